Background: an optimization exercise with open tools, aiming at small area, a short achievable clock period and few clock cycles per item. Do not read the settings as production practice.
Only simulation tests tie the RTL to the original design; equivalence was not proved.
Order is by start time. A run may have started before the one above it ended, and the first run may already hold edits.
Not every run is shown, and edits may drop behaviour that the tests do not exercise.
In runs 9 to 15 the design's own scripts or RTL, not TritonCTS, make the clock network.
The flow treats the clock pin as an ideal source. Dropping or thinning the clock tree relies on that and would not hold on a real chip.

===== flow/config.mk =====
export PLATFORM = sky130hd
export DESIGN_NAME = des_core
export DESIGN_NICKNAME = des_core
export VERILOG_FILES = /design/flow/design.v
export SDC_FILE = /design/flow/constraint.sdc
export NUM_CORES = 4
export LEC_CHECK = 0
export CAP_MARGIN = 20
export CORE_MARGIN = 2
export CORE_UTILIZATION = 45
export PLACE_DENSITY = 0.6
export SLEW_MARGIN = 20

===== flow/design.v =====
package des_types_pkg;
	typedef logic [64-1:0]  block_t;
	typedef logic [32-1:0]   half_t;
	typedef logic [28-1:0]     cd_t;
	typedef logic [48-1:0] subkey_t;
	typedef logic [4-1:0]  round_t;
	typedef union packed {
		logic [5:0] raw;
		struct packed {
			logic       row_hi;
			logic [3:0] column;
			logic       row_lo;
		} fields;
	} sbox_in_u;
endpackage
package des_tables_pkg;
	localparam logic [64*8-1:0] IP_TAB = {
		8'd6, 8'd14, 8'd22, 8'd30, 8'd38, 8'd46, 8'd54, 8'd62, 8'd4, 8'd12, 8'd20, 8'd28, 8'd36, 8'd44, 8'd52, 8'd60,
		8'd2, 8'd10, 8'd18, 8'd26, 8'd34, 8'd42, 8'd50, 8'd58, 8'd0, 8'd8, 8'd16, 8'd24, 8'd32, 8'd40, 8'd48, 8'd56,
		8'd7, 8'd15, 8'd23, 8'd31, 8'd39, 8'd47, 8'd55, 8'd63, 8'd5, 8'd13, 8'd21, 8'd29, 8'd37, 8'd45, 8'd53, 8'd61,
		8'd3, 8'd11, 8'd19, 8'd27, 8'd35, 8'd43, 8'd51, 8'd59, 8'd1, 8'd9, 8'd17, 8'd25, 8'd33, 8'd41, 8'd49, 8'd57
	};
	function automatic integer ip_tab(input integer i);
		ip_tab = {24'd0, IP_TAB[8*(64-1-i) +: 8]};
	endfunction
	localparam logic [64*8-1:0] FP_TAB = {
		8'd24, 8'd56, 8'd16, 8'd48, 8'd8, 8'd40, 8'd0, 8'd32, 8'd25, 8'd57, 8'd17, 8'd49, 8'd9, 8'd41, 8'd1, 8'd33,
		8'd26, 8'd58, 8'd18, 8'd50, 8'd10, 8'd42, 8'd2, 8'd34, 8'd27, 8'd59, 8'd19, 8'd51, 8'd11, 8'd43, 8'd3, 8'd35,
		8'd28, 8'd60, 8'd20, 8'd52, 8'd12, 8'd44, 8'd4, 8'd36, 8'd29, 8'd61, 8'd21, 8'd53, 8'd13, 8'd45, 8'd5, 8'd37,
		8'd30, 8'd62, 8'd22, 8'd54, 8'd14, 8'd46, 8'd6, 8'd38, 8'd31, 8'd63, 8'd23, 8'd55, 8'd15, 8'd47, 8'd7, 8'd39
	};
	function automatic integer fp_tab(input integer i);
		fp_tab = {24'd0, FP_TAB[8*(64-1-i) +: 8]};
	endfunction
	localparam logic [48*8-1:0] E_TAB = {
		8'd0, 8'd31, 8'd30, 8'd29, 8'd28, 8'd27, 8'd28, 8'd27, 8'd26, 8'd25, 8'd24, 8'd23, 8'd24, 8'd23, 8'd22, 8'd21,
		8'd20, 8'd19, 8'd20, 8'd19, 8'd18, 8'd17, 8'd16, 8'd15, 8'd16, 8'd15, 8'd14, 8'd13, 8'd12, 8'd11, 8'd12, 8'd11,
		8'd10, 8'd9, 8'd8, 8'd7, 8'd8, 8'd7, 8'd6, 8'd5, 8'd4, 8'd3, 8'd4, 8'd3, 8'd2, 8'd1, 8'd0, 8'd31
	};
	function automatic integer e_tab(input integer i);
		e_tab = {24'd0, E_TAB[8*(48-1-i) +: 8]};
	endfunction
	localparam logic [32*8-1:0] P_TAB = {
		8'd16, 8'd25, 8'd12, 8'd11, 8'd3, 8'd20, 8'd4, 8'd15, 8'd31, 8'd17, 8'd9, 8'd6, 8'd27, 8'd14, 8'd1, 8'd22,
		8'd30, 8'd24, 8'd8, 8'd18, 8'd0, 8'd5, 8'd29, 8'd23, 8'd13, 8'd19, 8'd2, 8'd26, 8'd10, 8'd21, 8'd28, 8'd7
	};
	function automatic integer p_tab(input integer i);
		p_tab = {24'd0, P_TAB[8*(32-1-i) +: 8]};
	endfunction
	localparam logic [56*8-1:0] PC1_TAB = {
		8'd7, 8'd15, 8'd23, 8'd31, 8'd39, 8'd47, 8'd55, 8'd63, 8'd6, 8'd14, 8'd22, 8'd30, 8'd38, 8'd46, 8'd54, 8'd62,
		8'd5, 8'd13, 8'd21, 8'd29, 8'd37, 8'd45, 8'd53, 8'd61, 8'd4, 8'd12, 8'd20, 8'd28, 8'd1, 8'd9, 8'd17, 8'd25,
		8'd33, 8'd41, 8'd49, 8'd57, 8'd2, 8'd10, 8'd18, 8'd26, 8'd34, 8'd42, 8'd50, 8'd58, 8'd3, 8'd11, 8'd19, 8'd27,
		8'd35, 8'd43, 8'd51, 8'd59, 8'd36, 8'd44, 8'd52, 8'd60
	};
	function automatic integer pc1_tab(input integer i);
		pc1_tab = {24'd0, PC1_TAB[8*(56-1-i) +: 8]};
	endfunction
	localparam logic [48*8-1:0] PC2_TAB = {
		8'd42, 8'd39, 8'd45, 8'd32, 8'd55, 8'd51, 8'd53, 8'd28, 8'd41, 8'd50, 8'd35, 8'd46, 8'd33, 8'd37, 8'd44, 8'd52,
		8'd30, 8'd48, 8'd40, 8'd49, 8'd29, 8'd36, 8'd43, 8'd54, 8'd15, 8'd4, 8'd25, 8'd19, 8'd9, 8'd1, 8'd26, 8'd16,
		8'd5, 8'd11, 8'd23, 8'd8, 8'd12, 8'd7, 8'd17, 8'd0, 8'd22, 8'd3, 8'd10, 8'd14, 8'd6, 8'd20, 8'd27, 8'd24
	};
	function automatic integer pc2_tab(input integer i);
		pc2_tab = {24'd0, PC2_TAB[8*(48-1-i) +: 8]};
	endfunction
	localparam logic [15:0] SHIFT_TWO = 16'b0111111011111100;
	function automatic logic shift_two(input logic [3:0] i);
		shift_two = SHIFT_TWO[i];
	endfunction
	localparam logic [512*4-1:0] SBOX_TAB = {
		4'd11, 4'd6, 4'd5, 4'd3, 4'd0, 4'd9, 4'd12, 4'd15, 4'd13, 4'd8, 4'd10, 4'd4, 4'd7, 4'd14, 4'd1, 4'd2,
		4'd8, 4'd5, 4'd3, 4'd15, 4'd13, 4'd10, 4'd6, 4'd0, 4'd2, 4'd14, 4'd12, 4'd9, 4'd1, 4'd4, 4'd11, 4'd7,
		4'd2, 4'd9, 4'd14, 4'd0, 4'd11, 4'd6, 4'd5, 4'd12, 4'd4, 4'd7, 4'd3, 4'd10, 4'd8, 4'd13, 4'd15, 4'd1,
		4'd7, 4'd12, 4'd0, 4'd5, 4'd14, 4'd3, 4'd9, 4'd10, 4'd1, 4'd11, 4'd15, 4'd6, 4'd4, 4'd8, 4'd2, 4'd13,
		4'd12, 4'd3, 4'd2, 4'd14, 4'd15, 4'd0, 4'd5, 4'd9, 4'd7, 4'd10, 4'd4, 4'd1, 4'd8, 4'd13, 4'd11, 4'd6,
		4'd2, 4'd9, 4'd5, 4'd0, 4'd8, 4'd6, 4'd15, 4'd10, 4'd14, 4'd7, 4'd3, 4'd12, 4'd13, 4'd11, 4'd4, 4'd1,
		4'd6, 4'd8, 4'd15, 4'd2, 4'd12, 4'd5, 4'd3, 4'd14, 4'd10, 4'd1, 4'd9, 4'd4, 4'd7, 4'd11, 4'd0, 4'd13,
		4'd1, 4'd6, 4'd10, 4'd5, 4'd7, 4'd9, 4'd12, 4'd3, 4'd13, 4'd8, 4'd0, 4'd15, 4'd14, 4'd2, 4'd11, 4'd4,
		4'd13, 4'd8, 4'd0, 4'd6, 4'd7, 4'd1, 4'd14, 4'd11, 4'd10, 4'd15, 4'd5, 4'd9, 4'd12, 4'd2, 4'd3, 4'd4,
		4'd6, 4'd11, 4'd13, 4'd1, 4'd10, 4'd4, 4'd0, 4'd7, 4'd3, 4'd12, 4'd8, 4'd2, 4'd5, 4'd15, 4'd14, 4'd9,
		4'd8, 4'd3, 4'd11, 4'd0, 4'd14, 4'd13, 4'd1, 4'd6, 4'd5, 4'd9, 4'd12, 4'd7, 4'd2, 4'd4, 4'd15, 4'd10,
		4'd11, 4'd5, 4'd7, 4'd14, 4'd4, 4'd3, 4'd13, 4'd0, 4'd8, 4'd6, 4'd2, 4'd9, 4'd15, 4'd10, 4'd1, 4'd12,
		4'd3, 4'd5, 4'd4, 4'd10, 4'd9, 4'd0, 4'd15, 4'd6, 4'd13, 4'd2, 4'd14, 4'd1, 4'd7, 4'd12, 4'd8, 4'd11,
		4'd14, 4'd0, 4'd3, 4'd6, 4'd5, 4'd12, 4'd9, 4'd15, 4'd8, 4'd7, 4'd13, 4'd10, 4'd11, 4'd1, 4'd2, 4'd4,
		4'd6, 4'd8, 4'd9, 4'd3, 4'd10, 4'd15, 4'd0, 4'd5, 4'd1, 4'd13, 4'd7, 4'd4, 4'd12, 4'd2, 4'd11, 4'd14,
		4'd9, 4'd14, 4'd0, 4'd13, 4'd15, 4'd3, 4'd5, 4'd8, 4'd6, 4'd11, 4'd10, 4'd7, 4'd1, 4'd4, 4'd12, 4'd2,
		4'd14, 4'd2, 4'd7, 4'd12, 4'd11, 4'd5, 4'd4, 4'd9, 4'd8, 4'd13, 4'd1, 4'd10, 4'd6, 4'd0, 4'd15, 4'd3,
		4'd4, 4'd8, 4'd2, 4'd5, 4'd14, 4'd3, 4'd1, 4'd15, 4'd13, 4'd7, 4'd11, 4'd12, 4'd0, 4'd9, 4'd6, 4'd10,
		4'd9, 4'd14, 4'd10, 4'd1, 4'd12, 4'd2, 4'd7, 4'd4, 4'd3, 4'd0, 4'd15, 4'd6, 4'd5, 4'd11, 4'd8, 4'd13,
		4'd15, 4'd4, 4'd12, 4'd11, 4'd5, 4'd8, 4'd2, 4'd1, 4'd10, 4'd9, 4'd6, 4'd0, 4'd3, 4'd14, 4'd13, 4'd7,
		4'd12, 4'd2, 4'd5, 4'd11, 4'd3, 4'd14, 4'd15, 4'd4, 4'd7, 4'd8, 4'd9, 4'd6, 4'd0, 4'd13, 4'd10, 4'd1,
		4'd7, 4'd14, 4'd10, 4'd5, 4'd12, 4'd2, 4'd1, 4'd11, 4'd0, 4'd3, 4'd15, 4'd8, 4'd9, 4'd4, 4'd6, 4'd13,
		4'd1, 4'd15, 4'd11, 4'd12, 4'd14, 4'd5, 4'd8, 4'd2, 4'd10, 4'd6, 4'd4, 4'd3, 4'd9, 4'd0, 4'd7, 4'd13,
		4'd8, 4'd2, 4'd4, 4'd11, 4'd7, 4'd12, 4'd13, 4'd1, 4'd5, 4'd15, 4'd3, 4'd6, 4'd14, 4'd9, 4'd0, 4'd10,
		4'd9, 4'd14, 4'd5, 4'd0, 4'd12, 4'd7, 4'd6, 4'd11, 4'd2, 4'd4, 4'd15, 4'd3, 4'd1, 4'd10, 4'd8, 4'd13,
		4'd15, 4'd2, 4'd3, 4'd9, 4'd6, 4'd12, 4'd8, 4'd5, 4'd1, 4'd13, 4'd4, 4'd10, 4'd11, 4'd7, 4'd14, 4'd0,
		4'd5, 4'd11, 4'd9, 4'd6, 4'd10, 4'd1, 4'd0, 4'd12, 4'd14, 4'd8, 4'd2, 4'd15, 4'd7, 4'd4, 4'd13, 4'd3,
		4'd10, 4'd5, 4'd0, 4'd12, 4'd13, 4'd2, 4'd7, 4'd9, 4'd4, 4'd3, 4'd11, 4'd6, 4'd14, 4'd8, 4'd1, 4'd15,
		4'd13, 4'd6, 4'd0, 4'd10, 4'd14, 4'd3, 4'd11, 4'd5, 4'd7, 4'd1, 4'd9, 4'd4, 4'd2, 4'd8, 4'd12, 4'd15,
		4'd0, 4'd5, 4'd10, 4'd3, 4'd7, 4'd9, 4'd12, 4'd15, 4'd11, 4'd2, 4'd6, 4'd13, 4'd8, 4'd14, 4'd1, 4'd4,
		4'd8, 4'd3, 4'd5, 4'd9, 4'd11, 4'd12, 4'd6, 4'd10, 4'd1, 4'd13, 4'd2, 4'd14, 4'd4, 4'd7, 4'd15, 4'd0,
		4'd7, 4'd0, 4'd9, 4'd5, 4'd12, 4'd6, 4'd10, 4'd3, 4'd8, 4'd11, 4'd15, 4'd2, 4'd1, 4'd13, 4'd4, 4'd14
	};
	function automatic logic [3:0] sbox_tab(input logic [2:0] box, input logic [1:0] row, input logic [3:0] column);
		sbox_tab = 4'(SBOX_TAB >> {box, row, column, 2'b00});
	endfunction
endpackage
`timescale 1ns/1ps
module des_input_stage (
	input  logic                      clk,
	input  logic                      rst_n,
	input  logic                      start,
	input  logic                      encipher_en,
	input  des_types_pkg::block_t     data,
	input  logic [64-1:0]     key,
	output des_types_pkg::half_t      l0,
	output des_types_pkg::half_t      r0,
	output des_types_pkg::cd_t        c0,
	output des_types_pkg::cd_t        d0,
	output logic                      decrypt
);
	des_types_pkg::block_t     data_q;
	logic [64-1:0]     key_q;
	des_types_pkg::block_t     ip_out;
	logic [2*28-1:0]    pc1_out;
	always_ff @(posedge clk) begin
		if (start) begin
			data_q <= data;
			key_q  <= key;
		end
	end
	always_ff @(posedge clk or negedge rst_n) begin
		if (!rst_n)
			decrypt <= 1'b0;
		else if (start)
			decrypt <= ~encipher_en;
	end
	always_comb begin
		for (int i = 0; i < 64; i++)
			ip_out[64-1-i] = data_q[des_tables_pkg::ip_tab(i)];
		for (int i = 0; i < 2*28; i++)
			pc1_out[2*28-1-i] = key_q[des_tables_pkg::pc1_tab(i)];
	end
	assign l0 = ip_out[64-1:32];
	assign r0 = ip_out[32-1:0];
	assign c0 = pc1_out[2*28-1:28];
	assign d0 = pc1_out[28-1:0];
endmodule
`timescale 1ns/1ps
module des_control (
	input  logic                    clk,
	input  logic                    rst_n,
	input  logic                    encipher_en,
	input  logic                    decipher_en,
	output logic                    start,
	output logic                    active,
	output des_types_pkg::round_t   round,
	output logic                    rounds_done,
	output logic                    ready
);
	logic busy;
	logic last_round;
	assign ready = ~busy;
	assign start = ready & (encipher_en | decipher_en);
	assign last_round = active &
		(round == des_types_pkg::round_t'(16 - 1));
	always_ff @(posedge clk or negedge rst_n) begin
		if (!rst_n) begin
			busy        <= 1'b0;
			active      <= 1'b0;
			round       <= '0;
			rounds_done <= 1'b0;
		end else begin
			rounds_done <= last_round;
			if (start) begin
				busy   <= 1'b1;
				active <= 1'b1;
				round  <= '0;
			end else begin
				if (active)
					round <= round + 1'b1;
				if (last_round)
					active <= 1'b0;
				if (rounds_done)
					busy <= 1'b0;
			end
		end
	end
endmodule
`timescale 1ns/1ps
module des_key_schedule (
	input  logic                    clk,
	input  logic                    rst_n,
	input  logic                    active,
	input  des_types_pkg::round_t   round,
	input  logic                    decrypt,
	input  des_types_pkg::cd_t      c0,
	input  des_types_pkg::cd_t      d0,
	output des_types_pkg::subkey_t  subkey
);
	des_types_pkg::cd_t     c_q, d_q;
	des_types_pkg::cd_t     src_c, src_d;
	des_types_pkg::cd_t     used_c, used_d;
	des_types_pkg::cd_t     next_c, next_d;
	des_types_pkg::round_t  back_idx;
	logic [2*28-1:0] cd_used;
	function automatic des_types_pkg::cd_t rot_left(input des_types_pkg::cd_t x, input logic two);
		rot_left = two ? {x[28-3:0], x[28-1:28-2]}
		               : {x[28-2:0], x[28-1]};
	endfunction
	function automatic des_types_pkg::cd_t rot_right(input des_types_pkg::cd_t x, input logic two);
		rot_right = two ? {x[1:0], x[28-1:2]}
		                : {x[0], x[28-1:1]};
	endfunction
	assign back_idx = ~round;
	always_comb begin
		src_c = (round == '0) ? c0 : c_q;
		src_d = (round == '0) ? d0 : d_q;
		if (decrypt) begin
			used_c = src_c;
			used_d = src_d;
			next_c = rot_right(src_c, des_tables_pkg::shift_two(back_idx));
			next_d = rot_right(src_d, des_tables_pkg::shift_two(back_idx));
		end else begin
			used_c = rot_left(src_c, des_tables_pkg::shift_two(round));
			used_d = rot_left(src_d, des_tables_pkg::shift_two(round));
			next_c = used_c;
			next_d = used_d;
		end
		cd_used = {used_c, used_d};
		for (int i = 0; i < 48; i++)
			subkey[48-1-i] = cd_used[des_tables_pkg::pc2_tab(i)];
	end
	always_ff @(posedge clk or negedge rst_n) begin
		if (!rst_n) begin
			c_q <= '0;
			d_q <= '0;
		end else if (active) begin
			c_q <= next_c;
			d_q <= next_d;
		end
	end
endmodule
`timescale 1ns/1ps
module des_round (
	input  logic                    clk,
	input  logic                    rst_n,
	input  logic                    active,
	input  des_types_pkg::round_t   round,
	input  des_types_pkg::half_t    l0,
	input  des_types_pkg::half_t    r0,
	input  des_types_pkg::subkey_t  subkey,
	output des_types_pkg::half_t    l16,
	output des_types_pkg::half_t    r16
);
	des_types_pkg::half_t     l_q, r_q;
	des_types_pkg::half_t     l_src, r_src;
	des_types_pkg::subkey_t   r_exp;
	des_types_pkg::subkey_t   mixed;
	des_types_pkg::sbox_in_u  sb_in;
	des_types_pkg::half_t     s_out;
	des_types_pkg::half_t     f_val;
	assign l_src = (round == '0) ? l0 : l_q;
	assign r_src = (round == '0) ? r0 : r_q;
	always_comb begin
		for (int i = 0; i < 48; i++)
			r_exp[48-1-i] = r_src[des_tables_pkg::e_tab(i)];
		mixed = r_exp ^ subkey;
		for (int b = 0; b < 8; b++) begin
			sb_in.raw = mixed[48-1-6*b -: 6];
			s_out[32-1-4*b -: 4] = des_tables_pkg::sbox_tab(3'(b),
				{sb_in.fields.row_hi, sb_in.fields.row_lo},
				sb_in.fields.column);
		end
		for (int i = 0; i < 32; i++)
			f_val[32-1-i] = s_out[des_tables_pkg::p_tab(i)];
	end
	always_ff @(posedge clk or negedge rst_n) begin
		if (!rst_n) begin
			l_q <= '0;
			r_q <= '0;
		end else if (active) begin
			l_q <= r_src;
			r_q <= l_src ^ f_val;
		end
	end
	assign l16 = l_q;
	assign r16 = r_q;
endmodule
`timescale 1ns/1ps
module des_output_stage (
	input  logic                  clk,
	input  logic                  rst_n,
	input  logic                  rounds_done,
	input  des_types_pkg::half_t  l16,
	input  des_types_pkg::half_t  r16,
	output des_types_pkg::block_t result,
	output logic                  done
);
	des_types_pkg::block_t pre_out;
	des_types_pkg::block_t fp_out;
	assign pre_out = {r16, l16};
	always_comb begin
		for (int i = 0; i < 64; i++)
			fp_out[64-1-i] = pre_out[des_tables_pkg::fp_tab(i)];
	end
	always_ff @(posedge clk or negedge rst_n) begin
		if (!rst_n) begin
			result <= '0;
			done   <= 1'b0;
		end else begin
			done <= rounds_done;
			if (rounds_done)
				result <= fp_out;
		end
	end
endmodule
`timescale 1ns/1ps
module des_core (
	input  logic                   clk,
	input  logic                   rst_n,
	input  logic                   encipher_en,
	input  logic                   decipher_en,
	input  des_types_pkg::block_t  data,
	input  logic [64-1:0]  key,
	output des_types_pkg::block_t  result,
	output logic                   ready,
	output logic                   done
);
	logic                    start;
	logic                    active;
	logic                    rounds_done;
	logic                    decrypt;
	des_types_pkg::round_t   round;
	des_types_pkg::half_t    l0, r0;
	des_types_pkg::half_t    l16, r16;
	des_types_pkg::cd_t      c0, d0;
	des_types_pkg::subkey_t  subkey;
	des_input_stage u_input (
		.clk         (clk),
		.rst_n       (rst_n),
		.start       (start),
		.encipher_en (encipher_en),
		.data        (data),
		.key         (key),
		.l0          (l0),
		.r0          (r0),
		.c0          (c0),
		.d0          (d0),
		.decrypt     (decrypt)
	);
	des_control u_control (
		.clk         (clk),
		.rst_n       (rst_n),
		.encipher_en (encipher_en),
		.decipher_en (decipher_en),
		.start       (start),
		.active      (active),
		.round       (round),
		.rounds_done (rounds_done),
		.ready       (ready)
	);
	des_key_schedule u_key_schedule (
		.clk     (clk),
		.rst_n   (rst_n),
		.active  (active),
		.round   (round),
		.decrypt (decrypt),
		.c0      (c0),
		.d0      (d0),
		.subkey  (subkey)
	);
	des_round u_round (
		.clk    (clk),
		.rst_n  (rst_n),
		.active (active),
		.round  (round),
		.l0     (l0),
		.r0     (r0),
		.subkey (subkey),
		.l16    (l16),
		.r16    (r16)
	);
	des_output_stage u_output (
		.clk         (clk),
		.rst_n       (rst_n),
		.rounds_done (rounds_done),
		.l16         (l16),
		.r16         (r16),
		.result      (result),
		.done        (done)
	);
endmodule

===== flow/constraint.sdc =====
create_clock -name core_clock -period 8.0 [get_ports {clk}]
set_input_delay 1.6000 -clock core_clock [delete_from_list [all_inputs] [get_ports {clk}]]
set_output_delay 1.6000 -clock core_clock [all_outputs]
set_load 0.01 [all_outputs]

===== flow/run.sh =====
#!/bin/bash
# synth_recipe.tcl (not shown) runs the flow's synth.tcl, then flattens the netlist and writes it again
# the make line also repeats each setting of config.mk as NAME=value (left out here)
make -C /OpenROAD-flow-scripts/flow DESIGN_CONFIG=/design/flow/config.mk WORK_HOME=/design/flow/orfs CLKGATE_MAP_FILE= SYNTH_SCRIPT=/design/flow/synth_recipe.tcl finish

==> out/metrics.yaml, run 1 <==
finalCritPeriodShare_pct: 73.5
grt_max_degree: 170
gp_congestion: 0.962
synthTopCellsByCount: "239 x nand2_1, 202 x nor2_1, 193 x dfrtp_1"
worstPathRequired_ns: 8.41
grt_antenna_before_repair: 2
worst_ep_arrival_time_ns: 6.29
timing.slew.headroom_pct: 26.4
grt_pass1_wl_um: 112000
status: "complete, no violations"
synth_edf_count: 120
detail_route.iter0.violations: 1987
dr.pass1.iters: 6
cts_buffers: 38
rows: 80
synth_most_common_cell: "nand2_1"
hold_path.class: "register to register"
dp_hpwl_um: 52300
finalWirelength_um: 73500
fillers: 4308
finalHoldViolCount: 0
synth-main-ff-cell: "dfrtp_1"
cp-end-kind: "register"
fin_setup_tns_ns: 0
yosys.area.top_type_share_pct: 22.0
postCtsHoldBufs: 0
insertion_delay_ns: 0.56
drc_errors: 0
ys.warnings.count: 5
synth-seq-cells: 313
syn-cell-area_mm2: 0.0219
wl_per_cell_um: 23.8
avgSynthCellArea_um2: 9.50
synth_nets: 2505
setup_viol: 0
cts-root-buf: "clkbuf_16"
drive_gt1_share_pct: 12.3
cts.repair.resized: 0
worst_pin_slew_ns: 1.10
async_flop_share_pct: 61.7
startpoint_type: "register"
start_util_pct: 45.7
die-area_mm2: 0.0505
vias: 19500
die_y_um: 225
die_x_um: 225
track_usage_pct: 28.8
max_freq_mhz: 170
io_buffer_count: 189
grt_pass1_vias: 18800
htree_levels: 2
drv_slew: 0
cts_tree: "done"
ios: 198
netlist_instances: 2309
core_mm2: 0.0479
ant_nets: 0
syn_to_final_growth_pct: 16.7
cp_max_fo: 35
yosysTopAreaCell: "dfrtp_1"
fin_util_pct: 53.4
rsz0062_at_grt: "no"
path_class: "register to register"
fin_nets: 2631
ys_types: 113
fin_hold_ws_ns: 0.504
synth.top_cells.by_area: "dfrtp_1 22%, edfxtp_1 16%, mux2i_1 6.7%"
overflow: 0
fin_crit_ns: 5.88
clock_path_buffers: 3
cts.sinks: 313
vias_per_cell: 6.32
fin_skew_ns: 0.0290
cts_setup_buffers: 0
clk_pin_slew_worst_paths_ns: 0.06
ys_seq_area_share_pct: 38.5
maxCapViolCount: 0
-- cells by family after synthesis --
logic type | count (synthesis) | synth area share, %
AOI/OAI and AO/OA | 650 | 20.6
buffers and inverters | 210 | 4.23
muxes | 271 | 14.5
xor gates and xnor gates | 73 | 3.10
adders and majority gates | 66 | 3.74
DFF | 313 | 38.5
and+or+nand+nor | 726 | 15.4
-- per-stage QoR --
step | cell area, um^2 | setup slack (ns) | std cells
after floorplan | 21900 | 0.492 | 2309
after global placement | 24300 | 2.21 | 3010
after detailed placement | 24300 | 2.24 | 3010
after CTS | 25600 | 2.21 | 3079
after global routing | 25600 | 1.68 | 3080
final | 25600 | 2.12 | 3082
-- final cells by class --
cell class / instances / area, um^2 / share of cell area [%]
well taps: 615 / 769 / 3.01
flip-flops and latches: 313 / 8440 / 33.0
clock buffers: 52 / 1040 / 4.08
multi-input cells: 1786 / 12600 / 49.3
diodes: 3 / 7.51 / 0.0293
inverters: 55 / 206 / 0.807
repair buffers: 241 / 2300 / 8.98
clock inverters: 17 / 196 / 0.768
-- cell usage in the layout (no fill, tap or decap), types with 22 or more instances in the layout --
| master | instances |
|---|---|
| clkbuf_16 | 39 |
| clkdlybuf4s50_1 | 188 |
| mux2_2 | 92 |
| nand2_1 | 239 |
| ha_1 | 64 |
| buf_4 | 51 |
| a21o_1 | 22 |
| a21oi_1 | 167 |
| dfrtp_1 | 190 |
| nor2_1 | 200 |
| edfxtp_1 | 120 |
| and3_1 | 34 |
| nand3_1 | 98 |
| o211ai_1 | 53 |
| nor3_1 | 39 |
| mux2i_1 | 146 |
| a31oi_1 | 40 |
| a211oi_1 | 49 |
| inv_1 | 51 |
| o21ai_0 | 83 |
| xnor2_1 | 49 |
-- sequential cells by signal, indices dropped and copies added (netlist names) --
name and flops:
u_input.data_q 64, u_input.key_q 56, u_output.result 64, u_key_schedule.d_q 28
u_input.decrypt 1, u_control.round 4, u_key_schedule.c_q 28, u_round.r_q 32
u_output.done 1, u_round.l_q 32, u_control.busy 1, u_control.active 1
u_control.rounds_done 1
-- worst paths after layout --
| kind | start | to | slack, ns | depth (start not counted) |
|---|---|---|---|---|
| min reg2reg | u_output.result[34]$_DFFE_PN0P_ | u_output.result[34]$_DFFE_PN0P_ | 0.50 | 1 |
| max reg2reg | u_control.round[1]$_DFFE_PN0P_ | u_round.r_q[21]$_DFFE_PN0P_ | 2.12 | 17 |
| min in group asynchronous | rst_n | u_round.r_q[29]$_DFFE_PN0P_ | 1.07 | 1 |
| max in group asynchronous | rst_n | u_input.decrypt$_DFFE_PN0P_ | 5.62 | 2 |
| min | u_output.result[34]$_DFFE_PN0P_ | u_output.result[34]$_DFFE_PN0P_ | 0.50 | 1 |
| max | u_control.round[1]$_DFFE_PN0P_ | u_round.r_q[21]$_DFFE_PN0P_ | 2.12 | 17 |
-- critical path: stages (launching register included) --
cell	delay (ns)
dfrtp_1	0.53
inv_1	0.12
ha_1	0.31
or3b_4	0.82
buf_4	0.41
mux2i_1	0.57
a22oi_1	0.26
and3b_1	0.29
nor2_2	0.41
ha_1	0.39
inv_1	0.17
and4_1	0.18
or4_1	0.52
o221ai_2	0.18
o2bb2ai_1	0.14
a221oi_1	0.15
xnor2_1	0.18
a21oi_1	0.08
-- layer usage --
metal	share of wire, %	wire, um	vias to the layer above	GRT usage (%)
met5	0	0	-	0
li1	-	-	8961	-
met1	42	31000	9524	38.4
met2	46	34000	839	46.1
met4	4.8	3550	0	13.4
met3	6.7	4940	151	4.44
Testbench counts, summed over its fixed seeds: cycles 28,808, items 1,600.
Power of run 1 is left out: the tool's default activity adds up to more than one toggle a clock period on the data nets, which glitch-free logic cannot reach.
==> run 2, diff against run 1 <==
==> flow/design.v (replaced) <==
package des_types_pkg;
	typedef logic [64-1:0]  block_t;
	typedef logic [32-1:0]   half_t;
	typedef logic [28-1:0]     cd_t;
	typedef logic [48-1:0] subkey_t;
	typedef logic [4-1:0]  round_t;
	typedef union packed {
		logic [5:0] raw;
		struct packed {
			logic       row_hi;
			logic [3:0] column;
			logic       row_lo;
		} fields;
	} sbox_in_u;
endpackage
package des_tables_pkg;
	localparam logic [64*8-1:0] IP_TAB = {
		8'd6, 8'd14, 8'd22, 8'd30, 8'd38, 8'd46, 8'd54, 8'd62, 8'd4, 8'd12, 8'd20, 8'd28, 8'd36, 8'd44, 8'd52, 8'd60,
		8'd2, 8'd10, 8'd18, 8'd26, 8'd34, 8'd42, 8'd50, 8'd58, 8'd0, 8'd8, 8'd16, 8'd24, 8'd32, 8'd40, 8'd48, 8'd56,
		8'd7, 8'd15, 8'd23, 8'd31, 8'd39, 8'd47, 8'd55, 8'd63, 8'd5, 8'd13, 8'd21, 8'd29, 8'd37, 8'd45, 8'd53, 8'd61,
		8'd3, 8'd11, 8'd19, 8'd27, 8'd35, 8'd43, 8'd51, 8'd59, 8'd1, 8'd9, 8'd17, 8'd25, 8'd33, 8'd41, 8'd49, 8'd57
	};
	function automatic integer ip_tab(input integer i);
		ip_tab = {24'd0, IP_TAB[8*(64-1-i) +: 8]};
	endfunction
	localparam logic [64*8-1:0] FP_TAB = {
		8'd24, 8'd56, 8'd16, 8'd48, 8'd8, 8'd40, 8'd0, 8'd32, 8'd25, 8'd57, 8'd17, 8'd49, 8'd9, 8'd41, 8'd1, 8'd33,
		8'd26, 8'd58, 8'd18, 8'd50, 8'd10, 8'd42, 8'd2, 8'd34, 8'd27, 8'd59, 8'd19, 8'd51, 8'd11, 8'd43, 8'd3, 8'd35,
		8'd28, 8'd60, 8'd20, 8'd52, 8'd12, 8'd44, 8'd4, 8'd36, 8'd29, 8'd61, 8'd21, 8'd53, 8'd13, 8'd45, 8'd5, 8'd37,
		8'd30, 8'd62, 8'd22, 8'd54, 8'd14, 8'd46, 8'd6, 8'd38, 8'd31, 8'd63, 8'd23, 8'd55, 8'd15, 8'd47, 8'd7, 8'd39
	};
	function automatic integer fp_tab(input integer i);
		fp_tab = {24'd0, FP_TAB[8*(64-1-i) +: 8]};
	endfunction
	localparam logic [48*8-1:0] E_TAB = {
		8'd0, 8'd31, 8'd30, 8'd29, 8'd28, 8'd27, 8'd28, 8'd27, 8'd26, 8'd25, 8'd24, 8'd23, 8'd24, 8'd23, 8'd22, 8'd21,
		8'd20, 8'd19, 8'd20, 8'd19, 8'd18, 8'd17, 8'd16, 8'd15, 8'd16, 8'd15, 8'd14, 8'd13, 8'd12, 8'd11, 8'd12, 8'd11,
		8'd10, 8'd9, 8'd8, 8'd7, 8'd8, 8'd7, 8'd6, 8'd5, 8'd4, 8'd3, 8'd4, 8'd3, 8'd2, 8'd1, 8'd0, 8'd31
	};
	function automatic integer e_tab(input integer i);
		e_tab = {24'd0, E_TAB[8*(48-1-i) +: 8]};
	endfunction
	localparam logic [32*8-1:0] P_TAB = {
		8'd16, 8'd25, 8'd12, 8'd11, 8'd3, 8'd20, 8'd4, 8'd15, 8'd31, 8'd17, 8'd9, 8'd6, 8'd27, 8'd14, 8'd1, 8'd22,
		8'd30, 8'd24, 8'd8, 8'd18, 8'd0, 8'd5, 8'd29, 8'd23, 8'd13, 8'd19, 8'd2, 8'd26, 8'd10, 8'd21, 8'd28, 8'd7
	};
	function automatic integer p_tab(input integer i);
		p_tab = {24'd0, P_TAB[8*(32-1-i) +: 8]};
	endfunction
	localparam logic [56*8-1:0] PC1_TAB = {
		8'd7, 8'd15, 8'd23, 8'd31, 8'd39, 8'd47, 8'd55, 8'd63, 8'd6, 8'd14, 8'd22, 8'd30, 8'd38, 8'd46, 8'd54, 8'd62,
		8'd5, 8'd13, 8'd21, 8'd29, 8'd37, 8'd45, 8'd53, 8'd61, 8'd4, 8'd12, 8'd20, 8'd28, 8'd1, 8'd9, 8'd17, 8'd25,
		8'd33, 8'd41, 8'd49, 8'd57, 8'd2, 8'd10, 8'd18, 8'd26, 8'd34, 8'd42, 8'd50, 8'd58, 8'd3, 8'd11, 8'd19, 8'd27,
		8'd35, 8'd43, 8'd51, 8'd59, 8'd36, 8'd44, 8'd52, 8'd60
	};
	function automatic integer pc1_tab(input integer i);
		pc1_tab = {24'd0, PC1_TAB[8*(56-1-i) +: 8]};
	endfunction
	localparam logic [48*8-1:0] PC2_TAB = {
		8'd42, 8'd39, 8'd45, 8'd32, 8'd55, 8'd51, 8'd53, 8'd28, 8'd41, 8'd50, 8'd35, 8'd46, 8'd33, 8'd37, 8'd44, 8'd52,
		8'd30, 8'd48, 8'd40, 8'd49, 8'd29, 8'd36, 8'd43, 8'd54, 8'd15, 8'd4, 8'd25, 8'd19, 8'd9, 8'd1, 8'd26, 8'd16,
		8'd5, 8'd11, 8'd23, 8'd8, 8'd12, 8'd7, 8'd17, 8'd0, 8'd22, 8'd3, 8'd10, 8'd14, 8'd6, 8'd20, 8'd27, 8'd24
	};
	function automatic integer pc2_tab(input integer i);
		pc2_tab = {24'd0, PC2_TAB[8*(48-1-i) +: 8]};
	endfunction
	localparam logic [15:0] SHIFT_TWO = 16'b0111111011111100;
	function automatic logic shift_two(input logic [3:0] i);
		shift_two = SHIFT_TWO[i];
	endfunction
	localparam logic [512*4-1:0] SBOX_TAB = {
		4'd11, 4'd6, 4'd5, 4'd3, 4'd0, 4'd9, 4'd12, 4'd15, 4'd13, 4'd8, 4'd10, 4'd4, 4'd7, 4'd14, 4'd1, 4'd2,
		4'd8, 4'd5, 4'd3, 4'd15, 4'd13, 4'd10, 4'd6, 4'd0, 4'd2, 4'd14, 4'd12, 4'd9, 4'd1, 4'd4, 4'd11, 4'd7,
		4'd2, 4'd9, 4'd14, 4'd0, 4'd11, 4'd6, 4'd5, 4'd12, 4'd4, 4'd7, 4'd3, 4'd10, 4'd8, 4'd13, 4'd15, 4'd1,
		4'd7, 4'd12, 4'd0, 4'd5, 4'd14, 4'd3, 4'd9, 4'd10, 4'd1, 4'd11, 4'd15, 4'd6, 4'd4, 4'd8, 4'd2, 4'd13,
		4'd12, 4'd3, 4'd2, 4'd14, 4'd15, 4'd0, 4'd5, 4'd9, 4'd7, 4'd10, 4'd4, 4'd1, 4'd8, 4'd13, 4'd11, 4'd6,
		4'd2, 4'd9, 4'd5, 4'd0, 4'd8, 4'd6, 4'd15, 4'd10, 4'd14, 4'd7, 4'd3, 4'd12, 4'd13, 4'd11, 4'd4, 4'd1,
		4'd6, 4'd8, 4'd15, 4'd2, 4'd12, 4'd5, 4'd3, 4'd14, 4'd10, 4'd1, 4'd9, 4'd4, 4'd7, 4'd11, 4'd0, 4'd13,
		4'd1, 4'd6, 4'd10, 4'd5, 4'd7, 4'd9, 4'd12, 4'd3, 4'd13, 4'd8, 4'd0, 4'd15, 4'd14, 4'd2, 4'd11, 4'd4,
		4'd13, 4'd8, 4'd0, 4'd6, 4'd7, 4'd1, 4'd14, 4'd11, 4'd10, 4'd15, 4'd5, 4'd9, 4'd12, 4'd2, 4'd3, 4'd4,
		4'd6, 4'd11, 4'd13, 4'd1, 4'd10, 4'd4, 4'd0, 4'd7, 4'd3, 4'd12, 4'd8, 4'd2, 4'd5, 4'd15, 4'd14, 4'd9,
		4'd8, 4'd3, 4'd11, 4'd0, 4'd14, 4'd13, 4'd1, 4'd6, 4'd5, 4'd9, 4'd12, 4'd7, 4'd2, 4'd4, 4'd15, 4'd10,
		4'd11, 4'd5, 4'd7, 4'd14, 4'd4, 4'd3, 4'd13, 4'd0, 4'd8, 4'd6, 4'd2, 4'd9, 4'd15, 4'd10, 4'd1, 4'd12,
		4'd3, 4'd5, 4'd4, 4'd10, 4'd9, 4'd0, 4'd15, 4'd6, 4'd13, 4'd2, 4'd14, 4'd1, 4'd7, 4'd12, 4'd8, 4'd11,
		4'd14, 4'd0, 4'd3, 4'd6, 4'd5, 4'd12, 4'd9, 4'd15, 4'd8, 4'd7, 4'd13, 4'd10, 4'd11, 4'd1, 4'd2, 4'd4,
		4'd6, 4'd8, 4'd9, 4'd3, 4'd10, 4'd15, 4'd0, 4'd5, 4'd1, 4'd13, 4'd7, 4'd4, 4'd12, 4'd2, 4'd11, 4'd14,
		4'd9, 4'd14, 4'd0, 4'd13, 4'd15, 4'd3, 4'd5, 4'd8, 4'd6, 4'd11, 4'd10, 4'd7, 4'd1, 4'd4, 4'd12, 4'd2,
		4'd14, 4'd2, 4'd7, 4'd12, 4'd11, 4'd5, 4'd4, 4'd9, 4'd8, 4'd13, 4'd1, 4'd10, 4'd6, 4'd0, 4'd15, 4'd3,
		4'd4, 4'd8, 4'd2, 4'd5, 4'd14, 4'd3, 4'd1, 4'd15, 4'd13, 4'd7, 4'd11, 4'd12, 4'd0, 4'd9, 4'd6, 4'd10,
		4'd9, 4'd14, 4'd10, 4'd1, 4'd12, 4'd2, 4'd7, 4'd4, 4'd3, 4'd0, 4'd15, 4'd6, 4'd5, 4'd11, 4'd8, 4'd13,
		4'd15, 4'd4, 4'd12, 4'd11, 4'd5, 4'd8, 4'd2, 4'd1, 4'd10, 4'd9, 4'd6, 4'd0, 4'd3, 4'd14, 4'd13, 4'd7,
		4'd12, 4'd2, 4'd5, 4'd11, 4'd3, 4'd14, 4'd15, 4'd4, 4'd7, 4'd8, 4'd9, 4'd6, 4'd0, 4'd13, 4'd10, 4'd1,
		4'd7, 4'd14, 4'd10, 4'd5, 4'd12, 4'd2, 4'd1, 4'd11, 4'd0, 4'd3, 4'd15, 4'd8, 4'd9, 4'd4, 4'd6, 4'd13,
		4'd1, 4'd15, 4'd11, 4'd12, 4'd14, 4'd5, 4'd8, 4'd2, 4'd10, 4'd6, 4'd4, 4'd3, 4'd9, 4'd0, 4'd7, 4'd13,
		4'd8, 4'd2, 4'd4, 4'd11, 4'd7, 4'd12, 4'd13, 4'd1, 4'd5, 4'd15, 4'd3, 4'd6, 4'd14, 4'd9, 4'd0, 4'd10,
		4'd9, 4'd14, 4'd5, 4'd0, 4'd12, 4'd7, 4'd6, 4'd11, 4'd2, 4'd4, 4'd15, 4'd3, 4'd1, 4'd10, 4'd8, 4'd13,
		4'd15, 4'd2, 4'd3, 4'd9, 4'd6, 4'd12, 4'd8, 4'd5, 4'd1, 4'd13, 4'd4, 4'd10, 4'd11, 4'd7, 4'd14, 4'd0,
		4'd5, 4'd11, 4'd9, 4'd6, 4'd10, 4'd1, 4'd0, 4'd12, 4'd14, 4'd8, 4'd2, 4'd15, 4'd7, 4'd4, 4'd13, 4'd3,
		4'd10, 4'd5, 4'd0, 4'd12, 4'd13, 4'd2, 4'd7, 4'd9, 4'd4, 4'd3, 4'd11, 4'd6, 4'd14, 4'd8, 4'd1, 4'd15,
		4'd13, 4'd6, 4'd0, 4'd10, 4'd14, 4'd3, 4'd11, 4'd5, 4'd7, 4'd1, 4'd9, 4'd4, 4'd2, 4'd8, 4'd12, 4'd15,
		4'd0, 4'd5, 4'd10, 4'd3, 4'd7, 4'd9, 4'd12, 4'd15, 4'd11, 4'd2, 4'd6, 4'd13, 4'd8, 4'd14, 4'd1, 4'd4,
		4'd8, 4'd3, 4'd5, 4'd9, 4'd11, 4'd12, 4'd6, 4'd10, 4'd1, 4'd13, 4'd2, 4'd14, 4'd4, 4'd7, 4'd15, 4'd0,
		4'd7, 4'd0, 4'd9, 4'd5, 4'd12, 4'd6, 4'd10, 4'd3, 4'd8, 4'd11, 4'd15, 4'd2, 4'd1, 4'd13, 4'd4, 4'd14
	};
	function automatic logic [3:0] sbox_tab(input logic [2:0] box, input logic [1:0] row, input logic [3:0] column);
		sbox_tab = 4'(SBOX_TAB >> {box, row, column, 2'b00});
	endfunction
endpackage
`timescale 1ns/1ps
module des_core (
	input  logic                   clk,
	input  logic                   rst_n,
	input  logic                   encipher_en,
	input  logic                   decipher_en,
	input  des_types_pkg::block_t  data,
	input  logic [64-1:0]  key,
	output des_types_pkg::block_t  result,
	output logic                   ready,
	output logic                   done
);
	localparam int CW = 28;
	logic       busy;
	logic       decrypt;
	logic [3:0] cnt;
	logic       start;
	logic       last;
	logic       two;
	assign ready = ~busy;
	assign start = ~busy & (encipher_en | decipher_en);
	assign last  = (cnt == 4'd15);
	assign two = ~((cnt == 4'd0) | (cnt == 4'd7) | (cnt == 4'd14));
	always_ff @(posedge clk or negedge rst_n) begin
		if (!rst_n) begin
			busy    <= 1'b0;
			done    <= 1'b0;
			cnt     <= '0;
			decrypt <= 1'b0;
		end else begin
			done <= busy & last;
			if (start) begin
				busy    <= 1'b1;
				cnt     <= '0;
				decrypt <= ~encipher_en;
			end else begin
				cnt <= cnt + 1'b1;
				if (last)
					busy <= 1'b0;
			end
		end
	end
	logic [2*CW-1:0] cd0;
	logic [CW-1:0]   c_q, d_q;
	logic [CW-1:0]   c_n, d_n;
	logic [CW-1:0]   c_u, d_u;
	logic [2*CW-1:0] cd_used;
	des_types_pkg::subkey_t subkey;
	always_comb begin
		for (int i = 0; i < 2*CW; i++)
			cd0[2*CW-1-i] = key[des_tables_pkg::pc1_tab(i)];
	end
	always_comb begin
		case ({decrypt, two})
			2'b00: begin c_n = {c_q[CW-2:0], c_q[CW-1]};    d_n = {d_q[CW-2:0], d_q[CW-1]};    end
			2'b01: begin c_n = {c_q[CW-3:0], c_q[CW-1:CW-2]}; d_n = {d_q[CW-3:0], d_q[CW-1:CW-2]}; end
			2'b10: begin c_n = {c_q[0], c_q[CW-1:1]};       d_n = {d_q[0], d_q[CW-1:1]};       end
			default: begin c_n = {c_q[1:0], c_q[CW-1:2]};   d_n = {d_q[1:0], d_q[CW-1:2]};     end
		endcase
		if (decrypt) begin
			c_u = c_q;
			d_u = d_q;
		end else begin
			c_u = {c_q[CW-2:0], c_q[CW-1]};
			d_u = {d_q[CW-2:0], d_q[CW-1]};
		end
		cd_used = {c_u, d_u};
		for (int i = 0; i < 48; i++)
			subkey[48-1-i] = cd_used[des_tables_pkg::pc2_tab(i)];
	end
	always_ff @(posedge clk) begin
		if (start) begin
			c_q <= cd0[2*CW-1:CW];
			d_q <= cd0[CW-1:0];
		end else begin
			c_q <= c_n;
			d_q <= d_n;
		end
	end
	des_types_pkg::block_t    ip_out;
	des_types_pkg::half_t     l_q, r_q;
	des_types_pkg::subkey_t   mixed;
	des_types_pkg::half_t     s_out;
	des_types_pkg::half_t     f_val;
	logic [5:0]               six;
	always_comb begin
		for (int i = 0; i < 64; i++)
			ip_out[64-1-i] = data[des_tables_pkg::ip_tab(i)];
	end
	always_comb begin
		for (int i = 0; i < 48; i++)
			mixed[48-1-i] = r_q[des_tables_pkg::e_tab(i)] ^ subkey[48-1-i];
		for (int b = 0; b < 8; b++) begin
			six = mixed[48-1-6*b -: 6];
			s_out[32-1-4*b -: 4] = des_tables_pkg::sbox_tab(3'(b),
				{six[5], six[0]}, six[4:1]);
		end
		for (int i = 0; i < 32; i++)
			f_val[32-1-i] = s_out[des_tables_pkg::p_tab(i)];
	end
	always_ff @(posedge clk) begin
		if (start) begin
			l_q <= ip_out[64-1:32];
			r_q <= ip_out[32-1:0];
		end else begin
			l_q <= r_q;
			r_q <= l_q ^ f_val;
		end
	end
	des_types_pkg::block_t pre_out;
	assign pre_out = {r_q, l_q};
	always_comb begin
		for (int i = 0; i < 64; i++)
			result[64-1-i] = pre_out[des_tables_pkg::fp_tab(i)];
	end
endmodule
==> run 2 against run 1 <==
Still clean; final cell count decreased by 34%; setup slack improved by 1.5 ns; non-clock buffer count decreased by 34; sequential share of layout area decreased by 16 points; via count decreased by 40%; final area decreased by 40%; clock-buffer cell count decreased by 33; critical path type unchanged; largest cell class unchanged; highest routed layer unchanged.
==> out/metrics.yaml, run 2 <==
drc_errors: 0
worst_ep_arrival_time_ns: 4.72
yosys.area.top_type_share_pct: 18.9
synth_edf_count: 0
cts-root-buf: "clkbuf_16"
postCtsHoldBufs: 0
finalHoldViolCount: 0
dr.pass1.iters: 5
ios: 198
status: "complete, no violations"
netlist_instances: 1513
fin_crit_ns: 4.37
die_y_um: 172
synth-seq-cells: 127
grt_max_degree: 74
dr_wl_met3_um: 2290
grt_pass1_wl_um: 60800
fillers: 2695
crit_cells: 11
antenna_cells: 0
mostFrequentLayoutCells: "271 x nor2_1, 191 x nand2_1, 189 x clkdlybuf4s50_1, 120 x dfxtp_1, 81 x mux2i_1"
cp-end-kind: "register"
dp_worst_setup_slack_ns: 3.65
r2r_slack_ns: 3.63
syn-cell-area_mm2: 0.0127
syn_to_final_growth_pct: 20.7
ys_types: 90
async_flop_share_pct: 5.51
core_mm2: 0.0278
timing.rr.end: "r_q[5]$_DFF_P_"
start_util_pct: 45.7
rsz0062_at_grt: "no"
gp_congestion: 0.908
r2r_start: "decrypt$_DFFE_PN0P_"
setup_viol: 0
fin_nets: 1837
cts.sinks: 127
worst_pin_slew_ns: 1.03
synth-main-ff-cell: "dfxtp_1"
yosysTopAreaCell: "dfxtp_1"
drt-met1-wl_um: 17500
cp_max_fo: 41
drive_gt1_share_pct: 12.3
timing.slew.headroom_pct: 30.5
grt_antenna_before_repair: 0
crit_path_end: "r_q[5]$_DFF_P_"
synthTopCellsByCount: "272 x nor2_1, 191 x nand2_1, 120 x dfxtp_1"
wl_met2_um: 17900
ys.warnings.count: 1
cp-startpoint: "decrypt$_DFFE_PN0P_"
vias: 11700
synth_most_common_cell: "nor2_1"
fin_skew_ns: 0.0142
cpLargestDelayFamily: "buffers and inverters"
clock_path_buffers: 2
wl_per_cell_um: 19.3
top_regs: "l_q x32, r_q x32"
grt_pass1_vias: 11000
insertion_delay_ns: 0.43
worstPathRequired_ns: 8.35
hold_path.class: "register to register"
synth_nets: 1710
cts.repair.resized: 0
path_class: "register to register"
clk_pin_slew_worst_paths_ns: 0.07
top_layer: "met4"
die-area_mm2: 0.0296
finalWirelength_um: 39200
cp_num_buf_inv: 2
die_x_um: 172
reg2regPathDepth: 11
ant_nets: 0
worst_slack_ns: 3.63
fin_setup_tns_ns: 0
cp_slowest_stage_delay_ns: 0.76
overflow: 0
detail_route.iter0.violations: 872
cts_tree: "done"
fin_util_pct: 55.2
ys_seq_area_share_pct: 20.3
synth.top_cells.by_area: "dfxtp_1 19%, mux4_2 10%, nor2_1 8.0%"
cts_setup_buffers: 0
crit_slowest_cell: "dfrtp_4"
drv_slew: 0
maxCapViolCount: 0
max_freq_mhz: 229
finalCritPeriodShare_pct: 54.6
vias_per_cell: 5.78
io_buffer_count: 189
startpoint_type: "register"
avgSynthCellArea_um2: 8.40
layout_commonest_cell: "nor2_1"
path_cells: "buf_4 -> mux2i_1 -> xnor2_2 -> inv_1 -> ha_1 -> or2_2 -> nor2_1 -> o21ai_0 -> a311o_1 -> a21o_1 -> a31oi_1"
dp_hpwl_um: 28900
htree_levels: 4
rows: 61
cts_buffers: 17
track_usage_pct: 26.4
[run 2: final cells by class]
cell class	count	area, um^2	share of cell area (%)
sequential	127	2580	16.8
multi-input combinational	1252	9560	62.3
clock inverter	13	114	0.742
clock buffer	19	454	2.96
timing repair buffer	207	2030	13.2
tap	378	473	3.08
inverter	35	131	0.856
[run 2: metrics by stage]
stage | cells | hold WS (ns) | instance area [um^2]
after detailed placement | 1999 | 0.497 | 14800
after global placement | 1999 | 0.482 | 14800
after floorplan | 1513 | 0.455 | 12700
final | 2031 | 0.496 | 15300
after CTS | 2031 | 0.507 | 15300
after global routing | 2031 | 0.530 | 15300
[run 2: layer usage]
metal  vias up  GRT usage [%]
met5         -              0
met1      5604           35.5
met4         0           10.9
li1       5703              -
met2       372           42.1
met3        70           4.58
[run 2: worst min-delay path by stage]
stage | from | to | slack (ns) | cells after the start
3_3_place_gp | cnt[0]$_DFF_PN0_ | cnt[0]$_DFF_PN0_ | 0.48 | 1
4_1_cts | cnt[0]$_DFF_PN0_ | cnt[0]$_DFF_PN0_ | 0.51 | 1
5_1_grt | cnt[0]$_DFF_PN0_ | cnt[0]$_DFF_PN0_ | 0.53 | 1
2_1_floorplan | cnt[0]$_DFF_PN0_ | cnt[0]$_DFF_PN0_ | 0.45 | 1
3_5_place_dp | cnt[0]$_DFF_PN0_ | cnt[0]$_DFF_PN0_ | 0.50 | 1
6_report | cnt[0]$_DFF_PN0_ | cnt[0]$_DFF_PN0_ | 0.50 | 1
[run 2: logic make-up (layout without fill, tap and decap cells)]
kind of cell / Yosys count / in the layout / share of synthesized area (%)
AND/OR/NAND/NOR: 620 / 620 / 20.9
AO/OA/AOI/OAI: 283 / 283 / 16.2
multiplexers: 177 / 177 / 21.3
buffers and inverters: 134 / 274 / 4.79
flip-flops: 127 / 127 / 20.3
XOR/XNOR: 106 / 106 / 10.1
adder cells (fa/ha/maj): 66 / 66 / 6.48
Testbench counts for the RTL of run 2, summed over its fixed seeds: cycles 27,208, items 1,600.
Power of run 2 is left out for the same reason.
==> run 3, diff against run 2 <==
--- a/flow/design.v
+++ b/flow/design.v
@@ -131,16 +131,14 @@
 	assign two = ~((cnt == 4'd0) | (cnt == 4'd7) | (cnt == 4'd14));
 	always_ff @(posedge clk or negedge rst_n) begin
 		if (!rst_n) begin
-			busy    <= 1'b0;
-			done    <= 1'b0;
-			cnt     <= '0;
-			decrypt <= 1'b0;
+			busy <= 1'b0;
+			done <= 1'b0;
+			cnt  <= '0;
 		end else begin
 			done <= busy & last;
 			if (start) begin
-				busy    <= 1'b1;
-				cnt     <= '0;
-				decrypt <= ~encipher_en;
+				busy <= 1'b1;
+				cnt  <= '0;
 			end else begin
 				cnt <= cnt + 1'b1;
 				if (last)
@@ -148,11 +146,14 @@
 			end
 		end
 	end
+	always_ff @(posedge clk) begin
+		if (!busy)
+			decrypt <= ~encipher_en;
+	end
 	logic [2*CW-1:0] cd0;
 	logic [CW-1:0]   c_q, d_q;
 	logic [CW-1:0]   c_n, d_n;
-	logic [CW-1:0]   c_u, d_u;
-	logic [2*CW-1:0] cd_used;
+	logic [2*CW-1:0] cd_q;
 	des_types_pkg::subkey_t subkey;
 	always_comb begin
 		for (int i = 0; i < 2*CW; i++)
@@ -165,21 +166,19 @@
 			2'b10: begin c_n = {c_q[0], c_q[CW-1:1]};       d_n = {d_q[0], d_q[CW-1:1]};       end
 			default: begin c_n = {c_q[1:0], c_q[CW-1:2]};   d_n = {d_q[1:0], d_q[CW-1:2]};     end
 		endcase
-		if (decrypt) begin
-			c_u = c_q;
-			d_u = d_q;
-		end else begin
-			c_u = {c_q[CW-2:0], c_q[CW-1]};
-			d_u = {d_q[CW-2:0], d_q[CW-1]};
-		end
-		cd_used = {c_u, d_u};
+		cd_q = {c_q, d_q};
 		for (int i = 0; i < 48; i++)
-			subkey[48-1-i] = cd_used[des_tables_pkg::pc2_tab(i)];
+			subkey[48-1-i] = cd_q[des_tables_pkg::pc2_tab(i)];
 	end
 	always_ff @(posedge clk) begin
-		if (start) begin
-			c_q <= cd0[2*CW-1:CW];
-			d_q <= cd0[CW-1:0];
+		if (!busy) begin
+			if (encipher_en) begin
+				c_q <= {cd0[2*CW-2:CW], cd0[2*CW-1]};
+				d_q <= {cd0[CW-2:0], cd0[CW-1]};
+			end else begin
+				c_q <= cd0[2*CW-1:CW];
+				d_q <= cd0[CW-1:0];
+			end
 		end else begin
 			c_q <= c_n;
 			d_q <= d_n;
@@ -207,7 +206,7 @@
 			f_val[32-1-i] = s_out[des_tables_pkg::p_tab(i)];
 	end
 	always_ff @(posedge clk) begin
-		if (start) begin
+		if (!busy) begin
 			l_q <= ip_out[64-1:32];
 			r_q <= ip_out[32-1:0];
 		end else begin
--- a/flow/config.mk
+++ b/flow/config.mk
@@ -5,8 +5,10 @@
 export SDC_FILE = /design/flow/constraint.sdc
 export NUM_CORES = 4
 export LEC_CHECK = 0
+export ABC_AREA = 1
 export CAP_MARGIN = 20
 export CORE_MARGIN = 2
 export CORE_UTILIZATION = 45
 export PLACE_DENSITY = 0.6
+export SETUP_SLACK_MARGIN = 5
 export SLEW_MARGIN = 20
==> run 3 against run 2 <==
Sequential share of layout area increased by 1.2 points; via count increased by 24%; sequential cell count unchanged; global-route usage increased by 6.5 points; die area decreased by 6.0%; final cell count increased by 27%; fmax increased by 47%; final area decreased by 4.0%; register-to-register slack improved by 1.8 ns; synthesized cell count increased by 38%; synthesized area decreased by 6.1%; clock-buffer cell count unchanged; largest cell class unchanged.
==> out/metrics.yaml, run 3 <==
synth.top_cells.by_area: "nand2_1 27%, dfxtp_1 20%, nand3_1 16%"
fillers: 2691
ios: 198
track_usage_pct: 32.9
cts-root-buf: "clkbuf_16"
overflow: 0
drive_gt1_share_pct: 6.28
cp-end-kind: "primary output"
grt_pass1_vias: 13000
cp_max_fo: 3
core_mm2: 0.0261
insertion_delay_ns: 0.44
postCtsHoldBufs: 0
yosysTopAreaCell: "nand2_1"
synth_most_common_cell: "nand2_1"
ys_seq_area_share_pct: 21.6
worstPathRequired_ns: 6.40
top_layer: "met4"
worst_ep_arrival_time_ns: 1.37
cts.sinks: 127
yosys.area.top_type_share_pct: 27.0
grt_antenna_before_repair: 1
startpoint_type: "register"
rows: 59
cpLargestDelayFamily: "buffers and inverters"
finalWirelength_um: 47000
fin_cells: 2579
wl_met2_um: 20700
status: "complete, no violations"
finalCritPeriodShare_pct: 37.2
cp_num_buf_inv: 1
detail_route.iter0.violations: 1688
layout_commonest_cell: "nand2_1"
grt_pass1_wl_um: 72900
dp_hpwl_um: 34200
drt-met1-wl_um: 20400
clk_pin_slew_worst_paths_ns: 0.06
synth_nets: 2289
synth-main-ff-cell: "dfxtp_1"
synth_edf_count: 1
ant_nets: 0
ys.warnings.count: 1
dr.pass1.iters: 6
timing.slew.headroom_pct: 29.8
seqCellArea_mm2: 0.00265
syn_to_final_growth_pct: 23.4
setup_viol: 0
io_buffer_count: 189
cp_slowest_stage_delay_ns: 0.55
dr_wl_met3_um: 3770
placedCellCount: 2537
synthTopCellsByCount: "859 x nand2_1, 392 x nand3_1, 182 x inv_1"
die-area_mm2: 0.0278
htree_levels: 4
vias: 14600
multi_input_comb_area_mm2: 0.00814
ys_types: 36
fin_crit_ns: 2.97
fin_nets: 2427
clock_path_buffers: 2
grt_max_degree: 85
worst_pin_slew_ns: 1.04
path_cells: "clkdlybuf4s50_1"
mostFrequentLayoutCells: "859 x nand2_1, 392 x nand3_1, 181 x inv_1, 145 x clkdlybuf4s50_1, 91 x dfxtp_1"
avgSynthCellArea_um2: 5.70
rsz0062_at_grt: "no"
drv_slew: 0
start_util_pct: 45.8
async_flop_share_pct: 4.72
synth-seq-cells: 127
max_freq_mhz: 336
antenna_cells: 0
path_class: "register to primary output"
vias_per_cell: 5.67
syn-cell-area_mm2: 0.0119
die_x_um: 167
crit_slowest_cell: "clkdlybuf4s50_1"
fin_hold_ws_ns: 0.478
die_y_um: 167
fin_skew_ns: 0.0110
top_regs: "l_q x32, r_q x32"
drc_errors: 0
cts_tree: "done"
fin_setup_tns_ns: 0
wl_per_cell_um: 18.2
finalHoldViolCount: 0
cts_buffers: 17
netlist_instances: 2093
maxCapViolCount: 0
r2r_slack_ns: 5.39
hold_path.class: "register to register"
gp_congestion: 0.913
run 3: changes by cell type in the layout (fill, tap and decap cells not counted), sizes merged, moves of 58 or more:
| cell | delta |
|---|---|
| o21ai | +60 |
| inv | +173 |
| mux4 | -58 |
| nand3 | +353 |
| nand2 | +684 |
| nor2 | -225 |
| mux2i | -98 |
run 3: final timing paths:
check                                       from                to  cells after the start
max in group asynchronous                  rst_n  busy$_DFFE_PN0P_                      1
worst max register to register  cnt[1]$_DFF_PN0_   c_q[18]$_DFF_P_                     11
worst min register to register  cnt[0]$_DFF_PN0_  cnt[0]$_DFF_PN0_                      1
worst min-delay path            cnt[0]$_DFF_PN0_  cnt[0]$_DFF_PN0_                      1
min in group asynchronous                  rst_n  cnt[2]$_DFF_PN0_                      1
worst max-delay path             l_q[18]$_DFF_P_        result[45]                      1
run 3: timing repair:
item                       in CTS  in global routing
resized for setup              65                 25
setup buffers                   4                  3
gates cloned                    3                  0
setup endpoints to repair      64                 26
run 3: through the flow:
step           utilization [%]  setup slack [ns]  cell area (um^2)
6_report                  56.5              5.03             14700
5_1_grt                   56.5              5.00             14700
4_1_cts                   56.1              4.76             14600
3_5_place_dp              53.2              4.30             13900
3_3_place_gp              53.2              4.29             13900
2_1_floorplan                -              5.16             11900
run 3: cell type report:
| type | count | share of cell area, % |
|---|---|---|
| Sequential cell | 127 | 18.0 |
| Inverter | 210 | 5.49 |
| Timing Repair Buffer | 203 | 13.9 |
| Tap cell | 335 | 2.85 |
| Timing Repair inverter | 3 | 0.170 |
| Clock buffer | 19 | 3.15 |
| Multi-Input combinational cell | 1669 | 55.3 |
| Clock inverter | 13 | 1.18 |
run 3: kinds of logic after synthesis:
logic type	after synthesis	share of synthesized area, %
simple gates	1330	46.7
buf+inv	297	10.2
compound gates	251	12.4
flops	127	21.6
fa+ha+maj	64	6.71
xor+xnor	20	2.10
mux	4	0.336
run 3: routing by layer:
| metal | vias up | global-route usage, % |
|---|---|---|
| li1 | 7087 | - |
| met2 | 773 | 51.6 |
| met4 | 0 | 13.2 |
| met1 | 6639 | 45.2 |
| met3 | 115 | 4.99 |
| met5 | - | 0 |
Testbench counts for the RTL of run 3, summed over its fixed seeds: cycles 27,208, items 1,600.
Power of run 3 is not shown: the default activity estimate is doubtful for this run.
==> run 4, diff against run 3 <==
--- a/flow/config.mk
+++ b/flow/config.mk
@@ -10,5 +10,4 @@
 export CORE_MARGIN = 2
 export CORE_UTILIZATION = 45
 export PLACE_DENSITY = 0.6
-export SETUP_SLACK_MARGIN = 5
 export SLEW_MARGIN = 20
==> run 4 against run 3 <==
Still clean; register-to-register slack got worse by 0.11 ns; clock skew barely moved; setup slack got worse by 1.0 ns; utilization fell by 0.79 points; routed wire length fell by 2.6%.
==> out/metrics.yaml, run 4 <==
status: "complete, no violations"
fin_crit_ns: 4.02
io_buffer_count: 189
insertion_delay_ns: 0.44
cts-root-buf: "clkbuf_16"
antenna_cells: 0
ys.warnings.count: 1
fin_util_pct: 55.7
maxCapViolCount: 0
finalHoldViolCount: 0
timing.slew.headroom_pct: 25.1
path_class: "register to primary output"
netlist_instances: 2093
syn_to_final_growth_pct: 21.7
grt_pass1_wl_um: 71200
async_flop_share_pct: 4.72
vias_per_cell: 5.65
cts_setup_buffers: 0
worstPathRequired_ns: 6.40
synth-main-ff-cell: "dfxtp_1"
drive_gt1_share_pct: 4.52
dp_hpwl_um: 34200
detail_route.iter0.violations: 1580
cts_buffers: 17
syn-cell-area_mm2: 0.0119
cts.repair.resized: 0
layout_commonest_cell: "nand2_1"
synth-seq-cells: 127
postCtsHoldBufs: 0
clock_path_buffers: 2
grt_pass1_vias: 12800
finalCritPeriodShare_pct: 50.2
wl_per_cell_um: 17.8
worst_pin_slew_ns: 1.12
synth_edf_count: 1
vias: 14500
gp_congestion: 0.913
fillers: 2710
seqCellArea_mm2: 0.00259
die_y_um: 167
die-area_mm2: 0.0278
overflow: 0
multi_input_comb_area_mm2: 0.00814
fin_hold_ws_ns: 0.481
start_util_pct: 45.8
avgSynthCellArea_um2: 5.70
ys_types: 36
setup_viol: 0
fin_nets: 2417
startpoint_type: "register"
drc_errors: 0
max_freq_mhz: 249
fin_skew_ns: 0.0115
cts_tree: "done"
dr.pass1.iters: 6
drv_slew: 0
top_regs: "l_q x32, r_q x32"
die_x_um: 167
ant_nets: 0
synthTopCellsByCount: "859 x nand2_1, 392 x nand3_1, 182 x inv_1"
ios: 198
cp-end-kind: "primary output"
synth_nets: 2289
cts.sinks: 127
htree_levels: 4
cp_max_fo: 74
core_mm2: 0.0261
grt_max_degree: 84
fin_cells: 2569
ys_seq_area_share_pct: 21.6
rows: 59
yosys.area.top_type_share_pct: 27.0
rsz0062_at_grt: "no"
placedCellCount: 2537
synth_most_common_cell: "nand2_1"
hold_path.class: "register to register"
finalWirelength_um: 45800
mostFrequentLayoutCells: "859 x nand2_1, 392 x nand3_1, 188 x clkdlybuf4s50_1, 182 x inv_1, 120 x dfxtp_1"
fin_setup_tns_ns: 0
worst_ep_arrival_time_ns: 2.42
track_usage_pct: 32.0
grt_antenna_before_repair: 1
synth.top_cells.by_area: "nand2_1 27%, dfxtp_1 20%, nand3_1 16%"
yosysTopAreaCell: "nand2_1"
clk_pin_slew_worst_paths_ns: 0.06
==> run 4: area by class of cell <==
class	count	share of cell area, %
clock inverter	13	1.20
multi-input combinational	1669	56.1
sequential	127	17.8
clock buffer	19	3.20
timing repair buffer	196	13.4
inverter	210	5.45
tap	335	2.89
==> run 4: metrics by stage <==
step           worst slack [ns]  instance area [um^2]
2_1_floorplan              5.16                 11900
3_3_place_gp               4.29                 13900
3_5_place_dp               4.30                 13900
4_1_cts                    3.93                 14500
5_1_grt                    3.90                 14500
6_report                   3.98                 14500
==> run 4: cell families after synthesis <==
kind of cell             count (synthesis)  share of synthesized area (%)
AO/OA/AOI/OAI                          251                           12.4
XOR/XNOR                                20                           2.10
adder cells (fa/ha/maj)                 64                           6.71
buffers and inverters                  297                           10.2
flip-flops                             127                           21.6
multiplexers                             4                          0.336
AND/OR/NAND/NOR                       1330                           46.7
==> run 4: per-layer routing <==
layer | global-route usage [%] | vias up | wire length (um)
li1 | - | 7072 | -
met1 | 44.3 | 6645 | 20100
met2 | 50.2 | 698 | 20400
met3 | 4.78 | 96 | 3530
met4 | 12.2 | 0 | 1720
met5 | 0 | - | 0
==> run 4: critical path: stages, from the launching register on <==
cell and delay (ns):
dfrtp_4 0.63, inv_4 0.63, clkdlybuf4s50_1 0.68
==> run 4: final timing paths <==
kind / to / slack [ns] / from / cells past startpoint
max in group asynchronous: busy$_DFFE_PN0P_ / 6.33 / rst_n / 1
setup reg to reg: c_q[10]$_DFF_P_ / 5.28 / busy$_DFFE_PN0P_ / 5
hold / removal: cnt[0]$_DFF_PN0_ / 0.48 / cnt[0]$_DFF_PN0_ / 1
setup / recovery: ready / 3.98 / busy$_DFFE_PN0P_ / 2
min in group asynchronous: done$_DFF_PN0_ / 1.42 / rst_n / 1
hold reg to reg: cnt[0]$_DFF_PN0_ / 0.48 / cnt[0]$_DFF_PN0_ / 1
Power of run 4 is not shown: the default activity estimate is doubtful for this run.
==> run 5, diff against run 4 <==
--- a/flow/design.v
+++ b/flow/design.v
@@ -119,16 +119,45 @@
 	output logic                   done
 );
 	localparam int CW = 28;
+	function automatic logic [CW-1:0] rotl(input logic [CW-1:0] x, input int n);
+		rotl = (x << n) | (x >> (CW - n));
+	endfunction
+	function automatic logic [CW-1:0] rotr(input logic [CW-1:0] x, input int n);
+		rotr = (x >> n) | (x << (CW - n));
+	endfunction
+	function automatic des_types_pkg::half_t f_func(input des_types_pkg::half_t r,
+	                                                input des_types_pkg::subkey_t k);
+		des_types_pkg::subkey_t mixed;
+		des_types_pkg::half_t   s_out;
+		logic [5:0]             six;
+		for (int i = 0; i < 48; i++)
+			mixed[48-1-i] = r[des_tables_pkg::e_tab(i)] ^ k[48-1-i];
+		for (int b = 0; b < 8; b++) begin
+			six = mixed[48-1-6*b -: 6];
+			s_out[32-1-4*b -: 4] = des_tables_pkg::sbox_tab(3'(b),
+				{six[5], six[0]}, six[4:1]);
+		end
+		for (int i = 0; i < 32; i++)
+			f_func[32-1-i] = s_out[des_tables_pkg::p_tab(i)];
+	endfunction
+	function automatic des_types_pkg::subkey_t pc2(input logic [CW-1:0] c, input logic [CW-1:0] d);
+		logic [2*CW-1:0] cd;
+		cd = {c, d};
+		for (int i = 0; i < 48; i++)
+			pc2[48-1-i] = cd[des_tables_pkg::pc2_tab(i)];
+	endfunction
 	logic       busy;
 	logic       decrypt;
-	logic [3:0] cnt;
+	logic [2:0] cnt;
 	logic       start;
 	logic       last;
-	logic       two;
+	logic       one;
+	logic       three;
 	assign ready = ~busy;
 	assign start = ~busy & (encipher_en | decipher_en);
-	assign last  = (cnt == 4'd15);
-	assign two = ~((cnt == 4'd0) | (cnt == 4'd7) | (cnt == 4'd14));
+	assign last  = (cnt == 3'd7);
+	assign one   = (cnt == 3'd0) | (cnt == 3'd7);
+	assign three = (cnt == 3'd0) | (cnt == 3'd3);
 	always_ff @(posedge clk or negedge rst_n) begin
 		if (!rst_n) begin
 			busy <= 1'b0;
@@ -152,66 +181,55 @@
 	end
 	logic [2*CW-1:0] cd0;
 	logic [CW-1:0]   c_q, d_q;
-	logic [CW-1:0]   c_n, d_n;
-	logic [2*CW-1:0] cd_q;
-	des_types_pkg::subkey_t subkey;
+	logic [CW-1:0]   c_b, d_b;
+	des_types_pkg::subkey_t k_a, k_b;
 	always_comb begin
 		for (int i = 0; i < 2*CW; i++)
 			cd0[2*CW-1-i] = key[des_tables_pkg::pc1_tab(i)];
 	end
 	always_comb begin
-		case ({decrypt, two})
-			2'b00: begin c_n = {c_q[CW-2:0], c_q[CW-1]};    d_n = {d_q[CW-2:0], d_q[CW-1]};    end
-			2'b01: begin c_n = {c_q[CW-3:0], c_q[CW-1:CW-2]}; d_n = {d_q[CW-3:0], d_q[CW-1:CW-2]}; end
-			2'b10: begin c_n = {c_q[0], c_q[CW-1:1]};       d_n = {d_q[0], d_q[CW-1:1]};       end
-			default: begin c_n = {c_q[1:0], c_q[CW-1:2]};   d_n = {d_q[1:0], d_q[CW-1:2]};     end
-		endcase
-		cd_q = {c_q, d_q};
-		for (int i = 0; i < 48; i++)
-			subkey[48-1-i] = cd_q[des_tables_pkg::pc2_tab(i)];
+		if (decrypt) begin
+			c_b = one ? rotr(c_q, 1) : rotr(c_q, 2);
+			d_b = one ? rotr(d_q, 1) : rotr(d_q, 2);
+		end else begin
+			c_b = one ? rotl(c_q, 1) : rotl(c_q, 2);
+			d_b = one ? rotl(d_q, 1) : rotl(d_q, 2);
+		end
+		k_a = pc2(c_q, d_q);
+		k_b = pc2(c_b, d_b);
 	end
 	always_ff @(posedge clk) begin
 		if (!busy) begin
 			if (encipher_en) begin
-				c_q <= {cd0[2*CW-2:CW], cd0[2*CW-1]};
-				d_q <= {cd0[CW-2:0], cd0[CW-1]};
+				c_q <= rotl(cd0[2*CW-1:CW], 1);
+				d_q <= rotl(cd0[CW-1:0], 1);
 			end else begin
 				c_q <= cd0[2*CW-1:CW];
 				d_q <= cd0[CW-1:0];
 			end
-		end else begin
-			c_q <= c_n;
-			d_q <= d_n;
+		end else if (decrypt) begin
+			c_q <= three ? rotr(c_q, 3) : rotr(c_q, 4);
+			d_q <= three ? rotr(d_q, 3) : rotr(d_q, 4);
+		end else begin
+			c_q <= three ? rotl(c_q, 3) : rotl(c_q, 4);
+			d_q <= three ? rotl(d_q, 3) : rotl(d_q, 4);
 		end
 	end
 	des_types_pkg::block_t    ip_out;
 	des_types_pkg::half_t     l_q, r_q;
-	des_types_pkg::subkey_t   mixed;
-	des_types_pkg::half_t     s_out;
-	des_types_pkg::half_t     f_val;
-	logic [5:0]               six;
+	des_types_pkg::half_t     r_mid;
 	always_comb begin
 		for (int i = 0; i < 64; i++)
 			ip_out[64-1-i] = data[des_tables_pkg::ip_tab(i)];
 	end
-	always_comb begin
-		for (int i = 0; i < 48; i++)
-			mixed[48-1-i] = r_q[des_tables_pkg::e_tab(i)] ^ subkey[48-1-i];
-		for (int b = 0; b < 8; b++) begin
-			six = mixed[48-1-6*b -: 6];
-			s_out[32-1-4*b -: 4] = des_tables_pkg::sbox_tab(3'(b),
-				{six[5], six[0]}, six[4:1]);
-		end
-		for (int i = 0; i < 32; i++)
-			f_val[32-1-i] = s_out[des_tables_pkg::p_tab(i)];
-	end
+	assign r_mid = l_q ^ f_func(r_q, k_a);
 	always_ff @(posedge clk) begin
 		if (!busy) begin
 			l_q <= ip_out[64-1:32];
 			r_q <= ip_out[32-1:0];
 		end else begin
-			l_q <= r_q;
-			r_q <= l_q ^ f_val;
+			l_q <= r_mid;
+			r_q <= r_q ^ f_func(r_mid, k_b);
 		end
 	end
 	des_types_pkg::block_t pre_out;
--- a/flow/config.mk
+++ b/flow/config.mk
@@ -10,4 +10,5 @@
 export CORE_MARGIN = 2
 export CORE_UTILIZATION = 45
 export PLACE_DENSITY = 0.6
+export SETUP_SLACK_MARGIN = 5
 export SLEW_MARGIN = 20
==> run 5 against run 4 <==
Critical path depth up 26; routed wire length increased by 95%; final cell count rose by 72%; global-route usage is 5.4 points higher; critical endpoint is now r_q[22]$_DFF_P_; hold slack improved by 0.021 ns; critical path type is now register to register.
==> out/metrics.yaml, run 5 <==
status: "complete, no violations"
detail_route.iter0.violations: 3787
vias: 26500
die_y_um: 209
timing.slew.headroom_pct: 38.5
grt_pass1_wl_um: 128000
core_mm2: 0.0418
async_flop_share_pct: 3.97
placedCellCount: 4113
worstPathRequired_ns: 8.40
synth_most_common_cell: "nand2_1"
path_class: "register to register"
drv_slew: 0
startpoint_type: "register"
grt_pass1_vias: 23200
dp_worst_setup_slack_ns: 3.57
yosys.area.top_type_share_pct: 26.3
hold_path.class: "register to register"
ant_nets: 0
ys.warnings.count: 1
setup_viol: 0
synth_nets: 3767
rows: 75
multi_input_comb_area_mm2: 0.0186
fin_cells: 4423
fin_skew_ns: 0.0258
maxCapViolCount: 0
synth_edf_count: 1
grt_max_degree: 96
cpMostUsedCell: "nand2_1"
ys_seq_area_share_pct: 13.5
layout_commonest_cell: "nand2_1"
fin_nets: 4123
avgSynthCellArea_um2: 5.40
worst_ep_arrival_time_ns: 3.54
seqCellArea_mm2: 0.00275
synthTopCellsByCount: "1328 x nand2_1, 850 x nand3_1, 277 x inv_1"
place_area_mm2: 0.0211
worst_slack_ns: 4.86
ys_types: 46
io_buffer_count: 189
netlist_instances: 3514
ios: 198
cts.sinks: 126
vias_per_cell: 5.98
clk_pin_slew_worst_paths_ns: 0.07
syn-cell-area_mm2: 0.0190
mostFrequentLayoutCells: "1098 x nand2_1, 657 x nand3_1, 228 x inv_1, 216 x buf_4, 191 x o21ai_0"
start_util_pct: 45.4
finalWirelength_um: 89500
fin_setup_tns_ns: 0
top_regs: "l_q x32, r_q x32"
synth-main-ff-cell: "dfxtp_1"
die-area_mm2: 0.0438
cts_tree: "done"
crit_slowest_cell: "dfxtp_4"
drive_gt1_share_pct: 29.1
fin_crit_ns: 3.14
dp_hpwl_um: 59000
wl_per_cell_um: 20.2
cp-end-kind: "register"
cts-root-buf: "clkbuf_16"
synth.top_cells.by_area: "nand2_1 26%, nand3_1 22%, dfxtp_1 13%"
finalCritPeriodShare_pct: 39.3
cts_buffers: 17
grt_antenna_before_repair: 3
syn_to_final_growth_pct: 49.5
track_usage_pct: 37.4
max_freq_mhz: 318
drc_errors: 0
fillers: 3629
cp_slowest_stage_delay_ns: 0.44
insertion_delay_ns: 0.52
die_x_um: 209
cp_max_fo: 6
synth-seq-cells: 126
overflow: 0
dr.pass1.iters: 7
final_area_mm2: 0.0283
gp_congestion: 0.959
worst_pin_slew_ns: 0.923
rsz0062_at_grt: "yes"
clock_path_buffers: 2
finalHoldViolCount: 0
htree_levels: 4
yosysTopAreaCell: "nand2_1"
==> run 5: cell count changes in the layout (fill, tap and decap cells not counted), moves of 42 or more <==
cell             previous run  this run
buf_4                       7       216
dfxtp_4                     0        43
nor2_1                     45       142
clkdlybuf4s50_1           188       124
nand3_2                     0       161
dfxtp_1                   120        53
nand3_4                     0        42
inv_1                     182       228
nand3_1                   392       657
dlygate4sd2_1               0        57
nand2_2                    16       173
nand2_4                     0       107
nand2_1                   859      1098
o21ai_0                    83       191
==> run 5: path summary, 6_finish.rpt <==
check	slack, ns	to	depth (start not counted)	from
max	4.86	r_q[22]$_DFF_P_	28	r_q[20]$_DFF_P_
min	0.50	cnt[0]$_DFF_PN0_	1	cnt[0]$_DFF_PN0_
max reg2reg	4.86	r_q[22]$_DFF_P_	28	r_q[20]$_DFF_P_
min reg2reg	0.50	cnt[0]$_DFF_PN0_	1	cnt[0]$_DFF_PN0_
max in group asynchronous	6.47	busy$_DFFE_PN0P_	1	rst_n
min in group asynchronous	1.31	done$_DFF_PN0_	1	rst_n
==> run 5: per-layer routing <==
layer  up-vias  part of all wire (%)  wire (um)  global-route usage [%]
li1      12300                     -          -                       -
met2      1643                    44      39700                    58.9
met4         4                   6.3       5680                    20.1
met5         -                 0.028         25                       0
met1     12200                    39      35000                    48.3
met3       320                    10       9020                    7.15
==> run 5: timing repair <==
action / in CTS / in global routing
resized for setup: 655 / 480
endpoints found under the setup margin: 121 / 71
pin swaps: 123 / 190
hold buffers: 0 / 0
cloned: 9 / 8
setup buffers: 147 / 113
==> run 5: layout make-up <==
type	instances	area share (%)
timing repair inverter	7	0.243
sequential	126	9.72
inverter	305	4.58
clock buffer	20	1.61
clock inverter	12	0.388
tap	539	2.38
multi-input combinational	2949	65.7
antenna	1	0.00883
timing repair buffer	464	15.4
==> run 5: metrics by stage <==
| step | util [%] | hold WS [ns] |
|---|---|---|
| floorplan | - | 0.430 |
| global placement | 50.4 | 0.442 |
| detailed placement | 50.4 | 0.481 |
| CTS | 60.7 | 0.505 |
| global route | 67.9 | 0.535 |
| finish | 67.9 | 0.501 |
==> run 5: cells by family after synthesis <==
family / count (synthesis) / synth area share, %
compound gates: 329 / 9.46
xor+xnor: 60 / 3.62
fa+ha+maj: 121 / 7.98
buf+inv: 444 / 9.82
flops: 126 / 13.5
simple gates: 2434 / 55.6
==> run 5: critical path, delay by kind of cell, from the launching register on <==
family	cells	cell delay [ns]
adder cells (fa/ha/maj)	2	0.58
buffers and inverters	4	0.36
flip-flops	1	0.44
AND/OR/NAND/NOR	22	1.65
Testbench counts for the RTL of run 5, summed over its fixed seeds: cycles 14,408, items 1,600.
Power of run 5 is left out: the tool's default activity adds up to more than one toggle a clock period on the data nets, which glitch-free logic cannot reach.
==> run 6, diff against run 5 <==
--- a/flow/design.v
+++ b/flow/design.v
@@ -119,45 +119,16 @@
 	output logic                   done
 );
 	localparam int CW = 28;
-	function automatic logic [CW-1:0] rotl(input logic [CW-1:0] x, input int n);
-		rotl = (x << n) | (x >> (CW - n));
-	endfunction
-	function automatic logic [CW-1:0] rotr(input logic [CW-1:0] x, input int n);
-		rotr = (x >> n) | (x << (CW - n));
-	endfunction
-	function automatic des_types_pkg::half_t f_func(input des_types_pkg::half_t r,
-	                                                input des_types_pkg::subkey_t k);
-		des_types_pkg::subkey_t mixed;
-		des_types_pkg::half_t   s_out;
-		logic [5:0]             six;
-		for (int i = 0; i < 48; i++)
-			mixed[48-1-i] = r[des_tables_pkg::e_tab(i)] ^ k[48-1-i];
-		for (int b = 0; b < 8; b++) begin
-			six = mixed[48-1-6*b -: 6];
-			s_out[32-1-4*b -: 4] = des_tables_pkg::sbox_tab(3'(b),
-				{six[5], six[0]}, six[4:1]);
-		end
-		for (int i = 0; i < 32; i++)
-			f_func[32-1-i] = s_out[des_tables_pkg::p_tab(i)];
-	endfunction
-	function automatic des_types_pkg::subkey_t pc2(input logic [CW-1:0] c, input logic [CW-1:0] d);
-		logic [2*CW-1:0] cd;
-		cd = {c, d};
-		for (int i = 0; i < 48; i++)
-			pc2[48-1-i] = cd[des_tables_pkg::pc2_tab(i)];
-	endfunction
 	logic       busy;
 	logic       decrypt;
-	logic [2:0] cnt;
+	logic [3:0] cnt;
 	logic       start;
 	logic       last;
-	logic       one;
-	logic       three;
+	logic       two;
 	assign ready = ~busy;
 	assign start = ~busy & (encipher_en | decipher_en);
-	assign last  = (cnt == 3'd7);
-	assign one   = (cnt == 3'd0) | (cnt == 3'd7);
-	assign three = (cnt == 3'd0) | (cnt == 3'd3);
+	assign last  = (cnt == 4'd15);
+	assign two = ~((cnt == 4'd0) | (cnt == 4'd7) | (cnt == 4'd14));
 	always_ff @(posedge clk or negedge rst_n) begin
 		if (!rst_n) begin
 			busy <= 1'b0;
@@ -181,55 +152,67 @@
 	end
 	logic [2*CW-1:0] cd0;
 	logic [CW-1:0]   c_q, d_q;
-	logic [CW-1:0]   c_b, d_b;
-	des_types_pkg::subkey_t k_a, k_b;
+	logic [CW-1:0]   c_n, d_n;
+	logic [2*CW-1:0] cd_q;
+	des_types_pkg::subkey_t subkey;
 	always_comb begin
 		for (int i = 0; i < 2*CW; i++)
 			cd0[2*CW-1-i] = key[des_tables_pkg::pc1_tab(i)];
 	end
-	always_comb begin
-		if (decrypt) begin
-			c_b = one ? rotr(c_q, 1) : rotr(c_q, 2);
-			d_b = one ? rotr(d_q, 1) : rotr(d_q, 2);
+	logic [CW-1:0] c_s, d_s;
+	logic          sel_right, sel_two;
+	assign sel_right = busy & decrypt;
+	assign sel_two   = busy ? two : encipher_en;
+	always_comb begin
+		if (busy) begin
+			c_s = c_q;
+			d_s = d_q;
 		end else begin
-			c_b = one ? rotl(c_q, 1) : rotl(c_q, 2);
-			d_b = one ? rotl(d_q, 1) : rotl(d_q, 2);
-		end
-		k_a = pc2(c_q, d_q);
-		k_b = pc2(c_b, d_b);
+			c_s = {cd0[CW], cd0[2*CW-1:CW+1]};
+			d_s = {cd0[0], cd0[CW-1:1]};
+		end
+		case ({sel_right, sel_two})
+			2'b00: begin c_n = {c_s[CW-2:0], c_s[CW-1]};      d_n = {d_s[CW-2:0], d_s[CW-1]};      end
+			2'b01: begin c_n = {c_s[CW-3:0], c_s[CW-1:CW-2]}; d_n = {d_s[CW-3:0], d_s[CW-1:CW-2]}; end
+			2'b10: begin c_n = {c_s[0], c_s[CW-1:1]};         d_n = {d_s[0], d_s[CW-1:1]};         end
+			default: begin c_n = {c_s[1:0], c_s[CW-1:2]};     d_n = {d_s[1:0], d_s[CW-1:2]};       end
+		endcase
+		cd_q = {c_q, d_q};
+		for (int i = 0; i < 48; i++)
+			subkey[48-1-i] = cd_q[des_tables_pkg::pc2_tab(i)];
 	end
 	always_ff @(posedge clk) begin
-		if (!busy) begin
-			if (encipher_en) begin
-				c_q <= rotl(cd0[2*CW-1:CW], 1);
-				d_q <= rotl(cd0[CW-1:0], 1);
-			end else begin
-				c_q <= cd0[2*CW-1:CW];
-				d_q <= cd0[CW-1:0];
-			end
-		end else if (decrypt) begin
-			c_q <= three ? rotr(c_q, 3) : rotr(c_q, 4);
-			d_q <= three ? rotr(d_q, 3) : rotr(d_q, 4);
-		end else begin
-			c_q <= three ? rotl(c_q, 3) : rotl(c_q, 4);
-			d_q <= three ? rotl(d_q, 3) : rotl(d_q, 4);
-		end
+		c_q <= c_n;
+		d_q <= d_n;
 	end
 	des_types_pkg::block_t    ip_out;
 	des_types_pkg::half_t     l_q, r_q;
-	des_types_pkg::half_t     r_mid;
+	des_types_pkg::subkey_t   mixed;
+	des_types_pkg::half_t     s_out;
+	des_types_pkg::half_t     f_val;
+	logic [5:0]               six;
 	always_comb begin
 		for (int i = 0; i < 64; i++)
 			ip_out[64-1-i] = data[des_tables_pkg::ip_tab(i)];
 	end
-	assign r_mid = l_q ^ f_func(r_q, k_a);
+	always_comb begin
+		for (int i = 0; i < 48; i++)
+			mixed[48-1-i] = r_q[des_tables_pkg::e_tab(i)] ^ subkey[48-1-i];
+		for (int b = 0; b < 8; b++) begin
+			six = mixed[48-1-6*b -: 6];
+			s_out[32-1-4*b -: 4] = des_tables_pkg::sbox_tab(3'(b),
+				{six[5], six[0]}, six[4:1]);
+		end
+		for (int i = 0; i < 32; i++)
+			f_val[32-1-i] = s_out[des_tables_pkg::p_tab(i)];
+	end
 	always_ff @(posedge clk) begin
 		if (!busy) begin
 			l_q <= ip_out[64-1:32];
 			r_q <= ip_out[32-1:0];
 		end else begin
-			l_q <= r_mid;
-			r_q <= r_q ^ f_func(r_mid, k_b);
+			l_q <= r_q;
+			r_q <= l_q ^ f_val;
 		end
 	end
 	des_types_pkg::block_t pre_out;
==> run 6 against run 5 <==
Setup slack improved by 0.16 ns; final cell count fell by 42%; largest cell class unchanged; hold slack got worse by 0.010 ns; routed wire length fell by 54%; critical path depth fell by 27; final area fell by 50%; via count fell by 48%; clock skew fell by 0.014 ns; global-route usage fell by 6.3 points; still clean; sequential cell count rose by 1.
==> out/metrics.yaml, run 6 <==
status: "complete, no violations"
fin_nets: 2398
postCtsHoldBufs: 0
syn_to_final_growth_pct: 24.9
drv_slew: 0
syn-cell-area_mm2: 0.0114
grt_antenna_before_repair: 0
ios: 198
startpoint_type: "register"
fin_crit_ns: 2.98
fin_skew_ns: 0.0114
ant_nets: 0
cts_tree: "done"
timing.slew.headroom_pct: 35.4
avgSynthCellArea_um2: 5.54
wl_per_cell_um: 16.3
grt_pass1_vias: 12300
synth.top_cells.by_area: "nand2_1 36%, dfxtp_1 21%, nand3_1 14%"
setup_viol: 0
cts-root-buf: "clkbuf_16"
top_layer: "met4"
path_cells: "clkdlybuf4s50_1"
drt-met1-wl_um: 18600
detail_route.iter0.violations: 1347
die-area_mm2: 0.0266
fin_util_pct: 56.9
io_buffer_count: 189
rsz0062_at_grt: "no"
fin_cells: 2545
core_mm2: 0.0250
cp_max_fo: 4
vias_per_cell: 5.40
dp_worst_setup_slack_ns: 4.57
synthTopCellsByCount: "1098 x nand2_1, 324 x nand3_1, 169 x inv_1"
max_freq_mhz: 335
mostFrequentLayoutCells: "1098 x nand2_1, 323 x nand3_1, 169 x inv_1, 148 x clkdlybuf4s50_1, 88 x dfxtp_1"
synth-main-ff-cell: "dfxtp_1"
hold_path.class: "register to register"
grt_pass1_wl_um: 64700
ys_types: 31
start_util_pct: 45.5
die_x_um: 163
ys_seq_area_share_pct: 22.7
insertion_delay_ns: 0.44
path_class: "register to primary output"
synth-seq-cells: 127
async_flop_share_pct: 4.72
rows: 58
finalHoldViolCount: 0
die_y_um: 163
worstPathRequired_ns: 6.40
finalCritPeriodShare_pct: 37.3
yosys.area.top_type_share_pct: 36.3
dr_wl_met3_um: 3580
worst_pin_slew_ns: 0.961
top_regs: "l_q x32, r_q x32"
clock_path_buffers: 2
clk_pin_slew_worst_paths_ns: 0.06
maxCapViolCount: 0
drc_errors: 0
placedCellCount: 2504
worst_slack_ns: 5.02
r2r_slack_ns: 5.20
cpLargestDelayFamily: "buffers and inverters"
wl_met2_um: 17900
htree_levels: 4
cp_num_buf_inv: 1
cts_buffers: 17
netlist_instances: 2051
yosysTopAreaCell: "nand2_1"
synth_most_common_cell: "nand2_1"
fin_setup_tns_ns: 0
dr.pass1.iters: 6
synth_edf_count: 1
synth_nets: 2247
gp_congestion: 0.909
track_usage_pct: 31.0
cts.sinks: 127
layout_commonest_cell: "nand2_1"
cp-end-kind: "primary output"
finalWirelength_um: 41600
worst_ep_arrival_time_ns: 1.38
crit_slowest_cell: "clkdlybuf4s50_1"
vias: 13700
drive_gt1_share_pct: 4.97
cp_slowest_stage_delay_ns: 0.56
overflow: 0
antenna_cells: 0
grt_max_degree: 101
ys.warnings.count: 1
dp_hpwl_um: 30500
==> run 6: layer usage <==
metal	global-route usage, %	vias up
met3	6.06	94
met2	47.8	633
met4	11.6	0
li1	-	6799
met1	42.9	6211
met5	0	-
==> run 6: layout make-up <==
| class | instances | area (um^2) |
|---|---|---|
| clock buffers | 18 | 429 |
| inverters | 180 | 706 |
| clock inverters | 14 | 183 |
| flip-flops and latches | 127 | 2640 |
| multi-input cells | 1674 | 7770 |
| repair inverters | 2 | 17.5 |
| fillers | 2601 | 10800 |
| repair buffers | 200 | 2030 |
| well taps | 330 | 413 |
==> run 6: stage by stage <==
stage | hold WS [ns] | cell area (um^2)
floorplan | 0.450 | 11400
global placement | 0.470 | 13400
detailed placement | 0.481 | 13400
CTS | 0.490 | 14100
global route | 0.524 | 14200
finish | 0.491 | 14200
==> run 6: what timing repair did <==
| action | in CTS | in global routing |
|---|---|---|
| setup buffers | 4 | 1 |
| pin swaps | 0 | 2 |
| cloned | 2 | 2 |
| resized for setup | 65 | 24 |
| setup endpoints to repair | 98 | 55 |
==> run 6: cell families (layout without fill, tap and decap cells) <==
group	after synthesis	after routing	synth area share, %
AND/OR/NAND/NOR	1508	1510	54.9
buffers and inverters	252	414	9.35
flip-flops	127	127	22.7
AO/OA/AOI/OAI	77	77	3.41
adder cells (fa/ha/maj)	64	64	7.04
XOR/XNOR	23	23	2.60
==> run 6: worst paths after layout <==
path / to / startpoint / cells past startpoint
setup / recovery: result[42] / r_q[10]$_DFF_P_ / 1
hold / removal: cnt[0]$_DFF_PN0_ / cnt[0]$_DFF_PN0_ / 1
setup reg to reg: d_q[20]$_DFF_P_ / busy$_DFFE_PN0P_ / 9
hold reg to reg: cnt[0]$_DFF_PN0_ / cnt[0]$_DFF_PN0_ / 1
max in group asynchronous: busy$_DFFE_PN0P_ / rst_n / 1
min in group asynchronous: cnt[2]$_DFF_PN0_ / rst_n / 1
Testbench counts for the RTL of run 6, summed over its fixed seeds: cycles 27,208, items 1,600.
Power of run 6 is not shown: the default activity estimate is doubtful for this run.
==> run 7, diff against run 6 <==
--- a/flow/design.v
+++ b/flow/design.v
@@ -125,7 +125,6 @@
 	logic       start;
 	logic       last;
 	logic       two;
-	assign ready = ~busy;
 	assign start = ~busy & (encipher_en | decipher_en);
 	assign last  = (cnt == 4'd15);
 	assign two = ~((cnt == 4'd0) | (cnt == 4'd7) | (cnt == 4'd14));
@@ -146,6 +145,14 @@
 			end
 		end
 	end
+	always_ff @(posedge clk or negedge rst_n) begin
+		if (!rst_n)
+			ready <= 1'b1;
+		else if (start)
+			ready <= 1'b0;
+		else if (last)
+			ready <= 1'b1;
+	end
 	always_ff @(posedge clk) begin
 		if (!busy)
 			decrypt <= ~encipher_en;
==> flow/flow/run.sh (new file) <==
#!/bin/bash
# Own layout flow: the standard ORFS flow (standard.sh) with
#  - a copy of the ORFS scripts whose area ABC script (flow/abc_area.script)
#    runs deeper logic optimisation before mapping,
#  - plain buf_1 cells as the port buffers,
#  - a larger setup margin for timing repair.
# make's output goes to standard.log; ORFS keeps each step's log under orfs/logs.
set -euo pipefail
W=$(pwd)
rm -rf "$W/scripts_mod"
cp -r "$FLOW_HOME/scripts" "$W/scripts_mod"
cp "$W/flow/abc_area.script" "$W/scripts_mod/abc_area.script"
bash "$W/standard.sh" "SCRIPTS_DIR=$W/scripts_mod" SETUP_SLACK_MARGIN=5.6 \
	"BUFFER_PORTS_ARGS=-buffer_cell sky130_fd_sc_hd__buf_1" finish > "$W/standard.log" 2>&1
==> flow/flow/abc_area.script (new file) <==
strash
&get -n
&deepsyn -T 60
&put
dch -f
map -a
topo
dnsize -c
==> flow/standard.sh (new file) <==
#!/bin/bash
# synth_recipe.tcl (not shown) runs the flow's synth.tcl, then flattens the netlist and writes it again
# the make line also repeats each setting of config.mk as NAME=value (left out here)
make -C /OpenROAD-flow-scripts/flow DESIGN_CONFIG=/design/flow/config.mk WORK_HOME=/design/flow/orfs CLKGATE_MAP_FILE= SYNTH_SCRIPT=/design/flow/synth_recipe.tcl "${@:-finish}"
removed: flow/run.sh
==> run 7 against run 6 <==
Fmax up 12%; first-iteration DRC count down 16%; setup slack better by 0.31 ns; via count down 11%; sequential cell count up 1; critical path depth unchanged; clock-buffer cell count down 1; synthesized cell count down 24%; clock skew down 0.0030 ns; critical path type unchanged; critical endpoint is now ready; highest routed layer unchanged.
==> out/metrics.yaml, run 7 <==
worst_ep_arrival_time_ns: 1.07
path_cells: "buf_6"
path_class: "register to primary output"
synth-seq-cells: 128
syn-cell-area_mm2: 0.0100
cts_buffers: 17
synth_edf_count: 1
cts-root-buf: "clkbuf_16"
cp-end-kind: "primary output"
multi_input_comb_area_mm2: 0.00739
postCtsHoldBufs: 0
mostFrequentLayoutCells: "253 x nand2_1, 184 x clkinv_1, 184 x nor2_1, 141 x o21ai_0, 137 x a21oi_1"
insertion_delay_ns: 0.43
clock_path_buffers: 2
yosysTopAreaCell: "dfxtp_1"
synth.top_cells.by_area: "dfxtp_1 24%, nand2_1 11%, clkinv_1 8.7%"
final_area_mm2: 0.0144
finalHoldViolCount: 0
fin_cells: 2189
synth_most_common_cell: "nand2_1"
syn_to_final_growth_pct: 43.4
drc_errors: 0
cts_tree: "done"
detail_route.iter0.violations: 1129
setup_viol: 0
core_mm2: 0.0219
worstPathRequired_ns: 6.40
synth_nets: 1756
avgSynthCellArea_um2: 6.44
cp_slowest_stage_delay_ns: 0.54
timing.slew.headroom_pct: 42.5
dr.pass1.iters: 5
die-area_mm2: 0.0235
layout_commonest_cell: "nand2_1"
clk_pin_slew_worst_paths_ns: 0.06
finalWirelength_um: 37300
hold_path.class: "register to register"
vias: 12300
die_y_um: 153
track_usage_pct: 28.9
max_freq_mhz: 374
maxCapViolCount: 0
ys_seq_area_share_pct: 26.0
io_buffer_count: 189
ys.warnings.count: 1
grt_pass1_vias: 10800
htree_levels: 4
grt_max_degree: 170
fin_nets: 2092
yosys.area.top_type_share_pct: 23.9
synthTopCellsByCount: "291 x nand2_1, 232 x clkinv_1, 214 x nor2_1"
fin_setup_tns_ns: 0
fin_skew_ns: 0.00838
netlist_instances: 1560
placedCellCount: 2036
overflow: 0
ys_types: 38
die_x_um: 153
wl_per_cell_um: 17.0
cts.sinks: 128
rows: 54
top_regs: "l_q x32, r_q x32"
drive_gt1_share_pct: 25.8
status: "complete, no violations"
antenna_cells: 0
async_flop_share_pct: 5.47
crit_slowest_cell: "dfstp_2"
cp_num_buf_inv: 1
place_area_mm2: 0.0113
drv_slew: 0
gp_congestion: 0.962
ios: 198
finalCritPeriodShare_pct: 33.4
seqCellArea_mm2: 0.00274
ant_nets: 0
fillers: 1961
start_util_pct: 45.9
vias_per_cell: 5.60
fin_crit_ns: 2.67
grt_antenna_before_repair: 0
rsz0062_at_grt: "yes"
cpLargestDelayFamily: "flip-flops"
worst_pin_slew_ns: 0.857
cp_max_fo: 2
startpoint_type: "register"
synth-main-ff-cell: "dfxtp_1"
grt_pass1_wl_um: 55100
dp_hpwl_um: 24900
[run 7: final timing paths]
kind / startpoint / end / slack, ns / depth (start not counted)
max in group asynchronous: rst_n / ready$_DFFE_PN1P_ / 6.64 / 1
hold / removal: r_q[18]$_DFF_P_ / l_q[18]$_DFF_P_ / 0.48 / 2
min in group asynchronous: rst_n / busy$_DFFE_PN0P_ / 1.05 / 1
setup / recovery: ready$_DFFE_PN1P_ / ready / 5.33 / 1
hold reg to reg: r_q[18]$_DFF_P_ / l_q[18]$_DFF_P_ / 0.48 / 2
setup reg to reg: r_q[20]$_DFF_P_ / r_q[2]$_DFF_P_ / 5.55 / 14
[run 7: stage by stage]
step                utilization [%]  hold slack, ns  setup slack, ns
global route                   65.8           0.501             5.30
CTS                            60.6           0.472             5.32
finish                         65.8           0.479             5.33
floorplan                         -           0.462             5.15
global placement               51.4           0.470             4.80
detailed placement             51.4           0.463             4.79
[run 7: area by class of cell]
| cell class | count | area share [%] |
|---|---|---|
| multi-input cells | 1200 | 51.3 |
| flip-flops and latches | 128 | 19.0 |
| repair buffers | 316 | 15.9 |
| inverters | 232 | 7.12 |
| clock buffers | 17 | 2.96 |
| well taps | 280 | 2.43 |
| clock inverters | 15 | 1.17 |
| repair inverters | 1 | 0.0348 |
[run 7: cells by family after synthesis]
kind of cell               synth area share, %
AOI/OAI and AO/OA                         30.9
xor gates and xnor gates                  3.14
adders and majority gates                 7.98
buffers and inverters                     8.67
DFF                                       26.0
muxes                                   0.0997
and+or+nand+nor                           23.3
[run 7: per-layer routing]
layer	GRT usage, %	routed length [um]	vias to the layer above
met5	0	0	-
met4	12.4	1470	0
met3	5.05	2240	84
met2	46.5	17600	505
met1	38.1	16000	5626
li1	-	-	6048
[run 7: repair_timing]
action / in CTS / in global routing
endpoints found under the setup margin: 154 / 138
gates cloned: 0 / 5
setup buffers: 57 / 59
resized for setup: 313 / 173
pin swaps: 6 / 46
Testbench counts for the RTL of run 7, summed over its fixed seeds: cycles 27,208, items 1,600.
Power of run 7 is not shown: default switching activity piles up to over one toggle a cycle in this logic, so the estimate is an artifact.
==> run 8, diff against run 7 <==
--- a/flow/design.v
+++ b/flow/design.v
@@ -119,15 +119,44 @@
 	output logic                   done
 );
 	localparam int CW = 28;
+	function automatic logic [CW-1:0] rotl(input logic [CW-1:0] x, input int n);
+		rotl = (x << n) | (x >> (CW - n));
+	endfunction
+	function automatic logic [CW-1:0] rotr(input logic [CW-1:0] x, input int n);
+		rotr = (x >> n) | (x << (CW - n));
+	endfunction
+	function automatic des_types_pkg::half_t f_func(input des_types_pkg::half_t r,
+	                                                input des_types_pkg::subkey_t k);
+		des_types_pkg::subkey_t mixed;
+		des_types_pkg::half_t   s_out;
+		logic [5:0]             six;
+		for (int i = 0; i < 48; i++)
+			mixed[48-1-i] = r[des_tables_pkg::e_tab(i)] ^ k[48-1-i];
+		for (int b = 0; b < 8; b++) begin
+			six = mixed[48-1-6*b -: 6];
+			s_out[32-1-4*b -: 4] = des_tables_pkg::sbox_tab(3'(b),
+				{six[5], six[0]}, six[4:1]);
+		end
+		for (int i = 0; i < 32; i++)
+			f_func[32-1-i] = s_out[des_tables_pkg::p_tab(i)];
+	endfunction
+	function automatic des_types_pkg::subkey_t pc2(input logic [CW-1:0] c, input logic [CW-1:0] d);
+		logic [2*CW-1:0] cd;
+		cd = {c, d};
+		for (int i = 0; i < 48; i++)
+			pc2[48-1-i] = cd[des_tables_pkg::pc2_tab(i)];
+	endfunction
 	logic       busy;
 	logic       decrypt;
-	logic [3:0] cnt;
+	logic [2:0] cnt;
 	logic       start;
 	logic       last;
-	logic       two;
+	logic       one;
+	logic       three;
 	assign start = ~busy & (encipher_en | decipher_en);
-	assign last  = (cnt == 4'd15);
-	assign two = ~((cnt == 4'd0) | (cnt == 4'd7) | (cnt == 4'd14));
+	assign last  = (cnt == 3'd7);
+	assign one   = (cnt == 3'd0) | (cnt == 3'd7);
+	assign three = (cnt == 3'd0) | (cnt == 3'd3);
 	always_ff @(posedge clk or negedge rst_n) begin
 		if (!rst_n) begin
 			busy <= 1'b0;
@@ -159,67 +188,55 @@
 	end
 	logic [2*CW-1:0] cd0;
 	logic [CW-1:0]   c_q, d_q;
-	logic [CW-1:0]   c_n, d_n;
-	logic [2*CW-1:0] cd_q;
-	des_types_pkg::subkey_t subkey;
+	logic [CW-1:0]   c_b, d_b;
+	des_types_pkg::subkey_t k_a, k_b;
 	always_comb begin
 		for (int i = 0; i < 2*CW; i++)
 			cd0[2*CW-1-i] = key[des_tables_pkg::pc1_tab(i)];
 	end
-	logic [CW-1:0] c_s, d_s;
-	logic          sel_right, sel_two;
-	assign sel_right = busy & decrypt;
-	assign sel_two   = busy ? two : encipher_en;
-	always_comb begin
-		if (busy) begin
-			c_s = c_q;
-			d_s = d_q;
-		end else begin
-			c_s = {cd0[CW], cd0[2*CW-1:CW+1]};
-			d_s = {cd0[0], cd0[CW-1:1]};
-		end
-		case ({sel_right, sel_two})
-			2'b00: begin c_n = {c_s[CW-2:0], c_s[CW-1]};      d_n = {d_s[CW-2:0], d_s[CW-1]};      end
-			2'b01: begin c_n = {c_s[CW-3:0], c_s[CW-1:CW-2]}; d_n = {d_s[CW-3:0], d_s[CW-1:CW-2]}; end
-			2'b10: begin c_n = {c_s[0], c_s[CW-1:1]};         d_n = {d_s[0], d_s[CW-1:1]};         end
-			default: begin c_n = {c_s[1:0], c_s[CW-1:2]};     d_n = {d_s[1:0], d_s[CW-1:2]};       end
-		endcase
-		cd_q = {c_q, d_q};
-		for (int i = 0; i < 48; i++)
-			subkey[48-1-i] = cd_q[des_tables_pkg::pc2_tab(i)];
+	always_comb begin
+		if (decrypt) begin
+			c_b = one ? rotr(c_q, 1) : rotr(c_q, 2);
+			d_b = one ? rotr(d_q, 1) : rotr(d_q, 2);
+		end else begin
+			c_b = one ? rotl(c_q, 1) : rotl(c_q, 2);
+			d_b = one ? rotl(d_q, 1) : rotl(d_q, 2);
+		end
+		k_a = pc2(c_q, d_q);
+		k_b = pc2(c_b, d_b);
 	end
 	always_ff @(posedge clk) begin
-		c_q <= c_n;
-		d_q <= d_n;
+		if (!busy) begin
+			if (encipher_en) begin
+				c_q <= rotl(cd0[2*CW-1:CW], 1);
+				d_q <= rotl(cd0[CW-1:0], 1);
+			end else begin
+				c_q <= cd0[2*CW-1:CW];
+				d_q <= cd0[CW-1:0];
+			end
+		end else if (decrypt) begin
+			c_q <= three ? rotr(c_q, 3) : rotr(c_q, 4);
+			d_q <= three ? rotr(d_q, 3) : rotr(d_q, 4);
+		end else begin
+			c_q <= three ? rotl(c_q, 3) : rotl(c_q, 4);
+			d_q <= three ? rotl(d_q, 3) : rotl(d_q, 4);
+		end
 	end
 	des_types_pkg::block_t    ip_out;
 	des_types_pkg::half_t     l_q, r_q;
-	des_types_pkg::subkey_t   mixed;
-	des_types_pkg::half_t     s_out;
-	des_types_pkg::half_t     f_val;
-	logic [5:0]               six;
+	des_types_pkg::half_t     r_mid;
 	always_comb begin
 		for (int i = 0; i < 64; i++)
 			ip_out[64-1-i] = data[des_tables_pkg::ip_tab(i)];
 	end
-	always_comb begin
-		for (int i = 0; i < 48; i++)
-			mixed[48-1-i] = r_q[des_tables_pkg::e_tab(i)] ^ subkey[48-1-i];
-		for (int b = 0; b < 8; b++) begin
-			six = mixed[48-1-6*b -: 6];
-			s_out[32-1-4*b -: 4] = des_tables_pkg::sbox_tab(3'(b),
-				{six[5], six[0]}, six[4:1]);
-		end
-		for (int i = 0; i < 32; i++)
-			f_val[32-1-i] = s_out[des_tables_pkg::p_tab(i)];
-	end
+	assign r_mid = l_q ^ f_func(r_q, k_a);
 	always_ff @(posedge clk) begin
 		if (!busy) begin
 			l_q <= ip_out[64-1:32];
 			r_q <= ip_out[32-1:0];
 		end else begin
-			l_q <= r_q;
-			r_q <= l_q ^ f_val;
+			l_q <= r_mid;
+			r_q <= r_q ^ f_func(r_mid, k_b);
 		end
 	end
 	des_types_pkg::block_t pre_out;
--- a/flow/flow/run.sh
+++ b/flow/flow/run.sh
@@ -10,5 +10,5 @@
 rm -rf "$W/scripts_mod"
 cp -r "$FLOW_HOME/scripts" "$W/scripts_mod"
 cp "$W/flow/abc_area.script" "$W/scripts_mod/abc_area.script"
-bash "$W/standard.sh" "SCRIPTS_DIR=$W/scripts_mod" SETUP_SLACK_MARGIN=5.6 \
+bash "$W/standard.sh" "SCRIPTS_DIR=$W/scripts_mod" SETUP_SLACK_MARGIN=4.8 \
 	"BUFFER_PORTS_ARGS=-buffer_cell sky130_fd_sc_hd__buf_1" finish > "$W/standard.log" 2>&1
==> run 8 against run 7 <==
Die area is 52% higher; non-clock buffer count is 301 higher; setup slack worse by 1.8 ns; fmax is 40% lower; clock skew is 0.013 ns higher; utilization is 12 points higher; sequential share of layout area is 8.6 points lower; hold slack worse by 0.0057 ns; synthesized cell count is 62% higher; first-iteration DRC count grew to 2.8 times the previous value; routed wire length is 120% higher.
==> out/metrics.yaml, run 8 <==
status: "complete, no violations"
io_buffer_count: 189
yosysTopAreaCell: "dfxtp_1"
cp_max_fo: 5
worst_pin_slew_ns: 1.10
fin_util_pct: 77.6
wl_per_cell_um: 22.8
dr.pass1.iters: 9
netlist_instances: 2531
clock_path_buffers: 2
drc_errors: 0
synth-seq-cells: 127
core_mm2: 0.0336
path_cells: "or2_4 -> nand2_4 -> clkinv_4 -> ha_4 -> buf_6 -> nand2_2 -> nand2_2 -> buf_4 -> a21oi_1 -> a21oi_4 -> xnor2_4 -> buf_12 -> xor2_4 -> buf_12 -> ha_4 -> a21oi_1 -> o221ai_2 -> clkinv_1 -> o211ai_1 -> a31oi_1 -> a21oi_1"
cts.sinks: 127
cpLargestDelayFamily: "compound AO/OA/AOI/OAI gates"
die-area_mm2: 0.0356
finalWirelength_um: 82600
grt_pass1_vias: 20900
finalCritPeriodShare_pct: 55.3
vias: 23400
ys_seq_area_share_pct: 16.8
fin_crit_ns: 4.43
track_usage_pct: 41.2
layout_commonest_cell: "buf_4"
syn-cell-area_mm2: 0.0154
ys.warnings.count: 1
ios: 198
drive_gt1_share_pct: 42.3
max_freq_mhz: 226
synth_most_common_cell: "nor2_1"
cpMostUsedCell: "a21oi_1"
setup_viol: 0
synthTopCellsByCount: "452 x nor2_1, 377 x nand2_1, 375 x clkinv_1"
detail_route.iter0.violations: 3197
async_flop_share_pct: 4.72
vias_per_cell: 6.44
grt_max_degree: 57
cts_buffers: 17
grt_pass1_wl_um: 116000
rsz0062_at_grt: "yes"
crit_slowest_cell: "a21oi_1"
dp_hpwl_um: 49100
hold_path.class: "register to register"
r2r_slack_ns: 3.57
syn_to_final_growth_pct: 69.8
yosys.area.top_type_share_pct: 15.6
insertion_delay_ns: 0.47
cp_num_buf_inv: 6
fin_setup_tns_ns: 0
drv_slew: 0
maxCapViolCount: 0
rows: 67
htree_levels: 4
die_x_um: 189
gp_congestion: 0.984
start_util_pct: 45.7
ant_nets: 0
ys_types: 48
avgSynthCellArea_um2: 6.07
synth_nets: 2784
top_regs: "l_q x32, r_q x32"
path_class: "register to register"
worst_ep_arrival_time_ns: 4.76
synth-main-ff-cell: "dfxtp_1"
finalHoldViolCount: 0
fin_skew_ns: 0.0213
synth_edf_count: 1
grt_antenna_before_repair: 4
die_y_um: 189
mostFrequentLayoutCells: "344 x buf_4, 305 x nand2_1, 273 x nor2_1, 189 x buf_1, 166 x clkinv_1"
startpoint_type: "register"
clk_pin_slew_worst_paths_ns: 0.06
synth.top_cells.by_area: "dfxtp_1 16%, nor2_1 11%, ha_1 9.9%"
cts_tree: "done"
cts-root-buf: "clkbuf_16"
overflow: 0
fin_nets: 3416
cp-end-kind: "register"
timing.slew.headroom_pct: 26.9
cp_slowest_stage_delay_ns: 0.60
worstPathRequired_ns: 8.33
[run 8: cell types whose count changed after synthesis, sizes merged, moves of 57 or more]
cell,before,now
o21ai,160,243
clkinv,232,375
o22ai,5,96
nand2,291,377
ha,64,121
nor2,214,452
[run 8: stage by stage]
step | area, um^2 | std cells | hold slack, ns | worst slack (ns)
final | 26100 | 3625 | 0.473 | 3.57
after global routing | 26100 | 3622 | 0.491 | 3.49
after CTS | 23700 | 3498 | 0.476 | 4.09
after detailed placement | 17200 | 3178 | 0.469 | 1.84
after global placement | 17200 | 3178 | 0.452 | 1.75
after floorplan | 15800 | 2531 | 0.440 | 2.25
[run 8: worst paths after layout]
| path | startpoint | end | depth (start not counted) |
|---|---|---|---|
| max | r_q[4]$_DFF_P_ | r_q[5]$_DFF_P_ | 21 |
| min | cnt[0]$_DFF_PN0_ | cnt[0]$_DFF_PN0_ | 1 |
| max reg2reg | r_q[4]$_DFF_P_ | r_q[5]$_DFF_P_ | 21 |
| min reg2reg | cnt[0]$_DFF_PN0_ | cnt[0]$_DFF_PN0_ | 1 |
| max in group asynchronous | rst_n | ready$_DFFE_PN1P_ | 1 |
| min in group asynchronous | rst_n | done$_DFF_PN0_ | 1 |
[run 8: worst register-to-register path, cell delays in order (launching register included)]
cell and delay, ns:
dfxtp_4 0.38, or2_4 0.27, nand2_4 0.10, clkinv_4 0.08, ha_4 0.27, buf_6 0.13
nand2_2 0.07, nand2_2 0.08, buf_4 0.14, a21oi_1 0.21, a21oi_4 0.11, xnor2_4 0.16
buf_12 0.14, xor2_4 0.26, buf_12 0.15, ha_4 0.23, a21oi_1 0.60, o221ai_2 0.35
clkinv_1 0.12, o211ai_1 0.13, a31oi_1 0.22, a21oi_1 0.10
[run 8: area by class of cell]
cell class	count	area [um^2]
clock buffers	24	493
clock inverters	6	57.6
fillers	2340	7510
repair buffers	617	4350
multi-input cells	2025	15900
well taps	448	561
diodes	3	7.51
inverters	375	2030
flip-flops and latches	127	2730
[run 8: logic make-up (layout without fill, tap and decap cells)]
kind of cell	after synthesis	after routing	share of synthesized area [%]
other cells	0	3	0
flops	127	127	16.8
compound gates	793	793	31.8
simple gates	1006	1006	26.3
buf+inv	379	1022	9.26
fa+ha+maj	121	121	9.85
xor+xnor	105	105	5.98
[run 8: metal layers]
metal  global-route usage [%]  vias to the layer above  wire, um
li1                         -                    10100         -
met1                     52.4                    10800     29900
met2                     65.3                     1930     36200
met3                     8.42                      507     10100
met4                     22.8                        0      6360
met5                        0                        -         0
[run 8: timing repair]
action	4_1_cts	5_1_grt
pin swaps	261	251
setup buffers	290	123
gates cloned	0	1
gates resized for setup	968	389
setup endpoints to repair	104	33
hold buffers	0	0
Testbench counts for the RTL of run 8, summed over its fixed seeds: cycles 14,408, items 1,600.
Power of run 8 is left out for the same reason.
==> run 9, diff against run 8 <==
==> flow/design.v: back to that of run 7 <==
==> flow/flow/run.sh (replaced) <==
#!/bin/bash
# Own layout flow: the standard ORFS flow (standard.sh) run on a copy of
# the ORFS scripts with these changes:
#  - the area ABC script (flow/abc_area.script) runs deeper logic
#    optimisation and area mapping; Yosys's adder extraction is off,
#  - CTS builds a two-level inverter clock tree by hand
#    (flow/manual_cts.tcl) instead of TritonCTS's buffer H-tree: four
#    clkinv_16 on the clock port, twelve clkinv_8 leaves, every register
#    behind exactly two inverters,
#  - plain buf_1 cells as the port buffers,
#  - a larger setup margin for timing repair.
# make's output goes to standard.log; ORFS keeps each step's log under orfs/logs.
set -euo pipefail
W=$(pwd)
S="$W/scripts_mod"
rm -rf "$S"
cp -r "$FLOW_HOME/scripts" "$S"
cp "$W/flow/abc_area.script" "$S/abc_area.script"
cp "$W/flow/manual_cts.tcl" "$S/manual_cts.tcl"
python3 - "$S/cts.tcl" <<'PY'
import sys
p = sys.argv[1]
s = open(p).read()
old = 'log_cmd clock_tree_synthesis {*}$cts_args'
assert old in s
s = s.replace(old, 'source $::env(SCRIPTS_DIR)/manual_cts.tcl\n'
    'log_cmd manual_clock_tree clk 4 12 sky130_fd_sc_hd__clkinv_16 sky130_fd_sc_hd__clkinv_8\n'
    'set_propagated_clock [all_clocks]')
open(p, 'w').write(s)
PY
bash "$W/standard.sh" "SCRIPTS_DIR=$S" ADDER_MAP_FILE= SETUP_SLACK_MARGIN=5.5 \
	"BUFFER_PORTS_ARGS=-buffer_cell sky130_fd_sc_hd__buf_1" finish > "$W/standard.log" 2>&1
==> flow/flow/abc_area.script (replaced) <==
strash
&get -n
&deepsyn -T 60
&put
dch -f
amap
topo
dnsize -c
==> flow/flow/manual_cts.tcl (new file) <==
# Two-level clock tree built by hand: the clock port drives N1 buffers, each of
# which drives N2/N1 leaf buffers; each leaf buffer drives one group of
# registers. Groups are formed by position (capacity-limited k-means), and
# every register sees the same number of buffers on its clock path.

proc mct_kmeans { pts k } {
  # pts: list of {id x y}; returns list of group indices (balanced sizes)
  set n [llength $pts]
  set sorted [lsort -integer -index 1 $pts]
  set cents {}
  for {set i 0} {$i < $k} {incr i} {
    set s [lindex $sorted [expr {int(($i + 0.5) * $n / $k)}]]
    lappend cents [list [lindex $s 1] [lindex $s 2]]
  }
  set cap [expr {($n + $k - 1) / $k}]
  for {set iter 0} {$iter < 20} {incr iter} {
    set pairs {}
    set i 0
    foreach p $pts {
      for {set c 0} {$c < $k} {incr c} {
        lassign [lindex $cents $c] cx cy
        lappend pairs [list $i $c [expr {abs([lindex $p 1]-$cx) + abs([lindex $p 2]-$cy)}]]
      }
      incr i
    }
    set pairs [lsort -real -index 2 $pairs]
    set assign [lrepeat $n -1]
    set count [lrepeat $k 0]
    foreach q $pairs {
      lassign $q i c d
      if {[lindex $assign $i] >= 0} continue
      if {[lindex $count $c] >= $cap} continue
      lset assign $i $c
      lset count $c [expr {[lindex $count $c] + 1}]
    }
    set newc {}
    for {set c 0} {$c < $k} {incr c} {
      set sx 0; set sy 0; set m 0
      foreach p $pts a $assign { if {$a == $c} { set sx [expr {$sx + [lindex $p 1]}]; set sy [expr {$sy + [lindex $p 2]}]; incr m } }
      if {$m > 0} { lappend newc [list [expr {$sx / $m}] [expr {$sy / $m}]] } else { lappend newc [lindex $cents $c] }
    }
    set cents $newc
  }
  return [list $assign $cents]
}

proc mct_buffer { block master name x y innet } {
  set inst [odb::dbInst_create $block $master $name]
  $inst setLocation [expr {int($x)}] [expr {int($y)}]
  $inst setPlacementStatus PLACED
  $inst setSourceType TIMING
  set net [odb::dbNet_create $block "${name}_net"]
  $net setSigType CLOCK
  [$inst findITerm A] connect $innet
  set o [$inst findITerm X]; if {$o eq "NULL" || $o eq ""} { set o [$inst findITerm Y] }; $o connect $net
  return $net
}

proc manual_clock_tree { clkname n1 n2 buf1 buf2 } {
  set block [ord::get_db_block]
  set db [ord::get_db]
  set clknet [$block findNet $clkname]
  $clknet setSigType CLOCK
  set sinks {}
  set pts {}
  set i 0
  foreach it [$clknet getITerms] {
    set inst [$it getInst]
    lassign [$inst getLocation] x y
    set m [$inst getMaster]
    set x [expr {$x + [$m getWidth] / 2}]
    set y [expr {$y + [$m getHeight] / 2}]
    lappend sinks $it
    lappend pts [list $i $x $y]
    incr i
  }
  lassign [mct_kmeans $pts $n2] a2 c2
  set lpts {}
  for {set c 0} {$c < $n2} {incr c} { lappend lpts [list $c {*}[lindex $c2 $c]] }
  lassign [mct_kmeans $lpts $n1] a1 c1
  set m1 [$db findMaster $buf1]
  set m2 [$db findMaster $buf2]
  set nets1 {}
  for {set c 0} {$c < $n1} {incr c} {
    lassign [lindex $c1 $c] x y
    lappend nets1 [mct_buffer $block $m1 "clkbuf_l1_$c" $x $y $clknet]
  }
  set nets2 {}
  for {set c 0} {$c < $n2} {incr c} {
    lassign [lindex $c2 $c] x y
    lappend nets2 [mct_buffer $block $m2 "clkbuf_l2_$c" $x $y [lindex $nets1 [lindex $a1 $c]]]
  }
  foreach it $sinks a $a2 {
    $it disconnect
    $it connect [lindex $nets2 $a]
  }
}
==> run 9 against run 8 <==
Clock skew fell by 0.0092 ns; critical path depth shrank 14; utilization decreased by 12 points; synthesized area is 47% lower; sequential share of layout area rose by 12 points; sequential cell count grew 1; final cell count decreased by 50%; first-iteration DRC count fell by 75%; die area is 46% lower; register-to-register slack better by 1.9 ns.
==> out/metrics.yaml, run 9 <==
grt_pass1_vias: 9251
placedCellCount: 1680
track_usage_pct: 28.6
ant_nets: 0
ys_seq_area_share_pct: 31.9
synth.top_cells.by_area: "dfxtp_1 29%, nor2_1 16%, o21ai_0 10%"
status: "complete, no violations"
fin_cells: 1796
rsz0062_at_grt: "yes"
netlist_instances: 1257
maxCapViolCount: 0
crit_slowest_cell: "nand2b_4"
synth_most_common_cell: "nor2_1"
fin_skew_ns: 0.0121
setup_viol: 0
fin_nets: 1700
synth_edf_count: 1
hold_path.class: "register to register"
ios: 198
r2r_slack_ns: 5.44
dp_hpwl_um: 20100
wl_per_cell_um: 18.4
path_cells: "buf_8 -> o21ai_4 -> buf_12 -> nand2b_4 -> nor2_1 -> nor2_1 -> o21ai_0"
clk_pin_slew_worst_paths_ns: 0.05
drc_errors: 0
avgSynthCellArea_um2: 6.51
vias_per_cell: 6.00
path_class: "input port to register"
ys.warnings.count: 1
async_flop_share_pct: 5.47
synth_nets: 1389
worstPathRequired_ns: 7.99
grt_max_degree: 142
synth-seq-cells: 128
finalCritPeriodShare_pct: 32.1
cp-end-kind: "register"
io_buffer_count: 189
synth-main-ff-cell: "dfxtp_1"
ys_types: 40
synthTopCellsByCount: "356 x nor2_1, 171 x o21ai_0, 124 x o22ai_1"
startpoint_type: "input port"
worst_ep_arrival_time_ns: 2.56
gp_congestion: 0.958
syn_to_final_growth_pct: 42.7
die_y_um: 139
cpMostUsedCell: "nor2_1"
fin_setup_tns_ns: 0
vias: 10800
grt_pass1_wl_um: 46500
finalHoldViolCount: 0
drive_gt1_share_pct: 23.4
yosys.area.top_type_share_pct: 29.4
overflow: 0
timing.slew.headroom_pct: 37.7
start_util_pct: 45.7
layout_commonest_cell: "nor2_1"
cp_max_fo: 8
detail_route.iter0.violations: 802
worst_pin_slew_ns: 0.925
grt_antenna_before_repair: 2
yosysTopAreaCell: "dfxtp_1"
rows: 49
finalWirelength_um: 33000
drv_slew: 0
die_x_um: 139
dr.pass1.iters: 5
cpLargestDelayFamily: "simple AND/OR/NAND/NOR gates"
mostFrequentLayoutCells: "299 x nor2_1, 188 x buf_1, 122 x o21ai_0, 120 x o22ai_1, 103 x dfxtp_1"
die-area_mm2: 0.0193
cp_slowest_stage_delay_ns: 0.24
core_mm2: 0.0179
syn-cell-area_mm2: 0.00818
insertion_delay_ns: 0.14
max_freq_mhz: 389
cp_num_buf_inv: 2
top_regs: "l_q x32, r_q x32"
fin_crit_ns: 2.57
==> run 9: per-layer routing <==
metal / GRT usage, % / share of wire (%) / vias to the layer above
met1: 38.3 / 42 / 5004
met3: 4.45 / 7.1 / 92
met2: 48.1 / 48 / 508
met4: 7.60 / 3.3 / 2
met5: 0 / 0.036 / -
li1: - / - / 5176
==> run 9: worst paths after layout <==
path,start,to,cells past startpoint
min in group asynchronous,rst_n,cnt[1]$_DFF_PN0_,1
max in group asynchronous,rst_n,ready$_DFFE_PN1P_,1
setup / recovery,encipher_en,c_q[4]$_DFF_P_,7
setup reg to reg,r_q[29]$_DFF_P_,r_q[1]$_DFF_P_,14
hold reg to reg,cnt[0]$_DFF_PN0_,cnt[0]$_DFF_PN0_,1
hold / removal,cnt[0]$_DFF_PN0_,cnt[0]$_DFF_PN0_,1
==> run 9: timing repair <==
item	in CTS	in global routing
hold buffers	0	0
gates resized for setup	170	203
pin swaps	26	105
endpoints found under the hold margin	0	0
setup endpoints to repair	89	88
gates cloned	4	5
setup buffers	23	67
==> run 9: area by class of cell <==
type / instances / area (um^2)
Antenna cell: 1 / 2.50
Timing Repair Buffer: 284 / 1490
Fill cell: 1670 / 6230
Multi-Input combinational cell: 1026 / 6360
Tap cell: 229 / 287
Clock inverter: 16 / 315
Sequential cell: 128 / 2640
Inverter: 112 / 578
==> run 9: kinds of logic (layout without fill, tap and decap cells) <==
family | after synthesis | in the layout | share of synthesized area [%]
xor gates and xnor gates | 19 | 19 | 2.03
and+or+nand+nor | 511 | 520 | 25.0
AOI/OAI and AO/OA | 487 | 487 | 35.9
DFF | 128 | 128 | 31.9
other | 0 | 1 | 0
buffers and inverters | 112 | 412 | 5.14
==> run 9: through the flow <==
step                      cell area (um^2)  hold WS (ns)  setup slack, ns  utilization (%)
after floorplan                       8300         0.431             5.45                -
after global placement                9330         0.451             4.74             52.1
after detailed placement              9330         0.457             4.76             52.1
after CTS                            10500         0.463             5.48             58.7
after global routing                 11700         0.482             5.29             65.2
final                                11700         0.462             5.43             65.2
Testbench counts for the RTL of run 9, summed over its fixed seeds: cycles 27,208, items 1,600.
Power of run 9 is left out for the same reason.
==> run 10, diff against run 9 <==
--- a/flow/design.v
+++ b/flow/design.v
@@ -213,14 +213,11 @@
 		for (int i = 0; i < 32; i++)
 			f_val[32-1-i] = s_out[des_tables_pkg::p_tab(i)];
 	end
+	des_types_pkg::half_t l_sel;
+	assign l_sel = busy ? l_q : ip_out[32-1:0];
 	always_ff @(posedge clk) begin
-		if (!busy) begin
-			l_q <= ip_out[64-1:32];
-			r_q <= ip_out[32-1:0];
-		end else begin
-			l_q <= r_q;
-			r_q <= l_q ^ f_val;
-		end
+		l_q <= busy ? r_q : ip_out[64-1:32];
+		r_q <= l_sel ^ (f_val & {32{busy}});
 	end
 	des_types_pkg::block_t pre_out;
 	assign pre_out = {r_q, l_q};
--- a/flow/flow/run.sh
+++ b/flow/flow/run.sh
@@ -5,7 +5,7 @@
 #    optimisation and area mapping; Yosys's adder extraction is off,
 #  - CTS builds a two-level inverter clock tree by hand
 #    (flow/manual_cts.tcl) instead of TritonCTS's buffer H-tree: four
-#    clkinv_16 on the clock port, twelve clkinv_8 leaves, every register
+#    inv_8 on the clock port, twelve inv_6 leaves, every register
 #    behind exactly two inverters,
 #  - plain buf_1 cells as the port buffers,
 #  - a larger setup margin for timing repair.
@@ -24,7 +24,7 @@
 old = 'log_cmd clock_tree_synthesis {*}$cts_args'
 assert old in s
 s = s.replace(old, 'source $::env(SCRIPTS_DIR)/manual_cts.tcl\n'
-    'log_cmd manual_clock_tree clk 4 12 sky130_fd_sc_hd__clkinv_16 sky130_fd_sc_hd__clkinv_8\n'
+    'log_cmd manual_clock_tree clk 4 12 sky130_fd_sc_hd__inv_8 sky130_fd_sc_hd__inv_6\n'
     'set_propagated_clock [all_clocks]')
 open(p, 'w').write(s)
 PY
==> flow/flow/abc_area.script (replaced) <==
strash
&get -n
&deepsyn -T 60
&put
dch -f
amap
topo
stime -c
buffer -c
upsize -c
dnsize -c
--- a/flow/config.mk
+++ b/flow/config.mk
@@ -6,9 +6,9 @@
 export NUM_CORES = 4
 export LEC_CHECK = 0
 export ABC_AREA = 1
+export ABC_CLOCK_PERIOD_IN_PS = 2000
 export CAP_MARGIN = 20
 export CORE_MARGIN = 2
 export CORE_UTILIZATION = 45
 export PLACE_DENSITY = 0.6
-export SETUP_SLACK_MARGIN = 5
 export SLEW_MARGIN = 20
==> run 10 against run 9 <==
Final area is 9.7% lower; setup slack gained 0.039 ns; synthesized area up 4.5%; sequential cell count is the same; hold slack got worse by 0.011 ns; sequential share of layout area is 2.3 points higher; global-route usage hardly changed; routed wire length decreased by 4.1%; final cell count is 2.4% lower; register-to-register slack improved by 0.12 ns; first-iteration DRC count rose by 8.4%; highest routed layer is now met4.
==> out/metrics.yaml, run 10 <==
setup_viol: 0
cp-end-kind: "register"
dr.pass1.iters: 5
worstPathRequired_ns: 7.99
worst_pin_slew_ns: 0.964
ant_nets: 0
synth_nets: 1463
fillers: 1915
antenna_cells: 0
ios: 198
layout_commonest_cell: "nor2_1"
multi_input_comb_area_mm2: 0.00609
synth-seq-cells: 128
worst_slack_ns: 5.47
track_usage_pct: 28.6
worst_ep_arrival_time_ns: 2.52
maxCapViolCount: 0
synth_edf_count: 1
yosysTopAreaCell: "dfxtp_1"
seqCellArea_mm2: 0.00263
core_mm2: 0.0186
drc_errors: 0
status: "complete, no violations"
avgSynthCellArea_um2: 6.42
fin_setup_tns_ns: 0
finalCritPeriodShare_pct: 31.6
grt_pass1_vias: 8628
netlist_instances: 1331
startpoint_type: "input port"
async_flop_share_pct: 5.47
synthTopCellsByCount: "341 x nor2_1, 165 x o21ai_0, 151 x o22ai_1"
ys_seq_area_share_pct: 30.5
cpMostUsedCell: "nor2_1"
finalHoldViolCount: 0
vias_per_cell: 5.89
synth-main-ff-cell: "dfxtp_1"
insertion_delay_ns: 0.13
grt_max_degree: 101
timing.slew.headroom_pct: 35.0
rsz0062_at_grt: "yes"
yosys.area.top_type_share_pct: 28.1
clk_pin_slew_worst_paths_ns: 0.08
fin_nets: 1652
synth.top_cells.by_area: "dfxtp_1 28%, nor2_1 15%, o22ai_1 11%"
overflow: 0
dp_hpwl_um: 21800
syn_to_final_growth_pct: 23.3
io_buffer_count: 189
ys.warnings.count: 1
die-area_mm2: 0.0201
path_cells: "buf_8 -> o21ai_4 -> buf_6 -> nand2b_4 -> nor2_1 -> nor2_1 -> o21ai_0"
fin_crit_ns: 2.53
vias: 10300
synth_most_common_cell: "nor2_1"
wl_per_cell_um: 18.0
postCtsHoldBufs: 0
syn-cell-area_mm2: 0.00855
grt_antenna_before_repair: 0
die_x_um: 142
grt_pass1_wl_um: 46400
finalWirelength_um: 31600
gp_congestion: 0.984
crit_slowest_cell: "nand2b_4"
ys_types: 59
mostFrequentLayoutCells: "284 x nor2_1, 188 x buf_1, 149 x o22ai_1, 147 x o21ai_0, 111 x nand2_1"
top_regs: "l_q x32, r_q x32"
start_util_pct: 45.9
cp_max_fo: 7
max_freq_mhz: 395
r2r_slack_ns: 5.56
detail_route.iter0.violations: 869
dp_worst_setup_slack_ns: 4.63
fin_skew_ns: 0.0179
drv_slew: 0
hold_path.class: "register to register"
drive_gt1_share_pct: 17.1
die_y_um: 142
cp_slowest_stage_delay_ns: 0.23
rows: 50
path_class: "input port to register"
==> run 10: cell type report <==
| type | count | share of cell area (%) |
|---|---|---|
| inverter | 107 | 3.98 |
| clock inverter | 16 | 1.42 |
| multi-input combinational | 1050 | 57.8 |
| sequential | 128 | 24.9 |
| tap | 234 | 2.78 |
| timing repair buffer | 217 | 9.14 |
==> run 10: cell families after synthesis <==
logic type,after synthesis,share of synthesized area [%]
flops,128,30.5
compound gates,516,37.1
buf+inv,162,7.60
simple gates,525,24.8
==> run 10: repair_timing <==
action / 4_1_cts / 5_1_grt
resized for setup: 45 / 179
endpoints found under the setup margin: 106 / 87
setup buffers: 5 / 20
gates cloned: 7 / 2
pin swaps: 2 / 87
==> run 10: metal layers <==
layer | GRT usage [%] | routed length (um) | share of wire, % | vias up
li1 | - | - | - | 5130
met1 | 42.9 | 14500 | 46 | 4680
met2 | 44.1 | 14000 | 44 | 451
met3 | 2.46 | 2170 | 6.9 | 53
met4 | 7.11 | 918 | 2.9 | 0
met5 | 0 | 0 | 0 | -
==> run 10: critical path: cells and delay by family <==
family	cells	cell delay (ns)
buffers and inverters	2	0.25
and+or+nand+nor	3	0.42
AOI/OAI and AO/OA	2	0.25
==> run 10: worst paths after layout <==
check | startpoint | end | depth (start not counted)
hold / removal | cnt[0]$_DFF_PN0_ | cnt[0]$_DFF_PN0_ | 1
setup reg to reg | busy$_DFFE_PN0P_ | c_q[12]$_DFF_P_ | 5
max in group asynchronous | rst_n | ready$_DFFE_PN1P_ | 1
min in group asynchronous | rst_n | done$_DFF_PN0_ | 1
setup / recovery | encipher_en | c_q[24]$_DFF_P_ | 7
hold reg to reg | cnt[0]$_DFF_PN0_ | cnt[0]$_DFF_PN0_ | 1
==> run 10: stage by stage <==
stage	hold slack (ns)	cells	instance area [um^2]	util [%]
after global placement	0.445	1702	9340	50.1
after global routing	0.479	1752	10500	56.5
final	0.451	1752	10500	56.5
after detailed placement	0.441	1702	9340	50.1
after floorplan	0.425	1331	8580	-
after CTS	0.452	1730	9780	52.5
Testbench counts for the RTL of run 10, summed over its fixed seeds: cycles 27,208, items 1,600.
Power of run 10 is left out for the same reason.
==> run 11, diff against run 10 <==
--- a/flow/flow/run.sh
+++ b/flow/flow/run.sh
@@ -28,5 +28,5 @@
     'set_propagated_clock [all_clocks]')
 open(p, 'w').write(s)
 PY
-bash "$W/standard.sh" "SCRIPTS_DIR=$S" ADDER_MAP_FILE= SETUP_SLACK_MARGIN=5.5 \
+bash "$W/standard.sh" "SCRIPTS_DIR=$S" ADDER_MAP_FILE= SETUP_SLACK_MARGIN=5.35 \
 	"BUFFER_PORTS_ARGS=-buffer_cell sky130_fd_sc_hd__buf_1" finish > "$W/standard.log" 2>&1
==> run 11 against run 10 <==
Still clean on timing, DRC and antenna; fmax down 6.2%; clock skew up 0.011 ns; routed wire length up 3.1%; final cell count down 0.23%; synthesized area unchanged; setup slack worse by 0.17 ns; final area down 3.0%; synthesized cell count unchanged; die area unchanged; first-iteration DRC count up 26%; hold slack better by 0.0066 ns; utilization down 1.7 points; highest routed layer unchanged.
==> out/metrics.yaml, run 11 <==
status: "complete, no violations"
die_x_um: 142
dp_hpwl_um: 22200
worstPathRequired_ns: 7.99
fin_setup_tns_ns: 0
syn-cell-area_mm2: 0.00855
synth_edf_count: 1
avgSynthCellArea_um2: 6.42
timing.slew.headroom_pct: 44.3
worst_ep_arrival_time_ns: 2.69
top_regs: "l_q x32, r_q x32"
path_cells: "clkbuf_2 -> o21ai_4 -> nand2b_2 -> nor2_1 -> nor2_1 -> o21ai_0"
drv_slew: 0
fin_nets: 1648
synth.top_cells.by_area: "dfxtp_1 28%, nor2_1 15%, o22ai_1 11%"
crit_slowest_cell: "nand2b_2"
detail_route.iter0.violations: 1091
netlist_instances: 1331
grt_pass1_vias: 8798
ios: 198
dr.pass1.iters: 5
start_util_pct: 45.9
maxCapViolCount: 0
fin_crit_ns: 2.70
rsz0062_at_grt: "yes"
grt_max_degree: 99
die-area_mm2: 0.0201
layout_commonest_cell: "nor2_1"
async_flop_share_pct: 5.47
synthTopCellsByCount: "341 x nor2_1, 165 x o21ai_0, 151 x o22ai_1"
core_mm2: 0.0186
cp-end-kind: "register"
fillers: 1976
setup_viol: 0
cp_max_fo: 7
syn_to_final_growth_pct: 19.6
ys.warnings.count: 1
worst_pin_slew_ns: 0.827
reg2regPathDepth: 15
gp_congestion: 0.966
crit_cells: 6
finalCritPeriodShare_pct: 33.7
seqCellArea_mm2: 0.00262
drive_gt1_share_pct: 12.3
yosysTopAreaCell: "dfxtp_1"
cp_slowest_stage_delay_ns: 0.35
ys_seq_area_share_pct: 30.5
worstHoldPathCells: 1
dp_worst_setup_slack_ns: 4.59
finalHoldViolCount: 0
path_class: "input port to register"
hold_path.class: "register to register"
synth_most_common_cell: "nor2_1"
mostFrequentLayoutCells: "320 x nor2_1, 188 x buf_1, 153 x o21ai_0, 151 x o22ai_1, 116 x dfxtp_1"
finalWirelength_um: 32600
cpMostUsedCell: "nor2_1"
yosys.area.top_type_share_pct: 28.1
antenna_cells: 0
ant_nets: 0
cp_num_buf_inv: 1
rows: 50
fin_skew_ns: 0.0292
clk_pin_slew_worst_paths_ns: 0.08
ys_types: 59
startpoint_type: "input port"
overflow: 0
synth_nets: 1463
synth-main-ff-cell: "dfxtp_1"
wl_per_cell_um: 18.6
max_freq_mhz: 370
worst_slack_ns: 5.30
multi_input_comb_area_mm2: 0.00584
drc_errors: 0
io_buffer_count: 189
vias: 10400
grt_antenna_before_repair: 0
die_y_um: 142
vias_per_cell: 5.96
insertion_delay_ns: 0.14
grt_pass1_wl_um: 46800
cpLargestDelayFamily: "simple AND/OR/NAND/NOR gates"
synth-seq-cells: 128
track_usage_pct: 28.7
[run 11: cell types whose count changed in the layout (fill, tap and decap cells not counted), moves of 6 or more]
cell,change
inv_1,+8
o21ai_0,+6
nor2_1,+36
inv_2,-6
buf_4,-7
dfxtp_1,+6
nor2_4,-14
nor2_2,-22
dfxtp_2,-6
[run 11: stage by stage]
step           area [um^2]  utilization [%]  cells  hold WS, ns
2_1_floorplan         8560                -   1331        0.425
3_3_place_gp          9340             50.1   1701        0.446
3_5_place_dp          9340             50.1   1701        0.451
4_1_cts               9630             51.7   1723        0.460
5_1_grt              10200             54.8   1748        0.490
6_report             10200             54.8   1748        0.457
[run 11: area by class of cell]
cell class / instances / share of cell area, %
Timing Repair Buffer: 210 / 8.92
Tap cell: 234 / 2.86
Multi-Input combinational cell: 1053 / 57.1
Sequential cell: 128 / 25.6
Clock inverter: 16 / 1.47
Inverter: 107 / 4.03
[run 11: worst reg2reg max path: stages, from the launching register on]
cell,delay (ns)
dfxtp_2,0.35
inv_4,0.09
nor2_2,0.06
a21oi_4,0.25
inv_2,0.10
buf_4,0.16
nor2_2,0.22
nor2_2,0.11
nor2_4,0.16
o22ai_4,0.09
nor2b_4,0.14
or3_1,0.32
a21oi_2,0.12
o21ai_1,0.09
nor2_1,0.13
a21oi_1,0.05
[run 11: timing repair]
item / 4_1_cts / 5_1_grt
hold endpoints to repair: 0 / 0
hold buffers: 0 / 0
pin swaps: 1 / 16
gates resized for setup: 19 / 106
gates cloned: 3 / 9
setup buffers: 3 / 16
endpoints found under the setup margin: 83 / 85
[run 11: cell families (layout without fill, tap and decap cells)]
group / Yosys count / count (layout) / share of synthesized area (%)
compound gates: 516 / 518 / 37.1
simple gates: 525 / 535 / 24.8
flops: 128 / 128 / 30.5
buf+inv: 162 / 333 / 7.60
[run 11: final timing paths]
path	startpoint	end	slack, ns
max reg2reg	r_q[28]$_DFF_P_	r_q[15]$_DFF_P_	5.41
max in group asynchronous	rst_n	ready$_DFFE_PN1P_	6.33
min	cnt[0]$_DFF_PN0_	cnt[0]$_DFF_PN0_	0.46
min reg2reg	cnt[0]$_DFF_PN0_	cnt[0]$_DFF_PN0_	0.46
max	encipher_en	d_q[26]$_DFF_P_	5.30
min in group asynchronous	rst_n	done$_DFF_PN0_	1.36
[run 11: per-layer routing]
metal	track usage [%]	share of wire, %	vias to the layer above	wire (um)
li1	-	-	5126	-
met1	42.3	45	4660	14500
met2	43.3	42	546	13800
met3	4.52	9.2	82	2990
met4	8.42	4.0	0	1300
met5	0	0	-	0
Power of run 11 is left out for the same reason.
==> run 12, diff against run 11 <==
--- a/flow/flow/run.sh
+++ b/flow/flow/run.sh
@@ -28,5 +28,5 @@
     'set_propagated_clock [all_clocks]')
 open(p, 'w').write(s)
 PY
-bash "$W/standard.sh" "SCRIPTS_DIR=$S" ADDER_MAP_FILE= SETUP_SLACK_MARGIN=5.35 \
+bash "$W/standard.sh" "SCRIPTS_DIR=$S" ADDER_MAP_FILE= SETUP_SLACK_MARGIN=5.4 \
 	"BUFFER_PORTS_ARGS=-buffer_cell sky130_fd_sc_hd__buf_1" finish > "$W/standard.log" 2>&1
==> run 12 against run 11 <==
Still clean on timing, DRC and antenna; sequential share of layout area grew 0.18 points; fmax up 5.3%; routed wire length is 4.9% lower; first-iteration DRC count is 2.4% lower; register-to-register slack gained 0.13 ns; clock skew grew 0.018 ns; utilization shrank 0.34 points; via count is 1.1% lower.
==> out/metrics.yaml, run 12 <==
finalCritPeriodShare_pct: 32.1
vias: 10300
startpoint_type: "input port"
detail_route.iter0.violations: 1065
io_buffer_count: 189
ant_nets: 0
hold_path.class: "register to register"
synth.top_cells.by_area: "dfxtp_1 28%, nor2_1 15%, o22ai_1 11%"
synth_most_common_cell: "nor2_1"
path_class: "input port to register"
clk_pin_slew_worst_paths_ns: 0.08
fillers: 1917
reg2regPathDepth: 13
yosysTopAreaCell: "dfxtp_1"
ys.warnings.count: 1
placedCellCount: 1703
async_flop_share_pct: 5.47
worst_ep_arrival_time_ns: 2.56
avgSynthCellArea_um2: 6.42
fin_nets: 1641
gp_congestion: 0.976
drc_errors: 0
timing.slew.headroom_pct: 41.1
antenna_cells: 0
seqCellArea_mm2: 0.00262
ys_types: 59
dr.pass1.iters: 6
maxCapViolCount: 0
start_util_pct: 45.9
grt_pass1_wl_um: 46100
netlist_instances: 1331
max_freq_mhz: 390
core_mm2: 0.0186
die-area_mm2: 0.0201
finalHoldViolCount: 0
hold_end: "cnt[0]$_DFF_PN0_"
dp_hpwl_um: 21600
worstPathRequired_ns: 7.99
yosys.area.top_type_share_pct: 28.1
die_x_um: 142
hp-start: "cnt[0]$_DFF_PN0_"
fin_hold_ws_ns: 0.471
grt_max_degree: 106
fin_skew_ns: 0.0476
fin_crit_ns: 2.56
synth_nets: 1463
ys_seq_area_share_pct: 30.5
drv_slew: 0
top_regs: "l_q x32, r_q x32"
synth-seq-cells: 128
die_y_um: 142
fin_setup_tns_ns: 0
finalWirelength_um: 31000
grt_antenna_before_repair: 0
vias_per_cell: 5.92
overflow: 0
syn-cell-area_mm2: 0.00855
worstHoldPathCells: 1
r2r_start: "c_q[7]$_DFF_P_"
dp_worst_setup_slack_ns: 4.64
drive_gt1_share_pct: 12.3
status: "complete, no violations"
grt_pass1_vias: 8610
worst_pin_slew_ns: 0.875
multi_input_comb_area_mm2: 0.00579
setup_viol: 0
cp-end-kind: "register"
insertion_delay_ns: 0.15
layout_commonest_cell: "nor2_1"
wl_per_cell_um: 17.8
cp_max_fo: 7
synth_edf_count: 1
worst_slack_ns: 5.44
synth-main-ff-cell: "dfxtp_1"
timing.rr.end: "r_q[30]$_DFF_P_"
synthTopCellsByCount: "341 x nor2_1, 165 x o21ai_0, 151 x o22ai_1"
r2r_slack_ns: 5.54
fin_cells: 1741
track_usage_pct: 28.2
syn_to_final_growth_pct: 18.8
rsz0062_at_grt: "yes"
ios: 198
mostFrequentLayoutCells: "325 x nor2_1, 188 x buf_1, 154 x o21ai_0, 151 x o22ai_1, 114 x dfxtp_1"
rows: 50
[run 12: cell counts after synthesis]
No cell type changed its count.
[run 12: logic make-up after synthesis]
| kind of cell | after synthesis | share of synthesized area (%) |
|---|---|---|
| AOI/OAI and AO/OA | 516 | 37.1 |
| buffers and inverters | 162 | 7.60 |
| and+or+nand+nor | 525 | 24.8 |
| DFF | 128 | 30.5 |
[run 12: cell type report]
class	instances	area share, %
Multi-Input combinational cell	1049	57.0
Sequential cell	128	25.8
Timing Repair Buffer	207	8.83
Inverter	107	4.00
Tap cell	234	2.88
Clock inverter	16	1.48
[run 12: worst max path at each step]
stage               slack, ns             from  depth (start not counted)              end
finish                   5.44      encipher_en                          7   c_q[5]$_DFF_P_
global route             5.36  r_q[16]$_DFF_P_                         14   r_q[6]$_DFF_P_
CTS                      5.39  r_q[25]$_DFF_P_                         12  r_q[30]$_DFF_P_
detailed placement       4.64      encipher_en                          6  c_q[15]$_DFF_P_
global placement         4.64      encipher_en                          6  c_q[16]$_DFF_P_
floorplan                5.40      encipher_en                          7  c_q[13]$_DFF_P_
[run 12: layer usage]
layer	part of all wire, %	wire, um	up-vias	track usage, %
met1	47	14500	4674	41.7
met3	7.3	2280	57	2.83
li1	-	-	5110	-
met2	43	13500	459	44.6
met4	2.6	799	0	6.00
met5	0	0	-	0
[run 12: through the flow]
step / cell area, um^2 / util [%]
finish: 10200 / 54.5
global placement: 9350 / 50.2
detailed placement: 9350 / 50.2
floorplan: 8560 / -
global route: 10200 / 54.5
CTS: 9720 / 52.1
[run 12: what timing repair did]
action                     in CTS  in global routing
pin swaps                       2                 22
hold buffers                    0                  0
setup endpoints to repair     109                 81
gates resized for setup        25                100
cloned                          5                  3
setup buffers                   4                 10
[run 12: worst max-delay path: stages]
cell and delay [ns]:
clkbuf_2 0.12, o21ai_4 0.20, buf_12 0.15, nand2b_4 0.21
nor2_1 0.08, nor2_1 0.11, o21ai_0 0.09
Power of run 12 is left out for the same reason.
==> run 13, diff against run 12 <==
--- a/flow/flow/run.sh
+++ b/flow/flow/run.sh
@@ -5,7 +5,7 @@
 #    optimisation and area mapping; Yosys's adder extraction is off,
 #  - CTS builds a two-level inverter clock tree by hand
 #    (flow/manual_cts.tcl) instead of TritonCTS's buffer H-tree: four
-#    inv_8 on the clock port, twelve inv_6 leaves, every register
+#    inv_12 on the clock port, twelve inv_8 leaves, every register
 #    behind exactly two inverters,
 #  - plain buf_1 cells as the port buffers,
 #  - a larger setup margin for timing repair.
@@ -24,7 +24,7 @@
 old = 'log_cmd clock_tree_synthesis {*}$cts_args'
 assert old in s
 s = s.replace(old, 'source $::env(SCRIPTS_DIR)/manual_cts.tcl\n'
-    'log_cmd manual_clock_tree clk 4 12 sky130_fd_sc_hd__inv_8 sky130_fd_sc_hd__inv_6\n'
+    'log_cmd manual_clock_tree clk 4 12 sky130_fd_sc_hd__inv_12 sky130_fd_sc_hd__inv_8\n'
     'set_propagated_clock [all_clocks]')
 open(p, 'w').write(s)
 PY
==> run 13 against run 12 <==
Hold slack worse by 0.0037 ns; sequential share of layout area shrank 0.10 points; final area rose by 0.39%; routed wire length shrank 0.37%; sequential cell count did not move; fmax grew 0.68%; final cell count unchanged; via count fell by 0.64%; clock skew down 0.011 ns; die area stayed put; register-to-register slack barely moved; largest cell class unchanged; highest routed layer unchanged.
==> out/metrics.yaml, run 13 <==
ant_nets: 0
fillers: 1916
finalCritPeriodShare_pct: 31.8
grt_use_met2_pct: 44.4
hold_path.class: "register to register"
timing.slew.headroom_pct: 38.9
maxCapViolCount: 0
setup_viol: 0
synth_most_common_cell: "nor2_1"
ys_types: 59
synthTopCellsByCount: "341 x nor2_1, 165 x o21ai_0, 151 x o22ai_1"
drive_gt1_share_pct: 12.1
r2r_slack_ns: 5.53
top_regs: "l_q x32, r_q x32"
worst_slack_ns: 5.45
die_x_um: 142
worst_ep_arrival_time_ns: 2.52
busiest_layer: "met2"
io_buffer_count: 189
overflow: 0
track_usage_pct: 28.1
reg2regPathDepth: 13
mostFrequentLayoutCells: "325 x nor2_1, 188 x buf_1, 159 x o21ai_0, 151 x o22ai_1, 114 x dfxtp_1"
synth-main-ff-cell: "dfxtp_1"
finalHoldViolCount: 0
antenna_cells: 0
timing.rr.end: "r_q[30]$_DFF_P_"
rows: 50
fin_nets: 1641
rsz0062_at_grt: "yes"
finalWirelength_um: 30900
avgSynthCellArea_um2: 6.42
die-area_mm2: 0.0201
hp-start: "cnt[0]$_DFF_PN0_"
worst_pin_slew_ns: 0.907
ys.warnings.count: 1
multi_input_comb_area_mm2: 0.00578
postCtsHoldBufs: 0
fin_crit_ns: 2.55
hold_end: "cnt[0]$_DFF_PN0_"
startpoint_type: "input port"
status: "complete, no violations"
detail_route.iter0.violations: 1142
vias: 10200
path_class: "input port to register"
clk_pin_slew_worst_paths_ns: 0.06
core_mm2: 0.0186
netlist_instances: 1331
die_y_um: 142
use_met3_pct: 2.83
cp_max_fo: 7
grt_util_met1_pct: 41.5
worstHoldPathCells: 1
yosys.area.top_type_share_pct: 28.1
synth-seq-cells: 128
syn_to_final_growth_pct: 19.3
synth.top_cells.by_area: "dfxtp_1 28%, nor2_1 15%, o22ai_1 11%"
wl_per_cell_um: 17.7
dr.pass1.iters: 6
ys_seq_area_share_pct: 30.5
dp_worst_setup_slack_ns: 4.64
place_area_mm2: 0.00935
gp_congestion: 0.976
syn-cell-area_mm2: 0.00855
insertion_delay_ns: 0.13
worstPathRequired_ns: 7.97
seqCellArea_mm2: 0.00262
yosysTopAreaCell: "dfxtp_1"
grt_pass1_vias: 8570
drv_slew: 0
drc_errors: 0
grt_antenna_before_repair: 0
r2r_start: "c_q[7]$_DFF_P_"
grt_pass1_wl_um: 45900
fin_skew_ns: 0.0367
cp-end-kind: "register"
layout_commonest_cell: "nor2_1"
grt_max_degree: 106
fin_setup_tns_ns: 0
final_area_mm2: 0.0102
dp_hpwl_um: 21600
ios: 198
vias_per_cell: 5.88
synth_edf_count: 1
async_flop_share_pct: 5.47
start_util_pct: 45.9
max_freq_mhz: 393
synth_nets: 1463
==> run 13: cell count changes in the layout (fill, tap and decap cells not counted), moves of 2 or more <==
cell     before  now
o21ai_4      13   11
inv_2        31   29
inv_8         4   12
o21ai_2      17   19
inv_6        13    1
inv_12        0    4
inv_1        73   75
o21ai_0     154  159
o21ai_1      31   26
==> run 13: logic make-up after synthesis <==
group           count (synthesis)  share of synthesized area (%)
simple gates                  525                           24.8
compound gates                516                           37.1
buf+inv                       162                           7.60
flops                         128                           30.5
==> run 13: how the worst max path moves through the flow <==
stage                         start              end  slack (ns)  depth (start not counted)
floorplan               encipher_en  c_q[13]$_DFF_P_        5.40                          7
global placement        encipher_en  c_q[16]$_DFF_P_        4.64                          6
detailed placement      encipher_en  c_q[15]$_DFF_P_        4.64                          6
CTS                 r_q[25]$_DFF_P_  r_q[30]$_DFF_P_        5.39                         12
global route        r_q[15]$_DFF_P_  r_q[24]$_DFF_P_        5.29                         15
finish                  encipher_en   c_q[5]$_DFF_P_        5.45                          7
==> run 13: repair_timing <==
item,CTS,global route
resized for setup,22,95
hold endpoints to repair,0,0
setup endpoints to repair,109,85
pin swaps,2,15
gates cloned,4,4
setup buffers,4,10
==> run 13: routing by layer <==
metal	wire [um]	vias up
li1	-	5101
met1	14200	4595
met2	13400	487
met3	2480	51
met4	784	0
met5	0	-
==> run 13: area by class of cell <==
class / count / share of cell area (%)
inverters: 107 / 3.99
repair buffers: 207 / 8.80
flip-flops and latches: 128 / 25.7
well taps: 234 / 2.87
clock inverters: 16 / 1.96
multi-input cells: 1049 / 56.7
==> run 13: critical path, stage by stage <==
cell      delay [ns]
clkbuf_2        0.12
o21ai_4         0.18
buf_12          0.14
nand2b_4        0.20
nor2_1          0.08
nor2_1          0.11
o21ai_0         0.09
==> run 13: metrics by stage <==
step / hold WS, ns / util, % / instances
5_1_grt: 0.484 / 54.7 / 1741
3_3_place_gp: 0.449 / 50.2 / 1703
4_1_cts: 0.467 / 52.3 / 1727
2_1_floorplan: 0.425 / - / 1331
3_5_place_dp: 0.446 / 50.2 / 1703
6_report: 0.468 / 54.7 / 1741
Power of run 13 is left out for the same reason.
==> run 14, diff against run 13 <==
--- a/flow/design.v
+++ b/flow/design.v
@@ -125,6 +125,7 @@
 	logic       start;
 	logic       last;
 	logic       two;
+	assign ready = ~busy;
 	assign start = ~busy & (encipher_en | decipher_en);
 	assign last  = (cnt == 4'd15);
 	assign two = ~((cnt == 4'd0) | (cnt == 4'd7) | (cnt == 4'd14));
@@ -132,26 +133,19 @@
 		if (!rst_n) begin
 			busy <= 1'b0;
 			done <= 1'b0;
-			cnt  <= '0;
 		end else begin
 			done <= busy & last;
-			if (start) begin
+			if (start)
 				busy <= 1'b1;
-				cnt  <= '0;
-			end else begin
-				cnt <= cnt + 1'b1;
-				if (last)
-					busy <= 1'b0;
-			end
+			else if (last)
+				busy <= 1'b0;
 		end
 	end
-	always_ff @(posedge clk or negedge rst_n) begin
-		if (!rst_n)
-			ready <= 1'b1;
-		else if (start)
-			ready <= 1'b0;
-		else if (last)
-			ready <= 1'b1;
+	always_ff @(posedge clk) begin
+		if (start)
+			cnt <= '0;
+		else
+			cnt <= cnt + 1'b1;
 	end
 	always_ff @(posedge clk) begin
 		if (!busy)
--- a/flow/flow/run.sh
+++ b/flow/flow/run.sh
@@ -28,5 +28,5 @@
     'set_propagated_clock [all_clocks]')
 open(p, 'w').write(s)
 PY
-bash "$W/standard.sh" "SCRIPTS_DIR=$S" ADDER_MAP_FILE= SETUP_SLACK_MARGIN=5.4 \
+bash "$W/standard.sh" "SCRIPTS_DIR=$S" ADDER_MAP_FILE= SETUP_SLACK_MARGIN=5.4 TNS_END_PERCENT=5 \
 	"BUFFER_PORTS_ARGS=-buffer_cell sky130_fd_sc_hd__buf_1" finish > "$W/standard.log" 2>&1
==> run 14 against run 13 <==
Fmax is 2.0% lower; first-iteration DRC count is 4.0% lower; hold slack worse by 0.0050 ns; final area is 0.51% higher; register-to-register slack worse by 0.06 ns; routed wire length is 1.0% higher; critical path type is now register to primary output; synthesized area is 2.7% lower; via count is 1.8% lower; clock skew is 0.018 ns lower; highest routed layer unchanged; die area is 2.6% lower; synthesized cell count is 10% lower; utilization is 2.2 points higher.
==> out/metrics.yaml, run 14 <==
die_x_um: 140
rsz0062_at_grt: "yes"
synth-seq-cells: 127
insertion_delay_ns: 0.12
wl_per_cell_um: 19.3
syn_to_final_growth_pct: 23.3
finalWirelength_um: 31200
cp_max_fo: 48
layout_commonest_cell: "nor2_1"
yosys.area.top_type_share_pct: 29.8
overflow: 0
ys_types: 55
finalCritPeriodShare_pct: 32.5
drv_slew: 0
avgSynthCellArea_um2: 6.96
finalHoldViolCount: 0
path_class: "register to primary output"
fillers: 1801
top_regs: "l_q x32, r_q x32"
cp_slowest_stage_delay_ns: 0.55
clk_pin_slew_worst_paths_ns: 0.06
grt_max_degree: 88
grt_pass1_wl_um: 47200
dr.pass1.iters: 6
die-area_mm2: 0.0196
vias: 10000
ios: 198
hold_path.class: "register to register"
detail_route.iter0.violations: 1096
dp_hpwl_um: 21800
fin_crit_ns: 2.60
start_util_pct: 46.1
drc_errors: 0
synth_edf_count: 1
synth-main-ff-cell: "dfxtp_1"
gp_congestion: 0.955
path_cells: "clkinv_16 -> buf_1"
maxCapViolCount: 0
io_buffer_count: 189
synth.top_cells.by_area: "dfxtp_1 30%, nor2_1 12%, o22ai_1 7.2%"
worstPathRequired_ns: 6.40
startpoint_type: "register"
grt_pass1_vias: 8559
timing.slew.headroom_pct: 36.8
grt_antenna_before_repair: 0
yosysTopAreaCell: "dfxtp_1"
fin_setup_tns_ns: 0
crit_slowest_cell: "dfrtp_4"
cp-end-kind: "primary output"
worst_ep_arrival_time_ns: 1.00
synth_nets: 1327
syn-cell-area_mm2: 0.00832
async_flop_share_pct: 1.57
worst_pin_slew_ns: 0.947
ys_seq_area_share_pct: 30.8
postCtsHoldBufs: 0
synthTopCellsByCount: "275 x nor2_1, 124 x dfxtp_1, 107 x a21oi_1"
rows: 49
setup_viol: 0
mostFrequentLayoutCells: "258 x nor2_1, 189 x buf_1, 93 x o22ai_1, 92 x dfxtp_1, 88 x a21oi_1"
synth_most_common_cell: "nor2_1"
status: "complete, no violations"
fin_skew_ns: 0.0185
ant_nets: 0
vias_per_cell: 6.20
netlist_instances: 1195
max_freq_mhz: 385
fin_nets: 1525
track_usage_pct: 29.3
ys.warnings.count: 1
drive_gt1_share_pct: 15.7
core_mm2: 0.0180
die_y_um: 140
antenna_cells: 0
## run 14: changes by cell type after synthesis, moves of 26 or more
cell | before | now
a21oi_1 | 53 | 107
o221ai_1 | 11 | 48
a22o_1 | 2 | 28
nand2_1 | 114 | 56
nor2_1 | 341 | 275
o21ai_0 | 165 | 67
o22ai_1 | 151 | 96
o22a_1 | 9 | 43
## run 14: area by class of cell
cell class	count	area [um^2]	share of cell area (%)
Timing Repair inverter	2	17.5	0.171
Tap cell	229	287	2.79
Timing Repair Buffer	230	1090	10.7
Multi-Input combinational cell	920	5610	54.7
Inverter	96	419	4.09
Clock inverter	16	200	1.95
Sequential cell	127	2630	25.6
## run 14: worst paths after layout
path                       slack (ns)  depth (start not counted)                 to               from
setup / recovery                 5.40                          2              ready   busy$_DFFE_PN0P_
hold / removal                   0.46                          1  cnt[0]$_SDFF_PP0_  cnt[0]$_SDFF_PP0_
setup reg to reg                 5.47                         16    r_q[19]$_DFF_P_    r_q[24]$_DFF_P_
hold reg to reg                  0.46                          1  cnt[0]$_SDFF_PP0_  cnt[0]$_SDFF_PP0_
max in group asynchronous        6.60                          1   busy$_DFFE_PN0P_              rst_n
min in group asynchronous        1.27                          1   busy$_DFFE_PN0P_              rst_n
## run 14: per-layer routing
metal / GRT usage [%] / wire length (um) / vias up / part of all wire (%)
met5: 0 / 0 / - / 0
met4: 6.53 / 799 / 0 / 2.6
met3: 4.38 / 2800 / 49 / 9.0
met2: 44.6 / 13500 / 497 / 43
met1: 43.9 / 14100 / 4641 / 45
li1: - / - / 4859 / -
## run 14: what timing repair did
action	CTS	global route
pin swaps	1	9
resized for setup	27	130
endpoints found under the hold margin	0	0
setup buffers	11	23
cloned	4	0
endpoints found under the setup margin	84	89
## run 14: cell families (layout without fill, tap and decap cells)
family,count (synthesis),after routing,share of synthesized area (%)
and+or+nand+nor,403,403,20.0
buffers and inverters,148,344,6.68
AOI/OAI and AO/OA,513,513,42.1
DFF,127,127,30.8
xor gates and xnor gates,4,4,0.421
## run 14: through the flow
stage	cell area, um^2	setup slack, ns	hold WS, ns	instances	utilization (%)
detailed placement	9170	4.37	0.450	1566	50.9
floorplan	8380	5.37	0.424	1195	-
CTS	9650	5.29	0.467	1597	53.5
global placement	9170	4.35	0.445	1566	50.9
finish	10300	5.40	0.463	1620	56.9
global route	10300	5.26	0.501	1620	56.9
## run 14: worst max-delay path, delay by kind of cell, from the launching register on
kind     cells  cell delay (ns)
buf+inv      2             0.34
flops        1             0.55
Testbench counts for the RTL of run 14, summed over its fixed seeds: cycles 27,208, items 1,600.
Power of run 14 is left out for the same reason.
==> run 15, diff against run 14 <==
--- a/flow/flow/run.sh
+++ b/flow/flow/run.sh
@@ -8,7 +8,8 @@
 #    inv_12 on the clock port, twelve inv_8 leaves, every register
 #    behind exactly two inverters,
 #  - plain buf_1 cells as the port buffers,
-#  - a larger setup margin for timing repair.
+#  - a larger setup margin for timing repair, which repairs only the
+#    worst 5% of the failing endpoints (TNS_END_PERCENT).
 # make's output goes to standard.log; ORFS keeps each step's log under orfs/logs.
 set -euo pipefail
 W=$(pwd)
@@ -28,5 +29,5 @@
     'set_propagated_clock [all_clocks]')
 open(p, 'w').write(s)
 PY
-bash "$W/standard.sh" "SCRIPTS_DIR=$S" ADDER_MAP_FILE= SETUP_SLACK_MARGIN=5.4 TNS_END_PERCENT=5 \
+bash "$W/standard.sh" "SCRIPTS_DIR=$S" ADDER_MAP_FILE= SETUP_SLACK_MARGIN=5.5 TNS_END_PERCENT=5 \
 	"BUFFER_PORTS_ARGS=-buffer_cell sky130_fd_sc_hd__buf_1" finish > "$W/standard.log" 2>&1
==> run 15 against run 14 <==
Still clean; synthesized area did not move; utilization rose by 3.1 points; global-route usage barely moved; final cell count rose by 2.2%; critical path depth rose by 5; synthesized cell count did not move; hold slack got worse by 0.0046 ns; via count rose by 3.4%; setup slack improved by 0.054 ns; highest routed layer unchanged.
==> out/metrics.yaml, run 15 <==
status: "complete, no violations"
maxCapViolCount: 0
fin_skew_ns: 0.0238
vias: 10400
rsz0062_at_grt: "yes"
dp_hpwl_um: 21700
avgSynthCellArea_um2: 6.96
cp-end-kind: "register"
worst_ep_arrival_time_ns: 2.56
cpMostUsedCell: "buf_6"
cpLargestDelayFamily: "buffers and inverters"
cp_slowest_stage_delay_ns: 0.22
insertion_delay_ns: 0.12
ant_nets: 0
mostFrequentLayoutCells: "245 x nor2_1, 189 x buf_1, 93 x o22ai_1, 85 x a21oi_1, 83 x dfxtp_1"
finalCritPeriodShare_pct: 31.8
grt_pass1_wl_um: 47300
worstPathRequired_ns: 8.02
syn-cell-area_mm2: 0.00832
path_class: "input port to register"
synth_edf_count: 1
r2r_start: "r_q[16]$_DFF_P_"
rows: 49
yosysTopAreaCell: "dfxtp_1"
synthTopCellsByCount: "275 x nor2_1, 124 x dfxtp_1, 107 x a21oi_1"
core_mm2: 0.0180
finalHoldViolCount: 0
fin_setup_tns_ns: 0
grt_pass1_vias: 8692
cp_max_fo: 12
yosys.area.top_type_share_pct: 29.8
timing.slew.headroom_pct: 42.7
gp_congestion: 0.960
startpoint_type: "input port"
crit_slowest_cell: "o221ai_1"
drive_gt1_share_pct: 21.3
synth_nets: 1327
hp-start: "cnt[0]$_SDFF_PP0_"
ios: 198
vias_per_cell: 6.28
overflow: 0
cp_num_buf_inv: 5
wl_per_cell_um: 19.8
postCtsHoldBufs: 0
ys_seq_area_share_pct: 30.8
path_cells: "buf_1 -> inv_2 -> o32ai_4 -> buf_6 -> buf_6 -> inv_6 -> o221ai_1"
layout_commonest_cell: "nor2_1"
detail_route.iter0.violations: 1152
die_y_um: 140
seqCellArea_mm2: 0.00266
cp-startpoint: "encipher_en"
async_flop_share_pct: 1.57
die-area_mm2: 0.0196
synth_most_common_cell: "nor2_1"
track_usage_pct: 29.3
synth-seq-cells: 127
dr.pass1.iters: 5
die_x_um: 140
r2r_slack_ns: 5.47
drc_errors: 0
start_util_pct: 46.1
ys.warnings.count: 1
synth-main-ff-cell: "dfxtp_1"
io_buffer_count: 189
grt_antenna_before_repair: 0
multi_input_comb_area_mm2: 0.00590
netlist_instances: 1195
setup_viol: 0
worst_pin_slew_ns: 0.859
hold_path.class: "register to register"
top_regs: "l_q x32, r_q x32"
drv_slew: 0
fin_crit_ns: 2.54
ys_types: 55
grt_max_degree: 73
max_freq_mhz: 393
antenna_cells: 0
fin_nets: 1560
clk_pin_slew_worst_paths_ns: 0.06
syn_to_final_growth_pct: 29.9
fillers: 1733
finalWirelength_um: 32700
synth.top_cells.by_area: "dfxtp_1 30%, nor2_1 12%, o22ai_1 7.2%"
-- run 15: kinds of logic (layout without fill, tap and decap cells) --
logic type / Yosys count / in the layout / synth area share, %
xor gates and xnor gates: 4 / 4 / 0.421
buffers and inverters: 148 / 375 / 6.68
and+or+nand+nor: 403 / 407 / 20.0
DFF: 127 / 127 / 30.8
AOI/OAI and AO/OA: 513 / 513 / 42.1
-- run 15: layer usage --
layer / wire length (um) / global-route usage [%] / share of wire (%)
met2: 14900 / 45.8 / 45
met3: 2640 / 3.11 / 8.1
met1: 14500 / 44.0 / 44
met4: 770 / 5.53 / 2.4
met5: 0 / 0 / 0
-- run 15: stage by stage --
step                cells  util (%)  hold WS (ns)  setup slack [ns]  cell area (um^2)
global route         1655      59.9         0.519              5.28             10800
detailed placement   1566      50.9         0.445              4.02              9180
floorplan            1195         -         0.424              5.40              8410
global placement     1566      50.9         0.442              3.97              9180
CTS                  1593      53.4         0.460              5.34              9620
finish               1655      59.9         0.458              5.46             10800
-- run 15: worst reg2reg max path: stages (launching register included) --
cell and delay (ns):
dfxtp_4 0.37, nor2_1 0.06, a21oi_2 0.23, inv_2 0.14, nor2_4 0.16, inv_1 0.08
o21ai_2 0.15, nor3_2 0.07, nor3_2 0.23, nor3_2 0.07, nor2_1 0.14, nor4_1 0.08
a21oi_1 0.22, nor2_1 0.08, a211oi_2 0.27, o21ai_1 0.10
-- run 15: layout make-up --
type | instances | share of cell area, %
Inverter | 96 | 3.90
Timing Repair Buffer | 256 | 11.7
Clock inverter | 16 | 1.85
Multi-Input combinational cell | 924 | 54.6
Timing Repair inverter | 7 | 0.683
Tap cell | 229 | 2.65
Sequential cell | 127 | 24.6
-- run 15: repair_timing --
action                                 in CTS  in global routing
gates resized for setup                    33                202
setup buffers                               4                 58
setup endpoints to repair                  86                 91
pin swaps                                   2                 32
endpoints found under the hold margin       0                  0
cloned                                      7                  4
-- run 15: path summary, 6_finish.rpt --
| check | endpoint | depth (start not counted) |
|---|---|---|
| min in group asynchronous | busy$_DFFE_PN0P_ | 1 |
| max | c_q[5]$_DFF_P_ | 7 |
| max reg2reg | r_q[22]$_DFF_P_ | 15 |
| min | cnt[0]$_SDFF_PP0_ | 1 |
| max in group asynchronous | busy$_DFFE_PN0P_ | 1 |
| min reg2reg | cnt[0]$_SDFF_PP0_ | 1 |
Power of run 15 is left out for the same reason.

==> separate check: timing with driven ports <==
Ports are ideal in the flow. The routed layouts listed here were re-timed in OpenROAD.
Step 1 assumes that a clkbuf_16 drives the clock port and a buf_2 every other input.
Step 2 moves the port delays by t, midway between the first and last clock arrival at a register: inputs arrive t later, outputs are due t later. That takes back most of the time a late clock gives input paths.
Three values: ideal, step 1, step 2; two values: the first two.
| run | t, ns | setup slack, ns | clock arrival spread, ns |
|---|---|---|---|
| run 1 | 0.609 | 2.121 / 2.121 / 2.121 | 0.029 / 0.029 |
| run 2 | 0.479 | 3.633 / 3.633 / 3.633 | 0.014 / 0.015 |
| run 3 | 0.485 | 5.027 / 4.976 / 4.747 | 0.012 / 0.012 |
| run 4 | 0.482 | 3.982 / 3.932 / 4.192 | 0.013 / 0.013 |
| run 5 | 0.563 | 4.857 / 4.857 / 4.792 | 0.026 / 0.026 |
| run 6 | 0.484 | 5.019 / 4.967 / 4.648 | 0.011 / 0.011 |
| run 7 | 0.474 | 5.329 / 5.284 / 5.170 | 0.009 / 0.009 |
| run 8 | 0.502 | 3.572 / 3.572 / 3.572 | 0.021 / 0.021 |
| run 9 | 0.345 | 5.430 / 5.388 / 5.261 | 0.012 / 0.014 |
| run 10 | 0.259 | 5.469 / 5.464 / 5.309 | 0.018 / 0.022 |
| run 11 | 0.261 | 5.301 / 5.411 / 5.151 | 0.029 / 0.033 |
| run 12 | 0.274 | 5.436 / 5.471 / 5.282 | 0.048 / 0.051 |
| run 13 | 0.283 | 5.453 / 5.461 / 5.318 | 0.037 / 0.042 |
| run 14 | 0.271 | 5.402 / 5.238 / 5.280 | 0.019 / 0.021 |
| run 15 | 0.276 | 5.456 / 5.314 / 5.325 | 0.024 / 0.029 |
After both steps every run listed still meets setup and hold. The setup slack of run 6, which loses most, moves by -0.052 ns with the drivers and by -0.371 ns with both steps.
